This is an optimization exercise on Yosys and OpenROAD, whose aim is a short achievable clock period and few clock cycles, not a production implementation. Where RTL was checked, it was by simulation tests only, not by an equivalence proof against the original. The runs stand in the order in which they began. Some may have run side by side, so a run need not build on the results above it, and the first need not be the original design. Not every run is shown, and edits may drop behaviour that the tests do not exercise. No functional check of the RTL was part of runs 2, 11, 12 and 17. In runs 8 to 22 the design's own scripts or RTL, not TritonCTS, make the clock network. The flow treats the clock pin as an ideal source. Dropping or thinning the clock tree relies on that and would not hold on a real chip.

===== config.mk =====
export PLATFORM = sky130hd
export DESIGN_NAME = round_robin_task_scheduler
export DESIGN_NICKNAME = round_robin_task_scheduler
export VERILOG_FILES = /design/flow/design.v
export SDC_FILE = /design/flow/constraint.sdc
export NUM_CORES = 4
export LEC_CHECK = 0
export CAP_MARGIN = 20
export CORE_MARGIN = 2
export CORE_UTILIZATION = 40
export SLEW_MARGIN = 20

===== constraint.sdc =====
create_clock -name core_clock -period 8.0 [get_ports {i_clk}]
set_input_delay 1.6000 -clock core_clock [delete_from_list [all_inputs] [get_ports {i_clk}]]
set_output_delay 1.6000 -clock core_clock [all_outputs]
set_load 0.01 [all_outputs]

===== design.v =====
package rrts_pkg;
    localparam int CMD_W  = 3;
    localparam int TASK_W = 4;
    localparam int BOX_W  = 2;
    localparam int MSG_W  = 16;
    localparam int CFG_W  = 5;
    localparam int D_TASKS      = 16;
    localparam int D_MAILBOXES  = 4;
    localparam int D_FIFO_DEPTH = 8;
    localparam int D_MSG_WIDTH  = 16;
    localparam logic [CMD_W-1:0] CMD_START  = 3'd0;
    localparam logic [CMD_W-1:0] CMD_TICK   = 3'd1;
    localparam logic [CMD_W-1:0] CMD_FAULT  = 3'd2;
    localparam logic [CMD_W-1:0] CMD_EXIT   = 3'd3;
    localparam logic [CMD_W-1:0] CMD_SLEEP  = 3'd4;
    localparam logic [CMD_W-1:0] CMD_WAKEUP = 3'd5;
    localparam logic [CMD_W-1:0] CMD_SEND   = 3'd6;
    localparam logic [CMD_W-1:0] CMD_RECV   = 3'd7;
    localparam logic [1:0] ST_NONE   = 2'd0;
    localparam logic [1:0] ST_ACTIVE = 2'd1;
    localparam logic [1:0] ST_SLEEP  = 2'd2;
    localparam logic [1:0] ST_EXITED = 2'd3;
    typedef struct packed {
        logic [TASK_W-1:0] next_task;
        logic              all_idle;
        logic              ret_valid;
        logic [MSG_W-1:0]  ret_message;
        logic              wake_valid;
        logic [TASK_W-1:0] wake_task;
        logic [MSG_W-1:0]  wake_message;
        logic              dropped;
        logic              recv_refused;
    } t_res;
endpackage
module rrts_ram #(
    parameter int W     = 16,
    parameter int DEPTH = 32
) (
    input  logic                                    i_clk,
    input  logic                                    i_we,
    input  logic [((DEPTH > 1) ? $clog2(DEPTH) : 1)-1:0] i_waddr,
    input  logic [W-1:0]                            i_wdata,
    input  logic                                    i_re,
    input  logic [((DEPTH > 1) ? $clog2(DEPTH) : 1)-1:0] i_raddr,
    output logic [W-1:0]                            o_rdata
);
    logic [W-1:0] r_mem [DEPTH];
    logic [W-1:0] r_rdata;
    always_ff @(posedge i_clk) begin
        if (i_we) begin
            r_mem[i_waddr] <= i_wdata;
        end
        if (i_re) begin
            r_rdata <= r_mem[i_raddr];
        end
    end
    assign o_rdata = r_rdata;
endmodule
module rrts_wrap_add #(
    parameter int W = 8
) (
    input  logic [W-1:0] i_a,
    input  logic [W-1:0] i_b,
    input  logic [W-1:0] i_lim,
    output logic [W-1:0] o_sum,
    output logic         o_ge,
    output logic [W-1:0] o_wrap
);
    logic [W-1:0] sum;
    assign sum    = i_a + i_b;
    assign o_sum  = sum;
    assign o_ge   = (sum >= i_lim);
    assign o_wrap = o_ge ? (sum - i_lim) : sum;
endmodule
module round_robin_task_scheduler #(
    parameter int TASKS      = rrts_pkg::D_TASKS,
    parameter int MAILBOXES  = rrts_pkg::D_MAILBOXES,
    parameter int FIFO_DEPTH = rrts_pkg::D_FIFO_DEPTH,
    parameter int MSG_WIDTH  = rrts_pkg::D_MSG_WIDTH
) (
    input  logic                        i_clk,
    input  logic                        i_rst_n,
    input  logic                        i_cfg_we,
    input  logic [rrts_pkg::CFG_W-1:0]  i_cfg_data,
    input  logic                        i_cmd_valid,
    output logic                        o_cmd_ready,
    input  logic [rrts_pkg::CMD_W-1:0]  i_cmd_cmd,
    input  logic [rrts_pkg::TASK_W-1:0] i_cmd_target_task,
    input  logic [rrts_pkg::BOX_W-1:0]  i_cmd_box,
    input  logic [rrts_pkg::MSG_W-1:0]  i_cmd_message,
    output logic                        o_res_valid,
    input  logic                        i_res_ready,
    output logic [rrts_pkg::TASK_W-1:0] o_res_next_task,
    output logic                        o_res_all_idle,
    output logic                        o_res_ret_valid,
    output logic [rrts_pkg::MSG_W-1:0]  o_res_ret_message,
    output logic                        o_res_wake_valid,
    output logic [rrts_pkg::TASK_W-1:0] o_res_wake_task,
    output logic [rrts_pkg::MSG_W-1:0]  o_res_wake_message,
    output logic                        o_res_dropped,
    output logic                        o_res_recv_refused
);
    localparam int TW  = $clog2(TASKS);
    localparam int CW  = $clog2(TASKS + 1);
    localparam int FW  = $clog2(FIFO_DEPTH);
    localparam int FCW = $clog2(FIFO_DEPTH + 1);
    localparam int BW  = (MAILBOXES > 1) ? $clog2(MAILBOXES) : 1;
    localparam int UW  = ((CW > FCW) ? CW : FCW) + 1;
    localparam int AW  = BW + FW;
    localparam int RDEPTH = 2 ** AW;
    localparam logic [FCW-1:0] FULL_CNT = FCW'(FIFO_DEPTH);
    localparam logic [2:0] S_IDLE  = 3'd0;
    localparam logic [2:0] S_EXEC  = 3'd1;
    localparam logic [2:0] S_RD    = 3'd2;
    localparam logic [2:0] S_POP   = 3'd3;
    localparam logic [2:0] S_SWEEP = 3'd4;
    localparam logic [2:0] S_SCAN  = 3'd5;
    localparam logic [2:0] S_OUT   = 3'd6;
    logic [2:0]       r_state, n_state;
    logic [rrts_pkg::CFG_W-1:0] r_cfg;
    logic [1:0]           r_status [TASKS];
    logic [TW-1:0]        r_cur;
    logic [FW-1:0]        r_head [MAILBOXES];
    logic [FCW-1:0]       r_cnt  [MAILBOXES];
    logic [MAILBOXES-1:0] r_wv;
    logic [TW-1:0]        r_wt   [MAILBOXES];
    logic [rrts_pkg::CMD_W-1:0]     r_cmd;
    logic [rrts_pkg::TASK_W-1:0]    r_target;
    logic [rrts_pkg::BOX_W-1:0]     r_box;
    logic [MSG_WIDTH-1:0] r_msg;
    logic [TW-1:0] r_pos;
    logic [CW-1:0] r_i;
    rrts_pkg::t_res r_res;
    rrts_pkg::t_res res_fin;
    rrts_pkg::t_res r_out;
    logic r_ovalid;
    logic           accept;
    logic           out_free;
    logic [CW-1:0]  n_eff;
    logic           box_ok;
    logic [BW-1:0]  bidx;
    logic [FW-1:0]  cur_head;
    logic [FCW-1:0] cur_cnt;
    logic           cur_wv;
    logic [TW-1:0]  cur_wt;
    logic [UW-1:0] u_a, u_b, u_lim, u_sum, u_wrap;
    logic          u_ge;
    logic [TW-1:0] np;
    logic [1:0]    st_np;
    logic                 ram_we, ram_re;
    logic [AW-1:0]        ram_waddr, ram_raddr;
    logic [MSG_WIDTH-1:0] ram_rdata;
    assign accept   = i_cmd_valid && o_cmd_ready;
    assign out_free = !r_ovalid || i_res_ready;
    always_comb begin
        if (r_cfg == '0) begin
            n_eff = CW'(1);
        end else if (32'(r_cfg) > TASKS) begin
            n_eff = CW'(TASKS);
        end else begin
            n_eff = CW'(r_cfg);
        end
    end
    assign box_ok   = (32'(r_box) < MAILBOXES);
    assign bidx     = BW'(r_box);
    assign cur_head = r_head[bidx];
    assign cur_cnt  = r_cnt[bidx];
    assign cur_wv   = r_wv[bidx];
    assign cur_wt   = r_wt[bidx];
    always_comb begin
        u_a   = '0;
        u_b   = '0;
        u_lim = UW'(FIFO_DEPTH);
        case (r_state)
            S_EXEC: begin
                u_a = UW'(cur_head);
                u_b = UW'(cur_cnt);
            end
            S_POP: begin
                u_a = UW'(cur_head);
                u_b = UW'(1);
            end
            S_SWEEP: begin
                u_a   = UW'(r_i);
                u_b   = UW'(1);
                u_lim = UW'(n_eff);
            end
            S_SCAN: begin
                u_a   = UW'(r_pos);
                u_b   = UW'(1);
                u_lim = UW'(n_eff);
            end
            default: begin
                u_a = '0;
            end
        endcase
    end
    rrts_wrap_add #(.W(UW)) u_wrap_add (
        .i_a    (u_a),
        .i_b    (u_b),
        .i_lim  (u_lim),
        .o_sum  (u_sum),
        .o_ge   (u_ge),
        .o_wrap (u_wrap)
    );
    assign np    = u_ge ? '0 : u_sum[TW-1:0];
    assign st_np = r_status[np];
    always_comb begin
        res_fin           = r_res;
        res_fin.next_task = rrts_pkg::TASK_W'(r_cur);
    end
    assign ram_we    = (r_state == S_EXEC) && (r_cmd == rrts_pkg::CMD_SEND) && box_ok &&
                       (cur_cnt < FULL_CNT);
    assign ram_waddr = {bidx, u_wrap[FW-1:0]};
    assign ram_re    = (r_state == S_RD);
    assign ram_raddr = {bidx, cur_head};
    rrts_ram #(.W(MSG_WIDTH), .DEPTH(RDEPTH)) u_fifo_ram (
        .i_clk   (i_clk),
        .i_we    (ram_we),
        .i_waddr (ram_waddr),
        .i_wdata (r_msg),
        .i_re    (ram_re),
        .i_raddr (ram_raddr),
        .o_rdata (ram_rdata)
    );
    always_comb begin
        n_state = r_state;
        case (r_state)
            S_IDLE: begin
                if (i_cmd_valid) begin
                    n_state = S_EXEC;
                end
            end
            S_EXEC: begin
                case (r_cmd)
                    rrts_pkg::CMD_START: n_state = S_SWEEP;
                    rrts_pkg::CMD_SEND: begin
                        n_state = (box_ok && cur_wv) ? S_RD : S_SCAN;
                    end
                    rrts_pkg::CMD_RECV: begin
                        n_state = (box_ok && !cur_wv && (cur_cnt != '0)) ? S_RD : S_SCAN;
                    end
                    default: n_state = S_SCAN;
                endcase
            end
            S_RD:  n_state = S_POP;
            S_POP: n_state = S_SCAN;
            S_SWEEP: begin
                if (u_ge) begin
                    n_state = S_OUT;
                end
            end
            S_SCAN: begin
                if ((st_np == rrts_pkg::ST_ACTIVE) || (r_i == n_eff - 1'b1)) begin
                    n_state = S_OUT;
                end
            end
            S_OUT: begin
                if (out_free) begin
                    n_state = S_IDLE;
                end
            end
            default: n_state = S_IDLE;
        endcase
    end
    always_ff @(posedge i_clk) begin
        if (!i_rst_n) begin
            r_state  <= S_IDLE;
            r_cfg    <= rrts_pkg::CFG_W'(1);
            r_cur    <= '0;
            r_wv     <= '0;
            r_ovalid <= 1'b0;
            for (int k = 0; k < TASKS; k++) begin
                r_status[k] <= rrts_pkg::ST_NONE;
            end
            for (int k = 0; k < MAILBOXES; k++) begin
                r_head[k] <= '0;
                r_cnt[k]  <= '0;
            end
        end else begin
            r_state <= n_state;
            if (i_cfg_we) begin
                r_cfg <= i_cfg_data;
            end
            if ((r_state == S_OUT) && out_free) begin
                r_ovalid <= 1'b1;
            end else if (i_res_ready) begin
                r_ovalid <= 1'b0;
            end
            if ((n_state == S_SCAN) && (r_state != S_SCAN)) begin
                r_pos <= r_cur;
                r_i   <= '0;
            end
            case (r_state)
                S_IDLE: begin
                    if (accept) begin
                        r_cmd    <= i_cmd_cmd;
                        r_target <= i_cmd_target_task;
                        r_box    <= i_cmd_box;
                        r_msg    <= MSG_WIDTH'(i_cmd_message);
                        r_res    <= '0;
                    end
                end
                S_EXEC: begin
                    case (r_cmd)
                        rrts_pkg::CMD_START: begin
                            r_i <= '0;
                        end
                        rrts_pkg::CMD_FAULT, rrts_pkg::CMD_SLEEP: begin
                            r_status[r_cur] <= rrts_pkg::ST_SLEEP;
                        end
                        rrts_pkg::CMD_EXIT: begin
                            r_status[r_cur] <= rrts_pkg::ST_EXITED;
                        end
                        rrts_pkg::CMD_WAKEUP: begin
                            if (32'(r_target) < TASKS) begin
                                r_status[TW'(r_target)] <= rrts_pkg::ST_ACTIVE;
                            end
                        end
                        rrts_pkg::CMD_SEND: begin
                            if (box_ok) begin
                                if (cur_cnt >= FULL_CNT) begin
                                    r_res.dropped <= 1'b1;
                                end else begin
                                    r_cnt[bidx] <= cur_cnt + 1'b1;
                                end
                            end
                        end
                        rrts_pkg::CMD_RECV: begin
                            if (box_ok) begin
                                if (cur_wv) begin
                                    r_res.recv_refused <= 1'b1;
                                end else if (cur_cnt == '0) begin
                                    r_wv[bidx]      <= 1'b1;
                                    r_wt[bidx]      <= r_cur;
                                    r_status[r_cur] <= rrts_pkg::ST_SLEEP;
                                end
                            end
                        end
                        default: begin
                            r_res.all_idle <= 1'b0;
                        end
                    endcase
                end
                S_POP: begin
                    r_head[bidx] <= u_wrap[FW-1:0];
                    r_cnt[bidx]  <= cur_cnt - 1'b1;
                    if (r_cmd == rrts_pkg::CMD_SEND) begin
                        r_res.wake_valid   <= 1'b1;
                        r_res.wake_task    <= rrts_pkg::TASK_W'(cur_wt);
                        r_res.wake_message <= rrts_pkg::MSG_W'(ram_rdata);
                        r_status[cur_wt]   <= rrts_pkg::ST_ACTIVE;
                        r_wv[bidx]         <= 1'b0;
                    end else begin
                        r_res.ret_valid   <= 1'b1;
                        r_res.ret_message <= rrts_pkg::MSG_W'(ram_rdata);
                    end
                end
                S_SWEEP: begin
                    r_status[TW'(r_i)] <= rrts_pkg::ST_ACTIVE;
                    if (u_ge) begin
                        r_cur <= '0;
                    end else begin
                        r_i <= u_sum[CW-1:0];
                    end
                end
                S_SCAN: begin
                    if (st_np == rrts_pkg::ST_ACTIVE) begin
                        r_cur <= np;
                    end else begin
                        r_pos <= np;
                        r_i   <= r_i + 1'b1;
                        if (r_i == n_eff - 1'b1) begin
                            r_res.all_idle <= 1'b1;
                        end
                    end
                end
                S_OUT: begin
                    if (out_free) begin
                        r_out <= res_fin;
                    end
                end
                default: begin
                    r_pos <= r_pos;
                end
            endcase
        end
    end
    assign o_cmd_ready = (r_state == S_IDLE);
    assign o_res_valid        = r_ovalid;
    assign o_res_next_task    = r_out.next_task;
    assign o_res_all_idle     = r_out.all_idle;
    assign o_res_ret_valid    = r_out.ret_valid;
    assign o_res_ret_message  = r_out.ret_message;
    assign o_res_wake_valid   = r_out.wake_valid;
    assign o_res_wake_task    = r_out.wake_task;
    assign o_res_wake_message = r_out.wake_message;
    assign o_res_dropped      = r_out.dropped;
    assign o_res_recv_refused = r_out.recv_refused;
endmodule

===== run.sh =====
#!/bin/bash
# synth_recipe.tcl (not shown) runs the flow's synth.tcl, then flattens the netlist and writes it again
# the make line also repeats each setting of config.mk as NAME=value (left out here)
make -C /OpenROAD-flow-scripts/flow DESIGN_CONFIG=/design/flow/config.mk WORK_HOME=/design/flow/orfs CLKGATE_MAP_FILE= SYNTH_SCRIPT=/design/flow/synth_recipe.tcl finish

==> results of run 1 <==
[stage by stage]
| step | hold WS, ps | setup slack (ps) | cells | area [um^2] | utilization |
|---|---|---|---|---|---|
| after floorplan | 400 | 1860 | 1684 | 29800 | - |
| after global placement | 405 | 1620 | 2712 | 32000 | 0.432 |
| after detailed placement | 405 | 1330 | 2712 | 32000 | 0.432 |
| after CTS | 418 | 1300 | 2852 | 34500 | 0.466 |
| after global routing | 429 | 668 | 2856 | 34600 | 0.467 |
| final | 414 | 1070 | 2857 | 34600 | 0.467 |
[routing by layer]
| layer | vias to the layer above | wire [um] |
|---|---|---|
| met4 | 0 | 1920 |
| met1 | 8069 | 28600 |
| met2 | 637 | 34000 |
| met3 | 108 | 4750 |
| met5 | - | 0 |
| li1 | 6907 | - |
[final cells by class]
cell class	instances	area (um^2)
multi-input cells	824	7220
clock buffers	93	2030
diodes	1	2.50
well taps	969	1210
repair buffers	154	1410
flip-flops and latches	743	22100
clock inverters	47	493
inverters	26	97.6
fillers	6196	39500
[final timing paths]
path	endpoint	slack, ps	cells past startpoint
min reg2reg	r_out[28]	410	0
max	u_fifo_ram.r_mem[6][2]	1070	19
max reg2reg	u_fifo_ram.r_mem[6][2]	1070	19
min	r_out[28]	410	0
[cells in the mapped netlist, drive strengths merged, types with 4 or more instances]
| cell | count | area share |
|---|---|---|
| o211ai | 4 | 0.0010 |
| nor3b | 7 | 0.0025 |
| dfxtp | 19 | 0.013 |
| o21bai | 5 | 0.0013 |
| nand3 | 15 | 0.0025 |
| ha | 13 | 0.0055 |
| or4 | 17 | 0.0044 |
| a21boi | 6 | 0.0015 |
| edfxtp | 724 | 0.73 |
| a21oi | 83 | 0.014 |
| nand2b | 11 | 0.0024 |
| and2 | 30 | 0.0064 |
| inv | 23 | 0.0029 |
| mux2i | 22 | 0.0074 |
| buf | 34 | 0.0064 |
| xnor2 | 10 | 0.0029 |
| nand4 | 4 | 0.00084 |
| nor3 | 37 | 0.0072 |
| or3 | 5 | 0.0013 |
| a21o | 8 | 0.0021 |
| nor2b | 21 | 0.0047 |
| o21ai | 47 | 0.0079 |
| nor2 | 85 | 0.011 |
| xor2 | 6 | 0.0018 |
| o311a | 4 | 0.0013 |
| clkbuf | 55 | 0.0076 |
| nand2 | 183 | 0.023 |
| mux4 | 142 | 0.11 |
| or2 | 4 | 0.00084 |
| a22oi | 6 | 0.0015 |
[worst reg2reg max path: stages, from the launching register on]
cell and delay (ps):
dfxtp_1 670, clkinv_1 420, nor2_1 660, a22oi_1 200, o21ai_0 370, ha_1 320
a211oi_1 320, nor2_1 100, or2_2 320, inv_1 130, ha_1 270, a21oi_1 180
o221ai_1 220, a21oi_1 860, nand2_1 200, o21ai_2 390, buf_4 390, nand2b_1 150
nor2_1 140, buf_4 280
[sequential cells by signal, summed over array words and instances, names as in the netlist, named ones only]
register / cells
u_fifo_ram.r_mem: 512
r_out: 45
r_res: 41
r_status: 32
r_cnt: 16
r_msg: 16
r_wt: 16
u_fifo_ram.r_rdata: 16
r_head: 12
r_cfg: 5
r_i: 5
r_cur: 4
r_pos: 4
r_target: 4
r_cmd: 3
r_state: 3
r_box: 2
r_ovalid: 1
[cells by family after synthesis]
| logic type | synth area share |
|---|---|
| mux | 0.117 |
| compound gates | 0.0396 |
| fa+ha+maj | 0.00749 |
| xor+xnor | 0.00471 |
| flops | 0.744 |
| simple gates | 0.0699 |
| buf+inv | 0.0180 |
==> metrics.csv, run 1 <==
metric,value,unit
core_area,74100,um^2
syn2layout_area_growth,16.3,%
grt_pass1_wl,103,mm
grt_start_max_net_pins,71,
h-tree-depth,3,
hold_start,r_res[28],
cts-root-buf,clkbuf_16,
path_max_fanout,16,
clk_pin_slew,60,ps
slowest_delay,860,ps
final_antenna_net_count,0,
cp-startpoint,r_state[2],
grtUsageMet3,0.0301,
ys_types,79,
slew_violations,0,
synth_edf_count,724,
clock_sinks,743,
dieArea,76600,um^2
path_common_cell,nor2_1,
yosys_warnings,2,
final_common_cell,edfxtp_1,
grt_antenna_before_repair,2,
synthFlopType,edfxtp_1,
netlist_area,29800,um^2
period_share,0.867,
port_buffers,81,
hold_path.class,flip-flop to flip-flop,
drc_errors,0,
cts_setup_buffers,0,
synth_fp_nets,1735,
cts_buffer_depth,3,
dr_total_vias,15700,
use_met2,0.301,
max_slew_margin,0.275,
setup_viol_count_final,0,
crit_arrival,7230,ps
drt_pass1_iterations,5,
fin_worst_skew,26.5,ps
finalSetupTns,0,ps
end_kind,flip-flop,
wire_per_inst,24.2,um
yosysSeqAreaShare,0.744,
path_buf_inv,4,
synth_cells,1684,
async_flop_share,0,
path_cells,"clkinv_1, nor2_1, a22oi_1, o21ai_0, ha_1, a211oi_1, nor2_1, or2_2, inv_1, ha_1, a21oi_1, o221ai_1, a21oi_1, nand2_1, o21ai_2, buf_4, nand2b_1, nor2_1, buf_4",
drtIter0Drc,1741,
viasPerCell,5.50,
num_io_pins,82,
track_usage,0.181,
rr_startpoint,r_state[2],
worstSkewPairLatency,620,ps
gp_congestion,0.890,
max_freq,144,MHz
top_usage_layer,met2,
status,timing/DRC/antenna clean,
grt_overflow,0,
cpMaxStageDelayCell,a21oi_1,
die_h,277,um
cts_resized,0,
grt_use_met1,0.244,
worstMarginPinSlew,1090,ps
max_cap_viol_count,0,
min_period,6930,ps
cp-start-kind,flip-flop,
cts-hold-fix-buffers,0,
nets,1876,
start_util,0.402,
core.rowCount,100,
drt-total-wl,69.3,mm
cts_tree,done,
die_x,277,um
crit_type,flip-flop to flip-flop,
final_cell_mix,"edfxtp_1 (724), nand2_1 (182), mux4_2 (134)",
rsz0062_at_grt,false,
avgSynthCellArea,17.7,um^2
worst_ep_required_time,8290,ps
synth_seq_cells,743,
grt_pass1_vias,15900,
finalHoldViolCount,0,
numCtsBuffers,76,
drive_above_1_share,0.200,
path_delay_family,compound AO/OA/AOI/OAI gates,
place_hpwl,42.8,mm
Testbench counts, summed over its fixed seeds: cycles 52,951.
Power of run 1 is not shown: the default activity estimate is doubtful for this run.
==> run 2: changes to the inputs <==
==> design.v (replaced) <==
package rrts_pkg;
    localparam int CMD_W  = 3;
    localparam int TASK_W = 4;
    localparam int BOX_W  = 2;
    localparam int MSG_W  = 16;
    localparam int CFG_W  = 5;
    localparam int D_TASKS      = 16;
    localparam int D_MAILBOXES  = 4;
    localparam int D_FIFO_DEPTH = 8;
    localparam int D_MSG_WIDTH  = 16;
    localparam logic [CMD_W-1:0] CMD_START  = 3'd0;
    localparam logic [CMD_W-1:0] CMD_TICK   = 3'd1;
    localparam logic [CMD_W-1:0] CMD_FAULT  = 3'd2;
    localparam logic [CMD_W-1:0] CMD_EXIT   = 3'd3;
    localparam logic [CMD_W-1:0] CMD_SLEEP  = 3'd4;
    localparam logic [CMD_W-1:0] CMD_WAKEUP = 3'd5;
    localparam logic [CMD_W-1:0] CMD_SEND   = 3'd6;
    localparam logic [CMD_W-1:0] CMD_RECV   = 3'd7;
    localparam logic [1:0] ST_NONE   = 2'd0;
    localparam logic [1:0] ST_ACTIVE = 2'd1;
    localparam logic [1:0] ST_SLEEP  = 2'd2;
    localparam logic [1:0] ST_EXITED = 2'd3;
    typedef struct packed {
        logic [TASK_W-1:0] next_task;
        logic              all_idle;
        logic              ret_valid;
        logic [MSG_W-1:0]  ret_message;
        logic              wake_valid;
        logic [TASK_W-1:0] wake_task;
        logic [MSG_W-1:0]  wake_message;
        logic              dropped;
        logic              recv_refused;
    } t_res;
endpackage
module rrts_ram #(
    parameter int W     = 16,
    parameter int DEPTH = 32
) (
    input  logic                                    i_clk,
    input  logic                                    i_we,
    input  logic [((DEPTH > 1) ? $clog2(DEPTH) : 1)-1:0] i_waddr,
    input  logic [W-1:0]                            i_wdata,
    input  logic                                    i_re,
    input  logic [((DEPTH > 1) ? $clog2(DEPTH) : 1)-1:0] i_raddr,
    output logic [W-1:0]                            o_rdata
);
    logic [W-1:0] r_mem [DEPTH];
    logic [W-1:0] r_rdata;
    always_ff @(posedge i_clk) begin
        if (i_we) begin
            r_mem[i_waddr] <= i_wdata;
        end
        if (i_re) begin
            r_rdata <= r_mem[i_raddr];
        end
    end
    assign o_rdata = r_rdata;
endmodule
module rrts_wrap_add #(
    parameter int W = 8
) (
    input  logic [W-1:0] i_a,
    input  logic [W-1:0] i_b,
    input  logic [W-1:0] i_lim,
    output logic [W-1:0] o_sum,
    output logic         o_ge,
    output logic [W-1:0] o_wrap
);
    logic [W-1:0] sum;
    assign sum    = i_a + i_b;
    assign o_sum  = sum;
    assign o_ge   = (sum >= i_lim);
    assign o_wrap = o_ge ? (sum - i_lim) : sum;
endmodule
module round_robin_task_scheduler #(
    parameter int TASKS      = rrts_pkg::D_TASKS,
    parameter int MAILBOXES  = rrts_pkg::D_MAILBOXES,
    parameter int FIFO_DEPTH = rrts_pkg::D_FIFO_DEPTH,
    parameter int MSG_WIDTH  = rrts_pkg::D_MSG_WIDTH
) (
    input  logic                        i_clk,
    input  logic                        i_rst_n,
    input  logic                        i_cfg_we,
    input  logic [rrts_pkg::CFG_W-1:0]  i_cfg_data,
    input  logic                        i_cmd_valid,
    output logic                        o_cmd_ready,
    input  logic [rrts_pkg::CMD_W-1:0]  i_cmd_cmd,
    input  logic [rrts_pkg::TASK_W-1:0] i_cmd_target_task,
    input  logic [rrts_pkg::BOX_W-1:0]  i_cmd_box,
    input  logic [rrts_pkg::MSG_W-1:0]  i_cmd_message,
    output logic                        o_res_valid,
    input  logic                        i_res_ready,
    output logic [rrts_pkg::TASK_W-1:0] o_res_next_task,
    output logic                        o_res_all_idle,
    output logic                        o_res_ret_valid,
    output logic [rrts_pkg::MSG_W-1:0]  o_res_ret_message,
    output logic                        o_res_wake_valid,
    output logic [rrts_pkg::TASK_W-1:0] o_res_wake_task,
    output logic [rrts_pkg::MSG_W-1:0]  o_res_wake_message,
    output logic                        o_res_dropped,
    output logic                        o_res_recv_refused
);
    localparam int NT = 16;
    localparam int NB = 4;
    localparam int FD = 8;
    localparam int MW = 16;
    logic [4:0]    r_cfg;
    logic [NT-1:0] r_nmask;
    logic [NT-1:0] nmask_d;
    always_comb begin
        for (int i = 0; i < NT; i++) begin
            nmask_d[i] = (r_cfg == 5'd0) ? (i == 0) : (5'(i) < r_cfg);
        end
    end
    logic          r_ready;
    logic          accept;
    logic          c_start, c_fse, c_wake, c_send, c_recv, c_any;
    logic [NT-1:0] c_tgt;
    logic [NB-1:0] c_box;
    logic [MW-1:0] c_msg;
    assign accept = i_cmd_valid && r_ready;
    always_ff @(posedge i_clk) begin
        c_start <= i_rst_n && accept && (i_cmd_cmd == rrts_pkg::CMD_START);
        c_fse   <= i_rst_n && accept && ((i_cmd_cmd == rrts_pkg::CMD_FAULT) ||
                                         (i_cmd_cmd == rrts_pkg::CMD_EXIT) ||
                                         (i_cmd_cmd == rrts_pkg::CMD_SLEEP));
        c_wake  <= i_rst_n && accept && (i_cmd_cmd == rrts_pkg::CMD_WAKEUP);
        c_send  <= i_rst_n && accept && (i_cmd_cmd == rrts_pkg::CMD_SEND);
        c_recv  <= i_rst_n && accept && (i_cmd_cmd == rrts_pkg::CMD_RECV);
        c_any   <= i_rst_n && accept;
        for (int i = 0; i < NT; i++) c_tgt[i] <= (i_cmd_target_task == 4'(i));
        for (int b = 0; b < NB; b++) c_box[b] <= (i_cmd_box == 2'(b));
        c_msg <= i_cmd_message;
    end
    logic [NT-1:0] r_act;             
    logic [NT-1:0] r_cur;             
    logic [NT-1:0] r_gt;              
    logic [FD-1:0] r_occ [NB];        
    logic [MW-1:0] r_ent [NB][FD];    
    logic [NB-1:0] r_wv;              
    logic [NT-1:0] r_wt  [NB];        
    logic          s_wv, s_empty, s_full;
    logic [NT-1:0] s_wt;
    logic [MW-1:0] s_head;
    always_comb begin
        s_wv    = 1'b0;
        s_empty = 1'b0;
        s_full  = 1'b0;
        s_wt    = '0;
        s_head  = '0;
        for (int b = 0; b < NB; b++) begin
            s_wv    = s_wv    | (c_box[b] & r_wv[b]);
            s_empty = s_empty | (c_box[b] & !r_occ[b][0]);
            s_full  = s_full  | (c_box[b] & r_occ[b][FD-1]);
            s_wt    = s_wt    | ({NT{c_box[b]}} & r_wt[b]);
            s_head  = s_head  | ({MW{c_box[b]}} & r_ent[b][0]);
        end
    end
    logic e_wakeup;    
    logic e_drop;
    logic e_push;
    logic e_refuse;
    logic e_park;
    logic e_pop;
    assign e_wakeup = c_send && s_wv;
    assign e_drop   = c_send && !s_wv && s_full;
    assign e_push   = c_send && !s_wv && !s_full;
    assign e_refuse = c_recv && s_wv;
    assign e_park   = c_recv && !s_wv && s_empty;
    assign e_pop    = c_recv && !s_wv && !s_empty;
    logic [NT-1:0] clr, set, nact, av, hi, phi, pav;
    logic          any_hi, any_av;
    logic [NT-1:0] cur_hi, cur_av, gt_hi, gt_av;
    always_comb begin
        clr  = r_cur & {NT{c_fse | e_park}};
        set  = (c_tgt & {NT{c_wake}}) | (s_wt & {NT{e_wakeup}});
        nact = c_start ? (r_act | r_nmask) : ((r_act & ~clr) | set);
        av   = nact & r_nmask;
        hi   = av & r_gt;
        phi[0] = hi[0];
        pav[0] = av[0];
        for (int i = 1; i < NT; i++) begin
            phi[i] = phi[i-1] | hi[i];
            pav[i] = pav[i-1] | av[i];
        end
        any_hi = phi[NT-1];
        any_av = pav[NT-1];
        gt_hi  = {phi[NT-2:0], 1'b0};
        gt_av  = {pav[NT-2:0], 1'b0};
        cur_hi = hi & ~gt_hi;
        cur_av = av & ~gt_av;
    end
    logic          r_rv;
    logic          r_idle, r_retv, r_wakev, r_drop, r_ref;
    logic [MW-1:0] r_retm, r_wakem;
    logic [NT-1:0] r_waket;
    always_ff @(posedge i_clk) begin
        if (!i_rst_n) begin
            r_cfg   <= 5'd1;
            r_nmask <= 16'd1;
            r_act   <= '0;
            r_cur   <= 16'd1;
            r_gt    <= ~16'd1;
            r_wv    <= '0;
            for (int b = 0; b < NB; b++) r_occ[b] <= '0;
            r_rv    <= 1'b0;
        end else begin
            if (i_cfg_we) r_cfg <= i_cfg_data;
            r_nmask <= nmask_d;
            r_rv    <= c_any;
            if (c_any) begin
                r_act <= nact;
                if (c_start) begin
                    r_cur <= 16'd1;
                    r_gt  <= ~16'd1;
                end else if (any_hi) begin
                    r_cur <= cur_hi;
                    r_gt  <= gt_hi;
                end else if (any_av) begin
                    r_cur <= cur_av;
                    r_gt  <= gt_av;
                end
            end
            for (int b = 0; b < NB; b++) begin
                if (c_box[b]) begin
                    if (e_wakeup) r_wv[b] <= 1'b0;
                    if (e_park) begin
                        r_wv[b] <= 1'b1;
                    end
                    if (e_push) r_occ[b] <= {r_occ[b][FD-2:0], 1'b1};
                    if (e_pop)  r_occ[b] <= {1'b0, r_occ[b][FD-1:1]};
                end
            end
        end
        for (int b = 0; b < NB; b++) begin
            if (c_box[b] && e_park) r_wt[b] <= r_cur;
            for (int j = 0; j < FD; j++) begin
                if (c_box[b] && e_pop) begin
                    if (j < FD - 1) r_ent[b][j] <= r_ent[b][j+1];
                end else if (c_box[b] && e_push && !r_occ[b][j] &&
                             ((j == 0) || r_occ[b][(j == 0) ? 0 : j-1])) begin
                    r_ent[b][j] <= c_msg;
                end
            end
        end
        r_idle  <= !c_start && !any_av;
        r_retv  <= e_pop;
        r_retm  <= e_pop ? s_head : '0;
        r_wakev <= e_wakeup;
        r_waket <= e_wakeup ? s_wt : '0;
        r_wakem <= e_wakeup ? c_msg : '0;
        r_drop  <= e_drop;
        r_ref   <= e_refuse;
    end
    rrts_pkg::t_res w_res;
    logic [3:0]     cur_bin, wake_bin;
    always_comb begin
        cur_bin  = '0;
        wake_bin = '0;
        for (int i = 0; i < NT; i++) begin
            if (r_cur[i])   cur_bin  = cur_bin  | 4'(i);
            if (r_waket[i]) wake_bin = wake_bin | 4'(i);
        end
        w_res              = '0;
        w_res.next_task    = cur_bin;
        w_res.all_idle     = r_idle;
        w_res.ret_valid    = r_retv;
        w_res.ret_message  = r_retm;
        w_res.wake_valid   = r_wakev;
        w_res.wake_task    = wake_bin;
        w_res.wake_message = r_wakem;
        w_res.dropped      = r_drop;
        w_res.recv_refused = r_ref;
    end
    rrts_pkg::t_res r_q [4];
    logic [1:0]     r_qwr, r_qrd;
    logic [2:0]     r_qn;             
    rrts_pkg::t_res r_head;
    logic           r_hv;
    logic [2:0]     r_inflight;       
    logic           take, load, qne;
    rrts_pkg::t_res q_next;
    assign take   = i_res_ready && r_hv;
    assign load   = take || !r_hv;
    assign qne    = (r_qn != 3'd0);
    assign q_next = qne ? r_q[r_qrd] : w_res;
    always_ff @(posedge i_clk) begin
        if (r_rv) r_q[r_qwr] <= w_res;
        if (load) r_head <= q_next;
        if (!i_rst_n) begin
            r_qwr      <= '0;
            r_qrd      <= '0;
            r_qn       <= '0;
            r_hv       <= 1'b0;
            r_inflight <= '0;
            r_ready    <= 1'b1;
        end else begin
            if (r_rv) r_qwr <= r_qwr + 2'd1;
            if (load && (qne || r_rv)) r_qrd <= r_qrd + 2'd1;
            r_qn <= r_qn + 3'(r_rv) - 3'(load && (qne || r_rv));
            if (load) r_hv <= qne || r_rv;
            r_inflight <= r_inflight + 3'(accept) - 3'(take);
            case (r_inflight)
                3'd0, 3'd1, 3'd2: r_ready <= 1'b1;
                3'd3:             r_ready <= !(accept && !take);
                default:          r_ready <= take;
            endcase
        end
    end
    assign o_cmd_ready = r_ready;
    assign o_res_valid        = r_hv;
    assign o_res_next_task    = r_head.next_task;
    assign o_res_all_idle     = r_head.all_idle;
    assign o_res_ret_valid    = r_head.ret_valid;
    assign o_res_ret_message  = r_head.ret_message;
    assign o_res_wake_valid   = r_head.wake_valid;
    assign o_res_wake_task    = r_head.wake_task;
    assign o_res_wake_message = r_head.wake_message;
    assign o_res_dropped      = r_head.dropped;
    assign o_res_recv_refused = r_head.recv_refused;
endmodule
--- a/config.mk
+++ b/config.mk
@@ -6,6 +6,8 @@
 export NUM_CORES = 4
 export LEC_CHECK = 0
+export ABC_CLOCK_PERIOD_IN_PS = 2000
 export CAP_MARGIN = 20
 export CORE_MARGIN = 2
 export CORE_UTILIZATION = 40
+export SETUP_SLACK_MARGIN = 5
 export SLEW_MARGIN = 20
==> metrics.csv, run 2 <==
metric,value,unit
final_cell_mix,"edfxtp_1 (625), a21o_1 (450), dfxtp_1 (204)",
clock_sinks,835,
synth_fp_nets,2474,
placed_cells,3440,
netlist_area,32900,um^2
synth_most_common_cell,edfxtp_1,
max_slew_margin,0.358,
slew_violations,0,
largest_register_ffs,512,
cts-root-buf,clkbuf_16,
top_regs,"r_ent: 512 flops, r_wt: 64 flops, r_head: 45 flops",
dieArea,84500,um^2
fin_worst_skew,38.8,ps
finalSetupTns,0,ps
h-tree-depth,3,
synth_seq_cells,835,
core.rowCount,105,
viasPerCell,5.61,
finalHoldViolCount,0,
cts_buffer_depth,3,
synth_top_cell_area_share,0.571,
synth_edf_count,625,
worst_ep_required_time,8600,ps
grt_pass1_wl,128,mm
met1Wirelength,38.1,mm
grt_antenna_before_repair,4,
drc_errors,0,
nets,2596,
rsz0062_at_grt,true,
holdWs,495,ps
min_period,3310,ps
final_antenna_net_count,0,
cts-hold-fix-buffers,0,
async_flop_share,0,
avgSynthCellArea,13.5,um^2
synthFlopType,edfxtp_1,
cp-start-kind,input pin,
drtIter0Drc,2184,
worstSkewPairLatency,650,ps
numCtsBuffers,87,
start_util,0.402,
crit_arrival,3900,ps
setup_viol_count_final,0,
hold_path.class,flip-flop to flip-flop,
max_freq,302,MHz
worstMarginPinSlew,961,ps
met3WireLength,6.28,mm
wl_met2,37.8,mm
largest-register,r_ent,
num_io_pins,82,
syn2layout_area_growth,19.4,%
yosys_warnings,4,
wire_per_inst,23.2,um
synth_area_leaders,"edfxtp_1 (57%), dfxtp_1 (13%), a21o_1 (10%), and2_1 (2.2%), clkbuf_1 (1.8%)",
place_hpwl,51.4,mm
grt_pass1_vias,20000,
drt-total-wl,85.5,mm
synthTopCellsByCount,"edfxtp_1 (625), a21o_1 (451), dfxtp_1 (210)",
max_cap_viol_count,0,
dr_total_vias,20700,
track_usage,0.199,
gp_congestion,0.913,
grt_overflow,0,
die_h,291,um
fin_util,0.480,
core_area,81700,um^2
crit_type,input pin to flip-flop,
final_cells,3695,
period_share,0.413,
end_kind,flip-flop,
yosysTopAreaCell,edfxtp_1,
ys_types,82,
synth_cells,2429,
final_common_cell,edfxtp_1,
cts_tree,done,
port_buffers,81,
highest_layer,met4,
yosysSeqAreaShare,0.699,
path_max_fanout,26,
drt_pass1_iterations,5,
clk_pin_slew,60,ps
drive_above_1_share,0.149,
grt_start_max_net_pins,114,
die_x,291,um
status,timing/DRC/antenna clean,
==> run 2: cell count changes after synthesis, moves of 90 or more <==
cell	before	now
and2_1	26	116
clkbuf_1	53	158
edfxtp_1	724	625
dfxtp_1	19	210
mux4_2	136	1
a21o_1	6	451
==> run 2: repair_timing <==
item                                    in CTS  in global routing
gates resized for setup                    189                 37
pin swaps                                   39                 17
cloned                                      13                  1
endpoints found under the setup margin    1073                596
setup buffers                               63                 15
==> run 2: cell type report <==
type                            instances  area (um^2)
Clock inverter                         42          458
Fill cell                            7117        42500
Tap cell                             1070         1340
Timing Repair Buffer                  218         2140
Sequential cell                       835        23000
Inverter                               44          176
Antenna cell                            1         2.50
Clock buffer                          120         2380
Multi-Input combinational cell       1365         9740
==> run 2: cell families (layout without fill, tap and decap cells) <==
group | after synthesis | in the layout | share of synthesized area
xor gates and xnor gates | 7 | 7 | 0.00187
adders and majority gates | 10 | 10 | 0.00426
DFF | 835 | 835 | 0.699
other | 1 | 2 | 0.000114
buffers and inverters | 236 | 424 | 0.0282
muxes | 16 | 16 | 0.00544
AOI/OAI and AO/OA | 815 | 815 | 0.182
and+or+nand+nor | 509 | 516 | 0.0794
==> run 2: stage by stage <==
stage / area (um^2) / worst slack [ps]
floorplan: 32900 / 4490
global placement: 34800 / 3570
detailed placement: 34800 / 3440
CTS: 39000 / 4750
global route: 39200 / 4670
finish: 39200 / 4690
==> run 2: metal layers <==
| layer | global-route usage | up-vias |
|---|---|---|
| met3 | 0.0356 | 177 |
| met2 | 0.299 | 832 |
| met1 | 0.288 | 10400 |
| met4 | 0.0757 | 0 |
| li1 | - | 9357 |
| met5 | 0 | - |
==> run 2: path summary, 6_finish.rpt <==
path         cells past startpoint  slack, ps       end  startpoint
max                              7       4690  r_cur[2]     i_rst_n
min                              2        500  r_act[9]    r_act[9]
max reg2reg                     12       4740  r_cur[2]    c_box[1]
min reg2reg                      2        500  r_act[9]    r_act[9]
==> run 2: critical path: stages <==
cell and delay (ps):
clkdlybuf4s50_1 460, buf_4 400, nand2_1 300, nor2_2 370, o21ai_4 170, a211oi_1 400, a22o_1 190
Power of run 2 is not shown: the default activity estimate is doubtful for this run.
==> run 3: changes to the inputs <==
--- a/design.v
+++ b/design.v
@@ -105,75 +105,116 @@
     localparam int FD = 8;
     localparam int MW = 16;
+    localparam int RES_W = 2 * rrts_pkg::TASK_W + 2 * rrts_pkg::MSG_W + 5;
+    logic r_rst_n;
+    always_ff @(posedge i_clk) begin
+        r_rst_n <= i_rst_n;
+    end
     logic [4:0]    r_cfg;
     logic [NT-1:0] r_nmask;
-    logic [NT-1:0] nmask_d;
-    always_comb begin
+    always_ff @(posedge i_clk) begin
+        if (!i_rst_n) begin
+            r_cfg <= 5'd1;
+        end else if (i_cfg_we) begin
+            r_cfg <= i_cfg_data;
+        end
         for (int i = 0; i < NT; i++) begin
-            nmask_d[i] = (r_cfg == 5'd0) ? (i == 0) : (5'(i) < r_cfg);
+            r_nmask[i] <= (r_cfg == 5'd0) ? (i == 0) : (5'(i) < r_cfg);
         end
     end
     logic          r_ready;
     logic          accept;
-    logic          c_start, c_fse, c_wake, c_send, c_recv, c_any;
+    logic          c_v, c_start, c_fse, c_wakeup;
+    logic [NB-1:0] c_send, c_recv;
     logic [NT-1:0] c_tgt;
-    logic [NB-1:0] c_box;
     logic [MW-1:0] c_msg;
     assign accept = i_cmd_valid && r_ready;
     always_ff @(posedge i_clk) begin
-        c_start <= i_rst_n && accept && (i_cmd_cmd == rrts_pkg::CMD_START);
-        c_fse   <= i_rst_n && accept && ((i_cmd_cmd == rrts_pkg::CMD_FAULT) ||
-                                         (i_cmd_cmd == rrts_pkg::CMD_EXIT) ||
-                                         (i_cmd_cmd == rrts_pkg::CMD_SLEEP));
-        c_wake  <= i_rst_n && accept && (i_cmd_cmd == rrts_pkg::CMD_WAKEUP);
-        c_send  <= i_rst_n && accept && (i_cmd_cmd == rrts_pkg::CMD_SEND);
-        c_recv  <= i_rst_n && accept && (i_cmd_cmd == rrts_pkg::CMD_RECV);
-        c_any   <= i_rst_n && accept;
+        c_v      <= i_rst_n && accept;
+        c_start  <= i_rst_n && accept && (i_cmd_cmd == rrts_pkg::CMD_START);
+        c_fse    <= i_rst_n && accept && ((i_cmd_cmd == rrts_pkg::CMD_FAULT) ||
+                                          (i_cmd_cmd == rrts_pkg::CMD_EXIT) ||
+                                          (i_cmd_cmd == rrts_pkg::CMD_SLEEP));
+        c_wakeup <= i_rst_n && accept && (i_cmd_cmd == rrts_pkg::CMD_WAKEUP);
+        for (int b = 0; b < NB; b++) begin
+            c_send[b] <= i_rst_n && accept && (i_cmd_cmd == rrts_pkg::CMD_SEND) &&
+                         (i_cmd_box == 2'(b));
+            c_recv[b] <= i_rst_n && accept && (i_cmd_cmd == rrts_pkg::CMD_RECV) &&
+                         (i_cmd_box == 2'(b));
+        end
         for (int i = 0; i < NT; i++) c_tgt[i] <= (i_cmd_target_task == 4'(i));
-        for (int b = 0; b < NB; b++) c_box[b] <= (i_cmd_box == 2'(b));
         c_msg <= i_cmd_message;
     end
-    logic [NT-1:0] r_act;             
-    logic [NT-1:0] r_cur;             
-    logic [NT-1:0] r_gt;              
     logic [FD-1:0] r_occ [NB];        
     logic [MW-1:0] r_ent [NB][FD];    
     logic [NB-1:0] r_wv;              
     logic [NT-1:0] r_wt  [NB];        
-    logic          s_wv, s_empty, s_full;
-    logic [NT-1:0] s_wt;
-    logic [MW-1:0] s_head;
+    logic [NT-1:0] r_cur;             
+    logic [NB-1:0] m_wake, m_drop, m_push, m_ref, m_park, m_pop;
+    logic [NT-1:0] m_wt;
+    logic [MW-1:0] m_head;
+    logic          e_v, e_start, e_clr;
+    logic [NT-1:0] e_set;
+    logic [NB-1:0] e_park;
+    logic          e_retv, e_wakev, e_drop, e_ref;
+    logic [MW-1:0] e_retm, e_wakem;
     always_comb begin
-        s_wv    = 1'b0;
-        s_empty = 1'b0;
-        s_full  = 1'b0;
-        s_wt    = '0;
-        s_head  = '0;
+        m_wt   = '0;
+        m_head = '0;
+        for (int b = 0; b < NB; b++) begin
+            m_wake[b] = c_send[b] && r_wv[b];
+            m_drop[b] = c_send[b] && !r_wv[b] && r_occ[b][FD-1];
+            m_push[b] = c_send[b] && !r_wv[b] && !r_occ[b][FD-1];
+            m_ref[b]  = c_recv[b] && r_wv[b];
+            m_park[b] = c_recv[b] && !r_wv[b] && !r_occ[b][0];
+            m_pop[b]  = c_recv[b] && !r_wv[b] && r_occ[b][0];
+            if (m_wake[b]) m_wt = m_wt | (e_park[b] ? r_cur : r_wt[b]);
+            if (m_pop[b])  m_head = m_head | r_ent[b][0];
+        end
+    end
+    always_ff @(posedge i_clk) begin
+        if (!r_rst_n) begin
+            r_wv <= '0;
+            for (int b = 0; b < NB; b++) r_occ[b] <= '0;
+        end else begin
+            for (int b = 0; b < NB; b++) begin
+                if (m_wake[b]) r_wv[b] <= 1'b0;
+                if (m_park[b]) r_wv[b] <= 1'b1;
+                if (m_push[b]) r_occ[b] <= {r_occ[b][FD-2:0], 1'b1};
+                if (m_pop[b])  r_occ[b] <= {1'b0, r_occ[b][FD-1:1]};
+            end
+        end
         for (int b = 0; b < NB; b++) begin
-            s_wv    = s_wv    | (c_box[b] & r_wv[b]);
-            s_empty = s_empty | (c_box[b] & !r_occ[b][0]);
-            s_full  = s_full  | (c_box[b] & r_occ[b][FD-1]);
-            s_wt    = s_wt    | ({NT{c_box[b]}} & r_wt[b]);
-            s_head  = s_head  | ({MW{c_box[b]}} & r_ent[b][0]);
-        end
-    end
-    logic e_wakeup;    
-    logic e_drop;
-    logic e_push;
-    logic e_refuse;
-    logic e_park;
-    logic e_pop;
-    assign e_wakeup = c_send && s_wv;
-    assign e_drop   = c_send && !s_wv && s_full;
-    assign e_push   = c_send && !s_wv && !s_full;
-    assign e_refuse = c_recv && s_wv;
-    assign e_park   = c_recv && !s_wv && s_empty;
-    assign e_pop    = c_recv && !s_wv && !s_empty;
-    logic [NT-1:0] clr, set, nact, av, hi, phi, pav;
+            for (int j = 0; j < FD; j++) begin
+                if (m_pop[b]) begin
+                    if (j < FD - 1) r_ent[b][j] <= r_ent[b][j+1];
+                end else if (m_push[b] && !r_occ[b][j] &&
+                             ((j == 0) || r_occ[b][(j == 0) ? 0 : j-1])) begin
+                    r_ent[b][j] <= c_msg;
+                end
+            end
+        end
+        e_v     <= c_v;
+        e_start <= c_start;
+        e_clr   <= c_fse || (m_park != '0);
+        e_set   <= (c_wakeup ? c_tgt : '0) | m_wt;
+        e_park  <= m_park;
+        e_retv  <= (m_pop != '0);
+        e_retm  <= m_head;
+        e_wakev <= (m_wake != '0);
+        e_wakem <= (m_wake != '0) ? c_msg : '0;
+        e_drop  <= (m_drop != '0);
+        e_ref   <= (m_ref != '0);
+    end
+    logic [NT-1:0] r_act;             
+    logic [NT-1:0] r_gt;              
+    logic [NT-1:0] nact, av, hi, phi, pav;
     logic          any_hi, any_av;
     logic [NT-1:0] cur_hi, cur_av, gt_hi, gt_av;
     always_comb begin
-        clr  = r_cur & {NT{c_fse | e_park}};
-        set  = (c_tgt & {NT{c_wake}}) | (s_wt & {NT{e_wakeup}});
-        nact = c_start ? (r_act | r_nmask) : ((r_act & ~clr) | set);
+        if (e_start) begin
+            nact = r_act | r_nmask;
+        end else begin
+            nact = (r_act & ~(r_cur & {NT{e_clr}})) | e_set;
+        end
         av   = nact & r_nmask;
         hi   = av & r_gt;
@@ -196,23 +237,17 @@
     logic [NT-1:0] r_waket;
     always_ff @(posedge i_clk) begin
-        if (!i_rst_n) begin
-            r_cfg   <= 5'd1;
-            r_nmask <= 16'd1;
-            r_act   <= '0;
-            r_cur   <= 16'd1;
-            r_gt    <= ~16'd1;
-            r_wv    <= '0;
-            for (int b = 0; b < NB; b++) r_occ[b] <= '0;
-            r_rv    <= 1'b0;
+        if (!r_rst_n) begin
+            r_act <= '0;
+            r_cur <= 16'd1;
+            r_gt  <= ~16'd1;
+            r_rv  <= 1'b0;
         end else begin
-            if (i_cfg_we) r_cfg <= i_cfg_data;
-            r_nmask <= nmask_d;
-            r_rv    <= c_any;
-            if (c_any) begin
-                r_act <= nact;
-                if (c_start) begin
-                    r_cur <= 16'd1;
-                    r_gt  <= ~16'd1;
-                end else if (any_hi) begin
+            r_act <= nact;
+            r_rv  <= e_v;
+            if (e_start) begin
+                r_cur <= 16'd1;
+                r_gt  <= ~16'd1;
+            end else if (e_v) begin
+                if (any_hi) begin
                     r_cur <= cur_hi;
                     r_gt  <= gt_hi;
@@ -222,34 +257,16 @@
                 end
             end
-            for (int b = 0; b < NB; b++) begin
-                if (c_box[b]) begin
-                    if (e_wakeup) r_wv[b] <= 1'b0;
-                    if (e_park) begin
-                        r_wv[b] <= 1'b1;
-                    end
-                    if (e_push) r_occ[b] <= {r_occ[b][FD-2:0], 1'b1};
-                    if (e_pop)  r_occ[b] <= {1'b0, r_occ[b][FD-1:1]};
-                end
-            end
         end
         for (int b = 0; b < NB; b++) begin
-            if (c_box[b] && e_park) r_wt[b] <= r_cur;
-            for (int j = 0; j < FD; j++) begin
-                if (c_box[b] && e_pop) begin
-                    if (j < FD - 1) r_ent[b][j] <= r_ent[b][j+1];
-                end else if (c_box[b] && e_push && !r_occ[b][j] &&
-                             ((j == 0) || r_occ[b][(j == 0) ? 0 : j-1])) begin
-                    r_ent[b][j] <= c_msg;
-                end
-            end
+            if (e_park[b]) r_wt[b] <= r_cur;
         end
-        r_idle  <= !c_start && !any_av;
-        r_retv  <= e_pop;
-        r_retm  <= e_pop ? s_head : '0;
-        r_wakev <= e_wakeup;
-        r_waket <= e_wakeup ? s_wt : '0;
-        r_wakem <= e_wakeup ? c_msg : '0;
+        r_idle  <= !e_start && !any_av;
+        r_retv  <= e_retv;
+        r_retm  <= e_retm;
+        r_wakev <= e_wakev;
+        r_waket <= e_wakev ? e_set : '0;
+        r_wakem <= e_wakem;
         r_drop  <= e_drop;
-        r_ref   <= e_refuse;
+        r_ref   <= e_ref;
     end
     rrts_pkg::t_res w_res;
@@ -273,5 +290,5 @@
         w_res.recv_refused = r_ref;
     end
-    rrts_pkg::t_res r_q [4];
+    logic [RES_W-1:0] r_q [4];
     logic [1:0]     r_qwr, r_qrd;
     logic [2:0]     r_qn;             
@@ -280,5 +297,5 @@
     logic [2:0]     r_inflight;       
     logic           take, load, qne;
-    rrts_pkg::t_res q_next;
+    logic [RES_W-1:0] q_next;
     assign take   = i_res_ready && r_hv;
     assign load   = take || !r_hv;
@@ -288,11 +305,9 @@
         if (r_rv) r_q[r_qwr] <= w_res;
         if (load) r_head <= q_next;
-        if (!i_rst_n) begin
-            r_qwr      <= '0;
-            r_qrd      <= '0;
-            r_qn       <= '0;
-            r_hv       <= 1'b0;
-            r_inflight <= '0;
-            r_ready    <= 1'b1;
+        if (!r_rst_n) begin
+            r_qwr <= '0;
+            r_qrd <= '0;
+            r_qn  <= '0;
+            r_hv  <= 1'b0;
         end else begin
             if (r_rv) r_qwr <= r_qwr + 2'd1;
@@ -300,9 +315,14 @@
             r_qn <= r_qn + 3'(r_rv) - 3'(load && (qne || r_rv));
             if (load) r_hv <= qne || r_rv;
+        end
+        if (!i_rst_n) begin
+            r_inflight <= '0;
+            r_ready    <= 1'b1;
+        end else begin
             r_inflight <= r_inflight + 3'(accept) - 3'(take);
             case (r_inflight)
-                3'd0, 3'd1, 3'd2: r_ready <= 1'b1;
-                3'd3:             r_ready <= !(accept && !take);
-                default:          r_ready <= take;
+                3'd0, 3'd1, 3'd2, 3'd3: r_ready <= 1'b1;
+                3'd4:                   r_ready <= !(accept && !take);
+                default:                r_ready <= take;
             endcase
         end
==> metrics.csv, run 3 <==
metric,value,unit
async_flop_share,0,
worst_ep_required_time,6400,ps
hold_start,c_start,
cts_tree,done,
crit_arrival,1360,ps
netlist_area,40500,um^2
path_buf_inv,1,
port_buffers,81,
syn2layout_area_growth,14.5,%
final_common_cell,edfxtp_1,
grt_start_max_net_pins,118,
drtIter0Drc,1926,
rr_startpoint,e_start,
cts-hold-fix-buffers,0,
status,timing/DRC/antenna clean,
max_freq,338,MHz
hold_path.class,flip-flop to flip-flop,
final_antenna_net_count,0,
hold_depth,0,
path_max_fanout,1,
max_cap_viol_count,0,
fin_worst_skew,21.9,ps
h-tree-depth,3,
drc_errors,0,
synth_most_common_cell,edfxtp_1,
end_kind,output port,
synth_seq_cells,1075,
min_period,2960,ps
yosysTopAreaCell,edfxtp_1,
grt_pass1_vias,22700,
wire_per_inst,22.5,um
worstSkewPairLatency,680,ps
synth_area_leaders,"edfxtp_1 (55%), dfxtp_1 (17%), a21o_1 (8.4%), mux2_2 (3.0%), mux4_2 (2.5%)",
track_usage,0.179,
path_cells,clkdlybuf4s15_1,
slew_violations,0,
crit_type,flip-flop to output port,
place_hpwl,55.6,mm
core_area,100000,um^2
path_delay_family,flip-flops,
synth_edf_count,737,
grt_overflow,0,
nets,2775,
clk_pin_slew,60,ps
cp-start-kind,flip-flop,
cts-root-buf,clkbuf_16,
place_area,42500,um^2
layout_setup_ws,5040,ps
final_cell_mix,"edfxtp_1 (737), a21o_1 (451), dfxtp_1 (329)",
whs_endpoint,e_start,
avgSynthCellArea,15.0,um^2
worstMarginPinSlew,1050,ps
core.rowCount,116,
top_regs,"r_ent: 512 flops, r_q: 180 flops, r_wt: 64 flops",
max_slew_margin,0.299,
rrSetupSlack,5120,ps
r2r_end,r_gt[3],
cts_buffer_depth,3,
ys_types,73,
yosysSeqAreaShare,0.714,
die_x,322,um
drt_pass1_iterations,5,
synthTopCellsByCount,"edfxtp_1 (737), a21o_1 (451), dfxtp_1 (338)",
dieArea,104000,um^2
finalSetupTns,0,ps
slowest_delay,430,ps
gp_congestion,0.807,
largest-register,r_ent,
drive_above_1_share,0.156,
finalHoldViolCount,0,
period_share,0.370,
synthFlopType,edfxtp_1,
cpMaxStageDelayCell,edfxtp_1,
clock_sinks,1075,
synth_top_cell_area_share,0.547,
drt-total-wl,92.9,mm
synth_fp_nets,2737,
preCtsSetupSlack,3530,ps
synth_cells,2692,
start_util,0.404,
numCtsBuffers,110,
setup_viol_count_final,0,
largest_register_ffs,512,
ff2ff_path_depth,8,
yosys_warnings,4,
final_design_area_no_fill,46300,um^2
die_h,322,um
viasPerCell,5.49,
num_io_pins,82,
grt_pass1_wl,141,mm
grt_antenna_before_repair,16,
rsz0062_at_grt,false,
dr_total_vias,22600,
## run 3: metrics by stage
step / cells / utilization / hold slack [ps]
after CTS: 4120 / 0.462 / 321
after floorplan: 2692 / - / 310
after global placement: 3906 / 0.424 / 311
final: 4125 / 0.463 / 323
after detailed placement: 3906 / 0.424 / 312
after global routing: 4122 / 0.463 / 320
## run 3: worst max-delay path by stage
stage / endpoint / slack, ps / depth (start not counted) / startpoint
floorplan: r_qn[2] / 4470 / 10 / i_res_ready
global placement: r_qn[2] / 3600 / 11 / i_res_ready
detailed placement: r_qn[2] / 3530 / 11 / i_res_ready
CTS: o_res_wake_message[5] / 5000 / 1 / r_head[7]
global route: o_res_ret_message[0] / 5000 / 1 / r_head[23]
finish: o_res_ret_message[0] / 5040 / 1 / r_head[23]
## run 3: kinds of logic after synthesis
family / share of synthesized area
flops: 0.714
compound gates: 0.134
simple gates: 0.0635
buf+inv: 0.0218
mux: 0.0620
fa+ha+maj: 0.00346
xor+xnor: 0.00151
other cells: 0.0000927
## run 3: area by class of cell
cell class	instances	area (um^2)
Sequential cell	1075	28900
Clock inverter	33	400
Clock buffer	173	3330
Tap cell	1298	1620
Inverter	16	60.1
Fill cell	8581	53800
Multi-Input combinational cell	1392	10800
Timing Repair Buffer	135	1170
Antenna cell	3	7.51
## run 3: timing repair
action                                  CTS  global route
pin swaps                                 1             1
setup buffers                             5             1
endpoints found under the setup margin  230            36
gates cloned                              3             0
resized for setup                        91            15
## run 3: per-layer routing
layer	GRT usage	part of all wire	vias to the layer above
li1	-	-	10300
met1	0.257	0.46	11600
met2	0.285	0.46	656
met3	0.0259	0.060	138
met4	0.0484	0.019	0
met5	0	0	-
Testbench counts for the RTL of run 3, summed over its fixed seeds: cycles 9,707.
Power of run 3 is not shown: the default activity estimate is doubtful for this run.
==> run 4: changes to the inputs <==
==> flow/run.sh (new file) <==
#!/bin/bash
set -euo pipefail
MARGIN=6
sed -E "s/SETUP_SLACK_MARGIN=[0-9.]+/SETUP_SLACK_MARGIN=${MARGIN}/" standard.sh > standard_tight.sh
grep -q "SETUP_SLACK_MARGIN=${MARGIN}" standard_tight.sh
bash standard_tight.sh > standard_tight.log 2>&1
==> standard.sh (new file) <==
#!/bin/bash
# synth_recipe.tcl (not shown) runs the flow's synth.tcl, then flattens the netlist and writes it again
# the make line also repeats each setting of config.mk as NAME=value (left out here)
make -C /OpenROAD-flow-scripts/flow DESIGN_CONFIG=/design/flow/config.mk WORK_HOME=/design/flow/orfs CLKGATE_MAP_FILE= SYNTH_SCRIPT=/design/flow/synth_recipe.tcl "${@:-finish}"
removed: run.sh
==> metrics.csv, run 4 <==
metric,value,unit
status,timing/DRC/antenna clean,
synthFlopType,edfxtp_1,
synth_cells,2692,
port_buffers,81,
grt_antenna_before_repair,13,
synthTopCellsByCount,"edfxtp_1 (737), a21o_1 (451), dfxtp_1 (338)",
yosysSeqAreaShare,0.714,
syn2layout_area_growth,18.7,%
path_cells,buf_6,
cts-root-buf,clkbuf_16,
die_h,322,um
fin_worst_skew,23.5,ps
finalHoldViolCount,0,
cpMaxStageDelayCell,edfxtp_1,
grt_pass1_wl,147,mm
drc_errors,0,
synth_most_common_cell,edfxtp_1,
min_period,2880,ps
ff2ff_path_depth,10,
slowest_delay,440,ps
gp_congestion,0.801,
max_cap_viol_count,0,
period_share,0.360,
largest-register,r_ent,
final_antenna_net_count,0,
h-tree-depth,3,
rsz0062_at_grt,true,
worst-path-stages,1,
top_regs,"r_ent: 512 flops, r_q: 180 flops, r_wt: 64 flops",
worstMarginPinSlew,1030,ps
r2r_end,r_cur[2],
crit_type,flip-flop to output port,
synth_fp_nets,2737,
worst_ep_required_time,6400,ps
cts_tree,done,
rr_startpoint,e_clr,
drt_pass1_iterations,5,
clock_sinks,1075,
path_buf_inv,1,
synth_edf_count,737,
max_freq,347,MHz
drt-total-wl,98.7,mm
setup_viol_count_final,0,
final_cell_mix,"edfxtp_1 (737), a21o_1 (451), dfxtp_1 (314)",
end_kind,output port,
nets,2855,
core_area,100000,um^2
cp-startpoint,r_head[30],
async_flop_share,0,
numCtsBuffers,110,
rrSetupSlack,5340,ps
yosysTopAreaCell,edfxtp_1,
place_hpwl,55.9,mm
start_util,0.404,
yosys_warnings,4,
drive_above_1_share,0.236,
final_design_area_no_fill,48000,um^2
crit_arrival,1280,ps
max_slew_margin,0.314,
cp-start-kind,flip-flop,
crit_path_end,o_res_ret_message[7],
num_io_pins,82,
clk_pin_slew,60,ps
drtIter0Drc,2196,
ys_types,73,
netlist_area,40500,um^2
finalSetupTns,0,ps
dr_total_vias,23200,
slew_violations,0,
final_common_cell,edfxtp_1,
wire_per_inst,23.4,um
dieArea,104000,um^2
die_x,322,um
synth_top_cell_area_share,0.547,
synth_seq_cells,1075,
avgSynthCellArea,15.0,um^2
cts_buffer_depth,3,
multiInputGateArea,11700,um^2
grt_overflow,0,
grt_start_max_net_pins,86,
path_max_fanout,1,
seqCellArea,28900,um^2
place_area,42600,um^2
nFillCells,8428,
synth_area_leaders,"edfxtp_1 (55%), dfxtp_1 (17%), a21o_1 (8.4%), mux2_2 (3.0%), mux4_2 (2.5%)",
hold_path.class,flip-flop to flip-flop,
grt_pass1_vias,23100,
worstSkewPairLatency,690,ps
largest_register_ffs,512,
path_delay_family,flip-flops,
track_usage,0.188,
core.rowCount,116,
viasPerCell,5.50,
-- run 4: how the worst min path moves through the flow --
stage               startpoint    endpoint  slack, ps  depth (start not counted)
detailed placement      e_retv      r_retv        310                          0
floorplan              c_start     e_start        310                          0
global placement    e_wakem[7]  r_wakem[7]        310                          0
finish              e_retm[10]  r_retm[10]        310                          0
CTS                 e_retm[10]  r_retm[10]        320                          0
global route        e_retm[10]  r_retm[10]        320                          0
-- run 4: metal layers --
layer	wire, um	vias up	track usage
met1	43500	11900	0.263
li1	-	10500	-
met4	2640	0	0.0627
met5	0	-	0
met3	6480	152	0.0345
met2	46100	690	0.298
-- run 4: worst register-to-register path: stages, from the launching register on --
cell	delay [ps]
dfxtp_4	380
buf_6	120
a21boi_4	50
o31a_1	330
or2_4	290
or4_4	620
buf_6	170
o211ai_1	160
buf_4	190
nor2_2	40
a22o_1	200
-- run 4: cell type report --
type,count,area share
inverters,16,0.00130
diodes,7,0.000365
clock inverters,50,0.00873
well taps,1298,0.0338
multi-input cells,1402,0.244
flip-flops and latches,1075,0.603
clock buffers,157,0.0663
repair buffers,205,0.0427
-- run 4: through the flow --
stage          cells  setup WS, ps  utilization  hold slack [ps]
3_5_place_dp    3891          3560        0.426              312
4_1_cts         4178          5040        0.474              315
6_report        4210          5120        0.480              311
3_3_place_gp    3889          3580        0.425              310
5_1_grt         4203          5040        0.479              322
2_1_floorplan   2692          4470            -              310
-- run 4: what timing repair did --
action / 4_1_cts / 5_1_grt
hold buffers: 0 / 0
gates cloned: 12 / 2
setup endpoints to repair: 949 / 219
resized for setup: 352 / 77
setup buffers: 68 / 23
pin swaps: 49 / 31
-- run 4: kinds of logic (layout without fill, tap and decap cells) --
logic type / count (synthesis) / count (layout) / synth area share
simple gates: 486 / 496 / 0.0635
fa+ha+maj: 10 / 10 / 0.00346
mux: 181 / 181 / 0.0620
compound gates: 704 / 707 / 0.134
other cells: 1 / 8 / 0.0000927
buf+inv: 228 / 428 / 0.0218
flops: 1075 / 1075 / 0.714
xor+xnor: 7 / 7 / 0.00151
Power of run 4 is not shown: the default activity estimate is doubtful for this run.
==> run 5: changes to the inputs <==
--- a/design.v
+++ b/design.v
@@ -209,5 +209,5 @@
     logic [NT-1:0] r_gt;              
     logic [NT-1:0] nact, av, hi, phi, pav;
-    logic          any_hi, any_av;
+    logic          any_hi, any_av, cur_live;
     logic [NT-1:0] cur_hi, cur_av, gt_hi, gt_av;
     always_comb begin
@@ -217,5 +217,5 @@
             nact = (r_act & ~(r_cur & {NT{e_clr}})) | e_set;
         end
-        av   = nact & r_nmask;
+        av   = (r_act | e_set) & r_nmask & ~r_cur;
         hi   = av & r_gt;
         phi[0] = hi[0];
@@ -231,4 +231,5 @@
         cur_hi = hi & ~gt_hi;
         cur_av = av & ~gt_av;
+        cur_live = ((((r_act & ~{NT{e_clr}}) | e_set) & r_nmask & r_cur) != '0);
     end
     logic          r_rv;
@@ -261,5 +262,5 @@
             if (e_park[b]) r_wt[b] <= r_cur;
         end
-        r_idle  <= !e_start && !any_av;
+        r_idle  <= !e_start && !any_av && !cur_live;
         r_retv  <= e_retv;
         r_retm  <= e_retm;
@@ -290,19 +291,32 @@
         w_res.recv_refused = r_ref;
     end
-    logic [RES_W-1:0] r_q [4];
-    logic [1:0]     r_qwr, r_qrd;
-    logic [2:0]     r_qn;             
-    rrts_pkg::t_res r_head;
-    logic           r_hv;
-    logic [2:0]     r_inflight;       
-    logic           take, load, qne;
-    logic [RES_W-1:0] q_next;
-    assign take   = i_res_ready && r_hv;
-    assign load   = take || !r_hv;
-    assign qne    = (r_qn != 3'd0);
-    assign q_next = qne ? r_q[r_qrd] : w_res;
+    logic [RES_W-1:0] r_q [8];
+    logic [2:0]       r_qwr, r_qrd;
+    logic [2:0]       r_qn;           
+    rrts_pkg::t_res   r_head;
+    logic             r_hv;
+    logic [2:0]       r_inflight;     
+    logic             take;
+    logic [RES_W-1:0] h_keep, h_next;
+    logic [2:0]       qn_keep, qn_next, if_0, if_a, if_t, if_at;
+    logic             rdy_0, rdy_a, rdy_t, rdy_at;
+    assign take = i_res_ready && r_hv;
+    always_comb begin
+        h_keep  = r_hv ? r_q[r_qrd] : w_res;
+        h_next  = (r_qn > 3'd1) ? r_q[r_qrd + 3'd1] : w_res;
+        qn_keep = r_qn + 3'(r_rv);
+        qn_next = r_qn + 3'(r_rv) - 3'd1;
+        if_0   = r_inflight;
+        if_a   = r_inflight + 3'd1;
+        if_t   = r_inflight - 3'd1;
+        if_at  = r_inflight;
+        rdy_0  = (if_0  < 3'd5);
+        rdy_a  = (if_a  < 3'd5);
+        rdy_t  = (if_t  < 3'd5);
+        rdy_at = (if_at < 3'd5);
+    end
     always_ff @(posedge i_clk) begin
         if (r_rv) r_q[r_qwr] <= w_res;
-        if (load) r_head <= q_next;
+        r_head <= take ? h_next : h_keep;
         if (!r_rst_n) begin
             r_qwr <= '0;
@@ -311,8 +325,8 @@
             r_hv  <= 1'b0;
         end else begin
-            if (r_rv) r_qwr <= r_qwr + 2'd1;
-            if (load && (qne || r_rv)) r_qrd <= r_qrd + 2'd1;
-            r_qn <= r_qn + 3'(r_rv) - 3'(load && (qne || r_rv));
-            if (load) r_hv <= qne || r_rv;
+            if (r_rv) r_qwr <= r_qwr + 3'd1;
+            if (take) r_qrd <= r_qrd + 3'd1;
+            r_qn <= take ? qn_next : qn_keep;
+            r_hv <= take ? (qn_next != 3'd0) : (qn_keep != 3'd0);
         end
         if (!i_rst_n) begin
@@ -320,9 +334,9 @@
             r_ready    <= 1'b1;
         end else begin
-            r_inflight <= r_inflight + 3'(accept) - 3'(take);
-            case (r_inflight)
-                3'd0, 3'd1, 3'd2, 3'd3: r_ready <= 1'b1;
-                3'd4:                   r_ready <= !(accept && !take);
-                default:                r_ready <= take;
+            case ({accept, take})
+                2'b00: begin r_inflight <= if_0;  r_ready <= rdy_0;  end
+                2'b10: begin r_inflight <= if_a;  r_ready <= rdy_a;  end
+                2'b01: begin r_inflight <= if_t;  r_ready <= rdy_t;  end
+                default: begin r_inflight <= if_at; r_ready <= rdy_at; end
             endcase
         end
--- a/config.mk
+++ b/config.mk
@@ -9,5 +9,6 @@
 export CAP_MARGIN = 20
 export CORE_MARGIN = 2
-export CORE_UTILIZATION = 40
+export CORE_UTILIZATION = 60
+export PLACE_DENSITY = 0.72
 export SETUP_SLACK_MARGIN = 5
 export SLEW_MARGIN = 20
==> metrics.csv, run 5 <==
metric,value,unit
drt_pass1_iterations,9,
wire_per_inst,28.0,um
clock_sinks,1258,
yosysTopAreaCell,edfxtp_1,
largest_register_ffs,512,
hold_path.class,flip-flop to flip-flop,
cp-start-kind,flip-flop,
finalSetupTns,0,ps
num_io_pins,82,
end_kind,output port,
worst_ep_required_time,6400,ps
track_usage,0.303,
ys_types,81,
final_cells,4696,
numCtsBuffers,120,
port_buffers,81,
crit_arrival,1270,ps
synth_most_common_cell,edfxtp_1,
grt_start_max_net_pins,90,
path_max_fanout,2,
grt_overflow,0,
cts-root-buf,clkbuf_16,
yosys_warnings,4,
largest-register,r_ent,
synthFlopType,edfxtp_1,
core_area,83600,um^2
fin_worst_skew,29.9,ps
h-tree-depth,3,
grt_antenna_before_repair,7,
min_period,2870,ps
avgSynthCellArea,14.9,um^2
setup_viol_count_final,0,
cts_tree,done,
viasPerCell,6.63,
clk_pin_slew,60,ps
die_h,294,um
async_flop_share,0,
worstMarginPinSlew,961,ps
cpMaxStageDelayCell,dfxtp_4,
period_share,0.359,
cts_buffer_depth,3,
yosysSeqAreaShare,0.670,
final_antenna_net_count,0,
rsz0062_at_grt,true,
drt-total-wl,132,mm
dieArea,86600,um^2
grt_pass1_wl,195,mm
max_freq,349,MHz
final_cell_mix,"edfxtp_1 (872), a21o_1 (461), dfxtp_1 (304)",
synth_fp_nets,3430,
final_common_cell,edfxtp_1,
slowest_delay,350,ps
fin_util,0.725,
slew_violations,0,
die_x,294,um
synth_seq_cells,1258,
netlist_area,50600,um^2
grt_pass1_vias,31100,
gp_congestion,0.893,
synth_top_cell_area_share,0.518,
path_cells,"buf_12, buf_6",
top_regs,"r_ent: 512 flops, r_q: 360 flops, r_wt: 64 flops",
nets,3554,
crit_type,flip-flop to output port,
dr_total_vias,31100,
worstSkewPairLatency,700,ps
max_slew_margin,0.360,
status,timing/DRC/antenna clean,
drtIter0Drc,3225,
start_util,0.605,
synth_area_leaders,"edfxtp_1 (52%), dfxtp_1 (15%), mux4_2 (8.0%), a21o_1 (6.8%), mux2_2 (3.1%)",
placed_cells,4310,
syn2layout_area_growth,19.8,%
core.rowCount,106,
place_area,52400,um^2
max_cap_viol_count,0,
synth_edf_count,872,
finalHoldViolCount,0,
drive_above_1_share,0.294,
final_design_area_no_fill,60600,um^2
place_hpwl,68.1,mm
synthTopCellsByCount,"edfxtp_1 (872), a21o_1 (461), dfxtp_1 (386)",
drc_errors,0,
synth_cells,3384,
-- run 5: cell count changes in the layout (fill, tap and decap cells not counted), moves of 34 or more --
cell / before / now
buf_6: 36 / 71
edfxtp_1: 737 / 872
buf_2: 43 / 7
o21ai_0: 6 / 45
mux4_2: 45 / 180
mux2_4: 0 / 34
dfxtp_2: 17 / 52
a21oi_1: 12 / 50
o22ai_1: 1 / 46
-- run 5: cells by family (layout without fill, tap and decap cells) --
family	Yosys count	count (layout)	synth area share
fa+ha+maj	11	11	0.00272
flops	1258	1258	0.670
mux	362	362	0.120
other cells	1	3	0.0000741
xor+xnor	12	12	0.00208
buf+inv	313	534	0.0241
compound gates	856	856	0.121
simple gates	571	580	0.0598
-- run 5: worst max-delay path: cells and delay by family, from the launching register on --
kind	cells	cell delay [ps]
buffers and inverters	2	230
DFF	1	350
-- run 5: metal layers --
metal / share of wire / GRT usage / vias to the layer above / wire length (um)
li1: - / - / 13300 / -
met1: 0.38 / 0.397 / 15900 / 50600
met2: 0.50 / 0.509 / 1591 / 65200
met3: 0.080 / 0.0457 / 324 / 10500
met4: 0.041 / 0.126 / 0 / 5410
met5: 0 / 0 / - / 0
-- run 5: per-stage QoR --
step / setup WS [ps] / hold WS (ps)
floorplan: 5520 / 310
global placement: 4400 / 310
detailed placement: 4370 / 312
CTS: 5110 / 328
global route: 5110 / 334
finish: 5130 / 328
-- run 5: worst paths after layout --
check | cells past startpoint | end | start | slack [ps]
hold / removal | 0 | r_wakem[0] | e_wakem[0] | 330
setup reg to reg | 10 | r_head[37] | r_qrd[0] | 5620
setup / recovery | 2 | o_res_valid | r_hv | 5130
hold reg to reg | 0 | r_wakem[0] | e_wakem[0] | 330
-- run 5: layout make-up --
cell class / count / area, um^2
Multi-Input combinational cell: 1822 / 17100
Antenna cell: 2 / 5.00
Timing Repair Buffer: 273 / 3670
Fill cell: 5104 / 22900
Inverter: 33 / 145
Clock buffer: 169 / 3490
Sequential cell: 1258 / 34100
Tap cell: 1080 / 1350
Clock inverter: 59 / 751
-- run 5: what timing repair did --
item / CTS / global route
setup buffers: 95 / 25
hold buffers: 0 / 0
pin swaps: 77 / 44
resized for setup: 587 / 117
setup endpoints to repair: 1112 / 565
gates cloned: 32 / 4
Testbench counts for the RTL of run 5, summed over its fixed seeds: cycles 9,707.
Power of run 5 is not shown: the default activity estimate is doubtful for this run.
==> run 6: changes to the inputs <==
--- a/config.mk
+++ b/config.mk
@@ -9,6 +9,5 @@
 export CAP_MARGIN = 20
 export CORE_MARGIN = 2
-export CORE_UTILIZATION = 60
-export PLACE_DENSITY = 0.72
+export CORE_UTILIZATION = 40
 export SETUP_SLACK_MARGIN = 5
 export SLEW_MARGIN = 20
==> metrics.csv, run 6 <==
metric,value,unit
status,timing/DRC/antenna clean,
min_period,2810,ps
grt_antenna_before_repair,8,
cts-hold-fix-buffers,0,
yosysTopAreaCell,edfxtp_1,
dr_total_vias,30400,
cts-root-buf,clkbuf_16,
cts_buffer_depth,3,
setup_viol_count_final,0,
yosysSeqAreaShare,0.670,
grt_start_max_net_pins,114,
track_usage,0.200,
num_io_pins,82,
largest_register_ffs,512,
crit_path_end,o_res_wake_message[1],
worst_ep_required_time,6400,ps
cts_tree,done,
syn2layout_area_growth,21.1,%
synth_top_cell_area_share,0.518,
top_regs,"r_ent: 512 flops, r_q: 360 flops, r_wt: 64 flops",
h-tree-depth,4,
crit_arrival,1210,ps
synth_edf_count,872,
period_share,0.352,
synth_xor_area_frac,0.00208,
fin_worst_skew,23.3,ps
rr_startpoint,r_qrd[1],
yosys_warnings,4,
worstSkewPairLatency,740,ps
multiInputGateArea,17000,um^2
synth_compound_area_frac,0.121,
worstMarginPinSlew,963,ps
clock_sinks,1258,
grt_pass1_vias,29700,
gp_congestion,0.797,
nets,3573,
ys_types,81,
grt_pass1_wl,196,mm
synthFlopType,edfxtp_1,
cp-start-kind,flip-flop,
synth_fp_nets,3430,
path_buf_inv,1,
die_h,360,um
final_common_cell,edfxtp_1,
die_x,360,um
place_hpwl,68.8,mm
avgSynthCellArea,14.9,um^2
nFillCells,10600,
end_kind,output port,
final_antenna_net_count,0,
max_cap_viol_count,0,
synth_seq_cells,1258,
numCtsBuffers,136,
path_delay_family,flip-flops,
hold_path.class,flip-flop to flip-flop,
synth_mux_area_frac,0.120,
clk_pin_slew,60,ps
drt-total-wl,133,mm
path_cells,buf_6,
largest-register,r_ent,
cpMaxStageDelayCell,dfxtp_4,
rsz0062_at_grt,true,
synth_most_common_cell,edfxtp_1,
ff2ff_path_depth,10,
rrSetupSlack,5610,ps
finalHoldViolCount,0,
synth_area_leaders,"edfxtp_1 (52%), dfxtp_1 (15%), mux4_2 (8.0%), a21o_1 (6.8%), mux2_2 (3.1%)",
drt_pass1_iterations,5,
final_cell_mix,"edfxtp_1 (872), a21o_1 (461), dfxtp_1 (308)",
synth_adder_area_share,0.00272,
port_buffers,81,
slew_violations,0,
finalSetupTns,0,ps
path_max_fanout,1,
viasPerCell,5.74,
crit_type,flip-flop to output port,
seqCellArea,34100,um^2
slowest_delay,360,ps
dieArea,129000,um^2
synthSimpleGateAreaFrac,0.0598,
core.rowCount,130,
netlist_area,50600,um^2
drive_above_1_share,0.292,
start_util,0.403,
r2r_end,r_head[22],
max_freq,355,MHz
wire_per_inst,25.0,um
synthTopCellsByCount,"edfxtp_1 (872), a21o_1 (461), dfxtp_1 (386)",
synth_cells,3384,
worst-path-stages,1,
async_flop_share,0,
synth_comb_area_leader,compound AO/OA/AOI/OAI gates,
cp-startpoint,r_head[3],
drtIter0Drc,3092,
core_area,126000,um^2
grt_overflow,0,
max_slew_margin,0.357,
drc_errors,0,
==> run 6: how the worst min path moves through the flow <==
stage | end | cells past startpoint | startpoint | slack [ps]
after floorplan | e_start | 0 | c_start | 310
after global placement | r_wakem[12] | 0 | e_wakem[12] | 310
after detailed placement | r_wakem[2] | 0 | e_wakem[2] | 310
after CTS | r_wakem[2] | 0 | e_wakem[2] | 330
after global routing | r_wakem[2] | 0 | e_wakem[2] | 330
final | r_retm[4] | 0 | e_retm[4] | 320
==> run 6: cells by family after synthesis <==
family,count (synthesis)
buf+inv,313
flops,1258
other cells,1
compound gates,856
xor+xnor,12
mux,362
simple gates,571
fa+ha+maj,11
==> run 6: timing repair <==
item	in CTS	in global routing
setup buffers	95	32
endpoints found under the setup margin	1161	357
gates resized for setup	584	95
cloned	25	3
pin swaps	78	46
endpoints found under the hold margin	0	0
==> run 6: area by class of cell <==
cell class	count	area share
clock inverters	43	0.00709
well taps	1650	0.0337
inverters	33	0.00237
diodes	8	0.000327
clock buffers	206	0.0648
multi-input cells	1819	0.277
flip-flops and latches	1258	0.557
repair buffers	279	0.0580
==> run 6: metal layers <==
| layer | track usage | up-vias | share of wire |
|---|---|---|---|
| met5 | 0 | - | 0 |
| met4 | 0.0634 | 0 | 0.026 |
| met3 | 0.0296 | 243 | 0.061 |
| met2 | 0.316 | 1096 | 0.47 |
| met1 | 0.285 | 15700 | 0.44 |
| li1 | - | 13400 | - |
==> run 6: stage by stage <==
step	instance area, um^2	hold slack [ps]	instances	utilization	setup WS [ps]
floorplan	51000	310	3384	-	5520
global placement	53100	310	4884	0.423	4660
detailed placement	53100	312	4884	0.423	4630
CTS	60500	325	5253	0.481	5120
global route	61200	330	5288	0.488	5150
finish	61200	323	5296	0.488	5190
Power of run 6 is not shown: the default activity estimate is doubtful for this run.
==> run 7: changes to the inputs <==
==> flow/run.sh (replaced) <==
#!/bin/bash
set -euo pipefail
MARGIN=6
sed -E "s/SETUP_SLACK_MARGIN=[0-9.]+/SETUP_SLACK_MARGIN=${MARGIN}/" standard.sh > standard_tight.sh
grep -q "SETUP_SLACK_MARGIN=${MARGIN}" standard_tight.sh
export PRE_CTS_TCL="$PWD/flow/cts_hook.tcl"
bash standard_tight.sh > standard_tight.log 2>&1
==> flow/cts_hook.tcl (new file) <==
# PRE_CTS hook: build a two-level clock tree (root buffers fed by the clock
# port, leaf buffers at register clusters) in place of ORFS's CTS, then let
# cts.tcl go on with its placement legalization and timing repair
source [file join [file dirname [info script]] mytree.tcl]
set n_sinks [llength [[[ord::get_db_block] findBTerm i_clk] getNet] getITerms]]
set n_leaf [expr {max(4, int(ceil($n_sinks / 20.0)))}]
mytree_build i_clk $n_leaf 4 sky130_fd_sc_hd__clkbuf_16 sky130_fd_sc_hd__clkbuf_16
set_propagated_clock [all_clocks]
rename clock_tree_synthesis orfs_clock_tree_synthesis
proc clock_tree_synthesis {args} {
  puts "clock_tree_synthesis skipped: the tree was built by cts_hook.tcl"
}
==> flow/mytree.tcl (new file) <==
# two-level clock tree: NROOT root buffers fed by the clock port, each driving
# the leaf buffers of its part of the die; each leaf buffer drives a cluster of
# registers found by k-means on their placed locations
proc mytree_build {clk_port nleaf nroot leafcell rootcell} {
  set db [ord::get_db]
  set block [ord::get_db_block]
  set bterm [$block findBTerm $clk_port]
  set clknet [$bterm getNet]
  set sinks {}
  foreach it [$clknet getITerms] {
    set inst [$it getInst]
    set bb [$inst getBBox]
    lappend sinks [list $it [expr {([$bb xMin] + [$bb xMax]) / 2.0}] [expr {([$bb yMin] + [$bb yMax]) / 2.0}]]
  }
  set n [llength $sinks]
  # k-means, seeded along a sort by x then y
  set sorted [lsort -real -index 1 $sinks]
  set cx {}; set cy {}
  for {set k 0} {$k < $nleaf} {incr k} {
    set s [lindex $sorted [expr {int(($k + 0.5) * $n / $nleaf)}]]
    lappend cx [lindex $s 1]; lappend cy [lindex $s 2]
  }
  set cap [expr {int(ceil(1.15 * $n / $nleaf))}]
  for {set iter 0} {$iter < 25} {incr iter} {
    # balanced assignment: sinks in order of their best distance, each to the
    # nearest centre with room
    set cand {}
    set si 0
    foreach s $sinks {
      set x [lindex $s 1]; set y [lindex $s 2]
      set ds {}
      for {set k 0} {$k < $nleaf} {incr k} {
        lappend ds [list $k [expr {abs($x - [lindex $cx $k]) + abs($y - [lindex $cy $k])}]]
      }
      set ds [lsort -real -index 1 $ds]
      lappend cand [list $si [lindex $ds 0 1] $ds]
      incr si
    }
    set cand [lsort -real -index 1 $cand]
    set cnt [lrepeat $nleaf 0]
    set assign [lrepeat $n 0]
    foreach c $cand {
      foreach d [lindex $c 2] {
        set k [lindex $d 0]
        if {[lindex $cnt $k] < $cap} {
          lset cnt $k [expr {[lindex $cnt $k] + 1}]
          lset assign [lindex $c 0] $k
          break
        }
      }
    }
    set sx [lrepeat $nleaf 0.0]; set sy [lrepeat $nleaf 0.0]
    set si 0
    foreach s $sinks {
      set k [lindex $assign $si]
      lset sx $k [expr {[lindex $sx $k] + [lindex $s 1]}]
      lset sy $k [expr {[lindex $sy $k] + [lindex $s 2]}]
      incr si
    }
    for {set k 0} {$k < $nleaf} {incr k} {
      if {[lindex $cnt $k] > 0} {
        lset cx $k [expr {[lindex $sx $k] / [lindex $cnt $k]}]
        lset cy $k [expr {[lindex $sy $k] / [lindex $cnt $k]}]
      }
    }
  }
  set leafm [$db findMaster $leafcell]
  set rootm [$db findMaster $rootcell]
  # roots: split leaves by angle around the leaf centroid into nroot groups
  set mx 0.0; set my 0.0
  for {set k 0} {$k < $nleaf} {incr k} { set mx [expr {$mx + [lindex $cx $k]}]; set my [expr {$my + [lindex $cy $k]}] }
  set mx [expr {$mx / $nleaf}]; set my [expr {$my / $nleaf}]
  set angs {}
  for {set k 0} {$k < $nleaf} {incr k} {
    lappend angs [list $k [expr {atan2([lindex $cy $k] - $my, [lindex $cx $k] - $mx)}]]
  }
  set angs [lsort -real -index 1 $angs]
  set rootnets {}
  for {set r 0} {$r < $nroot} {incr r} {
    set rinst [odb::dbInst_create $block $rootm "clkroot_$r"]
    set rnet [odb::dbNet_create $block "clknet_root_$r"]
    $rnet setSigType CLOCK
    [$rinst findITerm A] connect $clknet
    [$rinst findITerm X] connect $rnet
    lappend rootnets [list $rinst $rnet]
  }
  set leafnets {}
  set gx [lrepeat $nroot 0.0]; set gy [lrepeat $nroot 0.0]; set gn [lrepeat $nroot 0]
  for {set i 0} {$i < $nleaf} {incr i} {
    set k [lindex $angs $i 0]
    set r [expr {$i * $nroot / $nleaf}]
    set linst [odb::dbInst_create $block $leafm "clkleaf_$k"]
    set lnet [odb::dbNet_create $block "clknet_leaf_$k"]
    $lnet setSigType CLOCK
    [$linst findITerm A] connect [lindex $rootnets $r 1]
    [$linst findITerm X] connect $lnet
    $linst setLocation [expr {int([lindex $cx $k])}] [expr {int([lindex $cy $k])}]
    $linst setPlacementStatus PLACED
    lappend leafnets $lnet
    lset gx $r [expr {[lindex $gx $r] + [lindex $cx $k]}]
    lset gy $r [expr {[lindex $gy $r] + [lindex $cy $k]}]
    lset gn $r [expr {[lindex $gn $r] + 1}]
    set leafidx($k) $lnet
  }
  for {set r 0} {$r < $nroot} {incr r} {
    set rinst [lindex $rootnets $r 0]
    $rinst setLocation [expr {int([lindex $gx $r] / [lindex $gn $r])}] [expr {int([lindex $gy $r] / [lindex $gn $r])}]
    $rinst setPlacementStatus PLACED
  }
  set si 0
  foreach s $sinks {
    set it [lindex $s 0]
    $it disconnect
    $it connect $leafidx([lindex $assign $si])
    incr si
  }
  puts "mytree: $n sinks, $nleaf leaves (max [tcl::mathfunc::max {*}$cnt] sinks each), $nroot roots"
}
==> metrics.csv, run 7 <==
metric,value,unit
place_hpwl,68.8,mm
synth_comb_area_leader,compound AO/OA/AOI/OAI gates,
synthFlopType,edfxtp_1,
start_util,0.403,
core.rowCount,130,
gp_congestion,0.797,
die_h,360,um
async_flop_share,0,
synth_cells,3384,
synth_edf_count,872,
num_io_pins,82,
yosysSeqAreaShare,0.670,
synthSimpleGateAreaFrac,0.0598,
synth_area_leaders,"edfxtp_1 (52%), dfxtp_1 (15%), mux4_2 (8.0%), a21o_1 (6.8%), mux2_2 (3.1%)",
avgSynthCellArea,14.9,um^2
yosys_warnings,4,
synthTopCellsByCount,"edfxtp_1 (872), a21o_1 (461), dfxtp_1 (386)",
synth_top_cell_area_share,0.518,
haltStage,clock tree synthesis (4_1_cts),
synth_most_common_cell,edfxtp_1,
synth_adder_area_share,0.00272,
place_area,53100,um^2
status,stopped before the end,
yosysTopAreaCell,edfxtp_1,
synth_xor_area_frac,0.00208,
port_buffers,81,
synth_fp_nets,3430,
synth_seq_cells,1258,
netlist_area,50600,um^2
synth_compound_area_frac,0.121,
error,"Error: cts.tcl, 6 wrong # args: should be ""llength list""",
synth_mux_area_frac,0.120,
ys_types,81,
die_x,360,um
==> run 7: cell counts after synthesis <==
Identical to the previous run, type by type.
==> run 7: through the flow <==
stage | utilization | hold slack [ps] | setup WS [ps] | instances
after global placement | 0.423 | 310 | 4660 | 4884
after floorplan | - | 310 | 5520 | 3384
after detailed placement | 0.423 | 312 | 4630 | 4884
==> run 7: logic make-up after synthesis <==
group           after synthesis
xor+xnor                     12
other cells                   1
flops                      1258
compound gates              856
simple gates                571
buf+inv                     313
mux                         362
fa+ha+maj                    11
==> run 7: worst max-delay path by stage <==
stage | slack (ps) | end | depth (start not counted) | startpoint
after floorplan | 5520 | r_inflight[2] | 6 | i_res_ready
after global placement | 4660 | r_head[5] | 5 | i_res_ready
after detailed placement | 4630 | r_head[3] | 5 | i_res_ready
==> run 8: changes to the inputs <==
--- a/design.v
+++ b/design.v
@@ -291,20 +291,33 @@
         w_res.recv_refused = r_ref;
     end
-    logic [RES_W-1:0] r_q [8];
-    logic [2:0]       r_qwr, r_qrd;
-    logic [2:0]       r_qn;           
+    localparam int QD = 5;
+    logic [RES_W-1:0] r_q [QD];
+    logic [QD-1:0]    r_qwr, r_qrd;   
+    logic [QD-1:0]    r_qv;           
     rrts_pkg::t_res   r_head;
-    logic             r_hv;
     logic [2:0]       r_inflight;     
     logic             take;
-    logic [RES_W-1:0] h_keep, h_next;
-    logic [2:0]       qn_keep, qn_next, if_0, if_a, if_t, if_at;
+    logic [RES_W-1:0] q_first, q_second, h_keep, h_next;
+    logic [QD-1:0]    qv_keep, qv_next;
+    logic [2:0]       if_0, if_a, if_t, if_at;
     logic             rdy_0, rdy_a, rdy_t, rdy_at;
-    assign take = i_res_ready && r_hv;
+    assign take = i_res_ready && r_qv[0];
     always_comb begin
-        h_keep  = r_hv ? r_q[r_qrd] : w_res;
-        h_next  = (r_qn > 3'd1) ? r_q[r_qrd + 3'd1] : w_res;
-        qn_keep = r_qn + 3'(r_rv);
-        qn_next = r_qn + 3'(r_rv) - 3'd1;
+        q_first  = '0;
+        q_second = '0;
+        for (int j = 0; j < QD; j++) begin
+            if (r_qrd[j]) q_first  = q_first  | r_q[j];
+            if (r_qrd[j]) q_second = q_second | r_q[(j + 1) % QD];
+        end
+        h_keep = r_qv[0] ? q_first : w_res;
+        h_next = r_qv[1] ? q_second : w_res;
+        for (int j = 0; j < QD; j++) begin
+            qv_keep[j] = r_qv[j] || (r_rv && ((j == 0) || r_qv[(j == 0) ? 0 : j-1]));
+            if (j < QD - 1) begin
+                qv_next[j] = r_qv[(j < QD - 1) ? j+1 : j] || (r_rv && r_qv[j]);
+            end else begin
+                qv_next[j] = r_rv && r_qv[j];
+            end
+        end
         if_0   = r_inflight;
         if_a   = r_inflight + 3'd1;
@@ -317,16 +330,16 @@
     end
     always_ff @(posedge i_clk) begin
-        if (r_rv) r_q[r_qwr] <= w_res;
+        for (int j = 0; j < QD; j++) begin
+            if (r_rv && r_qwr[j]) r_q[j] <= w_res;
+        end
         r_head <= take ? h_next : h_keep;
         if (!r_rst_n) begin
-            r_qwr <= '0;
-            r_qrd <= '0;
-            r_qn  <= '0;
-            r_hv  <= 1'b0;
+            r_qwr <= 5'd1;
+            r_qrd <= 5'd1;
+            r_qv  <= '0;
         end else begin
-            if (r_rv) r_qwr <= r_qwr + 3'd1;
-            if (take) r_qrd <= r_qrd + 3'd1;
-            r_qn <= take ? qn_next : qn_keep;
-            r_hv <= take ? (qn_next != 3'd0) : (qn_keep != 3'd0);
+            if (r_rv) r_qwr <= {r_qwr[QD-2:0], r_qwr[QD-1]};
+            if (take) r_qrd <= {r_qrd[QD-2:0], r_qrd[QD-1]};
+            r_qv <= take ? qv_next : qv_keep;
         end
         if (!i_rst_n) begin
@@ -343,5 +356,5 @@
     end
     assign o_cmd_ready = r_ready;
-    assign o_res_valid        = r_hv;
+    assign o_res_valid        = r_qv[0];
     assign o_res_next_task    = r_head.next_task;
     assign o_res_all_idle     = r_head.all_idle;
--- a/flow/cts_hook.tcl
+++ b/flow/cts_hook.tcl
@@ -3,5 +3,6 @@
 # cts.tcl go on with its placement legalization and timing repair
 source [file join [file dirname [info script]] mytree.tcl]
-set n_sinks [llength [[[ord::get_db_block] findBTerm i_clk] getNet] getITerms]]
+set clk_bterm [[ord::get_db_block] findBTerm i_clk]
+set n_sinks [llength [[$clk_bterm getNet] getITerms]]
 set n_leaf [expr {max(4, int(ceil($n_sinks / 20.0)))}]
 mytree_build i_clk $n_leaf 4 sky130_fd_sc_hd__clkbuf_16 sky130_fd_sc_hd__clkbuf_16
--- a/config.mk
+++ b/config.mk
@@ -6,5 +6,5 @@
 export NUM_CORES = 4
 export LEC_CHECK = 0
-export ABC_CLOCK_PERIOD_IN_PS = 2000
+export ABC_CLOCK_PERIOD_IN_PS = 1000
 export CAP_MARGIN = 20
 export CORE_MARGIN = 2
==> metrics.csv, run 8 <==
metric,value,unit
grt_use_met1,0.273,
fin_worst_skew,46.5,ps
die_x,332,um
crit_type,flip-flop to output port,
final_cell_mix,"edfxtp_1 (737), a21o_1 (459), dfxtp_1 (310)",
cp-start-kind,flip-flop,
worstSkewPairLatency,480,ps
drive_above_1_share,0.207,
max_cap_viol_count,0,
place_hpwl,61.1,mm
nets,3326,
max_slew_margin,0.323,
path_cells,buf_6,
track_usage,0.189,
multiInputGateArea,13700,um^2
crit_arrival,970,ps
setup_viol_count_final,0,
dieArea,110000,um^2
drtIter0Drc,2684,
worstMarginPinSlew,1020,ps
use_met2,0.313,
synth_cells,3248,
drt_pass1_iterations,6,
synth_most_common_cell,edfxtp_1,
slew_violations,0,
dr_total_vias,27100,
cpMaxStageDelayCell,dfxtp_4,
netlist_area,43100,um^2
gp_congestion,0.820,
core.rowCount,120,
yosys_warnings,5,
largest-register,r_ent,
final_antenna_net_count,0,
finalSetupTns,0,ps
drc_errors,0,
wire_per_inst,23.3,um
period_share,0.321,
synth_fp_nets,3287,
synth_edf_count,737,
syn2layout_area_growth,16.6,%
path_delay_family,flip-flops,
grt_pass1_wl,164,mm
seqCellArea,30000,um^2
synth_area_leaders,"edfxtp_1 (51%), dfxtp_1 (18%), a21o_1 (8.0%), a22oi_1 (3.0%), clkbuf_1 (2.1%)",
final_common_cell,edfxtp_1,
worst_ep_required_time,6400,ps
finalHoldViolCount,0,
cts-hold-fix-buffers,0,
min_period,2570,ps
synthTopCellsByCount,"edfxtp_1 (737), a21o_1 (459), dfxtp_1 (388)",
largest_register_ffs,512,
max_freq,390,MHz
synthFlopType,edfxtp_1,
die_h,332,um
status,timing/DRC/antenna clean,
async_flop_share,0,
path_max_fanout,2,
synth_seq_cells,1125,
grt_pass1_vias,25800,
yosysTopAreaCell,edfxtp_1,
grt_overflow,0,
path_buf_inv,1,
grtUsageMet3,0.0162,
holdWs,326,ps
ys_types,72,
top_regs,"r_ent: 512 flops, r_q: 225 flops, r_wt: 64 flops",
start_util,0.403,
synth_top_cell_area_share,0.514,
grt_start_max_net_pins,96,
slowest_delay,380,ps
avgSynthCellArea,13.3,um^2
core_area,107000,um^2
nFillCells,9394,
hold_path.class,flip-flop to flip-flop,
top_usage_layer,met2,
end_kind,output port,
rsz0062_at_grt,true,
drt-total-wl,109,mm
port_buffers,81,
yosysSeqAreaShare,0.694,
clk_pin_slew,90,ps
num_io_pins,82,
viasPerCell,5.78,
grt_antenna_before_repair,11,
-- run 8: worst paths after layout --
path,from,to,slack [ps],cells after the start
max,r_qv[0],o_res_valid,5430,1
min,e_retm[5],r_retm[5],330,0
max reg2reg,e_set[1],r_cur[2],5550,11
min reg2reg,e_retm[5],r_retm[5],330,0
-- run 8: per-layer routing --
layer | share of wire | vias up | wire length [um]
li1 | - | 12300 | -
met1 | 0.45 | 13700 | 49100
met2 | 0.47 | 922 | 51500
met3 | 0.058 | 168 | 6400
met4 | 0.022 | 4 | 2410
met5 | 0.00028 | - | 31
-- run 8: area by class of cell --
type                       instances  share of cell area
antenna                            3            0.000149
buffer                            61              0.0304
inverter                          35             0.00326
multi-input combinational       1822               0.272
sequential                      1125               0.598
tap                             1403              0.0350
timing repair buffer             242              0.0608
-- run 8: kinds of logic after synthesis --
group           Yosys count  synth area share
flops                  1125             0.694
compound gates         1002             0.171
simple gates            712            0.0826
buf+inv                 312            0.0275
mux                      89            0.0225
fa+ha+maj                 4           0.00116
xor+xnor                  3          0.000610
other cells               1         0.0000871
-- run 8: metrics by stage --
stage,utilization,instances,worst slack (ps),cell area (um^2)
after floorplan,-,3248,5290,43600
after global placement,0.423,4485,4150,45200
after detailed placement,0.423,4485,4120,45200
after CTS,0.461,4672,5410,49300
after global routing,0.470,4688,5410,50200
final,0.470,4691,5430,50200
-- run 8: timing repair --
action                                  4_1_cts  5_1_grt
gates resized for setup                     555      171
setup buffers                               102       13
pin swaps                                    96       54
cloned                                       24        3
endpoints found under the hold margin         0        0
endpoints found under the setup margin     1155      477
Testbench counts for the RTL of run 8, summed over its fixed seeds: cycles 9,707.
Power of run 8 is not shown: the default activity estimate is doubtful for this run.
==> run 9: changes to the inputs <==
--- a/config.mk
+++ b/config.mk
@@ -6,5 +6,5 @@
 export NUM_CORES = 4
 export LEC_CHECK = 0
-export ABC_CLOCK_PERIOD_IN_PS = 1000
+export ABC_CLOCK_PERIOD_IN_PS = 500
 export CAP_MARGIN = 20
 export CORE_MARGIN = 2
==> metrics.csv, run 9 <==
metric,value,unit
drive_above_1_share,0.207,
worstMarginPinSlew,1020,ps
drc_errors,0,
worstSkewPairLatency,480,ps
dr_total_vias,27100,
r2r_end,r_cur[2],
synth_most_common_cell,edfxtp_1,
avgSynthCellArea,13.3,um^2
num_io_pins,82,
place_hpwl,61.1,mm
drtIter0Drc,2684,
final_antenna_net_count,0,
grt_pass1_wl,164,mm
yosys_warnings,5,
rr_startpoint,e_set[1],
dieArea,110000,um^2
fin_worst_skew,46.5,ps
top_regs,"r_ent: 512 flops, r_q: 225 flops, r_wt: 64 flops",
seqCellArea,30000,um^2
ys_types,72,
final_common_cell,edfxtp_1,
crit_arrival,970,ps
max_cap_viol_count,0,
cp-start-kind,flip-flop,
syn2layout_area_growth,16.6,%
nets,3326,
path_max_fanout,2,
path_buf_inv,1,
clk_pin_slew,90,ps
synthFlopType,edfxtp_1,
rsz0062_at_grt,true,
crit_type,flip-flop to output port,
multiInputGateArea,13700,um^2
hold_path.class,flip-flop to flip-flop,
path_delay_family,flip-flops,
final_cell_mix,"edfxtp_1 (737), a21o_1 (459), dfxtp_1 (310)",
finalHoldViolCount,0,
slew_violations,0,
final_cells,4691,
synth_cells,3248,
yosysSeqAreaShare,0.694,
drt-total-wl,109,mm
slowest_delay,380,ps
wire_per_inst,23.3,um
nFillCells,9394,
whs_endpoint,r_retm[5],
grt_antenna_before_repair,11,
finalSetupTns,0,ps
synth_edf_count,737,
start_util,0.403,
hold_depth,0,
grt_pass1_vias,25800,
max_slew_margin,0.323,
drt_pass1_iterations,6,
path_cells,buf_6,
grt_overflow,0,
async_flop_share,0,
port_buffers,81,
worst_ep_required_time,6400,ps
min_period,2570,ps
largest-register,r_ent,
synth_top_cell_area_share,0.514,
netlist_area,43100,um^2
cpMaxStageDelayCell,dfxtp_4,
end_kind,output port,
synth_seq_cells,1125,
die_h,332,um
setup_viol_count_final,0,
status,timing/DRC/antenna clean,
synth_fp_nets,3287,
rrSetupSlack,5550,ps
core_area,107000,um^2
synthTopCellsByCount,"edfxtp_1 (737), a21o_1 (459), dfxtp_1 (388)",
cts-hold-fix-buffers,0,
ff2ff_path_depth,11,
track_usage,0.189,
viasPerCell,5.78,
grt_start_max_net_pins,96,
hold_start,e_retm[5],
placed_cells,4485,
max_freq,390,MHz
gp_congestion,0.820,
core.rowCount,120,
die_x,332,um
synth_area_leaders,"edfxtp_1 (51%), dfxtp_1 (18%), a21o_1 (8.0%), a22oi_1 (3.0%), clkbuf_1 (2.1%)",
largest_register_ffs,512,
yosysTopAreaCell,edfxtp_1,
period_share,0.321,
## run 9: area by class of cell
cell class                 count  area share
antenna                        3    0.000149
buffer                        61      0.0304
inverter                      35     0.00326
multi-input combinational   1822       0.272
sequential                  1125       0.598
tap                         1403      0.0350
timing repair buffer         242      0.0608
## run 9: layer usage
layer	vias up	GRT usage	share of wire
met3	168	0.0162	0.058
met1	13700	0.273	0.45
met5	-	0	0.00028
met4	4	0.0376	0.022
li1	12300	-	-
met2	922	0.313	0.47
## run 9: per-stage QoR
step            util  hold WS (ps)  cell area (um^2)  worst slack [ps]
2_1_floorplan      -           310             43600              5290
3_3_place_gp   0.423           311             45200              4150
6_report       0.470           326             50200              5430
4_1_cts        0.461           328             49300              5410
5_1_grt        0.470           335             50200              5410
3_5_place_dp   0.423           312             45200              4120
## run 9: how the worst max path moves through the flow
stage                     start                    to  slack, ps  cells past startpoint
finish                  r_qv[0]           o_res_valid       5430                      1
CTS                  r_head[44]    o_res_next_task[3]       5410                      1
floorplan           i_res_ready               r_ready       5290                      9
global placement    i_res_ready             r_head[6]       4150                      6
global route         r_head[31]  o_res_ret_message[8]       5410                      1
detailed placement  i_res_ready             r_head[9]       4120                      6
## run 9: what timing repair did
item	4_1_cts	5_1_grt
setup endpoints to repair	1155	477
pin swaps	96	54
setup buffers	102	13
resized for setup	555	171
hold endpoints to repair	0	0
cloned	24	3
## run 9: kinds of logic after synthesis
logic type | Yosys count | synth area share
flip-flops | 1125 | 0.694
multiplexers | 89 | 0.0225
AND/OR/NAND/NOR | 712 | 0.0826
buffers and inverters | 312 | 0.0275
XOR/XNOR | 3 | 0.000610
adder cells (fa/ha/maj) | 4 | 0.00116
AO/OA/AOI/OAI | 1002 | 0.171
other | 1 | 0.0000871
Power of run 9 is not shown: the default activity estimate is doubtful for this run.
==> run 10: changes to the inputs <==
--- a/config.mk
+++ b/config.mk
@@ -6,5 +6,5 @@
 export NUM_CORES = 4
 export LEC_CHECK = 0
-export ABC_CLOCK_PERIOD_IN_PS = 500
+export ABC_CLOCK_PERIOD_IN_PS = 2000
 export CAP_MARGIN = 20
 export CORE_MARGIN = 2
==> metrics.csv, run 10 <==
metric,value,unit
status,timing/DRC/antenna clean,
wl_met2,51.5,mm
rr_startpoint,e_set[1],
grt_overflow,0,
ys_types,72,
max_slew_margin,0.323,
top_regs,"r_ent: 512 flops, r_q: 225 flops, r_wt: 64 flops",
gp_congestion,0.820,
path_max_fanout,2,
end_kind,output port,
async_flop_share,0,
grt_start_max_net_pins,96,
final_antenna_net_count,0,
worst_ep_required_time,6400,ps
synth_seq_cells,1125,
die_x,332,um
final_common_cell,edfxtp_1,
rsz0062_at_grt,true,
dr_total_vias,27100,
core.rowCount,120,
wire_per_inst,23.3,um
fin_worst_skew,46.5,ps
slew_violations,0,
crit_arrival,970,ps
path_cells,buf_6,
netlist_area,43100,um^2
rrSetupSlack,5550,ps
synth_cells,3248,
worstMarginPinSlew,1020,ps
met1Wirelength,49.1,mm
period_share,0.321,
grt_pass1_wl,164,mm
place_hpwl,61.1,mm
core_area,107000,um^2
max_freq,390,MHz
synth_most_common_cell,edfxtp_1,
start_util,0.403,
track_usage,0.189,
hold_path.class,flip-flop to flip-flop,
dieArea,110000,um^2
final_cells,4691,
synth_area_leaders,"edfxtp_1 (51%), dfxtp_1 (18%), a21o_1 (8.0%), a22oi_1 (3.0%), clkbuf_1 (2.1%)",
max_cap_viol_count,0,
clk_pin_slew,90,ps
ff2ff_path_depth,11,
num_io_pins,82,
worstSkewPairLatency,480,ps
cp-start-kind,flip-flop,
cpMaxStageDelayCell,dfxtp_4,
avgSynthCellArea,13.3,um^2
drc_errors,0,
nets,3326,
synth_fp_nets,3287,
highest_layer,met5,
setup_viol_count_final,0,
slowest_delay,380,ps
crit_type,flip-flop to output port,
synthTopCellsByCount,"edfxtp_1 (737), a21o_1 (459), dfxtp_1 (388)",
r2r_end,r_cur[2],
synth_top_cell_area_share,0.514,
final_cell_mix,"edfxtp_1 (737), a21o_1 (459), dfxtp_1 (310)",
viasPerCell,5.78,
port_buffers,81,
placed_cells,4485,
drtIter0Drc,2684,
drive_above_1_share,0.207,
yosys_warnings,5,
hold_depth,0,
finalHoldViolCount,0,
met3WireLength,6.40,mm
hold_start,e_retm[5],
syn2layout_area_growth,16.6,%
yosysTopAreaCell,edfxtp_1,
synth_edf_count,737,
synthFlopType,edfxtp_1,
grt_antenna_before_repair,11,
finalSetupTns,0,ps
largest-register,r_ent,
yosysSeqAreaShare,0.694,
drt-total-wl,109,mm
min_period,2570,ps
nFillCells,9394,
die_h,332,um
largest_register_ffs,512,
drt_pass1_iterations,6,
path_delay_family,flip-flops,
whs_endpoint,r_retm[5],
path_buf_inv,1,
grt_pass1_vias,25800,
run 10: cell counts after synthesis:
Identical to the previous run, type by type.
run 10: repair_timing:
item	in CTS	in global routing
pin swaps	96	54
setup buffers	102	13
cloned	24	3
hold buffers	0	0
resized for setup	555	171
endpoints found under the setup margin	1155	477
hold endpoints to repair	0	0
run 10: routing by layer:
| layer | vias to the layer above | GRT usage |
|---|---|---|
| met1 | 13700 | 0.273 |
| li1 | 12300 | - |
| met3 | 168 | 0.0162 |
| met4 | 4 | 0.0376 |
| met2 | 922 | 0.313 |
| met5 | - | 0 |
run 10: cell families (layout without fill, tap and decap cells):
| kind of cell | count (synthesis) | after routing | share of synthesized area |
|---|---|---|---|
| XOR/XNOR | 3 | 3 | 0.000610 |
| AO/OA/AOI/OAI | 1002 | 1003 | 0.171 |
| other | 1 | 4 | 0.0000871 |
| buffers and inverters | 312 | 338 | 0.0275 |
| flip-flops | 1125 | 1125 | 0.694 |
| multiplexers | 89 | 89 | 0.0225 |
| adder cells (fa/ha/maj) | 4 | 4 | 0.00116 |
| AND/OR/NAND/NOR | 712 | 722 | 0.0826 |
run 10: worst max-delay path by stage:
stage | startpoint | endpoint | cells past startpoint
6_report | r_qv[0] | o_res_valid | 1
3_5_place_dp | i_res_ready | r_head[9] | 6
2_1_floorplan | i_res_ready | r_ready | 9
4_1_cts | r_head[44] | o_res_next_task[3] | 1
5_1_grt | r_head[31] | o_res_ret_message[8] | 1
3_3_place_gp | i_res_ready | r_head[6] | 6
run 10: cell type report:
class	instances	area, um^2	share of cell area
buffer	61	1530	0.0304
tap	1403	1760	0.0350
timing repair buffer	242	3050	0.0608
sequential	1125	30000	0.598
inverter	35	164	0.00326
multi-input combinational	1822	13700	0.272
antenna	3	7.51	0.000149
run 10: stage by stage:
step	hold WS, ps	area (um^2)	worst slack (ps)	utilization
floorplan	310	43600	5290	-
global placement	311	45200	4150	0.423
detailed placement	312	45200	4120	0.423
CTS	328	49300	5410	0.461
global route	335	50200	5410	0.470
finish	326	50200	5430	0.470
Power of run 10 is not shown: the default activity estimate is doubtful for this run.
==> run 11: changes to the inputs <==
--- a/design.v
+++ b/design.v
@@ -112,4 +112,5 @@
     logic [4:0]    r_cfg;
     logic [NT-1:0] r_nmask;
+    logic [NT-1:0] nmask_d;
     always_ff @(posedge i_clk) begin
         if (!i_rst_n) begin
@@ -118,6 +119,9 @@
             r_cfg <= i_cfg_data;
         end
+        r_nmask <= nmask_d;
+    end
+    always_comb begin
         for (int i = 0; i < NT; i++) begin
-            r_nmask[i] <= (r_cfg == 5'd0) ? (i == 0) : (5'(i) < r_cfg);
+            nmask_d[i] = (r_cfg == 5'd0) ? (i == 0) : (5'(i) < r_cfg);
         end
     end
@@ -151,7 +155,7 @@
     logic [NT-1:0] r_cur;             
     logic [NB-1:0] m_wake, m_drop, m_push, m_ref, m_park, m_pop;
-    logic [NT-1:0] m_wt;
+    logic [NT-1:0] m_wt, m_set;
     logic [MW-1:0] m_head;
-    logic          e_v, e_start, e_clr;
+    logic          e_v, e_start, e_clr, e_force;
     logic [NT-1:0] e_set;
     logic [NB-1:0] e_park;
@@ -171,4 +175,5 @@
             if (m_pop[b])  m_head = m_head | r_ent[b][0];
         end
+        m_set = (c_wakeup ? c_tgt : '0) | m_wt;
     end
     always_ff @(posedge i_clk) begin
@@ -196,6 +201,7 @@
         e_v     <= c_v;
         e_start <= c_start;
+        e_force <= c_start || !i_rst_n;
         e_clr   <= c_fse || (m_park != '0);
-        e_set   <= (c_wakeup ? c_tgt : '0) | m_wt;
+        e_set   <= m_set;
         e_park  <= m_park;
         e_retv  <= (m_pop != '0);
@@ -206,30 +212,30 @@
         e_ref   <= (m_ref != '0);
     end
-    logic [NT-1:0] r_act;             
+    logic [NT-1:0] r_ap, r_apm;       
     logic [NT-1:0] r_gt;              
-    logic [NT-1:0] nact, av, hi, phi, pav;
-    logic          any_hi, any_av, cur_live;
-    logic [NT-1:0] cur_hi, cur_av, gt_hi, gt_av;
+    logic [NT-1:0] r_lt;              
+    logic [NT-1:0] nact, nap, hi, lo, phi, plo;
+    logic          any_hi, any_lo, cur_live;
+    logic [NT-1:0] cur_hi, cur_lo;
     always_comb begin
         if (e_start) begin
-            nact = r_act | r_nmask;
+            nact = r_ap | r_nmask;
         end else begin
-            nact = (r_act & ~(r_cur & {NT{e_clr}})) | e_set;
+            nact = r_ap & ~(r_cur & {NT{e_clr}});
         end
-        av   = (r_act | e_set) & r_nmask & ~r_cur;
-        hi   = av & r_gt;
+        nap  = nact | m_set;
+        hi   = r_apm & r_gt;
+        lo   = r_apm & r_lt;
         phi[0] = hi[0];
-        pav[0] = av[0];
+        plo[0] = lo[0];
         for (int i = 1; i < NT; i++) begin
             phi[i] = phi[i-1] | hi[i];
-            pav[i] = pav[i-1] | av[i];
+            plo[i] = plo[i-1] | lo[i];
         end
         any_hi = phi[NT-1];
-        any_av = pav[NT-1];
-        gt_hi  = {phi[NT-2:0], 1'b0};
-        gt_av  = {pav[NT-2:0], 1'b0};
-        cur_hi = hi & ~gt_hi;
-        cur_av = av & ~gt_av;
-        cur_live = ((((r_act & ~{NT{e_clr}}) | e_set) & r_nmask & r_cur) != '0);
+        any_lo = plo[NT-1];
+        cur_hi = hi & ~{phi[NT-2:0], 1'b0};
+        cur_lo = lo & ~{plo[NT-2:0], 1'b0};
+        cur_live = ((r_apm & r_cur) != '0) && !e_clr;
     end
     logic          r_rv;
@@ -239,22 +245,25 @@
     always_ff @(posedge i_clk) begin
         if (!r_rst_n) begin
-            r_act <= '0;
-            r_cur <= 16'd1;
-            r_gt  <= ~16'd1;
+            r_ap  <= '0;
+            r_apm <= '0;
             r_rv  <= 1'b0;
         end else begin
-            r_act <= nact;
+            r_ap  <= nap;
+            r_apm <= nap & nmask_d;
             r_rv  <= e_v;
-            if (e_start) begin
-                r_cur <= 16'd1;
-                r_gt  <= ~16'd1;
-            end else if (e_v) begin
-                if (any_hi) begin
-                    r_cur <= cur_hi;
-                    r_gt  <= gt_hi;
-                end else if (any_av) begin
-                    r_cur <= cur_av;
-                    r_gt  <= gt_av;
-                end
+        end
+        if (e_force) begin
+            r_cur <= 16'd1;
+            r_gt  <= ~16'd1;
+            r_lt  <= '0;
+        end else if (e_v) begin
+            if (any_hi) begin
+                r_cur <= cur_hi;
+                r_gt  <= {phi[NT-2:0], 1'b0};
+                r_lt  <= ~phi;
+            end else if (any_lo) begin
+                r_cur <= cur_lo;
+                r_gt  <= {plo[NT-2:0], 1'b0};
+                r_lt  <= ~plo;
             end
         end
@@ -262,5 +271,5 @@
             if (e_park[b]) r_wt[b] <= r_cur;
         end
-        r_idle  <= !e_start && !any_av && !cur_live;
+        r_idle  <= !e_start && !any_hi && !any_lo && !cur_live;
         r_retv  <= e_retv;
         r_retm  <= e_retm;
@@ -333,5 +342,5 @@
             if (r_rv && r_qwr[j]) r_q[j] <= w_res;
         end
-        r_head <= take ? h_next : h_keep;
+        r_head <= i_res_ready ? h_next : h_keep;
         if (!r_rst_n) begin
             r_qwr <= 5'd1;
==> metrics.csv, run 11 <==
metric,value,unit
rsz0062_at_grt,true,
start_util,0.403,
setup_viol_count_final,0,
dieArea,112000,um^2
synth_seq_cells,1157,
rr_startpoint,r_apm[14],
synthFlopType,edfxtp_1,
status,timing/DRC/antenna clean,
min_period,2600,ps
die_h,335,um
grt_pass1_wl,164,mm
track_usage,0.187,
finalSetupTns,0,ps
synth_most_common_cell,edfxtp_1,
synthTopCellsByCount,"edfxtp_1 (737), a21o_1 (455), dfxtp_1 (420)",
worstSkewPairLatency,470,ps
largest-register,r_ent,
worstMarginPinSlew,962,ps
max_slew_margin,0.359,
rrSetupSlack,5770,ps
yosys_warnings,5,
avgSynthCellArea,13.4,um^2
port_buffers,81,
drt_pass1_iterations,7,
hold_path.class,flip-flop to flip-flop,
grt_start_max_net_pins,108,
ff2ff_path_depth,8,
path_buf_inv,1,
r2r_end,r_cur[6],
whs_endpoint,r_retm[15],
fin_worst_skew,28.6,ps
num_io_pins,82,
gp_congestion,0.814,
dr_total_vias,27300,
end_kind,output port,
crit_arrival,1000,ps
netlist_area,43900,um^2
synth_fp_nets,3325,
drtIter0Drc,2954,
drc_errors,0,
final_antenna_net_count,0,
nFillCells,9475,
crit_type,flip-flop to output port,
worst_ep_required_time,6400,ps
grt_antenna_before_repair,10,
grt_pass1_vias,25900,
viasPerCell,5.74,
path_max_fanout,2,
max_cap_viol_count,0,
syn2layout_area_growth,16.1,%
grt_overflow,0,
slew_violations,0,
final_common_cell,edfxtp_1,
die_x,335,um
synth_area_leaders,"edfxtp_1 (50%), dfxtp_1 (19%), a21o_1 (7.8%), a22oi_1 (2.2%), clkbuf_1 (2.1%)",
synth_top_cell_area_share,0.504,
largest_register_ffs,512,
final_cell_mix,"edfxtp_1 (737), a21o_1 (455), dfxtp_1 (355)",
cpMaxStageDelayCell,dfxtp_4,
core_area,109000,um^2
synth_cells,3286,
path_cells,buf_6,
top_regs,"r_ent: 512 flops, r_q: 225 flops, r_wt: 64 flops",
place_hpwl,61.9,mm
period_share,0.325,
nets,3372,
async_flop_share,0,
yosysTopAreaCell,edfxtp_1,
max_freq,384,MHz
clk_pin_slew,90,ps
cp-start-kind,flip-flop,
slowest_delay,410,ps
ys_types,73,
drive_above_1_share,0.189,
wire_per_inst,22.9,um
core.rowCount,121,
path_delay_family,flip-flops,
hold_depth,0,
yosysSeqAreaShare,0.696,
hold_start,e_retm[15],
finalHoldViolCount,0,
synth_edf_count,737,
drt-total-wl,109,mm
==> run 11: cell types whose count changed in the layout (fill, tap and decap cells not counted), moves of 34 or more <==
cell	previous run	this run
nand3_1	93	50
a21oi_2	45	11
dfxtp_1	310	355
a22oi_1	172	125
nor2_1	93	129
a222oi_1	20	70
==> run 11: worst max-delay path by stage <==
stage                     slack [ps]  cells past startpoint             to         from
after floorplan                 5350                      7  r_inflight[2]  i_res_ready
after CTS                       5370                      1    o_cmd_ready      r_ready
final                           5400                      1    o_cmd_ready      r_ready
after detailed placement        4540                      6     r_head[14]  i_res_ready
after global routing            5360                      1    o_cmd_ready      r_ready
after global placement          4590                      6      r_head[9]  i_res_ready
==> run 11: cell families after synthesis <==
| kind of cell | after synthesis | share of synthesized area |
|---|---|---|
| DFF | 1157 | 0.696 |
| AOI/OAI and AO/OA | 1033 | 0.175 |
| and+or+nand+nor | 689 | 0.0783 |
| buffers and inverters | 309 | 0.0272 |
| muxes | 89 | 0.0221 |
| adders and majority gates | 4 | 0.00114 |
| xor gates and xnor gates | 4 | 0.000798 |
| other | 1 | 0.0000854 |
==> run 11: through the flow <==
step           instances   util  hold slack [ps]  setup slack (ps)  area (um^2)
2_1_floorplan       3286      -              310              5350        44600
3_3_place_gp        4531  0.425              310              4590        46200
3_5_place_dp        4531  0.425              312              4540        46200
4_1_cts             4718  0.463              330              5370        50400
5_1_grt             4745  0.468              337              5360        51000
6_report            4755  0.468              327              5400        51000
==> run 11: what timing repair did <==
action	in CTS	in global routing
gates resized for setup	486	98
setup buffers	101	26
hold endpoints to repair	0	0
gates cloned	24	1
hold buffers	0	0
pin swaps	59	56
endpoints found under the setup margin	1111	555
==> run 11: area by class of cell <==
cell class	count	area [um^2]	area share
antenna	10	25.0	0.000491
buffer	62	1550	0.0304
inverter	27	126	0.00248
multi-input combinational	1825	13500	0.265
sequential	1157	30700	0.601
tap	1414	1770	0.0347
timing repair buffer	259	3330	0.0654
timing repair inverter	1	7.51	0.000147
==> run 11: per-layer routing <==
layer / global-route usage / part of all wire / up-vias
met1: 0.270 / 0.45 / 13700
li1: - / - / 12500
met3: 0.0143 / 0.055 / 137
met4: 0.0339 / 0.020 / 0
met5: 0 / 0 / -
met2: 0.310 / 0.47 / 891
Power of run 11 is not shown: the default activity estimate is doubtful for this run.
==> run 12: changes to the inputs <==
--- a/config.mk
+++ b/config.mk
@@ -9,5 +9,6 @@
 export CAP_MARGIN = 20
 export CORE_MARGIN = 2
-export CORE_UTILIZATION = 40
+export CORE_UTILIZATION = 55
+export PLACE_DENSITY = 0.68
 export SETUP_SLACK_MARGIN = 5
 export SLEW_MARGIN = 20
==> metrics.csv, run 12 <==
metric,value,unit
dr_total_vias,28200,
drt-total-wl,113,mm
gp_congestion,0.869,
synth_cells,3286,
layout_setup_ws,5410,ps
avgSynthCellArea,13.4,um^2
synth_most_common_cell,edfxtp_1,
worst_ep_required_time,6400,ps
synth_area_leaders,"edfxtp_1 (50%), dfxtp_1 (19%), a21o_1 (7.8%), a22oi_1 (2.2%), clkbuf_1 (2.1%)",
fin_util,0.638,
end_kind,output port,
crit_arrival,990,ps
path_delay_family,flip-flops,
async_flop_share,0,
synthFlopType,edfxtp_1,
syn2layout_area_growth,14.9,%
die_h,287,um
grt_pass1_vias,27400,
worstSkewPairLatency,480,ps
core_area,79000,um^2
drive_above_1_share,0.196,
place_hpwl,63.0,mm
crit_type,flip-flop to output port,
period_share,0.323,
path_cells,buf_6,
cp-start-kind,flip-flop,
yosys_warnings,5,
largest_register_ffs,512,
synth_fp_nets,3325,
slew_violations,0,
status,timing/DRC/antenna clean,
finalSetupTns,0,ps
fin_worst_skew,38.7,ps
max_slew_margin,0.247,
cpMaxStageDelayCell,dfxtp_4,
wire_per_inst,25.8,um
path_max_fanout,2,
path_buf_inv,1,
clk_pin_slew,80,ps
final_cell_mix,"edfxtp_1 (737), a21o_1 (455), dfxtp_1 (359)",
start_util,0.556,
preCtsSetupSlack,3630,ps
drtIter0Drc,3189,
yosysTopAreaCell,edfxtp_1,
netlist_area,43900,um^2
final_common_cell,edfxtp_1,
max_cap_viol_count,0,
largest-register,r_ent,
grt_pass1_wl,168,mm
port_buffers,81,
top_regs,"r_ent: 512 flops, r_q: 225 flops, r_wt: 64 flops",
cts-hold-fix-buffers,0,
slowest_delay,400,ps
drt_pass1_iterations,9,
grt_start_max_net_pins,93,
num_io_pins,82,
viasPerCell,6.44,
track_usage,0.265,
synthTopCellsByCount,"edfxtp_1 (737), a21o_1 (455), dfxtp_1 (420)",
synth_seq_cells,1157,
ys_types,73,
synth_top_cell_area_share,0.504,
core.rowCount,103,
nets,3365,
final_antenna_net_count,0,
drc_errors,0,
min_period,2590,ps
dieArea,82100,um^2
rsz0062_at_grt,true,
max_freq,387,MHz
hold_path.class,flip-flop to flip-flop,
yosysSeqAreaShare,0.696,
grt_antenna_before_repair,5,
synth_edf_count,737,
setup_viol_count_final,0,
worstMarginPinSlew,1130,ps
die_x,287,um
finalHoldViolCount,0,
grt_overflow,0,
==> run 12: cell families (layout without fill, tap and decap cells) <==
| group | after synthesis | after routing | share of synthesized area |
|---|---|---|---|
| simple gates | 689 | 696 | 0.0783 |
| buf+inv | 309 | 340 | 0.0272 |
| xor+xnor | 4 | 4 | 0.000798 |
| mux | 89 | 89 | 0.0221 |
| fa+ha+maj | 4 | 4 | 0.00114 |
| compound gates | 1033 | 1033 | 0.175 |
| other cells | 1 | 5 | 0.0000854 |
| flops | 1157 | 1157 | 0.696 |
==> run 12: final cells by class <==
| class | count | area (um^2) |
|---|---|---|
| antenna | 4 | 10.0 |
| buffer | 62 | 1550 |
| fill | 5676 | 28600 |
| inverter | 27 | 125 |
| multi-input combinational | 1827 | 13700 |
| sequential | 1157 | 30700 |
| tap | 1050 | 1310 |
| timing repair buffer | 250 | 3110 |
| timing repair inverter | 1 | 7.51 |
==> run 12: path summary, 6_finish.rpt <==
path               startpoint     endpoint  slack (ps)  depth (start not counted)
hold reg to reg   e_wakem[15]  r_wakem[15]         330                          0
setup reg to reg     r_apm[2]      r_lt[5]        5650                         11
hold / removal    e_wakem[15]  r_wakem[15]         330                          0
setup / recovery      r_ready  o_cmd_ready        5410                          1
==> run 12: layer usage <==
layer,up-vias,global-route usage,share of wire
met4,2,0.0898,0.035
met1,14400,0.380,0.42
met5,-,0,0.00012
met2,1128,0.428,0.47
li1,12500,-,-
met3,200,0.0237,0.067
==> run 12: repair_timing <==
action	in CTS	in global routing
endpoints found under the hold margin	0	0
cloned	20	3
setup endpoints to repair	1075	662
gates resized for setup	483	148
setup buffers	88	36
pin swaps	49	65
==> run 12: per-stage QoR <==
step                hold slack, ps  std cells  cell area [um^2]
floorplan                      310       3286             44600
CTS                            327       4334             49400
global placement               312       4164             45700
finish                         329       4378             50400
global route                   336       4374             50400
detailed placement             313       4164             45800
Power of run 12 is not shown: the default activity estimate is doubtful for this run.
==> run 13: changes to the inputs <==
--- a/design.v
+++ b/design.v
@@ -132,5 +132,5 @@
     logic [NT-1:0] c_tgt;
     logic [MW-1:0] c_msg;
-    assign accept = i_cmd_valid && r_ready;
+    assign accept = i_cmd_valid && (r_inflight != 3'd5);
     always_ff @(posedge i_clk) begin
         c_v      <= i_rst_n && accept;
@@ -306,4 +306,7 @@
     rrts_pkg::t_res   r_head;
     logic [2:0]       r_inflight;     
+    logic [2:0]       r_qc;           
+    logic             r_ovalid;       
+    logic [2:0]       qc_keep, qc_next;
     logic             take;
     logic [RES_W-1:0] q_first, q_second, h_keep, h_next;
@@ -329,4 +332,6 @@
             end
         end
+        qc_keep = r_qc + 3'(r_rv);
+        qc_next = r_qc + 3'(r_rv) - 3'd1;
         if_0   = r_inflight;
         if_a   = r_inflight + 3'd1;
@@ -347,5 +352,9 @@
             r_qrd <= 5'd1;
             r_qv  <= '0;
+            r_qc     <= '0;
+            r_ovalid <= 1'b0;
         end else begin
+            r_qc     <= take ? qc_next : qc_keep;
+            r_ovalid <= take ? (qc_next != 3'd0) : (qc_keep != 3'd0);
             if (r_rv) r_qwr <= {r_qwr[QD-2:0], r_qwr[QD-1]};
             if (take) r_qrd <= {r_qrd[QD-2:0], r_qrd[QD-1]};
@@ -365,5 +374,5 @@
     end
     assign o_cmd_ready = r_ready;
-    assign o_res_valid        = r_qv[0];
+    assign o_res_valid        = r_ovalid;
     assign o_res_next_task    = r_head.next_task;
     assign o_res_all_idle     = r_head.all_idle;
==> metrics.csv, run 13 <==
metric,value,unit
end_kind,output port,
max_cap_viol_count,0,
multiInputGateArea,13900,um^2
seqCellArea,30700,um^2
rrSetupSlack,5820,ps
worst_ep_required_time,6400,ps
synth_cells,3346,
slew_violations,0,
track_usage,0.259,
worstMarginPinSlew,1060,ps
final_common_cell,edfxtp_1,
dieArea,82700,um^2
crit_arrival,980,ps
largest_register_ffs,512,
synthFlopType,edfxtp_1,
core.rowCount,104,
finalSetupTns,0,ps
start_util,0.552,
finalHoldViolCount,0,
top_regs,"r_ent: 512 flops, r_q: 225 flops, r_wt: 64 flops",
min_period,2580,ps
async_flop_share,0,
die_h,288,um
core_area,80200,um^2
die_x,288,um
grt_pass1_wl,166,mm
nFillCells,5840,
setup_viol_count_final,0,
cp-start-kind,flip-flop,
dr_total_vias,28600,
period_share,0.323,
netlist_area,44300,um^2
hold_path.class,flip-flop to flip-flop,
place_hpwl,62.7,mm
cts-hold-fix-buffers,0,
fin_worst_skew,68.3,ps
viasPerCell,6.39,
drt_pass1_iterations,10,
clk_pin_slew,90,ps
num_io_pins,82,
max_slew_margin,0.291,
final_cell_mix,"edfxtp_1 (737), a21o_1 (455), dfxtp_1 (361)",
nets,3454,
ys_types,69,
synth_area_leaders,"edfxtp_1 (50%), dfxtp_1 (19%), a21o_1 (7.7%), clkbuf_1 (2.2%), a22oi_1 (2.1%)",
synth_fp_nets,3391,
grt_overflow,0,
port_buffers,81,
slowest_delay,370,ps
drive_above_1_share,0.193,
drc_errors,0,
synthTopCellsByCount,"edfxtp_1 (737), a21o_1 (455), dfxtp_1 (424)",
avgSynthCellArea,13.2,um^2
grt_start_max_net_pins,115,
path_cells,buf_6,
crit_type,flip-flop to output port,
worstSkewPairLatency,490,ps
path_max_fanout,1,
drtIter0Drc,3588,
final_antenna_net_count,0,
wire_per_inst,25.1,um
grt_pass1_vias,27600,
status,timing/DRC/antenna clean,
syn2layout_area_growth,15.5,%
drt-total-wl,112,mm
yosysTopAreaCell,edfxtp_1,
synth_top_cell_area_share,0.500,
cpMaxStageDelayCell,dfxtp_4,
synth_seq_cells,1161,
synth_edf_count,737,
gp_congestion,0.845,
largest-register,r_ent,
path_delay_family,flip-flops,
rsz0062_at_grt,true,
path_buf_inv,1,
yosysSeqAreaShare,0.692,
max_freq,387,MHz
synth_most_common_cell,edfxtp_1,
yosys_warnings,5,
grt_antenna_before_repair,7,
run 13: cell count changes in the layout (fill, tap and decap cells not counted), sizes merged, moves of 20 or more:
| cell | previous run | this run |
|---|---|---|
| a21oi | 75 | 54 |
| a221oi | 24 | 44 |
| buf | 219 | 244 |
| nand4 | 32 | 12 |
| nor2 | 140 | 164 |
| o21ai | 91 | 65 |
run 13: final cells by class:
cell class | count | share of cell area
Sequential cell | 1161 | 0.602
Multi-Input combinational cell | 1868 | 0.273
Timing Repair Buffer | 282 | 0.0658
Buffer | 63 | 0.0309
Tap cell | 1060 | 0.0260
Inverter | 33 | 0.00272
Antenna cell | 4 | 0.000196
run 13: timing repair:
| item | in CTS | in global routing |
|---|---|---|
| endpoints found under the setup margin | 1021 | 640 |
| resized for setup | 435 | 166 |
| gates cloned | 18 | 6 |
| pin swaps | 49 | 84 |
| setup buffers | 98 | 53 |
run 13: through the flow:
step / hold WS (ps) / util / cell area (um^2) / worst slack [ps] / std cells
after CTS: 309 / 0.622 / 49800 / 5410 / 4408
after floorplan: 310 / - / 45000 / 5270 / 3346
final: 297 / 0.637 / 51100 / 5420 / 4471
after detailed placement: 312 / 0.576 / 46200 / 3990 / 4229
after global routing: 301 / 0.637 / 51100 / 5400 / 4467
after global placement: 313 / 0.576 / 46200 / 4060 / 4229
run 13: cell families after synthesis:
group | share of synthesized area
compound gates | 0.171
xor+xnor | 0.00119
fa+ha+maj | 0.00283
buf+inv | 0.0279
flops | 0.692
mux | 0.0253
other cells | 0.0000847
simple gates | 0.0795
run 13: final timing paths:
kind,from,to,depth (start not counted)
max,r_ovalid,o_res_valid,1
min,e_wakem[11],r_wakem[11],0
max reg2reg,r_qrd[2],r_head[11],5
min reg2reg,e_wakem[11],r_wakem[11],0
run 13: layer usage:
layer,GRT usage,vias to the layer above,share of wire
met2,0.435,1228,0.48
met5,0,-,0
li1,-,12700,-
met4,0.0641,0,0.029
met1,0.365,14400,0.42
met3,0.0277,208,0.072
Testbench counts for the RTL of run 13, summed over its fixed seeds: cycles 9,707.
Power of run 13 is not shown: the default activity estimate is doubtful for this run.
==> run 14: changes to the inputs <==
--- a/config.mk
+++ b/config.mk
@@ -9,6 +9,5 @@
 export CAP_MARGIN = 20
 export CORE_MARGIN = 2
-export CORE_UTILIZATION = 55
-export PLACE_DENSITY = 0.68
+export CORE_UTILIZATION = 40
 export SETUP_SLACK_MARGIN = 5
 export SLEW_MARGIN = 20
==> metrics.csv, run 14 <==
metric,value,unit
path_buf_inv,1,
synthTopCellsByCount,"edfxtp_1 (737), a21o_1 (455), dfxtp_1 (424)",
layout_setup_ws,5430,ps
nFillCells,9794,
final_cells,4896,
top_regs,"r_ent: 512 flops, r_q: 225 flops, r_wt: 64 flops",
largest_register_ffs,512,
core_area,110000,um^2
syn2layout_area_growth,16.6,%
core.rowCount,122,
cp-start-kind,flip-flop,
final_cell_mix,"edfxtp_1 (737), a21o_1 (455), dfxtp_1 (357)",
viasPerCell,5.68,
finalSetupTns,0,ps
nets,3452,
end_kind,output port,
min_period,2570,ps
die_x,337,um
yosys_warnings,5,
synthFlopType,edfxtp_1,
slowest_delay,370,ps
synth_area_leaders,"edfxtp_1 (50%), dfxtp_1 (19%), a21o_1 (7.7%), clkbuf_1 (2.2%), a22oi_1 (2.1%)",
worst_ep_required_time,6400,ps
drive_above_1_share,0.200,
drt_pass1_iterations,7,
worstSkewPairLatency,490,ps
port_buffers,81,
setup_viol_count_final,0,
dieArea,113000,um^2
clk_pin_slew,90,ps
dr_total_vias,27800,
netlist_area,44300,um^2
slew_violations,0,
die_h,337,um
avgSynthCellArea,13.2,um^2
track_usage,0.191,
multiInputGateArea,14100,um^2
cts-hold-fix-buffers,0,
num_io_pins,82,
synth_seq_cells,1161,
preCtsSetupSlack,4210,ps
worstMarginPinSlew,953,ps
rsz0062_at_grt,true,
wire_per_inst,23.1,um
grt_start_max_net_pins,94,
grt_pass1_vias,26400,
placed_cells,4659,
hold_path.class,flip-flop to flip-flop,
start_util,0.402,
path_max_fanout,1,
status,timing/DRC/antenna clean,
final_antenna_net_count,0,
cpMaxStageDelayCell,dfxtp_4,
drc_errors,0,
async_flop_share,0,
drt-total-wl,113,mm
synth_most_common_cell,edfxtp_1,
largest-register,r_ent,
fin_worst_skew,49.8,ps
seqCellArea,30800,um^2
path_delay_family,flip-flops,
synth_edf_count,737,
ys_types,69,
synth_top_cell_area_share,0.500,
max_cap_viol_count,0,
yosysTopAreaCell,edfxtp_1,
yosysSeqAreaShare,0.692,
grt_antenna_before_repair,11,
synth_fp_nets,3391,
drtIter0Drc,2918,
path_cells,buf_6,
crit_type,flip-flop to output port,
max_slew_margin,0.364,
crit_arrival,970,ps
grt_overflow,0,
max_freq,389,MHz
finalHoldViolCount,0,
gp_congestion,0.836,
synth_cells,3346,
period_share,0.321,
grt_pass1_wl,167,mm
final_common_cell,edfxtp_1,
place_hpwl,62.4,mm
-- run 14: changes by cell type in the layout (fill, tap and decap cells not counted), moves of 4 or more --
| cell | delta |
|---|---|
| o22ai_2 | +22 |
| o21ai_1 | -7 |
| buf_6 | -15 |
| buf_8 | +7 |
| a31oi_2 | +4 |
| nand3_2 | +5 |
| nand3_4 | -5 |
| dfxtp_1 | -4 |
| o22ai_1 | -23 |
| dfxtp_4 | +6 |
-- run 14: final cells by class --
| type | count | share of cell area |
|---|---|---|
| diodes | 3 | 0.000146 |
| plain buffers | 63 | 0.0306 |
| inverters | 33 | 0.00277 |
| multi-input cells | 1875 | 0.273 |
| flip-flops and latches | 1161 | 0.596 |
| well taps | 1488 | 0.0361 |
| repair buffers | 273 | 0.0614 |
-- run 14: path summary, 6_finish.rpt --
kind	from	endpoint	slack, ps	cells past startpoint
worst max-delay path	r_ovalid	o_res_valid	5430	1
worst min-delay path	e_wakem[14]	r_wakem[14]	310	0
worst max register to register	r_apm[4]	r_cur[9]	5870	9
worst min register to register	e_wakem[14]	r_wakem[14]	310	0
-- run 14: cell families after synthesis --
family                     share of synthesized area
DFF                                            0.692
xor gates and xnor gates                     0.00119
buffers and inverters                         0.0279
AOI/OAI and AO/OA                              0.171
muxes                                         0.0253
and+or+nand+nor                               0.0795
other                                      0.0000847
adders and majority gates                    0.00283
-- run 14: per-stage QoR --
stage / cell area (um^2) / util / hold WS [ps]
2_1_floorplan: 45000 / - / 310
3_3_place_gp: 46700 / 0.424 / 311
3_5_place_dp: 46700 / 0.424 / 312
4_1_cts: 50700 / 0.460 / 312
5_1_grt: 51600 / 0.468 / 319
6_report: 51600 / 0.468 / 312
-- run 14: repair_timing --
item | CTS | global route
gates cloned | 22 | 5
setup buffers | 109 | 35
pin swaps | 64 | 88
endpoints found under the setup margin | 1002 | 515
gates resized for setup | 475 | 143
-- run 14: routing by layer --
metal	global-route usage	vias to the layer above	share of wire
met4	0.0436	6	0.028
met3	0.0266	173	0.074
li1	-	12700	-
met1	0.274	13900	0.44
met5	0	-	0.00031
met2	0.306	950	0.46
Power of run 14 is not shown: the default activity estimate is doubtful for this run.
==> run 15: changes to the inputs <==
--- a/flow/cts_hook.tcl
+++ b/flow/cts_hook.tcl
@@ -5,6 +5,6 @@
 set clk_bterm [[ord::get_db_block] findBTerm i_clk]
 set n_sinks [llength [[$clk_bterm getNet] getITerms]]
-set n_leaf [expr {max(4, int(ceil($n_sinks / 20.0)))}]
-mytree_build i_clk $n_leaf 4 sky130_fd_sc_hd__clkbuf_16 sky130_fd_sc_hd__clkbuf_16
+set n_leaf [expr {max(4, int(ceil($n_sinks / 20.7)))}]
+mytree_build i_clk $n_leaf 4 sky130_fd_sc_hd__buf_12 sky130_fd_sc_hd__buf_16
 set_propagated_clock [all_clocks]
 rename clock_tree_synthesis orfs_clock_tree_synthesis
==> metrics.csv, run 15 <==
metric,value,unit
fin_worst_skew,38.9,ps
grt_start_max_net_pins,94,
synth_top_cell_area_share,0.500,
viasPerCell,5.68,
largest-register,r_ent,
slowest_delay,380,ps
core.rowCount,122,
nFillCells,9781,
final_antenna_net_count,0,
setup_viol_count_final,0,
gp_congestion,0.836,
max_slew_margin,0.328,
yosysTopAreaCell,edfxtp_1,
avgSynthCellArea,13.2,um^2
worst_ep_required_time,6400,ps
synth_fp_nets,3391,
grt_pass1_vias,26400,
synthTopCellsByCount,"edfxtp_1 (737), a21o_1 (455), dfxtp_1 (424)",
end_kind,output port,
synthFlopType,edfxtp_1,
final_cell_mix,"edfxtp_1 (737), a21o_1 (455), dfxtp_1 (356)",
finalSetupTns,0,ps
dieArea,113000,um^2
crit_arrival,930,ps
crit_type,flip-flop to output port,
synth_cells,3346,
cpMaxStageDelayCell,dfxtp_4,
num_io_pins,82,
period_share,0.316,
hold_path.class,flip-flop to flip-flop,
path_buf_inv,1,
drt-total-wl,114,mm
syn2layout_area_growth,16.3,%
finalHoldViolCount,0,
cp-start-kind,flip-flop,
synth_seq_cells,1161,
synth_area_leaders,"edfxtp_1 (50%), dfxtp_1 (19%), a21o_1 (7.7%), clkbuf_1 (2.2%), a22oi_1 (2.1%)",
track_usage,0.192,
core_area,110000,um^2
netlist_area,44300,um^2
slew_violations,0,
synth_most_common_cell,edfxtp_1,
start_util,0.402,
ys_types,69,
rsz0062_at_grt,true,
wire_per_inst,23.1,um
clk_pin_slew,100,ps
top_regs,"r_ent: 512 flops, r_q: 225 flops, r_wt: 64 flops",
min_period,2530,ps
status,timing/DRC/antenna clean,
drc_errors,0,
drive_above_1_share,0.207,
die_x,337,um
yosysSeqAreaShare,0.692,
async_flop_share,0,
drtIter0Drc,3047,
die_h,337,um
path_max_fanout,1,
drt_pass1_iterations,8,
final_common_cell,edfxtp_1,
path_delay_family,flip-flops,
yosys_warnings,5,
largest_register_ffs,512,
path_cells,buf_6,
grt_pass1_wl,168,mm
worstMarginPinSlew,1010,ps
dr_total_vias,27900,
place_hpwl,62.4,mm
max_cap_viol_count,0,
max_freq,395,MHz
synth_edf_count,737,
port_buffers,81,
grt_antenna_before_repair,7,
worstSkewPairLatency,440,ps
grt_overflow,0,
nets,3467,
==> run 15: kinds of logic (layout without fill, tap and decap cells) <==
logic type      Yosys count  in the layout  share of synthesized area
compound gates         1021           1021                      0.171
mux                     104            104                     0.0253
xor+xnor                  6              6                    0.00119
buf+inv                 323            385                     0.0279
other cells               1              6                  0.0000847
flops                  1161           1161                      0.692
fa+ha+maj                10             10                    0.00283
simple gates            720            732                     0.0795
==> run 15: through the flow <==
step                      cells  area [um^2]  setup WS [ps]  hold slack, ps   util
after floorplan            3346        45000           5270             310      -
after detailed placement   4659        46700           4210             312  0.424
final                      4913        51500           5470             326  0.467
after global placement     4659        46700           4260             311  0.424
after CTS                  4858        50400           5450             331  0.457
after global routing       4908        51500           5440             338  0.467
==> run 15: metal layers <==
metal / global-route usage / part of all wire / up-vias
met5: 0 / 0.00012 / -
met2: 0.309 / 0.46 / 932
met4: 0.0464 / 0.028 / 2
met3: 0.0240 / 0.067 / 173
met1: 0.277 / 0.45 / 14000
li1: - / - / 12800
==> run 15: area by class of cell <==
| class | count | area, um^2 | share of cell area |
|---|---|---|---|
| well taps | 1488 | 1860 | 0.0362 |
| multi-input cells | 1874 | 14000 | 0.273 |
| diodes | 5 | 12.5 | 0.000243 |
| flip-flops and latches | 1161 | 30800 | 0.598 |
| inverters | 33 | 135 | 0.00263 |
| plain buffers | 61 | 1250 | 0.0243 |
| repair buffers | 291 | 3410 | 0.0662 |
==> run 15: path summary, 6_finish.rpt <==
path / startpoint / to / slack, ps / cells after the start
max: r_head[29] / o_res_ret_message[6] / 5470 / 1
min reg2reg: e_wakem[7] / r_wakem[7] / 330 / 0
max reg2reg: r_apm[0] / r_cur[5] / 5900 / 8
min: e_wakem[7] / r_wakem[7] / 330 / 0
==> run 15: timing repair <==
| item | in CTS | in global routing |
|---|---|---|
| hold buffers | 0 | 0 |
| pin swaps | 62 | 93 |
| hold endpoints to repair | 0 | 0 |
| setup endpoints to repair | 997 | 523 |
| cloned | 25 | 5 |
| setup buffers | 113 | 45 |
| resized for setup | 500 | 153 |
Power of run 15 is not shown: the default activity estimate is doubtful for this run.
==> run 16: changes to the inputs <==
--- a/flow/cts_hook.tcl
+++ b/flow/cts_hook.tcl
@@ -5,6 +5,6 @@
 set clk_bterm [[ord::get_db_block] findBTerm i_clk]
 set n_sinks [llength [[$clk_bterm getNet] getITerms]]
-set n_leaf [expr {max(4, int(ceil($n_sinks / 20.7)))}]
-mytree_build i_clk $n_leaf 4 sky130_fd_sc_hd__buf_12 sky130_fd_sc_hd__buf_16
+set n_leaf [expr {max(4, int(ceil($n_sinks / 18.0)))}]
+mytree_build i_clk $n_leaf 4 sky130_fd_sc_hd__buf_8 sky130_fd_sc_hd__buf_16
 set_propagated_clock [all_clocks]
 rename clock_tree_synthesis orfs_clock_tree_synthesis
==> metrics.csv, run 16 <==
metric,value,unit
drt_pass1_iterations,8,
cpMaxStageDelayCell,dfxtp_4,
grt_overflow,0,
grt_antenna_before_repair,8,
hold_depth,0,
layout_setup_ws,5480,ps
slowest_delay,380,ps
cp-start-kind,flip-flop,
final_cell_mix,"edfxtp_1 (737), a21o_1 (455), dfxtp_1 (360)",
final_common_cell,edfxtp_1,
track_usage,0.193,
drive_above_1_share,0.203,
viasPerCell,5.71,
synth_cells,3346,
min_period,2520,ps
core.rowCount,122,
yosys_warnings,5,
rr_startpoint,r_apm[4],
synthFlopType,edfxtp_1,
hold_start,e_wakem[15],
async_flop_share,0,
grt_pass1_wl,168,mm
yosysTopAreaCell,edfxtp_1,
drt-total-wl,114,mm
status,timing/DRC/antenna clean,
num_io_pins,82,
syn2layout_area_growth,15.6,%
final_cells,4905,
max_cap_viol_count,0,
setup_viol_count_final,0,
yosysSeqAreaShare,0.692,
ys_types,69,
placed_cells,4659,
largest_register_ffs,512,
ff2ff_path_depth,10,
port_buffers,81,
worstMarginPinSlew,1020,ps
path_delay_family,flip-flops,
synth_area_leaders,"edfxtp_1 (50%), dfxtp_1 (19%), a21o_1 (7.7%), clkbuf_1 (2.2%), a22oi_1 (2.1%)",
start_util,0.402,
crit_type,flip-flop to output port,
grt_start_max_net_pins,94,
max_freq,397,MHz
fin_worst_skew,61.0,ps
nets,3457,
synth_edf_count,737,
cp-startpoint,r_head[29],
end_kind,output port,
worst_ep_required_time,6400,ps
synth_top_cell_area_share,0.500,
preCtsSetupSlack,4210,ps
grt_pass1_vias,26400,
wire_per_inst,23.3,um
largest-register,r_ent,
final_antenna_net_count,0,
gp_congestion,0.836,
worst-path-stages,1,
path_cells,buf_6,
finalSetupTns,0,ps
synthTopCellsByCount,"edfxtp_1 (737), a21o_1 (455), dfxtp_1 (424)",
place_hpwl,62.4,mm
crit_arrival,920,ps
dr_total_vias,28000,
top_regs,"r_ent: 512 flops, r_q: 225 flops, r_wt: 64 flops",
netlist_area,44300,um^2
synth_seq_cells,1161,
slew_violations,0,
synth_most_common_cell,edfxtp_1,
path_buf_inv,1,
rsz0062_at_grt,true,
die_h,337,um
drtIter0Drc,2953,
avgSynthCellArea,13.2,um^2
drc_errors,0,
die_x,337,um
worstSkewPairLatency,440,ps
dieArea,113000,um^2
hold_path.class,flip-flop to flip-flop,
core_area,110000,um^2
finalHoldViolCount,0,
path_max_fanout,1,
period_share,0.315,
synth_fp_nets,3391,
max_slew_margin,0.319,
clk_pin_slew,110,ps
-- run 16: routing by layer --
layer	vias up	GRT usage	part of all wire
met3	177	0.0234	0.064
met4	0	0.0517	0.030
met2	922	0.308	0.46
met5	-	0	0
li1	12800	-	-
met1	14200	0.277	0.44
-- run 16: area by class of cell --
class,instances,area (um^2)
repair buffers,271,3260
fillers,9844,59100
diodes,7,17.5
flip-flops and latches,1161,30800
plain buffers,69,1090
inverters,33,138
well taps,1488,1860
multi-input cells,1876,14000
-- run 16: stage by stage --
step | utilization | hold slack, ps | area (um^2)
after floorplan | - | 310 | 45000
after global placement | 0.424 | 311 | 46700
after detailed placement | 0.424 | 312 | 46700
after CTS | 0.455 | 336 | 50100
after global routing | 0.464 | 343 | 51100
final | 0.464 | 328 | 51200
-- run 16: repair_timing --
action                     in CTS  in global routing
hold buffers                    0                  0
cloned                         24                  8
resized for setup             488                141
pin swaps                      46                 67
setup endpoints to repair    1002                452
setup buffers                  95                 42
-- run 16: final timing paths --
path	slack (ps)	end
min reg2reg	330	r_wakem[15]
max	5480	o_res_ret_message[6]
min	330	r_wakem[15]
max reg2reg	5830	r_cur[13]
-- run 16: cell families (layout without fill, tap and decap cells) --
family,after synthesis,in the layout,synth area share
and+or+nand+nor,720,733,0.0795
other,1,8,0.0000847
adders and majority gates,10,10,0.00283
DFF,1161,1161,0.692
muxes,104,104,0.0253
xor gates and xnor gates,6,6,0.00119
AOI/OAI and AO/OA,1021,1022,0.171
buffers and inverters,323,373,0.0279
Power of run 16 is not shown: the default activity estimate is doubtful for this run.
==> run 17: changes to the inputs <==
--- a/design.v
+++ b/design.v
@@ -105,5 +105,5 @@
     localparam int FD = 8;
     localparam int MW = 16;
-    localparam int RES_W = 2 * rrts_pkg::TASK_W + 2 * rrts_pkg::MSG_W + 5;
+    localparam int QW = 2 * rrts_pkg::TASK_W + rrts_pkg::MSG_W + 5;
     logic r_rst_n;
     always_ff @(posedge i_clk) begin
@@ -130,5 +130,5 @@
     logic          c_v, c_start, c_fse, c_wakeup;
     logic [NB-1:0] c_send, c_recv;
-    logic [NT-1:0] c_tgt;
+    logic [3:0]    c_tgt;
     logic [MW-1:0] c_msg;
     assign accept = i_cmd_valid && (r_inflight != 3'd5);
@@ -146,5 +146,5 @@
                          (i_cmd_box == 2'(b));
         end
-        for (int i = 0; i < NT; i++) c_tgt[i] <= (i_cmd_target_task == 4'(i));
+        c_tgt <= i_cmd_target_task;
         c_msg <= i_cmd_message;
     end
@@ -152,5 +152,5 @@
     logic [MW-1:0] r_ent [NB][FD];    
     logic [NB-1:0] r_wv;              
-    logic [NT-1:0] r_wt  [NB];        
+    logic [3:0]    r_wt  [NB];        
     logic [NT-1:0] r_cur;             
     logic [NB-1:0] m_wake, m_drop, m_push, m_ref, m_park, m_pop;
@@ -161,5 +161,5 @@
     logic [NB-1:0] e_park;
     logic          e_retv, e_wakev, e_drop, e_ref;
-    logic [MW-1:0] e_retm, e_wakem;
+    logic [MW-1:0] e_msg;
     always_comb begin
         m_wt   = '0;
@@ -172,8 +172,8 @@
             m_park[b] = c_recv[b] && !r_wv[b] && !r_occ[b][0];
             m_pop[b]  = c_recv[b] && !r_wv[b] && r_occ[b][0];
-            if (m_wake[b]) m_wt = m_wt | (e_park[b] ? r_cur : r_wt[b]);
+            if (m_wake[b]) m_wt = m_wt | (e_park[b] ? r_cur : (16'd1 << r_wt[b]));
             if (m_pop[b])  m_head = m_head | r_ent[b][0];
         end
-        m_set = (c_wakeup ? c_tgt : '0) | m_wt;
+        m_set = (c_wakeup ? (16'd1 << c_tgt) : '0) | m_wt;
     end
     always_ff @(posedge i_clk) begin
@@ -206,7 +206,6 @@
         e_park  <= m_park;
         e_retv  <= (m_pop != '0);
-        e_retm  <= m_head;
         e_wakev <= (m_wake != '0);
-        e_wakem <= (m_wake != '0) ? c_msg : '0;
+        e_msg   <= (m_wake != '0) ? c_msg : m_head;
         e_drop  <= (m_drop != '0);
         e_ref   <= (m_ref != '0);
@@ -241,6 +240,14 @@
     logic          r_rv;
     logic          r_idle, r_retv, r_wakev, r_drop, r_ref;
-    logic [MW-1:0] r_retm, r_wakem;
-    logic [NT-1:0] r_waket;
+    logic [MW-1:0] r_msg;
+    logic [3:0]    r_waket, cur_enc, set_enc;
+    always_comb begin
+        cur_enc = '0;
+        set_enc = '0;
+        for (int i = 0; i < NT; i++) begin
+            if (r_cur[i]) cur_enc = cur_enc | 4'(i);
+            if (e_set[i]) set_enc = set_enc | 4'(i);
+        end
+    end
     always_ff @(posedge i_clk) begin
         if (!r_rst_n) begin
@@ -269,37 +276,25 @@
         end
         for (int b = 0; b < NB; b++) begin
-            if (e_park[b]) r_wt[b] <= r_cur;
+            if (e_park[b]) r_wt[b] <= cur_enc;
         end
         r_idle  <= !e_start && !any_hi && !any_lo && !cur_live;
         r_retv  <= e_retv;
-        r_retm  <= e_retm;
         r_wakev <= e_wakev;
-        r_waket <= e_wakev ? e_set : '0;
-        r_wakem <= e_wakem;
+        r_waket <= e_wakev ? set_enc : '0;
+        r_msg   <= e_msg;
         r_drop  <= e_drop;
         r_ref   <= e_ref;
     end
-    rrts_pkg::t_res w_res;
-    logic [3:0]     cur_bin, wake_bin;
+    logic [QW-1:0] w_q;
+    logic [3:0]    cur_bin;
     always_comb begin
-        cur_bin  = '0;
-        wake_bin = '0;
+        cur_bin = '0;
         for (int i = 0; i < NT; i++) begin
-            if (r_cur[i])   cur_bin  = cur_bin  | 4'(i);
-            if (r_waket[i]) wake_bin = wake_bin | 4'(i);
+            if (r_cur[i]) cur_bin = cur_bin | 4'(i);
         end
-        w_res              = '0;
-        w_res.next_task    = cur_bin;
-        w_res.all_idle     = r_idle;
-        w_res.ret_valid    = r_retv;
-        w_res.ret_message  = r_retm;
-        w_res.wake_valid   = r_wakev;
-        w_res.wake_task    = wake_bin;
-        w_res.wake_message = r_wakem;
-        w_res.dropped      = r_drop;
-        w_res.recv_refused = r_ref;
+        w_q = {cur_bin, r_idle, r_retv, r_wakev, r_waket, r_msg, r_drop, r_ref};
     end
     localparam int QD = 5;
-    logic [RES_W-1:0] r_q [QD];
+    logic [QW-1:0]    r_q [QD];
     logic [QD-1:0]    r_qwr, r_qrd;   
     logic [QD-1:0]    r_qv;           
@@ -310,5 +305,6 @@
     logic [2:0]       qc_keep, qc_next;
     logic             take;
-    logic [RES_W-1:0] q_first, q_second, h_keep, h_next;
+    logic [QW-1:0]    q_first, q_second, hq_keep, hq_next;
+    rrts_pkg::t_res   h_keep, h_next;
     logic [QD-1:0]    qv_keep, qv_next;
     logic [2:0]       if_0, if_a, if_t, if_at;
@@ -322,6 +318,12 @@
             if (r_qrd[j]) q_second = q_second | r_q[(j + 1) % QD];
         end
-        h_keep = r_qv[0] ? q_first : w_res;
-        h_next = r_qv[1] ? q_second : w_res;
+        hq_keep = r_qv[0] ? q_first : w_q;
+        hq_next = r_qv[1] ? q_second : w_q;
+        h_keep = {hq_keep[QW-1 -: 6], hq_keep[QW-6] ? hq_keep[MW+1:2] : 16'd0,
+                  hq_keep[QW-7 -: 5], hq_keep[QW-7] ? hq_keep[MW+1:2] : 16'd0,
+                  hq_keep[1:0]};
+        h_next = {hq_next[QW-1 -: 6], hq_next[QW-6] ? hq_next[MW+1:2] : 16'd0,
+                  hq_next[QW-7 -: 5], hq_next[QW-7] ? hq_next[MW+1:2] : 16'd0,
+                  hq_next[1:0]};
         for (int j = 0; j < QD; j++) begin
             qv_keep[j] = r_qv[j] || (r_rv && ((j == 0) || r_qv[(j == 0) ? 0 : j-1]));
@@ -345,5 +347,5 @@
     always_ff @(posedge i_clk) begin
         for (int j = 0; j < QD; j++) begin
-            if (r_rv && r_qwr[j]) r_q[j] <= w_res;
+            if (r_rv && r_qwr[j]) r_q[j] <= w_q;
         end
         r_head <= i_res_ready ? h_next : h_keep;
==> metrics.csv, run 17 <==
metric,value,unit
cp-startpoint,i_cmd_valid,
final_common_cell,edfxtp_1,
cpMaxStageDelayCell,a221o_1,
path_cells,"buf_6, a21boi_4, buf_6, ha_4, mux2_4, a221o_1, o21ai_2, a21oi_1, nand2b_1",
largest-register,r_ent,
grt_antenna_before_repair,3,
yosysSeqAreaShare,0.672,
port_buffers,81,
max_slew_margin,0.301,
finalSetupTns,0,ps
max_freq,359,MHz
slowest_delay,350,ps
viasPerCell,5.93,
ys_types,70,
ff2ff_path_depth,8,
worstSkewPairLatency,410,ps
avgSynthCellArea,13.1,um^2
synth_cells,3000,
die_x,317,um
drt_pass1_iterations,7,
wire_per_inst,23.8,um
worstMarginPinSlew,1050,ps
nFillCells,8526,
final_cell_mix,"edfxtp_1 (673), a21o_1 (473), dfxtp_1 (246)",
synth_edf_count,673,
path_delay_family,compound AO/OA/AOI/OAI gates,
crit_type,input pin to flip-flop,
drt-total-wl,103,mm
grt_pass1_wl,155,mm
synth_most_common_cell,edfxtp_1,
synth_area_leaders,"edfxtp_1 (52%), dfxtp_1 (16%), a21o_1 (9.1%), clkbuf_1 (2.3%), a22oi_1 (2.0%)",
setup_viol_count_final,0,
syn2layout_area_growth,14.4,%
largest_register_ffs,512,
core.rowCount,114,
clk_pin_slew,100,ps
drc_errors,0,
min_period,2780,ps
synthFlopType,edfxtp_1,
grt_overflow,0,
dieArea,100000,um^2
cts-hold-fix-buffers,0,
async_flop_share,0,
path_max_fanout,2,
path_buf_inv,2,
placed_cells,4126,
die_h,317,um
crit_arrival,3090,ps
finalHoldViolCount,0,
nets,3100,
track_usage,0.199,
synth_top_cell_area_share,0.516,
drive_above_1_share,0.183,
yosysTopAreaCell,edfxtp_1,
status,timing/DRC/antenna clean,
fin_worst_skew,60.0,ps
max_cap_viol_count,0,
worst_ep_required_time,8300,ps
rr_startpoint,r_qv[0],
rrSetupSlack,5470,ps
gp_congestion,0.907,
yosys_warnings,5,
slew_violations,0,
r2r_end,r_ready,
period_share,0.348,
end_kind,flip-flop,
num_io_pins,82,
hold_path.class,flip-flop to flip-flop,
cp-start-kind,input pin,
grt_start_max_net_pins,88,
rsz0062_at_grt,true,
crit_path_end,r_ready,
grt_pass1_vias,25200,
start_util,0.404,
final_cells,4329,
core_area,96900,um^2
final_antenna_net_count,0,
top_regs,"r_ent: 512 flops, r_q: 145 flops, r_head: 45 flops",
synth_fp_nets,3045,
path_common_cell,buf_6,
place_hpwl,60.3,mm
diodes,0,
synthTopCellsByCount,"edfxtp_1 (673), a21o_1 (473), dfxtp_1 (305)",
synth_seq_cells,978,
worst-path-stages,9,
drtIter0Drc,2710,
dr_total_vias,25700,
netlist_area,39200,um^2
holdWs,337,ps
[run 17: cell families (layout without fill, tap and decap cells)]
family,after synthesis,count (layout),synth area share
other,1,1,0.0000957
adders and majority gates,10,10,0.00319
AOI/OAI and AO/OA,1072,1072,0.207
DFF,978,978,0.672
and+or+nand+nor,616,626,0.0807
buffers and inverters,290,333,0.0288
xor gates and xnor gates,6,6,0.00134
muxes,27,27,0.00693
[run 17: area by class of cell]
| type | instances | area (um^2) | share of cell area |
|---|---|---|---|
| Sequential cell | 978 | 26400 | 0.589 |
| Multi-Input combinational cell | 1742 | 13000 | 0.290 |
| Inverter | 18 | 75.1 | 0.00168 |
| Tap cell | 1276 | 1600 | 0.0356 |
| Buffer | 59 | 936 | 0.0209 |
| Timing Repair Buffer | 256 | 2810 | 0.0628 |
[run 17: stage by stage]
step | area [um^2] | util | setup slack, ps
after CTS | 44100 | 0.456 | 5250
after floorplan | 39800 | - | 5000
after detailed placement | 41300 | 0.427 | 4120
final | 44800 | 0.463 | 5220
after global routing | 44800 | 0.463 | 5170
after global placement | 41300 | 0.427 | 4070
[run 17: timing repair]
action	CTS	global route
cloned	20	3
pin swaps	91	37
gates resized for setup	452	96
endpoints found under the setup margin	1040	417
setup buffers	90	31
[run 17: worst min path at each step]
stage	from	endpoint	cells after the start
3_3_place_gp	c_v	e_v	0
6_report	c_v	e_v	0
2_1_floorplan	c_v	e_v	0
3_5_place_dp	c_v	e_v	0
4_1_cts	c_v	e_v	0
5_1_grt	e_msg[5]	r_msg[5]	0
[run 17: per-layer routing]
metal / part of all wire / vias up / GRT usage
met5: 0.00013 / - / 0
met4: 0.029 / 2 / 0.0512
met3: 0.059 / 186 / 0.0227
met2: 0.47 / 923 / 0.327
met1: 0.44 / 13000 / 0.281
li1: - / 11600 / -
Power of run 17 is not shown: the default activity estimate is doubtful for this run.
==> run 18: changes to the inputs <==
==> design.v: back to that of run 13 <==
--- a/flow/cts_hook.tcl
+++ b/flow/cts_hook.tcl
@@ -1,6 +1,9 @@
-# PRE_CTS hook: build a two-level clock tree (root buffers fed by the clock
-# port, leaf buffers at register clusters) in place of ORFS's CTS, then let
-# cts.tcl go on with its placement legalization and timing repair
+# PRE_CTS hook: move each output port's register next to its output buffer,
+# build a two-level clock tree (root buffers fed by the clock port, leaf
+# buffers at register clusters) in place of ORFS's CTS, then let cts.tcl go on
+# with its placement legalization and timing repair
 source [file join [file dirname [info script]] mytree.tcl]
+source [file join [file dirname [info script]] moveff.tcl]
+move_out_flops
 set clk_bterm [[ord::get_db_block] findBTerm i_clk]
 set n_sinks [llength [[$clk_bterm getNet] getITerms]]
==> flow/moveff.tcl (new file) <==
# move the register that drives each output port's buffer next to that buffer
proc move_out_flops {} {
  set block [ord::get_db_block]
  set die [$block getDieArea]
  set cx [expr {([$die xMin] + [$die xMax]) / 2}]
  set cy [expr {([$die yMin] + [$die yMax]) / 2}]
  set moved 0
  foreach bt [$block getBTerms] {
    if {[$bt getIoType] != "OUTPUT"} continue
    set net [$bt getNet]
    set buf ""
    foreach it [$net getITerms] { if {[$it isOutputSignal]} { set buf [$it getInst] } }
    if {$buf == ""} continue
    set in [lindex [lsearch -all -inline -not [lmap it [$buf getITerms] {expr {[$it isInputSignal] ? $it : ""}}] ""] 0]
    if {$in == ""} continue
    set n2 [$in getNet]
    if {[llength [$n2 getITerms]] != 2} continue
    set ff ""
    foreach it [$n2 getITerms] { if {[$it isOutputSignal]} { set ff [$it getInst] } }
    if {$ff == "" || ![[$ff getMaster] isSequential]} continue
    set b [$buf getBBox]
    set bx [$b xMin]; set by [$b yMin]
    # one cell width towards the die centre
    set dx [expr {$cx > $bx ? 3000 : -3000}]
    set dy [expr {$cy > $by ? 2720 : -2720}]
    if {abs($cx - $bx) > abs($cy - $by)} { set dy 0 } else { set dx 0 }
    $ff setLocation [expr {$bx + $dx}] [expr {$by + $dy}]
    incr moved
  }
  puts "move_out_flops: moved $moved registers next to their output buffers"
}
==> metrics.csv, run 18 <==
metric,value,unit
cpMaxStageDelayCell,dfxtp_1,
synth_area_leaders,"edfxtp_1 (50%), dfxtp_1 (19%), a21o_1 (7.7%), clkbuf_1 (2.2%), a22oi_1 (2.1%)",
end_kind,output port,
die_x,337,um
multiInputGateArea,14400,um^2
cp-start-kind,flip-flop,
gp_congestion,0.836,
drive_above_1_share,0.209,
port_buffers,81,
clk_pin_slew,110,ps
slowest_delay,330,ps
grt_pass1_wl,167,mm
min_period,2490,ps
die_h,337,um
largest-register,r_ent,
top_regs,"r_ent: 512 flops, r_q: 225 flops, r_wt: 64 flops",
slew_violations,0,
path_delay_family,flip-flops,
synth_most_common_cell,edfxtp_1,
largest_register_ffs,512,
finalSetupTns,0,ps
worstMarginPinSlew,1040,ps
synthFlopType,edfxtp_1,
place_hpwl,62.4,mm
finalHoldViolCount,0,
crit_arrival,890,ps
track_usage,0.191,
netlist_area,44300,um^2
synthTopCellsByCount,"edfxtp_1 (737), a21o_1 (455), dfxtp_1 (424)",
fin_worst_skew,45.0,ps
async_flop_share,0,
start_util,0.402,
crit_type,flip-flop to output port,
drc_errors,0,
status,timing/DRC/antenna clean,
nets,3460,
worstSkewPairLatency,440,ps
path_max_fanout,1,
final_antenna_net_count,0,
setup_viol_count_final,0,
nFillCells,9854,
rsz0062_at_grt,true,
hold_path.class,flip-flop to flip-flop,
core.rowCount,122,
max_slew_margin,0.305,
drt_pass1_iterations,10,
yosysTopAreaCell,edfxtp_1,
viasPerCell,5.69,
rr_startpoint,r_gt[4],
grt_pass1_vias,26300,
num_io_pins,82,
period_share,0.311,
synth_top_cell_area_share,0.500,
final_common_cell,edfxtp_1,
dr_total_vias,27900,
wire_per_inst,23.1,um
grt_start_max_net_pins,94,
drtIter0Drc,2829,
path_buf_inv,1,
worst_ep_required_time,6400,ps
hold_start,e_wakem[15],
max_cap_viol_count,0,
final_cell_mix,"edfxtp_1 (737), a21o_1 (455), dfxtp_1 (365)",
dieArea,113000,um^2
grt_antenna_before_repair,9,
syn2layout_area_growth,15.9,%
core_area,110000,um^2
max_freq,402,MHz
ys_types,69,
grt_overflow,0,
seqCellArea,30700,um^2
yosysSeqAreaShare,0.692,
synth_seq_cells,1161,
synth_cells,3346,
cp-startpoint,r_head[30],
avgSynthCellArea,13.2,um^2
path_cells,buf_2,
yosys_warnings,5,
drt-total-wl,114,mm
synth_edf_count,737,
synth_fp_nets,3391,
run 18: cell count changes after synthesis, sizes merged, moves of 22 or more:
cell,change
mux2,+63
edfxtp,+64
o22ai,+23
and2,+25
nor2,+67
o31ai,-29
dfxtp,+119
a21boi,-23
nand3,+50
nand2b,-22
a221oi,+32
a22o,-24
run 18: kinds of logic after synthesis:
kind of cell / count (synthesis) / share of synthesized area
DFF: 1161 / 0.692
AOI/OAI and AO/OA: 1021 / 0.171
and+or+nand+nor: 720 / 0.0795
buffers and inverters: 323 / 0.0279
muxes: 104 / 0.0253
adders and majority gates: 10 / 0.00283
xor gates and xnor gates: 6 / 0.00119
other: 1 / 0.0000847
run 18: final cells by class:
class                   instances  share of cell area
repair buffers                274              0.0595
well taps                    1488              0.0363
diodes                          6            0.000293
flip-flops and latches       1161               0.599
multi-input cells            1876               0.281
inverters                      33             0.00278
plain buffers                  69              0.0212
run 18: routing by layer:
metal,track usage,vias to the layer above,part of all wire
met5,0,-,0.00011
met4,0.0495,2,0.029
met3,0.0225,180,0.060
met2,0.305,880,0.46
met1,0.276,14100,0.45
li1,-,12800,-
run 18: worst register-to-register path, stage by stage, from the launching register on:
cell and delay [ps]:
dfxtp_1 360, a222oi_1 490, buf_4 220, nand3_4 110
or4_1 570, a211o_1 280, mux2i_1 110
run 18: final timing paths:
path | slack [ps] | to | cells past startpoint
worst min-delay path | 320 | r_wakem[15] | 0
worst max-delay path | 5510 | o_res_ret_message[7] | 1
worst max register to register | 5790 | r_cur[5] | 6
worst min register to register | 320 | r_wakem[15] | 0
run 18: what timing repair did:
action / in CTS / in global routing
pin swaps: 56 / 113
gates cloned: 20 / 8
resized for setup: 452 / 222
hold buffers: 0 / 0
setup buffers: 97 / 48
endpoints found under the setup margin: 1004 / 414
run 18: through the flow:
step	hold slack (ps)	std cells	setup slack, ps	util	cell area, um^2
floorplan	310	3346	5270	-	45000
global placement	311	4659	4260	0.424	46700
detailed placement	312	4659	4210	0.424	46700
CTS	325	4845	5490	0.452	49800
global route	338	4902	5480	0.465	51300
finish	319	4907	5510	0.465	51300
Testbench counts for the RTL of run 18, summed over its fixed seeds: cycles 9,707.
Power of run 18 is not shown: the default activity estimate is doubtful for this run.
==> run 19: changes to the inputs <==
--- a/flow/cts_hook.tcl
+++ b/flow/cts_hook.tcl
@@ -8,6 +8,6 @@
 set clk_bterm [[ord::get_db_block] findBTerm i_clk]
 set n_sinks [llength [[$clk_bterm getNet] getITerms]]
-set n_leaf [expr {max(4, int(ceil($n_sinks / 18.0)))}]
-mytree_build i_clk $n_leaf 4 sky130_fd_sc_hd__buf_8 sky130_fd_sc_hd__buf_16
+set n_leaf [expr {max(4, int(ceil($n_sinks / 10.35)))}]
+mytree_build i_clk $n_leaf 4 sky130_fd_sc_hd__buf_4 sky130_fd_sc_hd__buf_16
 set_propagated_clock [all_clocks]
 rename clock_tree_synthesis orfs_clock_tree_synthesis
==> metrics.csv, run 19 <==
metric,value,unit
min_period,2500,ps
rrSetupSlack,5820,ps
synth_edf_count,737,
whs_endpoint,r_retm[3],
place_hpwl,62.4,mm
core.rowCount,122,
path_delay_family,flip-flops,
synth_top_cell_area_share,0.500,
largest_register_ffs,512,
worst-path-stages,1,
core_area,110000,um^2
avgSynthCellArea,13.2,um^2
drt_pass1_iterations,6,
cpMaxStageDelayCell,dfxtp_2,
grt_pass1_wl,168,mm
max_slew_margin,0.317,
end_kind,output port,
ys_types,69,
hold_start,e_retm[3],
yosysSeqAreaShare,0.692,
syn2layout_area_growth,14.6,%
track_usage,0.191,
grt_overflow,0,
max_freq,401,MHz
async_flop_share,0,
cts-hold-fix-buffers,0,
ff2ff_path_depth,9,
setup_viol_count_final,0,
grt_start_max_net_pins,94,
slew_violations,0,
die_x,337,um
start_util,0.402,
synth_fp_nets,3391,
period_share,0.312,
netlist_area,44300,um^2
yosysTopAreaCell,edfxtp_1,
slowest_delay,330,ps
yosys_warnings,5,
crit_type,flip-flop to output port,
largest-register,r_ent,
synth_xor_area_frac,0.00119,
dr_total_vias,28000,
grt_pass1_vias,26700,
hold_path.class,flip-flop to flip-flop,
worst_ep_required_time,6400,ps
path_cells,buf_6,
path_max_fanout,1,
gp_congestion,0.836,
dieArea,113000,um^2
hold_depth,0,
viasPerCell,5.68,
drc_errors,0,
max_cap_viol_count,0,
die_h,337,um
finalSetupTns,0,ps
finalHoldViolCount,0,
synth_compound_area_frac,0.171,
port_buffers,81,
nets,3484,
synthSimpleGateAreaFrac,0.0795,
num_io_pins,82,
drt-total-wl,113,mm
rsz0062_at_grt,true,
final_common_cell,edfxtp_1,
synth_cells,3346,
synth_adder_area_share,0.00283,
crit_arrival,900,ps
drtIter0Drc,2922,
synth_seq_cells,1161,
synthTopCellsByCount,"edfxtp_1 (737), a21o_1 (455), dfxtp_1 (424)",
worstSkewPairLatency,450,ps
status,timing/DRC/antenna clean,
synth_mux_area_frac,0.0253,
fin_worst_skew,86.2,ps
wire_per_inst,23.0,um
clk_pin_slew,100,ps
rr_startpoint,r_apm[4],
path_buf_inv,1,
synth_most_common_cell,edfxtp_1,
grt_antenna_before_repair,12,
drive_above_1_share,0.209,
synth_area_leaders,"edfxtp_1 (50%), dfxtp_1 (19%), a21o_1 (7.7%), clkbuf_1 (2.2%), a22oi_1 (2.1%)",
top_regs,"r_ent: 512 flops, r_q: 225 flops, r_wt: 64 flops",
r2r_end,r_cur[10],
cp-start-kind,flip-flop,
fin_util,0.460,
final_cell_mix,"edfxtp_1 (737), a21o_1 (455), dfxtp_1 (363)",
synthFlopType,edfxtp_1,
synth_comb_area_leader,compound AO/OA/AOI/OAI gates,
worstMarginPinSlew,1020,ps
final_antenna_net_count,0,
run 19: repair_timing:
item | 4_1_cts | 5_1_grt
gates resized for setup | 440 | 152
cloned | 20 | 5
setup endpoints to repair | 1004 | 543
pin swaps | 53 | 61
setup buffers | 85 | 39
run 19: logic make-up (layout without fill, tap and decap cells):
kind of cell               Yosys count  count (layout)
AOI/OAI and AO/OA                 1021            1022
xor gates and xnor gates             6               6
adders and majority gates           10              10
buffers and inverters              323             403
DFF                               1161            1161
muxes                              104             104
other                                1               9
and+or+nand+nor                    720             730
run 19: cell type report:
class	instances	area (um^2)
sequential	1161	30700
tap	1488	1860
antenna	8	20.0
inverter	33	140
timing repair buffer	253	2910
buffer	117	958
fill	9958	59500
multi-input combinational	1873	14100
run 19: worst max-delay path by stage:
stage	start	end	slack, ps
6_report	r_ready	o_cmd_ready	5500
5_1_grt	r_ovalid	o_res_valid	5450
2_1_floorplan	i_res_ready	r_inflight[2]	5270
3_5_place_dp	i_res_ready	r_head[26]	4210
3_3_place_gp	i_res_ready	r_head[34]	4260
4_1_cts	r_ready	o_cmd_ready	5460
run 19: through the flow:
stage	instances	setup slack, ps	hold slack (ps)	instance area [um^2]
after floorplan	3346	5270	310	45000
final	4933	5500	322	50700
after CTS	4881	5460	313	49600
after global routing	4926	5450	328	50700
after global placement	4659	4260	311	46700
after detailed placement	4659	4210	312	46700
run 19: per-layer routing:
metal	vias up	wire (um)	track usage	part of all wire
met1	14100	50600	0.274	0.45
li1	12800	-	-	-
met3	191	7400	0.0237	0.065
met5	-	27	0	0.00024
met2	911	52400	0.309	0.46
met4	4	2890	0.0455	0.026
Power of run 19 is not shown: the default activity estimate is doubtful for this run.
==> run 20: changes to the inputs <==
--- a/design.v
+++ b/design.v
@@ -132,5 +132,5 @@
     logic [NT-1:0] c_tgt;
     logic [MW-1:0] c_msg;
-    assign accept = i_cmd_valid && (r_inflight != 3'd5);
+    assign accept = i_cmd_valid && !r_inflight[5];
     always_ff @(posedge i_clk) begin
         c_v      <= i_rst_n && accept;
@@ -305,5 +305,5 @@
     logic [QD-1:0]    r_qv;           
     rrts_pkg::t_res   r_head;
-    logic [2:0]       r_inflight;     
+    logic [5:0]       r_inflight;     
     logic [2:0]       r_qc;           
     logic             r_ovalid;       
@@ -312,6 +312,5 @@
     logic [RES_W-1:0] q_first, q_second, h_keep, h_next;
     logic [QD-1:0]    qv_keep, qv_next;
-    logic [2:0]       if_0, if_a, if_t, if_at;
-    logic             rdy_0, rdy_a, rdy_t, rdy_at;
+    logic [5:0]       if_up, if_down;
     assign take = i_res_ready && r_qv[0];
     always_comb begin
@@ -334,12 +333,6 @@
         qc_keep = r_qc + 3'(r_rv);
         qc_next = r_qc + 3'(r_rv) - 3'd1;
-        if_0   = r_inflight;
-        if_a   = r_inflight + 3'd1;
-        if_t   = r_inflight - 3'd1;
-        if_at  = r_inflight;
-        rdy_0  = (if_0  < 3'd5);
-        rdy_a  = (if_a  < 3'd5);
-        rdy_t  = (if_t  < 3'd5);
-        rdy_at = (if_at < 3'd5);
+        if_up   = {r_inflight[4:0], 1'b0};
+        if_down = {1'b0, r_inflight[5:1]};
     end
     always_ff @(posedge i_clk) begin
@@ -362,12 +355,11 @@
         end
         if (!i_rst_n) begin
-            r_inflight <= '0;
+            r_inflight <= 6'd1;
             r_ready    <= 1'b1;
         end else begin
             case ({accept, take})
-                2'b00: begin r_inflight <= if_0;  r_ready <= rdy_0;  end
-                2'b10: begin r_inflight <= if_a;  r_ready <= rdy_a;  end
-                2'b01: begin r_inflight <= if_t;  r_ready <= rdy_t;  end
-                default: begin r_inflight <= if_at; r_ready <= rdy_at; end
+                2'b10:   begin r_inflight <= if_up;   r_ready <= !r_inflight[4]; end
+                2'b01:   begin r_inflight <= if_down; r_ready <= 1'b1;           end
+                default: begin r_inflight <= r_inflight; r_ready <= !r_inflight[5]; end
             endcase
         end
==> metrics.csv, run 20 <==
metric,value,unit
rrSetupSlack,5740,ps
max_slew_margin,0.389,
yosys_warnings,5,
crit_type,flip-flop to output port,
synth_adder_area_share,0.00199,
preCtsSetupSlack,3830,ps
crit_arrival,900,ps
end_kind,output port,
grt_antenna_before_repair,11,
dr_total_vias,27700,
drive_above_1_share,0.235,
synthFlopType,edfxtp_1,
dieArea,113000,um^2
fin_worst_skew,82.9,ps
placed_cells,4518,
grt_overflow,0,
status,timing/DRC/antenna clean,
rr_startpoint,r_qrd[0],
hold_start,e_retm[14],
rsz0062_at_grt,true,
hold_depth,0,
whs_endpoint,r_retm[14],
worstMarginPinSlew,915,ps
top_regs,"r_ent: 512 flops, r_q: 225 flops, r_wt: 64 flops",
viasPerCell,5.74,
hold_path.class,flip-flop to flip-flop,
largest_register_ffs,512,
avgSynthCellArea,13.4,um^2
gp_congestion,0.842,
start_util,0.403,
drtIter0Drc,3089,
path_buf_inv,1,
synth_area_leaders,"edfxtp_1 (50%), dfxtp_1 (19%), a21o_1 (7.8%), a22oi_1 (2.1%), clkbuf_1 (2.1%)",
path_delay_family,flip-flops,
cp-start-kind,flip-flop,
finalHoldViolCount,0,
drt-total-wl,112,mm
track_usage,0.188,
synth_xor_area_frac,0.000398,
core.rowCount,121,
die_x,336,um
synth_cells,3273,
largest-register,r_ent,
wire_per_inst,23.2,um
final_common_cell,edfxtp_1,
synth_seq_cells,1164,
synth_comb_area_leader,compound AO/OA/AOI/OAI gates,
port_buffers,81,
setup_viol_count_final,0,
max_freq,400,MHz
path_cells,buf_6,
r2r_end,r_head[33],
grt_pass1_wl,165,mm
final_cells,4828,
min_period,2500,ps
cts-hold-fix-buffers,0,
yosysSeqAreaShare,0.698,
place_hpwl,61.8,mm
grt_pass1_vias,26100,
ys_types,66,
num_io_pins,82,
nFillCells,9582,
synth_most_common_cell,edfxtp_1,
final_antenna_net_count,0,
period_share,0.312,
worst_ep_required_time,6400,ps
synth_mux_area_frac,0.0233,
yosysTopAreaCell,edfxtp_1,
fin_util,0.471,
nets,3452,
ff2ff_path_depth,5,
layout_setup_ws,5500,ps
slew_violations,0,
grt_start_max_net_pins,101,
netlist_area,44000,um^2
synth_compound_area_frac,0.174,
finalSetupTns,0,ps
drt_pass1_iterations,11,
synth_top_cell_area_share,0.503,
path_max_fanout,1,
slowest_delay,340,ps
max_cap_viol_count,0,
synthSimpleGateAreaFrac,0.0769,
async_flop_share,0,
synthTopCellsByCount,"edfxtp_1 (737), a21o_1 (458), dfxtp_1 (427)",
clk_pin_slew,110,ps
cpMaxStageDelayCell,dfxtp_2,
die_h,336,um
synth_edf_count,737,
final_cell_mix,"edfxtp_1 (737), a21o_1 (458), dfxtp_1 (378)",
drc_errors,0,
core_area,109000,um^2
syn2layout_area_growth,16.7,%
synth_fp_nets,3315,
worstSkewPairLatency,450,ps
run 20: changes by cell type in the layout (fill, tap and decap cells not counted), sizes merged, moves of 11 or more:
cell   previous run  this run
buf             334       368
nand2           190       163
nand3            91        71
nor4             26        11
inv              32        18
mux2i            40        29
o21a             18         7
run 20: cells by family (layout without fill, tap and decap cells):
family / Yosys count / count (layout)
flops: 1164 / 1164
simple gates: 688 / 697
buf+inv: 297 / 422
xor+xnor: 2 / 2
mux: 94 / 94
other cells: 1 / 7
compound gates: 1020 / 1021
fa+ha+maj: 7 / 7
run 20: layout make-up:
type | count | area (um^2) | area share
Buffer | 117 | 958 | 0.0187
Multi-Input combinational cell | 1822 | 14300 | 0.279
Tap cell | 1414 | 1770 | 0.0345
Antenna cell | 6 | 15.0 | 0.000293
Inverter | 18 | 75.1 | 0.00146
Sequential cell | 1164 | 30800 | 0.600
Timing Repair Buffer | 287 | 3400 | 0.0662
run 20: timing repair:
item,in CTS,in global routing
setup buffers,113,47
endpoints found under the setup margin,1058,438
pin swaps,110,93
gates cloned,21,6
resized for setup,448,239
run 20: worst reg2reg max path, stage by stage (launching register included):
cell and delay (ps):
dfxtp_4 710, buf_8 560, a222oi_1 220, a31oi_1 250, o22ai_2 110, nor2_2 240
run 20: metal layers:
metal / global-route usage / share of wire / vias up
met5: 0 / 0.00012 / -
met4: 0.0364 / 0.025 / 2
met3: 0.0206 / 0.059 / 198
met2: 0.311 / 0.47 / 931
met1: 0.270 / 0.44 / 14000
li1: - / - / 12600
run 20: stage by stage:
step                      hold slack [ps]  instance area, um^2
final                                 291                51300
after global routing                  304                51300
after CTS                             286                49700
after detailed placement              312                46400
after global placement                310                46400
after floorplan                       310                44800
run 20: worst max path at each step:
stage | cells after the start | slack (ps) | end | from
after floorplan | 10 | 5230 | r_ready | i_res_ready
after global placement | 7 | 3880 | r_head[43] | i_res_ready
after detailed placement | 7 | 3830 | r_head[43] | i_res_ready
after CTS | 1 | 5450 | o_res_next_task[3] | r_head[44]
after global routing | 1 | 5430 | o_res_next_task[1] | r_head[42]
final | 1 | 5500 | o_res_next_task[3] | r_head[44]
Testbench counts for the RTL of run 20, summed over its fixed seeds: cycles 9,707.
Power of run 20 is not shown: the default activity estimate is doubtful for this run.
==> run 21: changes to the inputs <==
--- a/design.v
+++ b/design.v
@@ -132,5 +132,5 @@
     logic [NT-1:0] c_tgt;
     logic [MW-1:0] c_msg;
-    assign accept = i_cmd_valid && !r_inflight[5];
+    assign accept = i_cmd_valid && (r_inflight != 3'd5);
     always_ff @(posedge i_clk) begin
         c_v      <= i_rst_n && accept;
@@ -305,5 +305,5 @@
     logic [QD-1:0]    r_qv;           
     rrts_pkg::t_res   r_head;
-    logic [5:0]       r_inflight;     
+    logic [2:0]       r_inflight;     
     logic [2:0]       r_qc;           
     logic             r_ovalid;       
@@ -312,5 +312,6 @@
     logic [RES_W-1:0] q_first, q_second, h_keep, h_next;
     logic [QD-1:0]    qv_keep, qv_next;
-    logic [5:0]       if_up, if_down;
+    logic [2:0]       if_0, if_a, if_t, if_at;
+    logic             rdy_0, rdy_a, rdy_t, rdy_at;
     assign take = i_res_ready && r_qv[0];
     always_comb begin
@@ -333,6 +334,12 @@
         qc_keep = r_qc + 3'(r_rv);
         qc_next = r_qc + 3'(r_rv) - 3'd1;
-        if_up   = {r_inflight[4:0], 1'b0};
-        if_down = {1'b0, r_inflight[5:1]};
+        if_0   = r_inflight;
+        if_a   = r_inflight + 3'd1;
+        if_t   = r_inflight - 3'd1;
+        if_at  = r_inflight;
+        rdy_0  = (if_0  < 3'd5);
+        rdy_a  = (if_a  < 3'd5);
+        rdy_t  = (if_t  < 3'd5);
+        rdy_at = (if_at < 3'd5);
     end
     always_ff @(posedge i_clk) begin
@@ -355,11 +362,12 @@
         end
         if (!i_rst_n) begin
-            r_inflight <= 6'd1;
+            r_inflight <= '0;
             r_ready    <= 1'b1;
         end else begin
             case ({accept, take})
-                2'b10:   begin r_inflight <= if_up;   r_ready <= !r_inflight[4]; end
-                2'b01:   begin r_inflight <= if_down; r_ready <= 1'b1;           end
-                default: begin r_inflight <= r_inflight; r_ready <= !r_inflight[5]; end
+                2'b00: begin r_inflight <= if_0;  r_ready <= rdy_0;  end
+                2'b10: begin r_inflight <= if_a;  r_ready <= rdy_a;  end
+                2'b01: begin r_inflight <= if_t;  r_ready <= rdy_t;  end
+                default: begin r_inflight <= if_at; r_ready <= rdy_at; end
             endcase
         end
--- a/flow/cts_hook.tcl
+++ b/flow/cts_hook.tcl
@@ -8,6 +8,6 @@
 set clk_bterm [[ord::get_db_block] findBTerm i_clk]
 set n_sinks [llength [[$clk_bterm getNet] getITerms]]
-set n_leaf [expr {max(4, int(ceil($n_sinks / 10.35)))}]
-mytree_build i_clk $n_leaf 4 sky130_fd_sc_hd__buf_4 sky130_fd_sc_hd__buf_16
+set n_leaf [expr {max(4, int(ceil($n_sinks / 18.0)))}]
+mytree_build i_clk $n_leaf 4 sky130_fd_sc_hd__buf_8 sky130_fd_sc_hd__buf_16
 set_propagated_clock [all_clocks]
 rename clock_tree_synthesis orfs_clock_tree_synthesis
--- a/config.mk
+++ b/config.mk
@@ -9,5 +9,6 @@
 export CAP_MARGIN = 20
 export CORE_MARGIN = 2
-export CORE_UTILIZATION = 40
+export CORE_UTILIZATION = 60
+export PLACE_DENSITY = 0.72
 export SETUP_SLACK_MARGIN = 5
 export SLEW_MARGIN = 20
==> metrics.csv, run 21 <==
metric,value,unit
status,timing/DRC/antenna clean,
synth_fp_nets,3391,
preCtsSetupSlack,3910,ps
start_util,0.607,
drc_errors,0,
worstMarginPinSlew,986,ps
max_cap_viol_count,0,
synth_comb_area_leader,compound AO/OA/AOI/OAI gates,
met1Wirelength,46.3,mm
crit_arrival,2850,ps
synth_mux_area_frac,0.0253,
drive_above_1_share,0.198,
path_max_fanout,5,
yosys_warnings,5,
synthTopCellsByCount,"edfxtp_1 (737), a21o_1 (455), dfxtp_1 (424)",
ys_types,69,
worst_ep_required_time,8340,ps
max_freq,398,MHz
rsz0062_at_grt,true,
top_regs,"r_ent: 512 flops, r_q: 225 flops, r_wt: 64 flops",
synth_adder_area_share,0.00283,
fin_worst_skew,37.0,ps
die_h,276,um
final_cell_mix,"edfxtp_1 (737), a21o_1 (455), dfxtp_1 (372)",
nFillCells,4991,
viasPerCell,6.56,
drt-total-wl,111,mm
num_io_pins,82,
grt_pass1_vias,27500,
multiInputGateArea,14000,um^2
cp-start-kind,input pin,
place_hpwl,62.2,mm
min_period,2510,ps
final_antenna_net_count,0,
syn2layout_area_growth,13.6,%
clk_pin_slew,120,ps
track_usage,0.278,
crit_type,input pin to flip-flop,
netlist_area,44300,um^2
wire_per_inst,25.4,um
synthSimpleGateAreaFrac,0.0795,
synthFlopType,edfxtp_1,
synth_cells,3346,
synth_xor_area_frac,0.00119,
synth_top_cell_area_share,0.500,
largest_register_ffs,512,
drt_pass1_iterations,9,
die_x,276,um
core.rowCount,99,
async_flop_share,0,
layout_setup_ws,5490,ps
grt_overflow,0,
period_share,0.314,
yosysSeqAreaShare,0.692,
met3WireLength,7.26,mm
grt_start_max_net_pins,110,
worstSkewPairLatency,430,ps
wl_met2,53.7,mm
synth_most_common_cell,edfxtp_1,
setup_viol_count_final,0,
final_design_area_no_fill,50300,um^2
grt_pass1_wl,163,mm
largest-register,r_ent,
hold_path.class,flip-flop to flip-flop,
drtIter0Drc,3430,
synth_area_leaders,"edfxtp_1 (50%), dfxtp_1 (19%), a21o_1 (7.7%), clkbuf_1 (2.2%), a22oi_1 (2.1%)",
seqCellArea,30700,um^2
yosysTopAreaCell,edfxtp_1,
max_slew_margin,0.343,
port_buffers,81,
avgSynthCellArea,13.2,um^2
highest_layer,met5,
dr_total_vias,28600,
synth_edf_count,737,
dieArea,75900,um^2
finalHoldViolCount,0,
finalSetupTns,0,ps
end_kind,flip-flop,
final_common_cell,edfxtp_1,
gp_congestion,0.868,
core_area,73000,um^2
nets,3451,
place_area,46000,um^2
synth_compound_area_frac,0.171,
slew_violations,0,
synth_seq_cells,1161,
grt_antenna_before_repair,4,
## run 21: cell types whose count changed in the layout (fill, tap and decap cells not counted), moves of 18 or more
cell and change:
o22ai_2 -20, buf_8 +60, o22ai_1 +23, nand3_1 +18, nand2_1 +30, buf_4 -110
## run 21: routing by layer
metal | vias to the layer above | global-route usage
met5 | - | 0
met4 | 4 | 0.0852
met3 | 216 | 0.0276
met2 | 1205 | 0.463
met1 | 14500 | 0.389
li1 | 12700 | -
## run 21: path summary, 6_finish.rpt
check	from	to	slack (ps)	cells past startpoint
max	i_res_ready	r_inflight[2]	5490	8
min	e_wakem[1]	r_wakem[1]	340	0
max reg2reg	r_apm[1]	r_lt[6]	5740	10
min reg2reg	e_wakem[1]	r_wakem[1]	340	0
## run 21: cell type report
cell class	count	share of cell area
flip-flops and latches	1161	0.611
multi-input cells	1872	0.279
repair buffers	269	0.0618
well taps	959	0.0239
plain buffers	69	0.0216
inverters	33	0.00276
diodes	2	0.0000995
## run 21: cells by family after synthesis
| family | Yosys count |
|---|---|
| compound gates | 1021 |
| xor+xnor | 6 |
| fa+ha+maj | 10 |
| buf+inv | 323 |
| flops | 1161 |
| mux | 104 |
| other cells | 1 |
| simple gates | 720 |
## run 21: critical path: stages
cell,delay (ps)
buf_12,100
buf_12,140
nand2_8,80
clkinv_8,60
ha_4,170
mux2i_2,160
or3_1,370
a21boi_1,150
## run 21: per-stage QoR
step,hold slack (ps),instances,utilization
floorplan,310,3346,-
global placement,310,4126,0.631
detailed placement,312,4126,0.631
CTS,335,4296,0.670
global route,334,4364,0.689
finish,338,4365,0.689
## run 21: repair_timing
action                     CTS  global route
gates resized for setup    425           189
cloned                      19             7
hold endpoints to repair     0             0
setup buffers               82            60
hold buffers                 0             0
setup endpoints to repair  958           597
pin swaps                   47            83
Testbench counts for the RTL of run 21, summed over its fixed seeds: cycles 9,707.
Power of run 21 is not shown: the default activity estimate is doubtful for this run.
==> run 22: changes to the inputs <==
--- a/flow/run.sh
+++ b/flow/run.sh
@@ -1,5 +1,5 @@
 #!/bin/bash
 set -euo pipefail
-MARGIN=6
+MARGIN=5.6
 sed -E "s/SETUP_SLACK_MARGIN=[0-9.]+/SETUP_SLACK_MARGIN=${MARGIN}/" standard.sh > standard_tight.sh
 grep -q "SETUP_SLACK_MARGIN=${MARGIN}" standard_tight.sh
--- a/config.mk
+++ b/config.mk
@@ -9,6 +9,5 @@
 export CAP_MARGIN = 20
 export CORE_MARGIN = 2
-export CORE_UTILIZATION = 60
-export PLACE_DENSITY = 0.72
+export CORE_UTILIZATION = 40
 export SETUP_SLACK_MARGIN = 5
 export SLEW_MARGIN = 20
==> metrics.csv, run 22 <==
metric,value,unit
final_cell_mix,"edfxtp_1 (737), a21o_1 (455), dfxtp_1 (385)",
avgSynthCellArea,13.2,um^2
grt_overflow,0,
largest-register,r_ent,
async_flop_share,0,
track_usage,0.182,
worstSkewPairLatency,450,ps
yosysTopAreaCell,edfxtp_1,
syn2layout_area_growth,9.47,%
synth_most_common_cell,edfxtp_1,
setup_viol_count_final,0,
worst_ep_required_time,6400,ps
worst-path-stages,1,
path_buf_inv,1,
path_delay_family,flip-flops,
largest_register_ffs,512,
synthFlopType,edfxtp_1,
slew_violations,0,
status,timing/DRC/antenna clean,
finalHoldViolCount,0,
die_x,337,um
final_antenna_net_count,0,
grt_pass1_vias,25400,
top_regs,"r_ent: 512 flops, r_q: 225 flops, r_wt: 64 flops",
place_hpwl,62.1,mm
start_util,0.402,
ys_types,69,
dieArea,113000,um^2
crit_type,flip-flop to output port,
hold_path.class,flip-flop to flip-flop,
synthTopCellsByCount,"edfxtp_1 (737), a21o_1 (455), dfxtp_1 (424)",
rsz0062_at_grt,true,
dr_total_vias,26700,
grt_antenna_before_repair,12,
rr_startpoint,r_occ[1][0],
drt-total-wl,106,mm
synth_top_cell_area_share,0.500,
r2r_end,e_retm[10],
rrSetupSlack,5620,ps
max_slew_margin,0.278,
synth_cells,3346,
die_h,337,um
cpMaxStageDelayCell,dfxtp_2,
gp_congestion,0.837,
wire_per_inst,22.2,um
synth_fp_nets,3391,
path_max_fanout,1,
placed_cells,4673,
core.rowCount,122,
yosysSeqAreaShare,0.692,
cts-hold-fix-buffers,0,
drtIter0Drc,2879,
cp-startpoint,r_head[22],
drt_pass1_iterations,9,
end_kind,output port,
viasPerCell,5.60,
slowest_delay,340,ps
final_cells,4772,
max_freq,404,MHz
num_io_pins,82,
min_period,2470,ps
period_share,0.309,
grt_start_max_net_pins,99,
crit_arrival,870,ps
drc_errors,0,
nets,3327,
drive_above_1_share,0.134,
cp-start-kind,flip-flop,
fin_worst_skew,62.7,ps
synth_area_leaders,"edfxtp_1 (50%), dfxtp_1 (19%), a21o_1 (7.7%), clkbuf_1 (2.2%), a22oi_1 (2.1%)",
synth_seq_cells,1161,
synth_edf_count,737,
core_area,110000,um^2
yosys_warnings,5,
nFillCells,10100,
netlist_area,44300,um^2
crit_path_end,o_res_wake_valid,
worstMarginPinSlew,1080,ps
port_buffers,81,
clk_pin_slew,110,ps
path_cells,buf_6,
grt_pass1_wl,161,mm
ff2ff_path_depth,4,
finalSetupTns,0,ps
max_cap_viol_count,0,
final_common_cell,edfxtp_1,
[run 22: final cells by class]
| class | count | area [um^2] | area share |
|---|---|---|---|
| well taps | 1488 | 1860 | 0.0384 |
| inverters | 33 | 131 | 0.00271 |
| multi-input cells | 1864 | 13200 | 0.272 |
| diodes | 4 | 10.0 | 0.000207 |
| repair buffers | 153 | 1510 | 0.0311 |
| flip-flops and latches | 1161 | 30700 | 0.633 |
| plain buffers | 69 | 1090 | 0.0224 |
[run 22: logic make-up (layout without fill, tap and decap cells)]
family,count (synthesis),in the layout,synth area share
flops,1161,1161,0.692
xor+xnor,6,6,0.00119
simple gates,720,722,0.0795
fa+ha+maj,10,10,0.00283
buf+inv,323,255,0.0279
mux,104,104,0.0253
compound gates,1021,1021,0.171
other cells,1,5,0.0000847
[run 22: what timing repair did]
| item | in CTS | in global routing |
|---|---|---|
| setup endpoints to repair | 517 | 235 |
| setup buffers | 16 | 5 |
| cloned | 3 | 2 |
| pin swaps | 11 | 7 |
| hold endpoints to repair | 0 | 0 |
| resized for setup | 287 | 55 |
[run 22: worst min path at each step]
stage,start,endpoint,slack (ps),cells after the start
detailed placement,e_retm[12],r_retm[12],310,0
global placement,e_retm[9],r_retm[9],310,0
floorplan,c_v,e_v,310,0
finish,e_retm[0],r_retm[0],320,0
CTS,e_retm[0],r_retm[0],320,0
global route,e_retm[0],r_retm[0],330,0
[run 22: through the flow]
| step | area, um^2 | hold WS, ps | util | setup WS, ps |
|---|---|---|---|---|
| finish | 48400 | 325 | 0.440 | 5530 |
| global route | 48400 | 327 | 0.439 | 5490 |
| CTS | 48200 | 324 | 0.437 | 5420 |
| detailed placement | 46700 | 312 | 0.424 | 4290 |
| global placement | 46700 | 310 | 0.424 | 4340 |
| floorplan | 44800 | 310 | - | 5270 |
[run 22: routing by layer]
metal	vias to the layer above	GRT usage	wire, um
li1	12500	-	-
met1	13400	0.267	49100
met2	735	0.294	48600
met3	131	0.0169	5840
met4	2	0.0370	2540
met5	-	0	13
[run 22: worst reg2reg max path: stages, from the launching register on]
cell	delay, ps
dfxtp_1	560
and3b_4	690
buf_8	510
a22o_1	360
a221o_1	150
Power of run 22 is not shown: the default activity estimate is doubtful for this run.

## re-timing with driven ports
No port has a modelled driver above. Below, the same layouts with a new extraction and two added sets of constraints. Step 1, drivers: a clkbuf_16 drives i_clk and a buf_2 each remaining input, both assumed. Step 2 moves the port delays by t, midway between the first and last clock arrival at a register: inputs arrive t later, outputs are due t later. That takes back most of the time a late clock gives input paths. a / b / c = ideal ports / drivers / drivers and shift; a / b = the first two.
run | t, ns | setup slack, ns | worst setup path after step 2
run 1 | 0.670 | 1.066 / 1.066 / 1.066 | register to register
run 2 | 0.704 | 4.693 / 4.736 / 4.033 | input to register
run 3 | 0.743 | 5.043 / 4.972 / 4.378 | input to register
run 4 | 0.740 | 5.118 / 5.057 / 4.609 | input to register
run 5 | 0.750 | 5.131 / 5.065 / 5.136 | input to register
run 6 | 0.803 | 5.187 / 5.109 / 5.254 | input to register
run 8 | 0.603 | 5.435 / 5.292 / 4.962 | input to register
run 9 | 0.603 | 5.435 / 5.292 / 4.962 | input to register
run 10 | 0.603 | 5.435 / 5.292 / 4.962 | input to register
run 11 | 0.601 | 5.399 / 5.260 / 5.201 | input to register
run 12 | 0.601 | 5.413 / 5.270 / 5.133 | input to register
run 13 | 0.598 | 5.419 / 5.279 / 5.035 | input to register
run 14 | 0.611 | 5.428 / 5.282 / 5.097 | input to register
run 15 | 0.577 | 5.470 / 5.313 / 5.062 | input to register
run 16 | 0.578 | 5.478 / 5.314 / 5.048 | input to register
run 17 | 0.537 | 5.216 / 5.335 / 4.797 | input to register
run 18 | 0.579 | 5.513 / 5.352 / 5.061 | input to register
run 19 | 0.571 | 5.505 / 5.348 / 5.082 | input to register
run 20 | 0.569 | 5.501 / 5.345 / 5.057 | input to register
run 21 | 0.566 | 5.486 / 5.334 / 5.029 | input to register
run 22 | 0.578 | 5.527 / 5.368 / 5.150 | input to register
After both steps setup and hold are still met in every run listed. The setup slack of run 3, which loses most, moves by -0.071 ns with the drivers and by -0.665 ns with both steps.
